This design comes from an exercise in tuning for small area and a short achievable clock period on the open sky130 flow, not from production work.
Where RTL was checked, it was by simulation tests only, not by an equivalence proof against the original.
The runs stand in the order in which they began. Some may have run side by side, so a run need not build on the results above it, and the first need not be the original design.
Not every run is shown, and edits may drop behaviour that the tests do not exercise.
For runs 11, 14, 18 and 20, only the layout was checked, not whether the RTL still works.
No driver is modelled on the clock port, so clocking that relies on it looks cheaper here than on a real chip.
Power and IR drop assume default switching activity.

File: flow/design.v
module ibuffer_pack #(
  parameter int DATA_WIDTH = 64,
  parameter int BEATS      = 2,
  parameter int DEPTH      = 16,
  parameter int DEST_WIDTH = 4,
  localparam int BEAT_W    = DATA_WIDTH + 7,
  localparam int WORD_W    = BEATS * BEAT_W
) (
  input  logic                  clk,
  input  logic                  reset,
  input  logic                  i_valid,
  input  logic                  i_sop,
  input  logic                  i_eop,
  input  logic                  i_error,
  input  logic [2:0]            i_empty,
  input  logic [DATA_WIDTH-1:0] i_data,
  output logic                  o_ready,
  output logic                  o_valid,
  output logic [WORD_W-1:0]     o_data,
  output logic [DEST_WIDTH-1:0] o_dest,
  input  logic                  i_ready,
  output logic                  o_sop_err
);
  localparam int UW = BEAT_W - 1;    
  localparam int LW = BEAT_W;        
  localparam int RD = DEPTH - 1;     
  logic [DEPTH-1:0] occ_q, occ_d;
  logic             rdy_q;
  logic             slot_q, sop_err_q;
  logic [RD-1:0]    wptr_q, rptr_q;
  logic [RD-1:0][UW-1:0] ram_up_q;
  logic [RD-1:0][LW-1:0] ram_lo_q;
  logic [UW-1:0]         hd_up_q;
  logic [LW-1:0]         hd_lo_q;
  logic [UW-1:0] beat_up, rd_up, hd_up_d;
  logic [LW-1:0] beat_lo, rd_lo, hd_lo_d;
  logic          valid, two;
  logic          accept, sec, push, pop, to_head, ram_push, ram_pop, hd_en, up_wr;
  assign valid     = occ_q[0];
  assign two       = occ_q[1];
  assign o_ready   = rdy_q;
  assign o_valid   = valid;
  assign o_data    = {1'b1, hd_up_q, hd_lo_q};
  assign o_dest    = o_data[WORD_W-8 -: DEST_WIDTH];
  assign o_sop_err = sop_err_q;
  assign beat_up  = {i_sop, i_eop, i_empty, i_error, i_data};
  assign sec      = slot_q && !i_sop;
  assign beat_lo  = sec ? {1'b1, beat_up} : '0;
  assign accept   = i_valid && rdy_q;
  assign push     = accept && (i_eop || sec);
  assign pop      = valid && i_ready;
  assign to_head  = push && (!valid || (!two && pop));
  assign ram_push = push && !to_head;
  assign ram_pop  = pop && two;
  assign hd_en    = ram_pop || to_head;
  assign up_wr    = !slot_q || (i_valid && i_sop);
  always_comb begin
    rd_up = '0;
    rd_lo = '0;
    for (int i = 0; i < RD; i++) begin
      rd_up = rd_up | (ram_up_q[i] & {UW{rptr_q[i]}});
      rd_lo = rd_lo | (ram_lo_q[i] & {LW{rptr_q[i]}});
    end
    hd_up_d = (two || sec) ? rd_up : beat_up;
    hd_lo_d = two ? rd_lo : beat_lo;
  end
  always_comb begin
    occ_d = occ_q;
    if (push && !pop)      occ_d = {occ_q[DEPTH-2:0], 1'b1};
    else if (pop && !push) occ_d = {1'b0, occ_q[DEPTH-1:1]};
  end
  always_ff @(posedge clk or posedge reset) begin
    if (reset) begin
      occ_q     <= '0;
      rdy_q     <= 1'b1;
      slot_q    <= 1'b0;
      sop_err_q <= 1'b0;
      wptr_q    <= RD'(1);
      rptr_q    <= RD'(1);
    end else begin
      occ_q     <= occ_d;
      rdy_q     <= !occ_d[DEPTH-1];
      sop_err_q <= accept && i_sop && slot_q;
      if (accept) slot_q <= !push;
      if (ram_push) wptr_q <= {wptr_q[RD-2:0], wptr_q[RD-1]};
      if (ram_pop)  rptr_q <= {rptr_q[RD-2:0], rptr_q[RD-1]};
    end
  end
  always_ff @(posedge clk) begin
    for (int i = 0; i < RD; i++) begin
      if (rdy_q && wptr_q[i]) begin
        if (up_wr) ram_up_q[i] <= beat_up;
        ram_lo_q[i] <= beat_lo;
      end
    end
    if (hd_en) begin
      hd_up_q <= hd_up_d;
      hd_lo_q <= hd_lo_d;
    end
  end
endmodule
File: flow/run.sh
#!/bin/bash
# synth_recipe.tcl (not shown) runs the flow's synth.tcl, then flattens the netlist and writes it again
# the make line also repeats each setting of config.mk as NAME=value (left out here)
make -C /OpenROAD-flow-scripts/flow DESIGN_CONFIG=/design/flow/config.mk WORK_HOME=/design/flow/orfs CLKGATE_MAP_FILE= SYNTH_SCRIPT=/design/flow/synth_recipe.tcl finish
File: flow/config.mk
export PLATFORM = sky130hd
export DESIGN_NAME = ibuffer_pack
export DESIGN_NICKNAME = ibuffer_pack
export VERILOG_FILES = /design/flow/design.v
export SDC_FILE = /design/flow/constraint.sdc
export NUM_CORES = 4
export LEC_CHECK = 0
export CAP_MARGIN = 20
export CORE_MARGIN = 2
export CORE_UTILIZATION = 40
export SETUP_SLACK_MARGIN = 3.2
export SLEW_MARGIN = 20
File: flow/constraint.sdc
create_clock -name core_clock -period 5.5 [get_ports {clk}]
set_input_delay 1.1000 -clock core_clock [delete_from_list [all_inputs] [get_ports {clk}]]
set_output_delay 1.1000 -clock core_clock [all_outputs]
set_load 0.01 [all_outputs]
==> results of run 1 <==
[cell type report]
cell class | count | area, um2
Tap cell | 2704 | 3380
Sequential cell | 2305 | 69000
Inverter | 6 | 22.5
Fill cell | 17028 | 108000
Clock inverter | 130 | 1100
Clock buffer | 280 | 5930
Multi-Input combinational cell | 1889 | 13300
Timing Repair Buffer | 483 | 5510
Antenna cell | 22 | 55.1
[flip-flops by register name, indices dropped and copies added, names as in the netlist]
signal     cells
ram_lo_q    1065
ram_up_q    1050
hd_lo_q       71
hd_up_q       70
occ_q         16
rptr_q        15
wptr_q        15
rdy_q          1
slot_q         1
sop_err_q      1
[routing by layer]
layer	global-route usage, %	wire [um]	up-vias
met5	0	156	-
met4	7.85	9920	18
met3	5.77	33500	486
met2	39.9	130000	3514
met1	35.0	106000	25805
li1	-	-	19574
[repair_timing]
item | CTS | global route
endpoints found under the setup margin | 3019 | 1192
pin swaps | 13 | 3
hold buffers | 0 | 0
setup buffers | 83 | 37
cloned | 34 | 18
resized for setup | 737 | 83
[stage by stage]
step / total power, mW / area, um2 / cells / utilization [%] / worst slack [ps]
finish: 36.6 / 98300 / 7819 / 47.6 / 2760
global route: 37.4 / 98300 / 7805 / 47.5 / 2740
CTS: 36.6 / 97200 / 7742 / 47.0 / 2700
detailed placement: 21.9 / 88800 / 7215 / 43.0 / 1110
global placement: 21.9 / 88800 / 7214 / 43.0 / 1220
floorplan: 20.8 / 83100 / 4463 / - / 1180
[cell usage after synthesis, drive strengths merged (2+ instances only)]
cell,number,area (um2)
a22o,140,1230
o22a,69,604
nand3,140,701
conb,2,7.51
ha,2,25.0
buf,156,726
inv,6,22.5
edfxtp,2256,67700
nor2,155,582
nand2,102,383
dfstp,3,78.8
nand4,140,876
dfrtp,46,1150
clkbuf,141,529
and2,100,626
a221oi,141,1230
a21oi,18,90.1
o21ai,16,80.1
a222oi,71,711
nor3,69,345
a22oi,636,4770
mux2,30,375
[logic make-up (layout without fill, tap and decap cells)]
logic type      after synthesis  count (layout)
flops                      2305            2305
fa+ha+maj                     2               2
compound gates             1097            1097
buf+inv                     303             899
mux                          30              30
other cells                   2              38
simple gates                710             744
[worst max-delay path by stage]
| stage | startpoint | end | slack (ps) | cells after the start |
|---|---|---|---|---|
| finish | hd_up_q[64] | o_data[135] | 2760 | 1 |
| global placement | i_sop | occ_q[15] | 1220 | 7 |
| global route | hd_lo_q[66] | o_data[66] | 2740 | 1 |
| floorplan | i_sop | hd_lo_q[0] | 1180 | 5 |
| detailed placement | i_sop | occ_q[15] | 1110 | 7 |
| CTS | hd_lo_q[66] | o_data[66] | 2700 | 1 |
[power by group]
part | leakage (nW) | switching [mW] | internal [mW]
logic | 6.77 | 1.24 | 0.664
clock network | 3.43 | 6.59 | 8.31
registers | 22.1 | 0.233 | 19.6
==> run notes, run 1 <==
* outcome: timing/DRC/antenna clean
* proportion of synthesized flip-flops having asynchronous set or reset: 2.13%
* synthesized area per cell: 18.7 um2
* WL/cell: 35.7 um
* Final Net Count: 4983
* number of enable-type register cells in the synthesized netlist: 2256
* clock root cell: clkbuf_16
* cell depth of the worst hold path: 1
* sequence of cells on the critical path: buf_6
* Longest Clk Path Bufs: 3
* Total Routing Usage GR: 25.3%
* Horiz. Die Dim: 460 um
* I/O pin total: 223
* Final Cycle Share: 49.9%
* Area Growth Syn to Fin: 18.4%
* maximum net fanout on the critical path: 1
* parity-gate share of the synthesized area counting xor and xnor cells: 0%
* initial antenna violation count: 43
* sequential area share after synthesis: 83.1%
* Pins Over Slew Limit: 0
* Top delay family on crit path: flip-flops
* mean number of vias per cell: 6.32
* area share of fa/ha/maj cells after synthesis: 0.0302%
* DRC: 0
* detailed-routing iteration count for the pre-antenna-repair pass: 7
* terminating pin of the worst hold path: rdy_q
* cell area power density: 372 mW/mm2
* Chip Height: 460 um
* worst vdd ir: 0.263 mV
* Setup CP Type: reg2out
* final critical-path required period: 2740 ps
* Fin. Hold Viols: 0
* first-pass GRT wire length: 373000 um
* cell row count: 167
* share of layout cells above drive strength 1: 17.0%
* cell count after synthesis: 4449
* post-synthesis cell area: 0.0830 mm2
* Req. time, crit path: 4400 ps
* smallest hold slack: 466 ps
* Antenna Violating Nets Remaining: 0
* clock-pin transition on the worst setup and hold timing paths: 60 ps
* total grt overflow: 0
* DRT Wirelength: 279000 um
* overall die area: 0.211 mm2
* kind of path behind the tightest hold check: reg2reg
* CTS Buf Count: 222
* count of distinct cell types in the synthesized netlist: 36
* Critical Path Source Type: register
* setup repair after global routing missed its margin: yes
* yosys synthesis warning count: 1
* Slew @ Worst Pin: 1220 ps
* commonest cells after routing, fill and taps aside: edfxtp_1 (2256), a22oi_1 (636), clkbuf_16 (236)
* arrival time of data at the critical path endpoint: 1640 ps
* # setup viols final: 0
* leading cell type in the layout, fill and taps excluded: edfxtp_1
* setup skew after layout: 34.2 ps
* number of sinks handled by clock tree synthesis: 2305
* FF-to-FF End: ram_up_q[940]
* Floorplan Core Area: 0.207 mm2
* leak pwr: 32.3 nW
* R2R setup slack: 3020 ps
* gpl congestion: 0.769
* Setup crit end kind: output port
* post-synthesis share of cell area spent on and, or, nand and nor gates: 4.27%
* HPWL reported at the end of detailed placement: 129000 um
* vias after detailed routing: 49397
* Compound-Gate Fraction of Synth Area: 10.6%
* launch instance of the worst min-delay path: occ_q[15]
* CTS H-tree lvls: 4
* starting density of the core: 40.2%
* maximum number of pins on one net before global-route repair: 86
* CP max stage delay: 570 ps
* leading register cell type out of synthesis: edfxtp_1
* mux cell area share after synthesis: 0.452%
* CTS tree: built
* Worst-Skew Late Latency: 870 ps
* Critical path buffers and inverters: 1
* number of global-route vias before repair: 46471
* initial drt markers: 8415
* Buffers on Ports: 221
* combinational family with the most area after synthesis: compound AO/OA/AOI/OAI gates
* RR Startpoint: rdy_q
* post-synthesis sequential element count: 2305
* R2R depth: 6
* master of the slowest instance on the critical path: edfxtp_1
* highest clock rate: 364 MHz
* headroom to the max-slew limit: 18.5%
* final sum of negative setup slack: 0 ps
* maximum capacitance violations: 0
==> run 2, diff against run 1 <==
--- a/flow/config.mk
+++ b/flow/config.mk
@@ -7,6 +7,7 @@
 export LEC_CHECK = 0
 export CAP_MARGIN = 20
 export CORE_MARGIN = 2
-export CORE_UTILIZATION = 40
+export CORE_UTILIZATION = 70
+export PLACE_DENSITY = 0.8
 export SETUP_SLACK_MARGIN = 3.2
 export SLEW_MARGIN = 20
==> run 2 against run 1 <==
- still clean on timing, DRC and antenna
- first-iteration DRC count rose by 56%
- sequential power barely moved
- die area fell by 43%
- cell area fell by 2.7%
- clock skew rose by 16 ps
- worst hold slack got worse by 9.7 ps
- combinational power barely moved
- non-clock buffer count fell by 32
- sequential share of layout area rose by 2.0 points
- global-route usage rose by 18 points
- via count rose by 8.7%
- largest power group unchanged
- highest routed layer unchanged
==> run notes, run 2 <==
* number of global-route vias before repair: 50328, +8.3%
* dominant cell type by area after synthesis: edfxtp_1
* overall die area: 0.121 mm2, -43%
* CTS H-tree lvls: 4, unchanged
* # setup viols final: 0, unchanged
* CTS Buf Count: 206, -7.2%
* Longest Clk Path Bufs: 3, unchanged
* top-area cell type share of the netlist area: 81.6%, unchanged
* ranking of synthesized cells by area: edfxtp_1 (82%), a22oi_1 (5.8%), a221oi_1 (1.5%), a22o_1 (1.5%), dfrtp_1 (1.4%)
* placed insts: 6046, -16%
* switching part of the total power: 21.9%, -0.065 points
* area of all sequential standard cells: 0.0690 mm2, about the same
* headroom to the max-slew limit: 19.2%, +0.76 points
* DRC: 0, unchanged
* setup skew after layout: 50.2 ps, +16.0 ps
* overall power consumption: 36.0 mW, -1.7%
* Post-CTS Hold Buffers: 0, unchanged
* smallest hold slack: 456 ps, -9.65 ps
* total grt overflow: 0, unchanged
* initial drt markers: 13103, +56%
* Area Growth Syn to Fin: 15.2%
* depth of the critical timing path with buffers and inverters included: 1, unchanged
* master of the slowest instance on the critical path: edfxtp_1
* Chip Height: 348 um, -24%
* R2R setup slack: 2890 ps, -130 ps
* yosys synthesis warning count: 1, unchanged
* count of distinct cell types in the synthesized netlist: 36, unchanged
* internal power summed over all cells: 28.1 mW, -1.6%
* initial antenna violation count: 39, -9.3%
* arrival time of data at the critical path endpoint: 1590 ps, -50 ps
* Top delay family on crit path: flip-flops
* HPWL reported at the end of detailed placement: 117000 um, -9.6%
* most instantiated cells after synthesis: edfxtp_1 (2256), a22oi_1 (636), nor2_1 (155), a221oi_1 (141), clkbuf_1 (141)
* mean number of vias per cell: 8.12, +28%
* starting density of the core: 70.5%, +30 points
* Worst-Skew Late Latency: 850 ps, -20 ps
* first-pass GRT wire length: 361000 um, -3.4%
* post-detailed-placement cell area: 0.0872 mm2, -1.8%
* Total Routing Usage GR: 42.9%, +18 points
* Floorplan Core Area: 0.118 mm2, -43%
* fill cell total of the finished layout: 5080, -70%
* post-synthesis cell area: 0.0830 mm2, unchanged
* Critical path buffers and inverters: 1, unchanged
* Fin. Hold Viols: 0, unchanged
* Final Net Count: 4949, -0.68%
* gpl congestion: 0.795, +3.4%
* sequential area share after synthesis: 83.1%, unchanged
* largest registers: ram_lo_q: 1065 flops, ram_up_q: 1050 flops, hd_lo_q: 71 flops
* outcome: timing/DRC/antenna clean
* final critical-path required period: 2690 ps, -52.8 ps
* WL/cell: 42.2 um, +18%
* Reg power frac: 54.9%, +0.8 points
* Antenna Violating Nets Remaining: 0, unchanged
* proportion of power drawn by the clock network: 39.9%, -0.8 points
* launch instance of the worst min-delay path: occ_q[15]
* DRT Wirelength: 279000 um, -0.16%
* Horiz. Die Dim: 348 um, -24%
* cell area after layout: 0.0956 mm2, -2.7%
* CP Capture Point: o_data[16]
* share of layout cells above drive strength 1: 17.0%, about the same
* commonest cells after routing, fill and taps aside: edfxtp_1 (2256), a22oi_1 (636), clkbuf_16 (222)
* max reg flops: 1065, unchanged
* Final Cycle Share: 48.9%, -0.96 points
* CTS tree: built
* final standard cell count with taps included and fillers excluded: 6615, -15%
* leading cell type in the layout, fill and taps excluded: edfxtp_1
* I/O pin total: 223, unchanged
* worst vdd ir: 0.364 mV, +38%
* vias after detailed routing: 53695, +8.7%
* proportion of synthesized flip-flops having asynchronous set or reset: 2.13%, unchanged
* number of sinks handled by clock tree synthesis: 2305, unchanged
* Buffers on Ports: 221, unchanged
* cell count after synthesis: 4449, unchanged
* worst setup path startpoint: hd_lo_q[16]
* most common cell in the synthesized netlist: edfxtp_1
* cell row count: 126, -25%
* leading register cell type out of synthesis: edfxtp_1
* Setup crit end kind: output port
* kind of path behind the tightest hold check: reg2reg
* maximum net fanout on the critical path: 1, unchanged
* maximum capacitance violations: 0, unchanged
* synthesized area per cell: 18.7 um2, unchanged
* CP max stage delay: 550 ps, -20 ps
* number of enable-type register cells in the synthesized netlist: 2256, unchanged
* RR Startpoint: rptr_q[11]
* leak pwr: 31.7 nW, -1.7%
* FF-to-FF End: hd_up_q[43]
* post-synthesis sequential element count: 2305, unchanged
* share of power burned in combinational logic: 5.2%, about the same
* detailed-routing iteration count for the pre-antenna-repair pass: 13, +6
* Pins Over Slew Limit: 0, unchanged
* Slew @ Worst Pin: 1210 ps, -15.2 ps
* clock root cell: clkbuf_16
* Setup CP Type: reg2out
* R2R depth: 5, -1
* final sum of negative setup slack: 0 ps, unchanged
* area occupied by multi-input gates: 0.0135 mm2, +1.6%
* sequence of cells on the critical path: buf_6
* highest clock rate: 371 MHz, +2.0%
* cell area power density: 377 mW/mm2, +1.1%
* Req. time, crit path: 4400 ps, about the same
* Critical Path Source Type: register
* register with the highest flop count: ram_lo_q
* setup repair after global routing missed its margin: yes
* clock-pin transition on the worst setup and hold timing paths: 60 ps, about the same
* maximum number of pins on one net before global-route repair: 141, +64%
* switching component of the power: 7.90 mW, -1.9%
-- run 2: cell counts after synthesis --
No cell type changed its count.
-- run 2: what timing repair did --
item,in CTS,in global routing
setup endpoints to repair,2980,1152
pin swaps,16,4
setup buffers,51,43
gates resized for setup,747,105
gates cloned,36,25
-- run 2: per-stage QoR --
stage               setup WS (ps)  util, %
CTS                          2830     80.2
finish                       2810     81.2
floorplan                    1180        -
detailed placement           1240     74.1
global route                 2820     81.1
global placement             1330     74.1
-- run 2: kinds of logic after synthesis --
kind of cell / after synthesis / share of synthesized area (%)
muxes: 30 / 0.452
adders and majority gates: 2 / 0.0301
buffers and inverters: 303 / 1.54
AOI/OAI and AO/OA: 1097 / 10.6
other: 2 / 0.00905
and+or+nand+nor: 710 / 4.27
DFF: 2305 / 83.1
-- run 2: worst min-delay path by stage --
stage,endpoint,slack [ps],cells after the start
floorplan,rdy_q,410,1
global placement,rdy_q,430,1
detailed placement,rdy_q,440,1
CTS,rdy_q,470,1
global route,rdy_q,500,1
finish,rdy_q,460,1
-- run 2: area by class of cell --
class	count	share of cell area [%]
flip-flops and latches	2305	72.2
multi-input cells	1903	14.1
clock buffers	261	5.78
repair buffers	451	4.76
well taps	1536	2.01
clock inverters	110	1.03
diodes	43	0.113
inverters	6	0.0249
-- run 2: power by group through the flow --
stage,Sequential (mW),Clock (mW),Combinational [mW]
after floorplan,20.1,0,0.660
after global placement,20.1,0,1.64
after detailed placement,20.1,0,1.70
after CTS,19.7,14.0,1.66
after global routing,19.8,14.8,1.91
final,19.8,14.4,1.88
-- run 2: metal layers --
layer | vias to the layer above | wire length [um] | global-route usage, %
li1 | 19500 | - | -
met1 | 25706 | 81700 | 56.0
met2 | 6883 | 121000 | 62.8
met3 | 1578 | 53900 | 15.6
met4 | 28 | 22500 | 25.2
met5 | - | 294 | 0
==> run 3, diff against run 2 <==
--- a/flow/design.v
+++ b/flow/design.v
@@ -25,9 +25,9 @@
   localparam int LW = BEAT_W;        
   localparam int RD = DEPTH - 1;     
   logic [DEPTH-1:0] occ_q, occ_d;
-  logic             rdy_q;
+  logic             full_q, rdy_q;
   logic             slot_q, sop_err_q;
-  logic [RD-1:0]    wptr_q, rptr_q;
+  logic [RD-1:0]    wen_q, wen_d, rptr_q;
   logic [RD-1:0][UW-1:0] ram_up_q;
   logic [RD-1:0][LW-1:0] ram_lo_q;
   logic [UW-1:0]         hd_up_q;
@@ -36,6 +36,7 @@
   logic [LW-1:0] beat_lo, rd_lo, hd_lo_d;
   logic          valid, two;
   logic          accept, sec, push, pop, to_head, ram_push, ram_pop, hd_en, up_wr;
+  assign rdy_q     = !full_q;
   assign valid     = occ_q[0];
   assign two       = occ_q[1];
   assign o_ready   = rdy_q;
@@ -68,27 +69,31 @@
     occ_d = occ_q;
     if (push && !pop)      occ_d = {occ_q[DEPTH-2:0], 1'b1};
     else if (pop && !push) occ_d = {1'b0, occ_q[DEPTH-1:1]};
+    if (occ_d[DEPTH-1])  wen_d = '0;
+    else if (full_q)     wen_d = rptr_q;
+    else if (ram_push)   wen_d = {wen_q[RD-2:0], wen_q[RD-1]};
+    else                 wen_d = wen_q;
   end
   always_ff @(posedge clk or posedge reset) begin
     if (reset) begin
       occ_q     <= '0;
-      rdy_q     <= 1'b1;
+      full_q    <= 1'b0;
       slot_q    <= 1'b0;
       sop_err_q <= 1'b0;
-      wptr_q    <= RD'(1);
+      wen_q     <= RD'(1);
       rptr_q    <= RD'(1);
     end else begin
       occ_q     <= occ_d;
-      rdy_q     <= !occ_d[DEPTH-1];
+      full_q    <= occ_d[DEPTH-1];
       sop_err_q <= accept && i_sop && slot_q;
       if (accept) slot_q <= !push;
-      if (ram_push) wptr_q <= {wptr_q[RD-2:0], wptr_q[RD-1]};
+      wen_q     <= wen_d;
       if (ram_pop)  rptr_q <= {rptr_q[RD-2:0], rptr_q[RD-1]};
     end
   end
   always_ff @(posedge clk) begin
     for (int i = 0; i < RD; i++) begin
-      if (rdy_q && wptr_q[i]) begin
+      if (wen_q[i]) begin
         if (up_wr) ram_up_q[i] <= beat_up;
         ram_lo_q[i] <= beat_lo;
       end
--- a/flow/config.mk
+++ b/flow/config.mk
@@ -7,7 +7,9 @@
 export LEC_CHECK = 0
 export CAP_MARGIN = 20
 export CORE_MARGIN = 2
-export CORE_UTILIZATION = 70
-export PLACE_DENSITY = 0.8
-export SETUP_SLACK_MARGIN = 3.2
+export CORE_UTILIZATION = 60
+export CTS_CLUSTER_DIAMETER = 100
+export CTS_CLUSTER_SIZE = 30
+export PLACE_DENSITY = 0.7
+export SETUP_SLACK_MARGIN = 3.4
 export SLEW_MARGIN = 20
==> run 3 against run 2 <==
- cell area fell by 3.3%
- largest cell class unchanged
- setup slack got worse by 13 ps
- via count fell by 9.6%
- total power fell by 11%
- area after synthesis rose by 0.17%
- count of clock-buffer cells in the layout fell by 135
- final cell count fell by 0.23%
- non-clock buffer count rose by 22
- register-to-register slack improved by 480 ps
- clock skew fell by 8.5 ps
==> run notes, run 3 <==
* Critical path buffers and inverters: 1, unchanged
* ranking of synthesized cells by area: edfxtp_1 (81%), a22oi_1 (5.7%), a221oi_1 (1.5%), a22o_1 (1.5%), dfrtp_1 (1.4%)
* DRT Wirelength: 256000 um, -8.1%
* Antenna Violating Nets Remaining: 0, unchanged
* CTS H-tree lvls: 3, -1
* R2R depth: 2, -3
* starting density of the core: 60.5%, -10 points
* maximum capacitance violations: 0, unchanged
* worst vdd ir: 0.252 mV, -31%
* total grt overflow: 0, unchanged
* # setup viols final: 0, unchanged
* commonest cells after routing, fill and taps aside: edfxtp_1 (2256), a22oi_1 (635), nor2_1 (169)
* Chip Height: 376 um, +8.0%
* WL/cell: 38.9 um, -7.8%
* most instantiated cells after synthesis: edfxtp_1 (2256), a22oi_1 (636), nor2_1 (170), clkbuf_1 (145), a221oi_1 (141)
* post-synthesis cell area: 0.0831 mm2, +0.17%
* final critical-path required period: 2700 ps, +12.6 ps
* setup repair after global routing missed its margin: yes
* number of global-route vias before repair: 45399, -9.8%
* cell area power density: 346 mW/mm2, -8.0%
* Total Routing Usage GR: 35.2%, -7.7 points
* mean number of vias per cell: 7.36, -9.4%
* Setup CP Type: reg2out
* share of layout cells above drive strength 1: 13.8%, -3.2 points
* kind of path behind the tightest hold check: reg2reg
* terminating pin of the worst hold path: occ_q[8]
* sequential area share after synthesis: 82.9%, -0.17 points
* yosys synthesis warning count: 1, unchanged
* Longest Clk Path Bufs: 3, unchanged
* initial drt markers: 9865, -25%
* Floorplan Core Area: 0.137 mm2, +17%
* FF-to-FF End: ram_up_q[457]
* Critical Path Source Type: register
* Horiz. Die Dim: 376 um, +8.0%
* CP max stage delay: 630 ps, +80 ps
* DRC: 0, unchanged
* Post-CTS Hold Buffers: 0, unchanged
* vias after detailed routing: 48552, -9.6%
* R2R setup slack: 3370 ps, +480 ps
* leading cell type in the layout, fill and taps excluded: edfxtp_1
* Worst-Skew Late Latency: 750 ps, -100 ps
* CTS tree: built
* Final Cycle Share: 49.2%, +0.23 points
* leading register cell type out of synthesis: edfxtp_1
* Buffers on Ports: 221, unchanged
* most common cell in the synthesized netlist: edfxtp_1
* minimum setup slack in the final design: 2800 ps, -12.6 ps
* outcome: timing/DRC/antenna clean
* depth of the critical timing path with buffers and inverters included: 1, unchanged
* Fin. Hold Viols: 0, unchanged
* clock root cell: clkbuf_16
* Req. time, crit path: 4400 ps, about the same
* Finished Core Util: 67.2%, -14 points
* detailed-routing iteration count for the pre-antenna-repair pass: 6, -7
* leak pwr: 33.1 nW, +4.3%
* cell depth of the worst hold path: 2, +1
* cell row count: 136, +7.9%
* number of sinks handled by clock tree synthesis: 2304, -0.043%
* Final Net Count: 4825, -2.5%
* Setup crit end kind: output port
* Pins Over Slew Limit: 0, unchanged
* overall die area: 0.142 mm2, +17%
* maximum number of pins on one net before global-route repair: 113, -20%
* proportion of synthesized flip-flops having asynchronous set or reset: 2.08%, -0.042 points
* maximum net fanout on the critical path: 1, unchanged
* number of enable-type register cells in the synthesized netlist: 2256, unchanged
* CTS Buf Count: 87, -58%
* launch instance of the worst min-delay path: occ_q[8]
* top-area cell type share of the netlist area: 81.5%, -0.14 points
* highest clock rate: 370 MHz, -0.47%
* first-pass GRT wire length: 346000 um, -4.0%
* dominant cell type by area after synthesis: edfxtp_1
* max reg flops: 1065, unchanged
* sequence of cells on the critical path: buf_2
* arrival time of data at the critical path endpoint: 1600 ps, about the same
* largest registers: ram_lo_q: 1065 flops, ram_up_q: 1050 flops, hd_lo_q: 71 flops
* cell count after synthesis: 4467, +0.40%
* RR Startpoint: wen_q[6]
* fill cell total of the finished layout: 8772, +73%
* master of the slowest instance on the critical path: edfxtp_1
* Top delay family on crit path: flip-flops
* count of distinct cell types in the synthesized netlist: 40, +11%
* gpl congestion: 0.766, -3.7%
* register with the highest flop count: ram_lo_q
* headroom to the max-slew limit: 30.3%, +11 points
* I/O pin total: 223, unchanged
* Slew @ Worst Pin: 1050 ps, -162 ps
* synthesized area per cell: 18.6 um2, -0.24%
* post-synthesis sequential element count: 2304, -0.043%
* setup skew after layout: 41.8 ps, -8.45 ps
* clock-pin transition on the worst setup and hold timing paths: 120 ps, +60 ps
* Area Growth Syn to Fin: 11.2%
* Post-Place Worst Slack: 1210 ps, -33.8 ps
* HPWL reported at the end of detailed placement: 110000 um, -5.7%
* initial antenna violation count: 39, unchanged
-- run 3: kinds of logic (layout without fill, tap and decap cells) --
kind of cell,Yosys count,count (layout),synth area share [%]
flops,2304,2304,82.9
compound gates,1096,1096,10.6
simple gates,712,717,4.24
buf+inv,306,611,1.58
mux,45,45,0.632
fa+ha+maj,2,2,0.0301
other cells,2,31,0.00903
-- run 3: what timing repair did --
item,in CTS,in global routing
setup buffers,102,27
pin swaps,9,7
resized for setup,811,84
endpoints found under the setup margin,3035,742
endpoints found under the hold margin,0,0
cloned,24,11
-- run 3: worst max path at each step --
stage | from | end | slack (ps)
after floorplan | i_sop | hd_lo_q[0] | -310
after global placement | i_sop | ram_up_q[833] | 1250
after detailed placement | i_sop | ram_up_q[830] | 1210
after CTS | hd_up_q[68] | o_data[139] | 2750
after global routing | hd_up_q[68] | o_data[139] | 2780
final | hd_up_q[68] | o_data[139] | 2800
-- run 3: area by class of cell --
cell class              count  area, um2  share of cell area (%)
clock inverters             5       68.8                  0.0744
multi-input cells        1876      13300                    14.4
flip-flops and latches   2304      69100                    74.7
repair buffers            473       5270                    5.70
diodes                     15       37.5                  0.0406
clock buffers             126       2430                    2.63
inverters                   7       30.0                  0.0325
well taps                1794       2240                    2.43
-- run 3: through the flow --
stage                     power [mW]  TNS (ps)  cells  instance area [um2]  hold slack [ps]
after floorplan                 22.6    -44280   4481                83300              471
after global placement          23.9         0   6290                87500              498
after detailed placement        24.0         0   6290                87500              503
after CTS                       31.8         0   6547                91600              529
after global routing            32.7         0   6591                92400              543
final                           32.0         0   6600                92400              530
-- run 3: worst reg2reg max path, cell delays in order (launching register included) --
cell,delay (ps)
dfrtp_4,910
nor2b_4,380
buf_12,420
-- run 3: metal layers --
metal  GRT usage (%)  part of all wire [%]  vias to the layer above
li1                -                     -                    19054
met3            6.29                    14                      596
met1            50.6                    35                    24625
met5               0                 0.046                        -
met2            53.7                    46                     4257
met4            15.4                   4.9                       20
-- run 3: power breakdown --
group	leakage, nW	internal [mW]	switching [mW]
clock	1.21	3.14	5.06
sequential	25.1	20.9	0.533
combinational	6.77	0.712	1.72
total	33.1	24.7	7.32
==> run 4, diff against run 3 <==
==> flow/flow/run.sh (new file) <==
#!/bin/bash
# Standard ORFS layout, with three changes:
#  * port buffers are sky130_fd_sc_hd__buf_4 (buffer_ports -buffer_cell) instead of the
#    default choice (a slow delay buffer);
#  * after global placement, flow/post_gpl.tcl moves each output port's buffer next to the
#    register that drives it;
#  * after CTS, flow/post_cts.tcl rebuilds the top of the clock tree (see clk_eco.tcl).
# Each tool's output goes to the ORFS logs under orfs/logs; make's own output to run_make.log.
set -euo pipefail
W=$(pwd)
cat >> "$W/config.mk" <<EOT
export POST_GLOBAL_PLACE_TCL = $W/flow/post_gpl.tcl
export POST_CTS_TCL = $W/flow/post_cts.tcl
export BUFFER_PORTS_ARGS = -buffer_cell sky130_fd_sc_hd__buf_4
EOT
bash standard.sh finish > "$W/run_make.log" 2>&1
==> flow/flow/clk_eco.tcl (new file) <==
set blk [ord::get_db_block]
set clk_port_net [[$blk findBTerm clk] getNet]

proc out_net {inst} {
  foreach it [$inst getITerms] { if {[$it isOutputSignal]} { return [$it getNet] } }
  return "NULL"
}
proc is_reg_clk {it} {
  set inst [$it getInst]
  if {[[$inst getMaster] isSequential]} { return 1 }
  return 0
}

# Walk the clock tree from the port: collect leaves (buffers driving register clock pins)
# and upper cells (everything else in the tree above the leaves).
set leaves {}
set upper {}
set upper_nets {}
set todo [list $clk_port_net]
while {[llength $todo]} {
  set net [lindex $todo 0]; set todo [lrange $todo 1 end]
  foreach it [$net getITerms] {
    if {![$it isInputSignal]} continue
    set inst [$it getInst]
    if {[[$inst getMaster] isSequential]} continue
    set on [out_net $inst]
    if {$on eq "NULL"} { lappend upper $inst; continue }
    set leaf 0
    foreach it2 [$on getITerms] {
      if {[$it2 isInputSignal] && [[[$it2 getInst] getMaster] isSequential]} { set leaf 1; break }
    }
    if {$leaf} { lappend leaves $inst } else { lappend upper $inst; lappend upper_nets $on; lappend todo $on }
  }
}
puts "clock eco: [llength $leaves] leaf buffers, [llength $upper] upper cells"

set die [$blk getDieArea]
set cx [expr {([$die xMin] + [$die xMax]) / 2}]
set cy [expr {([$die yMin] + [$die yMax]) / 2}]
array set grp {}
foreach l $leaves {
  set loc [$l getLocation]
  set q [expr {([lindex $loc 0] >= $cx ? 1 : 0) + ([lindex $loc 1] >= $cy ? 2 : 0)}]
  lappend grp($q) $l
}

set master [[ord::get_db] findMaster sky130_fd_sc_hd__clkbuf_16]
foreach q [lsort [array names grp]] {
  set sx 0; set sy 0; set n 0
  foreach l $grp($q) { set loc [$l getLocation]; incr sx [lindex $loc 0]; incr sy [lindex $loc 1]; incr n }
  set net [odb::dbNet_create $blk "clknet_eco_$q"]
  $net setSigType CLOCK
  set b [odb::dbInst_create $blk $master "clkbuf_eco_$q"]
  $b setSourceType TIMING
  [$b findITerm A] connect $clk_port_net
  [$b findITerm X] connect $net
  $b setLocation [expr {$sx / $n}] [expr {$sy / $n}]
  $b setPlacementStatus PLACED
  foreach l $grp($q) {
    set a [$l findITerm A]
    $a disconnect
    $a connect $net
  }
  puts "clock eco: quadrant $q buffer drives $n leaves"
}
foreach u $upper { odb::dbInst_destroy $u }
foreach n $upper_nets { if {[llength [$n getITerms]] == 0} { odb::dbNet_destroy $n } }
==> flow/flow/post_cts.tcl (new file) <==
# Runs at the end of ORFS's CTS step (POST_CTS_TCL): replace the top of the clock tree by
# four port-driven quadrant buffers, then repair setup and hold again around the new tree.
source [file join [file dirname [info script]] clk_eco.tcl]
set_propagated_clock [all_clocks]
estimate_parasitics -placement
detailed_placement
estimate_parasitics -placement
report_clock_latency
repair_timing_helper
detailed_placement
check_placement -verbose
estimate_parasitics -placement
report_clock_latency
report_worst_slack
==> flow/flow/post_gpl.tcl (new file) <==
# Runs at the end of ORFS's global placement (POST_GLOBAL_PLACE_TCL): put each output port's
# buffer next to the cell that drives it, so that the register driving an output sees a short
# wire and the (stronger) port buffer drives the long wire to the pin. Detailed placement
# legalizes the moved buffers afterwards.
set blk [ord::get_db_block]
set moved 0
foreach bt [$blk getBTerms] {
  if {[$bt getIoType] ne "OUTPUT"} continue
  set net [$bt getNet]
  set buf ""
  foreach it [$net getITerms] { if {[$it isOutputSignal]} { set buf [$it getInst] } }
  if {$buf eq ""} continue
  set in [$buf findITerm A]
  if {$in eq "NULL"} continue
  set drv ""
  foreach it [[$in getNet] getITerms] { if {[$it isOutputSignal]} { set drv [$it getInst] } }
  if {$drv eq ""} continue
  set loc [$drv getLocation]
  $buf setLocation [lindex $loc 0] [lindex $loc 1]
  incr moved
}
puts "post_gpl: moved $moved output buffers next to their drivers"
==> flow/standard.sh (new file) <==
#!/bin/bash
# synth_recipe.tcl (not shown) runs the flow's synth.tcl, then flattens the netlist and writes it again
# the make line also repeats each setting of config.mk as NAME=value (left out here)
make -C /OpenROAD-flow-scripts/flow DESIGN_CONFIG=/design/flow/config.mk WORK_HOME=/design/flow/orfs CLKGATE_MAP_FILE= SYNTH_SCRIPT=/design/flow/synth_recipe.tcl "${@:-finish}"
--- a/flow/config.mk
+++ b/flow/config.mk
@@ -9,7 +9,10 @@
 export CORE_MARGIN = 2
 export CORE_UTILIZATION = 60
 export CTS_CLUSTER_DIAMETER = 100
-export CTS_CLUSTER_SIZE = 30
+export CTS_CLUSTER_SIZE = 25
 export PLACE_DENSITY = 0.7
-export SETUP_SLACK_MARGIN = 3.4
+export SETUP_SLACK_MARGIN = 3.1
 export SLEW_MARGIN = 20
+export POST_GLOBAL_PLACE_TCL = /design/flow/flow/post_gpl.tcl
+export POST_CTS_TCL = /design/flow/flow/post_cts.tcl
+export BUFFER_PORTS_ARGS = -buffer_cell sky130_fd_sc_hd__buf_4
removed: flow/run.sh
==> run 4 against run 3 <==
- setup slack improved by 250 ps
- area after synthesis is the same
- global-route usage decreased by 2.0 points
- total power decreased by 0.45%
- flip-flop and latch count did not move
- critical path depth up 4
- via count shrank 2.4%
- die area stayed put
- fmax increased by 10%
- largest cell class unchanged
- highest routed layer unchanged
==> run notes, run 4 <==
* maximum capacitance violations: 0, unchanged
* area occupied by multi-input gates: 0.0132 mm2, -0.49%
* Slew @ Worst Pin: 1170 ps, +126 ps
* clock-pin transition on the worst setup and hold timing paths: 100 ps, -20 ps
* setup repair after global routing missed its margin: no
* detailed-routing iteration count for the pre-antenna-repair pass: 6, unchanged
* DRC: 0, unchanged
* Pins Over Slew Limit: 0, unchanged
* CTS tree: built
* most common cell in the synthesized netlist: edfxtp_1
* post-detailed-placement cell area: 0.0869 mm2, -0.69%
* Req. time, crit path: 5810 ps, +1410 ps
* final sum of negative setup slack: 0 ps, unchanged
* worst vdd ir: 0.467 mV, +86%
* setup skew after layout: 54.0 ps, +12.2 ps
* leading cell type in the layout, fill and taps excluded: edfxtp_1
* proportion of synthesized flip-flops having asynchronous set or reset: 2.08%, unchanged
* cell count after synthesis: 4467, unchanged
* starting density of the core: 60.5%, unchanged
* Chip Height: 376 um, unchanged
* yosys synthesis warning count: 1, unchanged
* mean number of vias per cell: 7.31, -0.59%
* cell area after layout: 0.0911 mm2, -1.5%
* ranking of synthesized cells by area: edfxtp_1 (81%), a22oi_1 (5.7%), a221oi_1 (1.5%), a22o_1 (1.5%), dfrtp_1 (1.4%)
* kind of path behind the tightest hold check: reg2reg
* max reg flops: 1065, unchanged
* first-pass GRT wire length: 332000 um, -4.3%
* Total Routing Usage GR: 33.2%, -2.0 points
* HPWL reported at the end of detailed placement: 116000 um, +5.7%
* synthesized area per cell: 18.6 um2, unchanged
* initial antenna violation count: 31, -21%
* leak pwr: 32.3 nW, -2.5%
* smallest hold slack: 525 ps, -5.11 ps
* area of all sequential standard cells: 0.0691 mm2, unchanged
* share of layout cells above drive strength 1: 13.1%, -0.69 points
* Antenna Violating Nets Remaining: 0, unchanged
* fill cell total of the finished layout: 8966, +2.2%
* final critical-path required period: 2460 ps, -247 ps
* combinational family with the most area after synthesis: compound AO/OA/AOI/OAI gates
* Compound-Gate Fraction of Synth Area: 10.6%, unchanged
* # setup viols final: 0, unchanged
* Critical Path Source Type: register
* sequential area share after synthesis: 82.9%, unchanged
* overall die area: 0.142 mm2, unchanged
* arrival time of data at the critical path endpoint: 2770 ps, +1170 ps
* number of sinks handled by clock tree synthesis: 2304, unchanged
* Setup CP Type: reg2reg
* post-synthesis share of cell area spent on and, or, nand and nor gates: 4.24%, unchanged
* number of global-route vias before repair: 44996, -0.89%
* Finished Core Util: 66.3%, -0.98 points
* Horiz. Die Dim: 376 um, unchanged
* commonest cells after routing, fill and taps aside: edfxtp_1 (2256), a22oi_1 (635), nor2_1 (169)
* leading register cell type out of synthesis: edfxtp_1
* post-synthesis sequential element count: 2304, unchanged
* total grt overflow: 0, unchanged
* parity-gate share of the synthesized area counting xor and xnor cells: 0%, unchanged
* Final Cycle Share: 44.7%, -4.5 points
* dominant cell type by area after synthesis: edfxtp_1
* number of enable-type register cells in the synthesized netlist: 2256, unchanged
* DRT Wirelength: 241000 um, -6.0%
* Buffers on Ports: 221, unchanged
* Area Growth Syn to Fin: 9.58%
* Fin. Hold Viols: 0, unchanged
* Final Net Count: 4731, -1.9%
* largest registers: ram_lo_q: 1065 flops, ram_up_q: 1050 flops, hd_lo_q: 71 flops
* highest clock rate: 407 MHz, +10%
* area share of fa/ha/maj cells after synthesis: 0.0301%, unchanged
* post-synthesis cell area: 0.0831 mm2, unchanged
* Setup crit end kind: register
* maximum net fanout on the critical path: 86, +85
* maximum number of pins on one net before global-route repair: 113, unchanged
* Worst-Skew Late Latency: 640 ps, -110 ps
* vias after detailed routing: 47386, -2.4%
* register with the highest flop count: ram_lo_q
* headroom to the max-slew limit: 21.5%, -8.7 points
* mux cell area share after synthesis: 0.632%, unchanged
* most instantiated cells after synthesis: edfxtp_1 (2256), a22oi_1 (636), nor2_1 (170), clkbuf_1 (145), a221oi_1 (141)
* cell area power density: 350 mW/mm2, +1.0%
* initial drt markers: 8160, -17%
* WL/cell: 37.2 um, -4.2%
* top-area cell type share of the netlist area: 81.5%, unchanged
* cell row count: 136, unchanged
* outcome: timing/DRC/antenna clean
* Floorplan Core Area: 0.137 mm2, unchanged
* minimum setup slack in the final design: 3040 ps, +247 ps
* count of distinct cell types in the synthesized netlist: 40, unchanged
* Post-Place Worst Slack: 1520 ps, +312 ps
* I/O pin total: 223, unchanged
run 4: changes by cell type in the layout (fill, tap and decap cells not counted), sizes merged, moves of 4 or more:
cell           previous run  this run
dlygate4sd2              33         0
clkdlybuf4s50            18         0
buf                     381       363
bufbuf                    7         0
clkdlybuf4s15             4         0
dlymetal6s2s             12         0
clkbuf                  144       121
diode                    15        10
run 4: per-layer routing:
layer | global-route usage (%) | up-vias | routed length, um
li1 | - | 18824 | -
met1 | 47.0 | 24422 | 86600
met2 | 52.5 | 3664 | 114000
met3 | 7.11 | 460 | 32500
met4 | 10.0 | 16 | 8300
met5 | 0 | - | 98
run 4: final timing paths:
| path | startpoint | end | slack (ps) | cells after the start |
|---|---|---|---|---|
| min | occ_q[6] | occ_q[6] | 530 | 2 |
| max reg2reg | rptr_q[13] | hd_up_q[69] | 3040 | 5 |
| min in group asynchronous | reset | occ_q[12] | 630 | 2 |
| min reg2reg | occ_q[6] | occ_q[6] | 530 | 2 |
| max | rptr_q[13] | hd_up_q[69] | 3040 | 5 |
| max in group asynchronous | reset | wen_q[5] | 4250 | 2 |
run 4: worst max-delay path: stages (launching register included):
cell and delay (ps):
dfrtp_4 770, buf_16 460, a22oi_1 150, nand3_1 140, o22ai_1 70, o21ai_1 370
run 4: metrics by stage:
stage	power (mW)	std cells
finish	31.9	6480
global route	32.6	6474
detailed placement	23.9	6286
global placement	23.7	6285
floorplan	22.6	4481
run 4: logic make-up after synthesis:
kind of cell,count (synthesis)
multiplexers,45
flip-flops,2304
AND/OR/NAND/NOR,712
other,2
adder cells (fa/ha/maj),2
AO/OA/AOI/OAI,1096
buffers and inverters,306
run 4: cell type report, clock buffers not listed:
type	count	area share (%)
diodes	10	0.0275
well taps	1794	2.46
multi-input cells	1880	14.5
inverters	7	0.0330
clock inverters	1	0.0220
flip-flops and latches	2304	75.8
repair buffers	365	4.36
run 4: power breakdown:
group,switching [mW],leakage (nW),internal [mW]
clock,4.92,1.23,3.18
sequential,0.435,25.1,20.9
combinational,1.72,5.93,0.773
total,7.07,32.3,24.8
==> run 5, diff against run 4 <==
--- a/flow/config.mk
+++ b/flow/config.mk
@@ -11,7 +11,7 @@
 export CTS_CLUSTER_DIAMETER = 100
 export CTS_CLUSTER_SIZE = 25
 export PLACE_DENSITY = 0.7
-export SETUP_SLACK_MARGIN = 3.1
+export SETUP_SLACK_MARGIN = 3.2
 export SLEW_MARGIN = 20
 export POST_GLOBAL_PLACE_TCL = /design/flow/flow/post_gpl.tcl
 export POST_CTS_TCL = /design/flow/flow/post_cts.tcl
==> run 5 against run 4 <==
- still clean
- area after synthesis unchanged
- global-route usage grew 0.81 points
- clock power about the same
- total power is 0.14% higher
- synthesized cell count did not move
- core utilization grew 0.32 points
- via count increased by 0.81%
- sequential power about the same
- cell area rose by 0.48%
- critical endpoint is now o_dest[1]
==> run notes, run 5 <==
* outcome: timing/DRC/antenna clean
* R2R depth: 5, unchanged
* total grt overflow: 0, unchanged
* Setup crit end kind: output port
* setup skew after layout: 54.1 ps, +0.104 ps
* most common cell in the synthesized netlist: edfxtp_1
* ranking of synthesized cells by area: edfxtp_1 (81%), a22oi_1 (5.7%), a221oi_1 (1.5%), a22o_1 (1.5%), dfrtp_1 (1.4%)
* overall die area: 0.142 mm2, unchanged
* DRT Wirelength: 245000 um, +1.8%
* maximum capacitance violations: 0, unchanged
* maximum net fanout on the critical path: 2, -98%
* post-detailed-placement cell area: 0.0869 mm2, unchanged
* Fin. Hold Viols: 0, unchanged
* yosys synthesis warning count: 1, unchanged
* worst vdd ir: 0.427 mV, -8.7%
* detailed-routing iteration count for the pre-antenna-repair pass: 8, +2
* cell row count: 136, unchanged
* terminating pin of the worst hold path: occ_q[6]
* # setup viols final: 0, unchanged
* Final Net Count: 4763, +0.68%
* Critical path buffers and inverters: 1, unchanged
* arrival time of data at the critical path endpoint: 1260 ps, -1510 ps
* initial drt markers: 8806, +7.9%
* share of layout cells above drive strength 1: 13.7%, +0.63 points
* mean number of vias per cell: 7.33, +0.30%
* DRC: 0, unchanged
* top-area cell type share of the netlist area: 81.5%, unchanged
* commonest cells after routing, fill and taps aside: edfxtp_1 (2256), a22oi_1 (635), buf_4 (180)
* highest clock rate: 424 MHz, +4.2%
* smallest hold slack: 525 ps, +0.0700 ps
* vias after detailed routing: 47769, +0.81%
* Total Routing Usage GR: 34.0%, +0.81 points
* Worst-Skew Late Latency: 630 ps, about the same
* Req. time, crit path: 4400 ps, -1410 ps
* kind of path behind the tightest hold check: reg2reg
* dominant cell type by area after synthesis: edfxtp_1
* CP max stage delay: 450 ps, -320 ps
* post-synthesis sequential element count: 2304, unchanged
* Chip Height: 376 um, unchanged
* Slew @ Worst Pin: 1170 ps, -2.64 ps
* maximum number of pins on one net before global-route repair: 113, unchanged
* Critical Path Source Type: register
* Top delay family on crit path: flip-flops
* setup repair after global routing missed its margin: yes
* Area Growth Syn to Fin: 10.1%
* CTS tree: built
* Buffers on Ports: 221, unchanged
* final critical-path required period: 2360 ps, -99.9 ps
* post-synthesis cell area: 0.0831 mm2, unchanged
* leading register cell type out of synthesis: edfxtp_1
* Post-Place Worst Slack: 1520 ps, unchanged
* cell area power density: 349 mW/mm2, -0.35%
* RR Startpoint: rptr_q[6]
* largest registers: ram_lo_q: 1065 flops, ram_up_q: 1050 flops, hd_lo_q: 71 flops
* first-pass GRT wire length: 338000 um, +2.0%
* headroom to the max-slew limit: 21.7%, +0.18 points
* launch instance of the worst min-delay path: occ_q[6]
* Floorplan Core Area: 0.137 mm2, unchanged
* WL/cell: 37.7 um, +1.2%
* sequence of cells on the critical path: buf_6
* leak pwr: 32.5 nW, +0.70%
* R2R setup slack: 3190 ps, +150 ps
* count of distinct cell types in the synthesized netlist: 40, unchanged
* max reg flops: 1065, unchanged
* cell count after synthesis: 4467, unchanged
* Pins Over Slew Limit: 0, unchanged
* master of the slowest instance on the critical path: edfxtp_1
* number of enable-type register cells in the synthesized netlist: 2256, unchanged
* synthesized area per cell: 18.6 um2, unchanged
* starting density of the core: 60.5%, unchanged
* Setup CP Type: reg2out
* initial antenna violation count: 39, +26%
* FF-to-FF End: hd_up_q[50]
* HPWL reported at the end of detailed placement: 116000 um, unchanged
* clock-pin transition on the worst setup and hold timing paths: 90 ps, about the same
* Final Cycle Share: 42.9%, -1.8 points
* number of sinks handled by clock tree synthesis: 2304, unchanged
* register with the highest flop count: ram_lo_q
* cell area after layout: 0.0915 mm2, +0.48%
* cell depth of the worst hold path: 2, unchanged
* Antenna Violating Nets Remaining: 0, unchanged
* most instantiated cells after synthesis: edfxtp_1 (2256), a22oi_1 (636), nor2_1 (170), clkbuf_1 (145), a221oi_1 (141)
* Horiz. Die Dim: 376 um, unchanged
* I/O pin total: 223, unchanged
* proportion of synthesized flip-flops having asynchronous set or reset: 2.08%, unchanged
* minimum setup slack in the final design: 3140 ps, +99.9 ps
* leading cell type in the layout, fill and taps excluded: edfxtp_1
* sequential area share after synthesis: 82.9%, unchanged
* number of global-route vias before repair: 45204, +0.46%
run 5: cell counts after synthesis:
Identical to the previous run, type by type.
run 5: area by class of cell, clock buffers not listed:
class,count,area (um2)
Timing Repair Buffer,397,4400
Fill cell,8924,46000
Clock inverter,1,20.0
Inverter,7,30.0
Tap cell,1794,2240
Multi-Input combinational cell,1880,13200
Sequential cell,2304,69100
Antenna cell,11,27.5
run 5: kinds of logic (layout without fill, tap and decap cells):
kind of cell,after synthesis,in the layout,synth area share [%]
adder cells (fa/ha/maj),2,2,0.0301
multiplexers,45,45,0.632
flip-flops,2304,2304,82.9
AND/OR/NAND/NOR,712,721,4.24
other,2,27,0.00903
buffers and inverters,306,524,1.58
AO/OA/AOI/OAI,1096,1096,10.6
run 5: power by group:
part	internal (mW)	leakage (nW)	switching [mW]
combinational	0.799	6.15	1.74
clock	3.18	1.23	4.92
sequential	20.9	25.1	0.438
run 5: tightest hold or removal path, delay by kind of cell (launching register included):
family / cells / cell delay (ps)
flops: 1 / 380
simple gates: 1 / 60
compound gates: 1 / 60
run 5: routing by layer:
layer	vias to the layer above	part of all wire [%]	global-route usage, %	wire (um)
met5	-	0.052	0	128
met4	20	3.8	11.4	9280
met3	498	14	7.48	34000
met2	3735	47	53.5	115000
met1	24621	35	47.8	87000
li1	18895	-	-	-
run 5: how the worst max path moves through the flow:
stage | slack [ps] | cells after the start | start | to
2_1_floorplan | -310 | 4 | i_sop | hd_lo_q[0]
3_3_place_gp | 1620 | 9 | i_sop | wen_q[11]
3_5_place_dp | 1520 | 9 | i_sop | wen_q[2]
5_1_grt | 3120 | 2 | occ_q[15] | o_ready
6_report | 3140 | 1 | hd_up_q[61] | o_dest[1]
run 5: metrics by stage:
stage | utilization [%] | setup TNS [ps] | power, mW | cells
2_1_floorplan | - | -44280 | 22.6 | 4481
5_1_grt | 66.6 | 0 | 32.6 | 6507
3_5_place_dp | 63.2 | 0 | 23.9 | 6286
6_report | 66.6 | 0 | 31.9 | 6513
3_3_place_gp | 63.2 | 0 | 23.7 | 6285
==> run 6, diff against run 5 <==
--- a/flow/design.v
+++ b/flow/design.v
@@ -22,7 +22,8 @@
   output logic                  o_sop_err
 );
   localparam int UW = BEAT_W - 1;    
-  localparam int LW = BEAT_W;        
+  localparam int LW = BEAT_W - 2;    
+  localparam int EOP = UW - 2;       
   localparam int RD = DEPTH - 1;     
   logic [DEPTH-1:0] occ_q, occ_d;
   logic             full_q, rdy_q;
@@ -32,6 +33,7 @@
   logic [RD-1:0][LW-1:0] ram_lo_q;
   logic [UW-1:0]         hd_up_q;
   logic [LW-1:0]         hd_lo_q;
+  logic                  hd_lv_q, hd_lv_d;
   logic [UW-1:0] beat_up, rd_up, hd_up_d;
   logic [LW-1:0] beat_lo, rd_lo, hd_lo_d;
   logic          valid, two;
@@ -41,12 +43,12 @@
   assign two       = occ_q[1];
   assign o_ready   = rdy_q;
   assign o_valid   = valid;
-  assign o_data    = {1'b1, hd_up_q, hd_lo_q};
+  assign o_data    = {1'b1, hd_up_q, hd_lv_q, 1'b0, hd_lo_q};
   assign o_dest    = o_data[WORD_W-8 -: DEST_WIDTH];
   assign o_sop_err = sop_err_q;
   assign beat_up  = {i_sop, i_eop, i_empty, i_error, i_data};
   assign sec      = slot_q && !i_sop;
-  assign beat_lo  = sec ? {1'b1, beat_up} : '0;
+  assign beat_lo  = sec ? {i_eop, i_empty, i_error, i_data} : '0;
   assign accept   = i_valid && rdy_q;
   assign push     = accept && (i_eop || sec);
   assign pop      = valid && i_ready;
@@ -64,6 +66,7 @@
     end
     hd_up_d = (two || sec) ? rd_up : beat_up;
     hd_lo_d = two ? rd_lo : beat_lo;
+    hd_lv_d = two ? !rd_up[EOP] : sec;
   end
   always_comb begin
     occ_d = occ_q;
@@ -101,6 +104,7 @@
     if (hd_en) begin
       hd_up_q <= hd_up_d;
       hd_lo_q <= hd_lo_d;
+      hd_lv_q <= hd_lv_d;
     end
   end
 endmodule
--- a/flow/flow/clk_eco.tcl
+++ b/flow/flow/clk_eco.tcl
@@ -44,7 +44,7 @@
   lappend grp($q) $l
 }
 
-set master [[ord::get_db] findMaster sky130_fd_sc_hd__clkbuf_16]
+set master [[ord::get_db] findMaster sky130_fd_sc_hd__buf_16]
 foreach q [lsort [array names grp]] {
   set sx 0; set sy 0; set n 0
   foreach l $grp($q) { set loc [$l getLocation]; incr sx [lindex $loc 0]; incr sy [lindex $loc 1]; incr n }
--- a/flow/config.mk
+++ b/flow/config.mk
@@ -8,8 +8,8 @@
 export CAP_MARGIN = 20
 export CORE_MARGIN = 2
 export CORE_UTILIZATION = 60
-export CTS_CLUSTER_DIAMETER = 100
-export CTS_CLUSTER_SIZE = 25
+export CTS_CLUSTER_DIAMETER = 90
+export CTS_CLUSTER_SIZE = 28
 export PLACE_DENSITY = 0.7
 export SETUP_SLACK_MARGIN = 3.2
 export SLEW_MARGIN = 20
==> run 6 against run 5 <==
- synthesized cell count down 1.2%
- clock power down 4.4%
- global-route usage down 0.51 points
- core utilization shrank 0.13 points
- sequential share of layout area increased by 0.14 points
- area after synthesis is 1.2% lower
- setup slack improved by 13 ps
- via count decreased by 2.0%
- worst hold slack worse by 2.6 ps
- die area decreased by 1.2%
- critical path depth grew 1
- clock skew decreased by 12 ps
- critical endpoint is now o_ready
- highest routed layer unchanged
==> run notes, run 6 <==
* outcome: timing/DRC/antenna clean
* Horiz. Die Dim: 374 um, -0.61%
* proportion of synthesized flip-flops having asynchronous set or reset: 2.11%, +0.028 points
* post-synthesis sequential element count: 2273, -1.3%
* most instantiated cells after synthesis: edfxtp_1 (2225), a22oi_1 (625), nor2_1 (168), a221oi_1 (140), a22o_1 (139)
* most common cell in the synthesized netlist: edfxtp_1
* leading cell type in the layout, fill and taps excluded: edfxtp_1
* Floorplan Core Area: 0.136 mm2, -1.3%
* total grt overflow: 0, unchanged
* arrival time of data at the critical path endpoint: 1240 ps, -20 ps
* commonest cells after routing, fill and taps aside: edfxtp_1 (2225), a22oi_1 (624), nor2_1 (165)
* ranking of synthesized cells by area: edfxtp_1 (81%), a22oi_1 (5.7%), a221oi_1 (1.5%), a22o_1 (1.5%), dfrtp_1 (1.4%)
* Post-Place Worst Slack: 1820 ps, +301 ps
* maximum net fanout on the critical path: 2, unchanged
* first-pass GRT wire length: 332000 um, -1.8%
* number of enable-type register cells in the synthesized netlist: 2225, -1.4%
* Antenna Violating Nets Remaining: 0, unchanged
* Final Net Count: 4665, -2.1%
* Setup crit end kind: output port
* Area Growth Syn to Fin: 9.78%
* Finished Core Util: 66.5%, -0.13 points
* sequential area share after synthesis: 82.8%, -0.096 points
* Buffers on Ports: 220, -0.45%
* cell area power density: 365 mW/mm2, +4.7%
* initial antenna violation count: 22, -44%
* largest registers: ram_up_q: 1050 flops, ram_lo_q: 1035 flops, hd_up_q: 70 flops
* Critical Path Source Type: register
* mean number of vias per cell: 7.32, -0.17%
* setup repair after global routing missed its margin: yes
* initial drt markers: 8059, -8.5%
* worst vdd ir: 0.380 mV, -11%
* synthesized area per cell: 18.6 um2, about the same
* post-synthesis cell area: 0.0821 mm2, -1.2%
* max reg flops: 1050, -1.4%
* headroom to the max-slew limit: 27.9%, +6.2 points
* yosys synthesis warning count: 1, unchanged
* Req. time, crit path: 4400 ps, about the same
* starting density of the core: 60.5%, +0.070 points
* HPWL reported at the end of detailed placement: 114000 um, -1.7%
* Worst-Skew Late Latency: 580 ps, -50 ps
* setup skew after layout: 41.8 ps, -12.3 ps
* Slew @ Worst Pin: 1080 ps, -87.2 ps
* vias after detailed routing: 46823, -2.0%
* dominant cell type by area after synthesis: edfxtp_1
* maximum number of pins on one net before global-route repair: 111, -1.8%
* final critical-path required period: 2340 ps, -13.1 ps
* I/O pin total: 223, unchanged
* CTS tree: built
* leak pwr: 32.2 nW, -0.95%
* leading register cell type out of synthesis: edfxtp_1
* clock-pin transition on the worst setup and hold timing paths: 110 ps, +20 ps
* Fin. Hold Viols: 0, unchanged
* detailed-routing iteration count for the pre-antenna-repair pass: 9, +1
* Total Routing Usage GR: 33.4%, -0.51 points
* register with the highest flop count: ram_up_q
* overall die area: 0.140 mm2, -1.2%
* top-area cell type share of the netlist area: 81.4%, -0.11 points
* count of distinct cell types in the synthesized netlist: 41, +2.5%
* # setup viols final: 0, unchanged
* WL/cell: 37.7 um, about the same
* number of sinks handled by clock tree synthesis: 2273, -1.3%
* highest clock rate: 427 MHz, +0.56%
* overall power consumption: 32.9 mW, +3.1%
* minimum setup slack in the final design: 3160 ps, +13.1 ps
* cell count after synthesis: 4415, -1.2%
* share of layout cells above drive strength 1: 13.2%, -0.53 points
* maximum capacitance violations: 0, unchanged
* Setup CP Type: reg2out
* DRT Wirelength: 241000 um, -1.8%
* kind of path behind the tightest hold check: reg2reg
* cell row count: 135, -0.74%
* Final Cycle Share: 42.6%, -0.24 points
* Chip Height: 374 um, -0.61%
* DRC: 0, unchanged
* Pins Over Slew Limit: 0, unchanged
* number of global-route vias before repair: 44399, -1.8%
## run 6: cell count changes in the layout (fill, tap and decap cells not counted), moves of 10 or more
| cell | change |
|---|---|
| conb_1 | -14 |
| and2_1 | +15 |
| clkbuf_16 | -10 |
| buf_4 | -18 |
| nor3_1 | -69 |
| buf_16 | +11 |
| a21oi_1 | +68 |
| and2_2 | -14 |
| edfxtp_1 | -31 |
| a22oi_1 | -11 |
## run 6: report_power, final
| part | total, mW | switching (mW) | internal, mW |
|---|---|---|---|
| combinational | 3.72 | 2.42 | 1.30 |
| sequential | 21.4 | 0.547 | 20.9 |
| clock | 7.74 | 4.83 | 2.92 |
| total | 32.9 | 7.79 | 25.1 |
## run 6: final timing paths
| kind | startpoint | endpoint | slack [ps] | cells after the start |
|---|---|---|---|---|
| min reg2reg | occ_q[7] | occ_q[7] | 520 | 2 |
| max reg2reg | wen_q[9] | ram_up_q[633] | 3190 | 2 |
| max in group asynchronous | reset | rptr_q[10] | 4180 | 2 |
| min | occ_q[7] | occ_q[7] | 520 | 2 |
| min in group asynchronous | reset | rptr_q[1] | 680 | 2 |
| max | occ_q[15] | o_ready | 3160 | 2 |
## run 6: area by class of cell, clock buffers not listed
type | instances | area, um2
clock inverters | 5 | 68.8
repair buffers | 373 | 4330
multi-input cells | 1846 | 13100
inverters | 8 | 33.8
well taps | 1781 | 2230
fillers | 8784 | 45500
diodes | 5 | 12.5
flip-flops and latches | 2273 | 68100
## run 6: cell families (layout without fill, tap and decap cells)
kind of cell             after synthesis  after routing  synth area share [%]
AO/OA/AOI/OAI                       1151           1151                  11.0
other                                  2              7               0.00915
adder cells (fa/ha/maj)                2              2                0.0305
flip-flops                          2273           2273                  82.8
buffers and inverters                308            490                  1.66
multiplexers                          45             45                 0.640
AND/OR/NAND/NOR                      634            646                  3.83
## run 6: metal layers
metal  share of wire [%]  up-vias  global-route usage [%]  routed length (um)
met3                  13      395                    5.81               32400
met5               0.021        -                       0                  51
li1                    -    18601                       -                   -
met2                  47     3669                    54.5              114000
met1                  36    24148                    47.1               86500
met4                 3.1       10                    9.73                7550
## run 6: stage by stage
stage / hold slack (ps) / TNS (ps) / instance area, um2 / std cells
finish: 523 / 0 / 90100 / 6395
global route: 567 / 0 / 90100 / 6391
detailed placement: 504 / 0 / 85800 / 6192
global placement: 490 / 0 / 85800 / 6192
floorplan: 471 / -39190 / 82200 / 4415
## run 6: critical path, stage by stage (launching register included)
cell and delay [ps]:
dfrtp_4 520, inv_4 70, buf_6 100
==> run 7, diff against run 6 <==
--- a/flow/design.v
+++ b/flow/design.v
@@ -26,7 +26,7 @@
   localparam int EOP = UW - 2;       
   localparam int RD = DEPTH - 1;     
   logic [DEPTH-1:0] occ_q, occ_d;
-  logic             full_q, rdy_q;
+  logic             full_q, rdy_q, o_ready_q;
   logic             slot_q, sop_err_q;
   logic [RD-1:0]    wen_q, wen_d, rptr_q;
   logic [RD-1:0][UW-1:0] ram_up_q;
@@ -41,7 +41,7 @@
   assign rdy_q     = !full_q;
   assign valid     = occ_q[0];
   assign two       = occ_q[1];
-  assign o_ready   = rdy_q;
+  assign o_ready   = o_ready_q;    
   assign o_valid   = valid;
   assign o_data    = {1'b1, hd_up_q, hd_lv_q, 1'b0, hd_lo_q};
   assign o_dest    = o_data[WORD_W-8 -: DEST_WIDTH];
@@ -81,6 +81,7 @@
     if (reset) begin
       occ_q     <= '0;
       full_q    <= 1'b0;
+      o_ready_q <= 1'b1;
       slot_q    <= 1'b0;
       sop_err_q <= 1'b0;
       wen_q     <= RD'(1);
@@ -88,6 +89,7 @@
     end else begin
       occ_q     <= occ_d;
       full_q    <= occ_d[DEPTH-1];
+      o_ready_q <= !occ_d[DEPTH-1];
       sop_err_q <= accept && i_sop && slot_q;
       if (accept) slot_q <= !push;
       wen_q     <= wen_d;
==> run 7 against run 6 <==
- still clean on timing, DRC and antenna
- cell area rose by 0.21%
- combinational power is 17% lower
- core utilization rose by 0.14 points
- flip-flop and latch count increased by 1
- global-route usage shrank 0.85 points
- die area is essentially flat
- synthesized cell count about the same
- largest cell class unchanged
- highest routed layer unchanged
==> run notes, run 7 <==
* Horiz. Die Dim: 374 um, about the same
* clock-pin transition on the worst setup and hold timing paths: 110 ps, about the same
* mean number of vias per cell: 7.21, -1.5%
* share of power burned in combinational logic: 10.1%, -1.2 points
* Final Cycle Share: 44.5%, +1.9 points
* final critical-path required period: 2450 ps, +104 ps
* Area Growth Syn to Fin: 9.93%
* post-synthesis cell area: 0.0822 mm2, about the same
* R2R setup slack: 3200 ps, about the same
* leading cell type in the layout, fill and taps excluded: edfxtp_1
* setup skew after layout: 67.7 ps, +25.9 ps
* yosys synthesis warning count: 1, unchanged
* post-synthesis sequential element count: 2274, +0.044%
* proportion of synthesized flip-flops having asynchronous set or reset: 2.15%, +0.043 points
* Finished Core Util: 66.6%, +0.14 points
* Reg power frac: 64.6%, -0.6 points
* CP max stage delay: 640 ps, +120 ps
* DRT Wirelength: 235000 um, -2.5%
* switching component of the power: 6.92 mW, -11%
* synthesized area per cell: 18.6 um2, about the same
* Final Net Count: 4701, +0.77%
* cell row count: 135, unchanged
* vias after detailed routing: 46443, -0.81%
* share of layout cells above drive strength 1: 13.8%, +0.59 points
* RR Startpoint: rptr_q[14]
* Buffers on Ports: 220, unchanged
* arrival time of data at the critical path endpoint: 2590 ps, +1350 ps
* initial antenna violation count: 22, unchanged
* leading register cell type out of synthesis: edfxtp_1
* fill cell total of the finished layout: 8842, +0.66%
* Setup CP Type: in2reg
* sequential area share after synthesis: 82.8%, about the same
* Floorplan Core Area: 0.136 mm2, unchanged
* CP Capture Point: ram_up_q[51]
* Slew @ Worst Pin: 1050 ps, -32.7 ps
* largest registers: ram_up_q: 1050 flops, ram_lo_q: 1035 flops, hd_up_q: 70 flops
* Pins Over Slew Limit: 0, unchanged
* cell with the most instances on the worst path: buf_4
* overall die area: 0.140 mm2, about the same
* number of enable-type register cells in the synthesized netlist: 2225, unchanged
* Req. time, crit path: 5640 ps, +1240 ps
* Critical Path Source Type: primary input
* most instantiated cells after synthesis: edfxtp_1 (2225), a22oi_1 (625), nor2_1 (168), a221oi_1 (140), a22o_1 (139)
* WL/cell: 36.5 um, -3.2%
* count of distinct cell types in the synthesized netlist: 40, -2.4%
* Total Routing Usage GR: 32.6%, -0.85 points
* highest clock rate: 408 MHz, -4.2%
* HPWL reported at the end of detailed placement: 114000 um, -0.57%
* maximum net fanout on the critical path: 24, +22
* Setup crit end kind: register
* cell area power density: 340 mW/mm2, -7.0%
* total grt overflow: 0, unchanged
* switching part of the total power: 22.6%, -1.1 points
* CTS tree: built
* headroom to the max-slew limit: 30.1%, +2.2 points
* number of sinks handled by clock tree synthesis: 2274, +0.044%
* internal power summed over all cells: 23.8 mW, -5.4%
* # setup viols final: 0, unchanged
* outcome: timing/DRC/antenna clean
* Fin. Hold Viols: 0, unchanged
* commonest cells after routing, fill and taps aside: edfxtp_1 (2225), a22oi_1 (624), buf_4 (200)
* worst vdd ir: 0.368 mV, -3.1%
* max reg flops: 1050, unchanged
* R2R depth: 5, +3
* register with the highest flop count: ram_up_q
* cell count after synthesis: 4417, +0.045%
* kind of path behind the tightest hold check: reg2reg
* proportion of power drawn by the clock network: 25.3%, +1.8 points
* FF-to-FF End: hd_up_q[65]
* sequence of cells on the critical path: buf_4 -> a21boi_2 -> buf_4 -> and2b_1
* first-pass GRT wire length: 326000 um, -1.9%
* dominant cell type by area after synthesis: edfxtp_1
* number of global-route vias before repair: 44528, +0.29%
* top-area cell type share of the netlist area: 81.3%, about the same
* Worst-Skew Late Latency: 580 ps, about the same
* DRC: 0, unchanged
* leak pwr: 27.6 nW, -14%
* maximum capacitance violations: 0, unchanged
* post-detailed-placement cell area: 0.0859 mm2, +0.17%
* initial drt markers: 7673, -4.8%
* maximum number of pins on one net before global-route repair: 86, -23%
* worst setup path startpoint: i_valid
* master of the slowest instance on the critical path: and2b_1
* final standard cell count with taps included and fillers excluded: 6439, +0.69%
* most common cell in the synthesized netlist: edfxtp_1
* Antenna Violating Nets Remaining: 0, unchanged
* detailed-routing iteration count for the pre-antenna-repair pass: 7, -2
* overall power consumption: 30.7 mW, -6.8%
* cell area after layout: 0.0903 mm2, +0.21%
* placed insts: 6219, +0.44%
* setup repair after global routing missed its margin: yes
* starting density of the core: 60.6%, about the same
* ranking of synthesized cells by area: edfxtp_1 (81%), a22oi_1 (5.7%), a221oi_1 (1.5%), a22o_1 (1.5%), dfrtp_1 (1.4%)
* Chip Height: 374 um, about the same
* I/O pin total: 223, unchanged
[run 7: cell types whose count changed after synthesis, sizes merged]
cell / before / now
and2b: 0 / 4
buf: 186 / 190
clkbuf: 114 / 110
nor2b: 17 / 13
a21oi: 83 / 84
dfstp: 2 / 3
o211ai: 1 / 0
o21ai: 19 / 20
[run 7: how the worst min path moves through the flow]
| stage | start | to | depth (start not counted) |
|---|---|---|---|
| 2_1_floorplan | occ_q[3] | occ_q[3] | 2 |
| 3_3_place_gp | occ_q[3] | occ_q[3] | 2 |
| 3_5_place_dp | occ_q[13] | occ_q[13] | 2 |
| 5_1_grt | occ_q[8] | occ_q[8] | 2 |
| 6_report | occ_q[2] | occ_q[2] | 2 |
[run 7: kinds of logic after synthesis]
group | synth area share, %
muxes | 0.640
DFF | 82.8
AOI/OAI and AO/OA | 11.0
other | 0.00914
adders and majority gates | 0.0304
and+or+nand+nor | 3.83
buffers and inverters | 1.69
[run 7: layer usage]
metal / track usage (%) / part of all wire, %
met2: 53.0 / 48
met5: 0 / 0.063
met4: 10.6 / 3.6
met3: 5.62 / 13
met1: 45.5 / 35
[run 7: power by group through the flow]
| stage | combinational, mW | sequential [mW] | clock (mW) |
|---|---|---|---|
| 2_1_floorplan | 1.04 | 20.4 | 0 |
| 3_3_place_gp | 2.39 | 20.3 | 0 |
| 3_5_place_dp | 2.66 | 20.1 | 0 |
| 5_1_grt | 3.25 | 19.9 | 8.34 |
| 6_report | 3.09 | 19.8 | 7.77 |
[run 7: metrics by stage]
step	setup TNS [ps]	hold WS, ps	setup WS, ps
finish	0	530	3050
global route	0	552	3090
detailed placement	0	504	1550
global placement	0	496	1580
floorplan	-39240	472	-280
[run 7: worst max-delay path, delay by kind of cell]
kind            cells  cell delay, ps
simple gates        1             640
buf+inv             2             640
compound gates      1             140
[run 7: area by class of cell, clock buffers not listed]
cell class / instances / area, um2 / share of cell area, %
well taps: 1781 / 2230 / 2.47
flip-flops and latches: 2274 / 68200 / 75.5
clock inverters: 3 / 56.3 / 0.0623
multi-input cells: 1845 / 13100 / 14.5
inverters: 8 / 30.0 / 0.0332
repair buffers: 409 / 4470 / 4.95
diodes: 6 / 15.0 / 0.0166
==> run 8, diff against run 7 <==
--- a/flow/config.mk
+++ b/flow/config.mk
@@ -7,11 +7,11 @@
 export LEC_CHECK = 0
 export CAP_MARGIN = 20
 export CORE_MARGIN = 2
-export CORE_UTILIZATION = 60
+export CORE_UTILIZATION = 66
 export CTS_CLUSTER_DIAMETER = 90
 export CTS_CLUSTER_SIZE = 28
-export PLACE_DENSITY = 0.7
-export SETUP_SLACK_MARGIN = 3.2
+export PLACE_DENSITY = 0.75
+export SETUP_SLACK_MARGIN = 3.3
 export SLEW_MARGIN = 20
 export POST_GLOBAL_PLACE_TCL = /design/flow/flow/post_gpl.tcl
 export POST_CTS_TCL = /design/flow/flow/post_cts.tcl
==> run 8 against run 7 <==
- core utilization increased by 6.7 points
- critical path depth is 2 higher
- sequential share of layout area shrank 0.29 points
- total power grew 0.28%
- synthesized cell count did not move
- register-to-register slack improved by 60 ps
- still clean
- clock skew decreased by 30 ps
- clock power is 1% lower
- cell area up 0.39%
- setup slack improved by 130 ps
- first-iteration DRC count rose by 23%
- wire length increased by 2.5%
==> run notes, run 8 <==
* area of all sequential standard cells: 0.0682 mm2, unchanged
* Critical Path Source Type: primary input
* area occupied by multi-input gates: 0.0132 mm2, +0.68%
* Horiz. Die Dim: 357 um, -4.6%
* leak pwr: 27.7 nW, +0.60%
* cell row count: 129, -4.4%
* register with the highest flop count: ram_up_q
* overall die area: 0.127 mm2, -9.0%
* master of the slowest instance on the critical path: buf_6
* DRT Wirelength: 241000 um, +2.5%
* launch instance of the worst min-delay path: occ_q[8]
* HPWL reported at the end of detailed placement: 113000 um, -0.49%
* Worst-Skew Late Latency: 570 ps, about the same
* R2R depth: 2, -3
* most instantiated cells after synthesis: edfxtp_1 (2225), a22oi_1 (625), nor2_1 (168), a221oi_1 (140), a22o_1 (139)
* top-area cell type share of the netlist area: 81.3%, unchanged
* arrival time of data at the critical path endpoint: 2500 ps, -90 ps
* cell depth of the worst hold path: 2, unchanged
* highest clock rate: 432 MHz, +5.7%
* highest layer used for signal routing: met5
* dominant cell type by area after synthesis: edfxtp_1
* total grt overflow: 0, unchanged
* Final Net Count: 4714, +0.28%
* proportion of synthesized flip-flops having asynchronous set or reset: 2.15%, unchanged
* Area Growth Syn to Fin: 10.4%
* FF-to-FF End: ram_lo_q[363]
* post-synthesis cell area: 0.0822 mm2, unchanged
* number of global-route vias before repair: 45268, +1.7%
* starting density of the core: 66.5%, +5.9 points
* cell with the most instances on the worst path: buf_12
* Antenna Violating Nets Remaining: 0, unchanged
* Setup crit end kind: register
* DRC: 0, unchanged
* clock-pin transition on the worst setup and hold timing paths: 110 ps, about the same
* overall power consumption: 30.8 mW, +0.28%
* worst setup path startpoint: i_sop
* cell area power density: 339 mW/mm2, -0.11%
* Setup CP Type: in2reg
* post-synthesis sequential element count: 2274, unchanged
* initial antenna violation count: 20, -9.1%
* yosys synthesis warning count: 1, unchanged
* count of distinct cell types in the synthesized netlist: 40, unchanged
* most common cell in the synthesized netlist: edfxtp_1
* placed insts: 6062, -2.5%
* Total Routing Usage GR: 37.3%, +4.7 points
* Critical path buffers and inverters: 3, +1
* outcome: timing/DRC/antenna clean
* worst vdd ir: 0.404 mV, +9.8%
* commonest cells after routing, fill and taps aside: edfxtp_1 (2225), a22oi_1 (624), buf_4 (175)
* final standard cell count with taps included and fillers excluded: 6301, -2.1%
* ranking of synthesized cells by area: edfxtp_1 (81%), a22oi_1 (5.7%), a221oi_1 (1.5%), a22o_1 (1.5%), dfrtp_1 (1.4%)
* final critical-path required period: 2320 ps, -133 ps
* max reg flops: 1050, unchanged
* cell count after synthesis: 4417, unchanged
* I/O pin total: 223, unchanged
* maximum capacitance violations: 0, unchanged
* Pins Over Slew Limit: 0, unchanged
* CTS tree: built
* maximum number of pins on one net before global-route repair: 84, -2.3%
* synthesized area per cell: 18.6 um2, unchanged
* met2 layer wire length in the routed design: 112000 um, -0.65%
* first-pass GRT wire length: 333000 um, +2.2%
* Req. time, crit path: 5680 ps, +40 ps
* mean number of vias per cell: 7.55, +4.7%
* sequence of cells on the critical path: buf_12 -> nor2b_4 -> o21ai_4 -> a22oi_2 -> buf_12 -> buf_6
* met1 wire length: 80700 um, -1.9%
* leading register cell type out of synthesis: edfxtp_1
* sequential area share after synthesis: 82.8%, unchanged
* Buffers on Ports: 220, unchanged
* CP max stage delay: 550 ps, -90 ps
* # setup viols final: 0, unchanged
* Chip Height: 357 um, -4.6%
* leading cell type in the layout, fill and taps excluded: edfxtp_1
* RR Startpoint: wen_q[5]
* Top delay family on crit path: buffers and inverters
* initial drt markers: 9467, +23%
* R2R setup slack: 3260 ps, +60 ps
* vias after detailed routing: 47604, +2.5%
* Final Cycle Share: 42.1%, -2.4 points
* number of enable-type register cells in the synthesized netlist: 2225, unchanged
* share of layout cells above drive strength 1: 14.7%, +0.95 points
* metal3 WL: 36700 um, +17%
* kind of path behind the tightest hold check: reg2reg
* largest registers: ram_up_q: 1050 flops, ram_lo_q: 1035 flops, hd_up_q: 70 flops
* maximum net fanout on the critical path: 39, +63%
* setup repair after global routing missed its margin: yes
* WL/cell: 38.2 um, +4.7%
* terminating pin of the worst hold path: occ_q[8]
* Fin. Hold Viols: 0, unchanged
* fill cell total of the finished layout: 7079, -20%
* Floorplan Core Area: 0.124 mm2, -8.8%
* headroom to the max-slew limit: 29.9%, -0.13 points
* detailed-routing iteration count for the pre-antenna-repair pass: 8, +1
* setup skew after layout: 38.1 ps, -29.6 ps
* Slew @ Worst Pin: 1050 ps, +1.90 ps
* number of sinks handled by clock tree synthesis: 2274, unchanged
run 8: per-layer routing:
metal / track usage, % / vias up
met5: 0 / -
met4: 15.2 / 18
met3: 8.59 / 568
met2: 58.7 / 4297
met1: 51.5 / 24043
li1: - / 18678
run 8: power by group:
part	internal (mW)	switching, mW
combinational	1.25	2.00
clock	2.91	4.77
sequential	19.6	0.211
total	23.8	6.98
run 8: metrics by stage:
step | instance area, um2 | utilization (%) | setup TNS [ps] | setup slack [ps] | hold slack [ps]
after floorplan | 82300 | - | -39240 | -280 | 472
after global placement | 85600 | 69.3 | 0 | 1840 | 493
after detailed placement | 85700 | 69.3 | 0 | 1800 | 505
after global routing | 90700 | 73.3 | 0 | 3180 | 549
final | 90700 | 73.3 | 0 | 3180 | 532
run 8: logic make-up after synthesis:
logic type / synth area share (%)
multiplexers: 0.640
buffers and inverters: 1.69
other: 0.00914
AND/OR/NAND/NOR: 3.83
AO/OA/AOI/OAI: 11.0
adder cells (fa/ha/maj): 0.0304
flip-flops: 82.8
run 8: final cells by class, clock buffers not listed:
type	instances	share of cell area, %
clock inverter	4	0.0635
tap	1637	2.26
timing repair buffer	424	5.48
sequential	2274	75.2
multi-input combinational	1844	14.5
inverter	8	0.0373
antenna	8	0.0221
run 8: worst max-delay path by stage:
stage	to	slack, ps	cells after the start
floorplan	hd_lo_q[0]	-280	4
global placement	wen_q[10]	1840	9
detailed placement	wen_q[3]	1800	9
global route	hd_lo_q[57]	3180	6
finish	hd_lo_q[62]	3180	6
run 8: worst min-delay path, cell delays in order (launching register included):
cell,delay (ps)
dfrtp_1,380
nand2_1,60
o21ai_0,60
==> run 9, diff against run 8 <==
--- a/flow/flow/run.sh
+++ b/flow/flow/run.sh
@@ -3,7 +3,7 @@
 #  * port buffers are sky130_fd_sc_hd__buf_4 (buffer_ports -buffer_cell) instead of the
 #    default choice (a slow delay buffer);
 #  * after global placement, flow/post_gpl.tcl moves each output port's buffer next to the
-#    register that drives it;
+#    register that drives it, then places the pins again;
 #  * after CTS, flow/post_cts.tcl rebuilds the top of the clock tree (see clk_eco.tcl).
 # Each tool's output goes to the ORFS logs under orfs/logs; make's own output to run_make.log.
 set -euo pipefail
--- a/flow/flow/post_gpl.tcl
+++ b/flow/flow/post_gpl.tcl
@@ -20,3 +20,10 @@
   incr moved
 }
 puts "post_gpl: moved $moved output buffers next to their drivers"
+
+# Place the pins again, now that the cells (and the moved port buffers) have their places, so
+# each pin sits near the cell it connects to. Same layers as ORFS's own pin placement step.
+set hl met3; set vl met2
+if {[info exists ::env(IO_PLACER_H)]} { set hl $::env(IO_PLACER_H) }
+if {[info exists ::env(IO_PLACER_V)]} { set vl $::env(IO_PLACER_V) }
+place_pins -hor_layers $hl -ver_layers $vl
--- a/flow/config.mk
+++ b/flow/config.mk
@@ -7,10 +7,10 @@
 export LEC_CHECK = 0
 export CAP_MARGIN = 20
 export CORE_MARGIN = 2
-export CORE_UTILIZATION = 66
+export CORE_UTILIZATION = 60
 export CTS_CLUSTER_DIAMETER = 90
 export CTS_CLUSTER_SIZE = 28
-export PLACE_DENSITY = 0.75
+export PLACE_DENSITY = 0.7
 export SETUP_SLACK_MARGIN = 3.3
 export SLEW_MARGIN = 20
 export POST_GLOBAL_PLACE_TCL = /design/flow/flow/post_gpl.tcl
==> run 9 against run 8 <==
- setup slack improved by 4.4 ps
- fmax rose by 0.19%
- first-iteration DRC count decreased by 9.1%
- critical path type unchanged
- still clean on timing, DRC and antenna
- worst hold slack worse by 0.96 ps
==> run notes, run 9 <==
* CTS tree: built
* post-detailed-placement cell area: 0.0859 mm2, +0.30%
* RR Startpoint: rptr_q[10]
* sequential area share after synthesis: 82.8%, unchanged
* Floorplan Core Area: 0.136 mm2, +9.7%
* post-synthesis sequential element count: 2274, unchanged
* max reg flops: 1050, unchanged
* Slew @ Worst Pin: 1040 ps, -8.29 ps
* leading cell type in the layout, fill and taps excluded: edfxtp_1
* setup skew after layout: 38.7 ps, +0.523 ps
* cell count after synthesis: 4417, unchanged
* share of layout cells above drive strength 1: 15.4%, +0.73 points
* proportion of synthesized flip-flops having asynchronous set or reset: 2.15%, unchanged
* post-synthesis cell area: 0.0822 mm2, unchanged
* DRC: 0, unchanged
* worst vdd ir: 0.365 mV, -9.6%
* commonest cells after routing, fill and taps aside: edfxtp_1 (2225), a22oi_1 (624), buf_4 (200)
* initial antenna violation count: 16, -20%
* detailed-routing iteration count for the pre-antenna-repair pass: 8, unchanged
* Worst-Skew Late Latency: 570 ps, about the same
* arrival time of data at the critical path endpoint: 2750 ps, +250 ps
* count of distinct cell types in the synthesized netlist: 40, unchanged
* number of global-route vias before repair: 44878, -0.86%
* terminating pin of the worst hold path: occ_q[6]
* final critical-path required period: 2310 ps, -4.44 ps
* mean number of vias per cell: 7.26, -3.9%
* first-pass GRT wire length: 335000 um, +0.70%
* Setup crit end kind: register
* yosys synthesis warning count: 1, unchanged
* cell area power density: 339 mW/mm2, about the same
* Post-Place Worst Slack: 1540 ps, -253 ps
* cell area after layout: 0.0912 mm2, +0.63%
* initial drt markers: 8604, -9.1%
* leading register cell type out of synthesis: edfxtp_1
* highest clock rate: 433 MHz, +0.19%
* Antenna Violating Nets Remaining: 0, unchanged
* minimum setup slack in the final design: 3190 ps, +4.44 ps
* overall die area: 0.140 mm2, +9.9%
* Req. time, crit path: 5940 ps, +260 ps
* clock-pin transition on the worst setup and hold timing paths: 110 ps, about the same
* synthesized area per cell: 18.6 um2, unchanged
* most common cell in the synthesized netlist: edfxtp_1
* FF-to-FF End: hd_up_q[67]
* Pins Over Slew Limit: 0, unchanged
* number of sinks handled by clock tree synthesis: 2274, unchanged
* Final Net Count: 4743, +0.62%
* cell depth of the worst hold path: 2, unchanged
* Total Routing Usage GR: 33.9%, -3.4 points
* Fin. Hold Viols: 0, unchanged
* Chip Height: 374 um, +4.8%
* largest registers: ram_up_q: 1050 flops, ram_lo_q: 1035 flops, hd_up_q: 70 flops
* R2R setup slack: 3260 ps, about the same
* vias after detailed routing: 47029, -1.2%
* most instantiated cells after synthesis: edfxtp_1 (2225), a22oi_1 (625), nor2_1 (168), a221oi_1 (140), a22o_1 (139)
* launch instance of the worst min-delay path: occ_q[6]
* HPWL reported at the end of detailed placement: 113000 um, about the same
* WL/cell: 37.3 um, -2.4%
* Setup CP Type: in2reg
* R2R depth: 5, +3
* Final Cycle Share: 42.0%, -0.081 points
* # setup viols final: 0, unchanged
* top-area cell type share of the netlist area: 81.3%, unchanged
* Buffers on Ports: 220, unchanged
* kind of path behind the tightest hold check: reg2reg
* Area Growth Syn to Fin: 11.1%
* number of enable-type register cells in the synthesized netlist: 2225, unchanged
* headroom to the max-slew limit: 30.2%, +0.24 points
* Horiz. Die Dim: 374 um, +4.8%
* DRT Wirelength: 242000 um, +0.33%
* Critical Path Source Type: primary input
* I/O pin total: 223, unchanged
* maximum net fanout on the critical path: 5, -87%
* cell row count: 135, +4.7%
* fill cell total of the finished layout: 8717, +23%
* leak pwr: 28.0 nW, +1.0%
* starting density of the core: 60.6%, -5.9 points
* dominant cell type by area after synthesis: edfxtp_1
* outcome: timing/DRC/antenna clean
* maximum capacitance violations: 0, unchanged
* total grt overflow: 0, unchanged
* maximum number of pins on one net before global-route repair: 86, +2.4%
* ranking of synthesized cells by area: edfxtp_1 (81%), a22oi_1 (5.7%), a221oi_1 (1.5%), a22o_1 (1.5%), dfrtp_1 (1.4%)
* setup repair after global routing missed its margin: yes
* register with the highest flop count: ram_up_q
run 9: cell families (layout without fill, tap and decap cells):
family,Yosys count,after routing,synth area share [%]
flip-flops,2274,2274,82.8
AO/OA/AOI/OAI,1152,1152,11.0
AND/OR/NAND/NOR,634,645,3.83
buffers and inverters,308,574,1.69
multiplexers,45,45,0.640
adder cells (fa/ha/maj),2,2,0.0304
other,2,7,0.00914
run 9: worst max path at each step:
| stage | startpoint | to | slack [ps] | cells past startpoint |
|---|---|---|---|---|
| after floorplan | i_sop | hd_lo_q[0] | -280 | 4 |
| final | i_sop | wen_q[14] | 3190 | 13 |
| after global routing | i_sop | wen_q[14] | 3140 | 13 |
| after detailed placement | i_sop | wen_q[10] | 1540 | 10 |
| after global placement | i_sop | wen_q[9] | 1580 | 10 |
run 9: metrics by stage:
stage / utilization, % / instances / setup TNS [ps] / hold slack, ps / power [mW]
final: 67.3 / 6480 / 0 / 531 / 31.0
after global placement: 63.4 / 6219 / 0 / 496 / 22.7
after detailed placement: 63.4 / 6219 / 0 / 506 / 22.8
after floorplan: - / 4417 / -39240 / 472 / 21.4
after global routing: 67.3 / 6475 / 0 / 546 / 31.7
run 9: power breakdown:
part           switching [mW]  internal [mW]  total [mW]
Combinational            2.02           1.37        3.38
Clock                    4.83           2.94        7.77
Sequential              0.220           19.6        19.8
Total                    7.07           23.9        31.0
run 9: layer usage:
layer | part of all wire (%) | track usage, %
met3 | 13 | 6.70
met4 | 4.1 | 12.8
met1 | 35 | 47.0
met5 | 0.018 | 0
met2 | 47 | 54.0
run 9: cell type report, clock buffers not listed:
class                           count  area, um2  area share (%)
Sequential cell                  2274      68200            74.7
Tap cell                         1781       2230            2.44
Multi-Input combinational cell   1846      13200            14.5
Clock inverter                      3       62.6          0.0686
Inverter                            8       30.0          0.0329
Timing Repair Buffer              450       5250            5.75
Antenna cell                        5       12.5          0.0137
run 9: worst max-delay path, stage by stage:
cell	delay, ps
buf_12	80
buf_6	90
nor2b_4	40
buf_12	120
o21ai_4	160
inv_2	80
ha_4	180
nand2b_4	150
o21ai_4	170
buf_6	150
buf_12	140
nor2_4	30
mux2_4	260
==> run 10, diff against run 9 <==
--- a/flow/flow/post_cts.tcl
+++ b/flow/flow/post_cts.tcl
@@ -7,6 +7,10 @@
 estimate_parasitics -placement
 report_clock_latency
 repair_timing_helper
+# A fresh call of repair_timing gets further than the first one stopped, so call it again.
+repair_timing_helper -setup
+repair_timing_helper -setup
+repair_timing_helper -hold
 detailed_placement
 check_placement -verbose
 estimate_parasitics -placement
==> run 10 against run 9 <==
- fmax up 0.39%
- die area unchanged
- area after synthesis unchanged
- total power about the same
- critical path depth unchanged
- largest power group unchanged
- final cell count about the same
- clock power about the same
- synthesized cell count unchanged
- clock skew down 3.0 ps
- register-to-register slack about the same
==> run notes, run 10 <==
* WL/cell: 37.3 um, +0.16%
* arrival time of data at the critical path endpoint: 2740 ps, about the same
* Slew @ Worst Pin: 1000 ps, -42.5 ps
* Req. time, crit path: 5940 ps, about the same
* sequential area share after synthesis: 82.8%, unchanged
* Critical Path Source Type: primary input
* cell depth of the worst hold path: 2, unchanged
* cell area after layout: 0.0913 mm2, about the same
* first-pass GRT wire length: 335000 um, about the same
* Setup crit end kind: register
* HPWL reported at the end of detailed placement: 113000 um, unchanged
* mean number of vias per cell: 7.27, +0.12%
* register with the highest flop count: ram_up_q
* Post-Place Worst Slack: 1540 ps, unchanged
* highest clock rate: 434 MHz, +0.39%
* most common cell in the synthesized netlist: edfxtp_1
* starting density of the core: 60.6%, unchanged
* Setup CP Type: in2reg
* proportion of synthesized flip-flops having asynchronous set or reset: 2.15%, unchanged
* placed insts: 6219, unchanged
* Fin. Hold Viols: 0, unchanged
* worst vdd ir: 0.363 mV, -0.38%
* final critical-path required period: 2300 ps, -8.97 ps
* cell row count: 135, unchanged
* Area Growth Syn to Fin: 11.1%, about the same
* Buffers on Ports: 220, unchanged
* share of layout cells above drive strength 1: 15.5%, +0.023 points
* leading register cell type out of synthesis: edfxtp_1
* kind of path behind the tightest hold check: reg2reg
* number of sinks handled by clock tree synthesis: 2274, unchanged
* commonest cells after routing, fill and taps aside: edfxtp_1 (2225), a22oi_1 (624), buf_4 (192)
* maximum capacitance violations: 0, unchanged
* fill cell total of the finished layout: 8697, -0.23%
* final standard cell count with taps included and fillers excluded: 6475, -0.077%
* count of distinct cell types in the synthesized netlist: 40, unchanged
* maximum number of pins on one net before global-route repair: 86, unchanged
* detailed-routing iteration count for the pre-antenna-repair pass: 7, -1
* number of enable-type register cells in the synthesized netlist: 2225, unchanged
* setup skew after layout: 35.6 ps, -3.01 ps
* leading cell type in the layout, fill and taps excluded: edfxtp_1
* maximum net fanout on the critical path: 5, unchanged
* ranking of synthesized cells by area: edfxtp_1 (81%), a22oi_1 (5.7%), a221oi_1 (1.5%), a22o_1 (1.5%), dfrtp_1 (1.4%)
* Horiz. Die Dim: 374 um, unchanged
* post-synthesis sequential element count: 2274, unchanged
* initial antenna violation count: 17, +1
* clock-pin transition on the worst setup and hold timing paths: 110 ps, about the same
* overall die area: 0.140 mm2, unchanged
* # setup viols final: 0, unchanged
* overall power consumption: 31.0 mW, about the same
* CTS tree: built
* cell area power density: 339 mW/mm2, about the same
* outcome: timing/DRC/antenna clean
* cell count after synthesis: 4417, unchanged
* initial drt markers: 8525, -0.92%
* smallest hold slack: 531 ps, -0.457 ps
* Antenna Violating Nets Remaining: 0, unchanged
* yosys synthesis warning count: 1, unchanged
* dominant cell type by area after synthesis: edfxtp_1
* Final Net Count: 4736, -0.15%
* largest registers: ram_up_q: 1050 flops, ram_lo_q: 1035 flops, hd_up_q: 70 flops
* minimum setup slack in the final design: 3200 ps, +8.97 ps
* post-synthesis cell area: 0.0822 mm2, unchanged
* number of global-route vias before repair: 44887, +0.020%
* top-area cell type share of the netlist area: 81.3%, unchanged
* Chip Height: 374 um, unchanged
* Worst-Skew Late Latency: 570 ps, about the same
* most instantiated cells after synthesis: edfxtp_1 (2225), a22oi_1 (625), nor2_1 (168), a221oi_1 (140), a22o_1 (139)
* DRC: 0, unchanged
* Total Routing Usage GR: 33.9%, about the same
* vias after detailed routing: 47051, +0.047%
* DRT Wirelength: 242000 um, about the same
* headroom to the max-slew limit: 33.0%, +2.8 points
* synthesized area per cell: 18.6 um2, unchanged
* leak pwr: 28.0 nW, -0.18%
* post-detailed-placement cell area: 0.0859 mm2, unchanged
* Floorplan Core Area: 0.136 mm2, unchanged
* R2R depth: 5, unchanged
* max reg flops: 1050, unchanged
* total grt overflow: 0, unchanged
* Final Cycle Share: 41.9%, -0.16 points
* Pins Over Slew Limit: 0, unchanged
* setup repair after global routing missed its margin: yes
* I/O pin total: 223, unchanged
==> run 10: cell types whose count changed in the layout (fill, tap and decap cells not counted), sizes merged <==
cell | before | now
buf | 443 | 436
diode | 5 | 7
==> run 10: path summary, 6_finish.rpt <==
path                          start         end  slack, ps
max                           i_sop   wen_q[12]       3200
min                        occ_q[6]    occ_q[6]        530
max reg2reg                occ_q[1]    wen_q[2]       3270
min reg2reg                occ_q[6]    occ_q[6]        530
max in group asynchronous     reset  rptr_q[10]       4160
min in group asynchronous     reset   occ_q[15]        770
==> run 10: critical path, stage by stage <==
cell,delay (ps)
buf_12,80
buf_6,90
nor2b_4,40
buf_12,120
o21ai_4,160
inv_2,80
ha_4,180
nand2b_4,150
o21ai_4,160
buf_6,150
buf_12,140
nor2_4,40
mux2_4,260
==> run 10: logic make-up (layout without fill, tap and decap cells) <==
group / Yosys count / after routing / share of synthesized area, %
and+or+nand+nor: 634 / 645 / 3.83
muxes: 45 / 45 / 0.640
buffers and inverters: 308 / 567 / 1.69
adders and majority gates: 2 / 2 / 0.0304
AOI/OAI and AO/OA: 1152 / 1152 / 11.0
DFF: 2274 / 2274 / 82.8
other: 2 / 9 / 0.00914
==> run 10: where the power goes <==
part           switching, mW  total (mW)  leakage, nW  internal [mW]
registers              0.220        19.8         20.0           19.6
logic                   2.01        3.38         6.79           1.36
clock network           4.83        7.78         1.13           2.94
total                   7.07        31.0         28.0           23.9
==> run 10: per-layer routing <==
metal	up-vias	global-route usage (%)	part of all wire (%)	routed length [um]
li1	18748	-	-	-
met1	24230	47.0	35	85700
met3	500	6.71	13	31700
met4	12	12.9	4.3	10500
met2	3561	54.0	47	114000
met5	-	0	0.031	74
==> run 10: final cells by class, clock buffers not listed <==
type | count | area (um2) | share of cell area, %
flip-flops and latches | 2274 | 68200 | 74.7
multi-input cells | 1846 | 13300 | 14.5
repair buffers | 443 | 5200 | 5.70
well taps | 1781 | 2230 | 2.44
clock inverters | 3 | 62.6 | 0.0686
inverters | 8 | 30.0 | 0.0329
diodes | 7 | 17.5 | 0.0192
==> run 10: stage by stage <==
| step | util (%) | setup TNS [ps] |
|---|---|---|
| after floorplan | - | -39240 |
| after global routing | 67.3 | 0 |
| final | 67.3 | 0 |
| after global placement | 63.4 | 0 |
| after detailed placement | 63.4 | 0 |
==> run 11, diff against run 10 <==
--- a/flow/design.v
+++ b/flow/design.v
@@ -26,7 +26,7 @@
   localparam int EOP = UW - 2;       
   localparam int RD = DEPTH - 1;     
   logic [DEPTH-1:0] occ_q, occ_d;
-  logic             full_q, rdy_q, o_ready_q;
+  logic             full_q, rdy_q, nrdy_q, nrdy_d;
   logic             slot_q, sop_err_q;
   logic [RD-1:0]    wen_q, wen_d, rptr_q;
   logic [RD-1:0][UW-1:0] ram_up_q;
@@ -41,7 +41,7 @@
   assign rdy_q     = !full_q;
   assign valid     = occ_q[0];
   assign two       = occ_q[1];
-  assign o_ready   = o_ready_q;    
+  assign o_ready   = !nrdy_q;
   assign o_valid   = valid;
   assign o_data    = {1'b1, hd_up_q, hd_lv_q, 1'b0, hd_lo_q};
   assign o_dest    = o_data[WORD_W-8 -: DEST_WIDTH];
@@ -72,16 +72,16 @@
     occ_d = occ_q;
     if (push && !pop)      occ_d = {occ_q[DEPTH-2:0], 1'b1};
     else if (pop && !push) occ_d = {1'b0, occ_q[DEPTH-1:1]};
-    if (occ_d[DEPTH-1])  wen_d = '0;
-    else if (full_q)     wen_d = rptr_q;
-    else if (ram_push)   wen_d = {wen_q[RD-2:0], wen_q[RD-1]};
+    if (full_q)          wen_d = pop ? rptr_q : '0;
+    else if (ram_push)   wen_d = (occ_q[DEPTH-2] && !pop) ? '0 : {wen_q[RD-2:0], wen_q[RD-1]};
     else                 wen_d = wen_q;
+    nrdy_d = full_q ? !pop : (occ_q[DEPTH-2] && push && !pop);
   end
   always_ff @(posedge clk or posedge reset) begin
     if (reset) begin
       occ_q     <= '0;
       full_q    <= 1'b0;
-      o_ready_q <= 1'b1;
+      nrdy_q    <= 1'b0;
       slot_q    <= 1'b0;
       sop_err_q <= 1'b0;
       wen_q     <= RD'(1);
@@ -89,7 +89,7 @@
     end else begin
       occ_q     <= occ_d;
       full_q    <= occ_d[DEPTH-1];
-      o_ready_q <= !occ_d[DEPTH-1];
+      nrdy_q    <= nrdy_d;
       sop_err_q <= accept && i_sop && slot_q;
       if (accept) slot_q <= !push;
       wen_q     <= wen_d;
==> run 11 against run 10 <==
- combinational power rose by 4%
- highest routed layer unchanged
- fmax fell by 4.7%
- first-iteration DRC count increased by 12%
- critical endpoint is now hd_up_q[13]
- area after synthesis decreased by 0.24%
- die area down 0.24%
- setup slack worse by 110 ps
- cell area up 0.50%
- final cell count rose by 0.29%
- via count increased by 1.4%
- sequential power hardly changed
==> run notes, run 11 <==
* Setup CP Type: reg2reg
* cell area after layout: 0.0917 mm2, +0.50%
* post-detailed-placement cell area: 0.0857 mm2, -0.30%
* sequential area share after synthesis: 83.0%, +0.20 points
* initial drt markers: 9540, +12%
* highest clock rate: 414 MHz, -4.7%
* FF-to-FF End: hd_up_q[13]
* overall die area: 0.140 mm2, -0.24%
* Floorplan Core Area: 0.135 mm2, -0.12%
* post-synthesis cell area: 0.0820 mm2, -0.24%
* outcome: timing/DRC/antenna clean
* Slew @ Worst Pin: 1060 ps, +63.5 ps
* R2R setup slack: 3080 ps, -190 ps
* Horiz. Die Dim: 374 um, -0.12%
* Critical Path Source Type: register
* Reg power frac: 63.6%, -0.4 points
* most common cell in the synthesized netlist: edfxtp_1
* Final Cycle Share: 43.9%, +2.1 points
* internal power summed over all cells: 24.0 mW, +0.45%
* number of enable-type register cells in the synthesized netlist: 2225, unchanged
* mux cell area share after synthesis: 0.458%, -0.18 points
* leading register cell type out of synthesis: edfxtp_1
* Pins Over Slew Limit: 0, unchanged
* leading cell type in the layout, fill and taps excluded: edfxtp_1
* DRC: 0, unchanged
* combinational family with the most area after synthesis: compound AO/OA/AOI/OAI gates
* arrival time of data at the critical path endpoint: 2720 ps, -20 ps
* final sum of negative setup slack: 0 ps, unchanged
* setup repair after global routing missed its margin: yes
* leak pwr: 28.2 nW, +0.89%
* Buffers on Ports: 220, unchanged
* share of layout cells above drive strength 1: 16.1%, +0.60 points
* commonest cells after routing, fill and taps aside: edfxtp_1 (2225), a22oi_1 (624), buf_4 (194)
* clock-pin transition on the worst setup and hold timing paths: 120 ps, about the same
* fill cell total of the finished layout: 8651, -0.53%
* synthesized area per cell: 18.6 um2, about the same
* Worst-Skew Late Latency: 600 ps, +30 ps
* minimum setup slack in the final design: 3080 ps, -114 ps
* Setup crit end kind: register
* most instantiated cells after synthesis: edfxtp_1 (2225), a22oi_1 (624), clkbuf_1 (166), a22o_1 (154), nor2_1 (154)
* post-synthesis share of cell area spent on and, or, nand and nor gates: 3.77%, -0.061 points
* number of global-route vias before repair: 44942, +0.12%
* CTS tree: built
* DRT Wirelength: 249000 um, +3.0%
* cell area power density: 340 mW/mm2, +0.21%
* starting density of the core: 60.5%, -0.071 points
* ranking of synthesized cells by area: edfxtp_1 (82%), a22oi_1 (5.7%), a22o_1 (1.6%), a221oi_1 (1.5%), dfrtp_1 (1.4%)
* number of sinks handled by clock tree synthesis: 2274, unchanged
* maximum number of pins on one net before global-route repair: 105, +22%
* proportion of synthesized flip-flops having asynchronous set or reset: 2.15%, unchanged
* Compound-Gate Fraction of Synth Area: 11.2%, +0.19 points
* Fin. Hold Viols: 0, unchanged
* dominant cell type by area after synthesis: edfxtp_1
* Total Routing Usage GR: 34.7%, +0.77 points
* yosys synthesis warning count: 1, unchanged
* I/O pin total: 223, unchanged
* post-synthesis sequential element count: 2274, unchanged
* top-area cell type share of the netlist area: 81.5%, +0.20 points
* worst vdd ir: 0.343 mV, -5.5%
* total grt overflow: 0, unchanged
* Finished Core Util: 67.7%, +0.42 points
* detailed-routing iteration count for the pre-antenna-repair pass: 6, -1
* maximum capacitance violations: 0, unchanged
* Antenna Violating Nets Remaining: 0, unchanged
* parity-gate share of the synthesized area counting xor and xnor cells: 0%, unchanged
* final critical-path required period: 2420 ps, +114 ps
* worst setup path startpoint: rptr_q[4]
* HPWL reported at the end of detailed placement: 110000 um, -2.3%
* count of distinct cell types in the synthesized netlist: 39, -2.5%
* RR Startpoint: rptr_q[4]
* switching part of the total power: 23.0%, +0.20 points
* R2R depth: 4, -1
* area share of fa/ha/maj cells after synthesis: 0.0305%, +0.000074 points
* Area Growth Syn to Fin: 11.9%
* mean number of vias per cell: 7.35, +1.1%
* largest registers: ram_up_q: 1050 flops, ram_lo_q: 1035 flops, hd_up_q: 70 flops
* share of power burned in combinational logic: 11.3%, +0.4 points
* WL/cell: 38.3 um, +2.7%
* setup skew after layout: 89.9 ps, +54.3 ps
* vias after detailed routing: 47699, +1.4%
* Post-Place Worst Slack: 2040 ps, +496 ps
* initial antenna violation count: 21, +4
* max reg flops: 1050, unchanged
* proportion of power drawn by the clock network: 25.1%, about the same
* cell row count: 135, unchanged
* Final Net Count: 4734, -0.042%
* cell count after synthesis: 4404, -0.29%
* Chip Height: 374 um, -0.12%
* # setup viols final: 0, unchanged
* headroom to the max-slew limit: 29.1%, -3.9 points
* CP Capture Point: hd_up_q[13]
* first-pass GRT wire length: 342000 um, +1.8%
* register with the highest flop count: ram_up_q
* maximum net fanout on the critical path: 8, +3
* Req. time, crit path: 5800 ps, -140 ps
* kind of path behind the tightest hold check: reg2reg
* switching component of the power: 7.18 mW, +1.6%
-- run 11: cell count changes after synthesis, moves of 4 or more --
| cell | delta |
|---|---|
| and2b_1 | -4 |
| a22o_1 | +15 |
| nor2_1 | -14 |
| clkbuf_1 | +56 |
| nor2b_1 | +4 |
| buf_2 | -75 |
| mux2i_1 | -15 |
| buf_1 | +22 |
-- run 11: power by group through the flow --
| stage | Sequential, mW | Clock [mW] | Combinational (mW) |
|---|---|---|---|
| 2_1_floorplan | 20.3 | 0 | 1.04 |
| 5_1_grt | 19.9 | 8.35 | 3.66 |
| 3_5_place_dp | 20.2 | 0 | 2.57 |
| 6_report | 19.8 | 7.83 | 3.52 |
| 3_3_place_gp | 20.4 | 0 | 2.33 |
-- run 11: cell families (layout without fill, tap and decap cells) --
group,count (synthesis),in the layout
DFF,2274,2274
AOI/OAI and AO/OA,1168,1168
and+or+nand+nor,622,630
buffers and inverters,306,598
adders and majority gates,2,2
muxes,30,30
other,2,11
-- run 11: stage by stage --
step           hold slack [ps]  instances  power [mW]
3_3_place_gp               506       6183        22.7
3_5_place_dp               505       6183        22.8
6_report                   534       6494        31.2
5_1_grt                    546       6485        31.9
2_1_floorplan              472       4404        21.4
-- run 11: layout make-up, clock buffers not listed --
type / count / area [um2] / share of cell area (%)
Inverter: 7 / 26.3 / 0.0287
Timing Repair Buffer: 457 / 5670 / 6.19
Tap cell: 1781 / 2230 / 2.43
Multi-Input combinational cell: 1832 / 13200 / 14.4
Sequential cell: 2274 / 68200 / 74.3
Antenna cell: 9 / 22.5 / 0.0246
Clock inverter: 4 / 28.8 / 0.0314
-- run 11: worst max-delay path, stage by stage (launching register included) --
cell and delay [ps]:
dfrtp_4 580, a222oi_1 950, nand3_1 280, nor2_2 220
a21oi_1 90
-- run 11: worst min-delay path by stage --
stage | end | slack (ps) | depth (start not counted) | from
floorplan | occ_q[4] | 470 | 2 | occ_q[4]
global placement | occ_q[9] | 510 | 2 | occ_q[9]
detailed placement | occ_q[11] | 510 | 2 | occ_q[11]
global route | occ_q[7] | 550 | 2 | occ_q[7]
finish | occ_q[11] | 530 | 2 | occ_q[11]
-- run 11: routing by layer --
| layer | part of all wire, % | up-vias | track usage [%] |
|---|---|---|---|
| met5 | 0.019 | - | 0 |
| met4 | 3.9 | 8 | 12.4 |
| met3 | 15 | 502 | 7.90 |
| met2 | 46 | 4131 | 53.3 |
| met1 | 35 | 24300 | 49.5 |
| li1 | - | 18758 | - |
==> run 12, diff against run 11 <==
--- a/flow/design.v
+++ b/flow/design.v
@@ -26,7 +26,7 @@
   localparam int EOP = UW - 2;       
   localparam int RD = DEPTH - 1;     
   logic [DEPTH-1:0] occ_q, occ_d;
-  logic             full_q, rdy_q, nrdy_q, nrdy_d;
+  logic             full_q, rdy_q;
   logic             slot_q, sop_err_q;
   logic [RD-1:0]    wen_q, wen_d, rptr_q;
   logic [RD-1:0][UW-1:0] ram_up_q;
@@ -41,7 +41,7 @@
   assign rdy_q     = !full_q;
   assign valid     = occ_q[0];
   assign two       = occ_q[1];
-  assign o_ready   = !nrdy_q;
+  assign o_ready   = rdy_q;
   assign o_valid   = valid;
   assign o_data    = {1'b1, hd_up_q, hd_lv_q, 1'b0, hd_lo_q};
   assign o_dest    = o_data[WORD_W-8 -: DEST_WIDTH];
@@ -72,16 +72,15 @@
     occ_d = occ_q;
     if (push && !pop)      occ_d = {occ_q[DEPTH-2:0], 1'b1};
     else if (pop && !push) occ_d = {1'b0, occ_q[DEPTH-1:1]};
-    if (full_q)          wen_d = pop ? rptr_q : '0;
-    else if (ram_push)   wen_d = (occ_q[DEPTH-2] && !pop) ? '0 : {wen_q[RD-2:0], wen_q[RD-1]};
+    if (occ_d[DEPTH-1])  wen_d = '0;
+    else if (full_q)     wen_d = rptr_q;
+    else if (ram_push)   wen_d = {wen_q[RD-2:0], wen_q[RD-1]};
     else                 wen_d = wen_q;
-    nrdy_d = full_q ? !pop : (occ_q[DEPTH-2] && push && !pop);
   end
   always_ff @(posedge clk or posedge reset) begin
     if (reset) begin
       occ_q     <= '0;
       full_q    <= 1'b0;
-      nrdy_q    <= 1'b0;
       slot_q    <= 1'b0;
       sop_err_q <= 1'b0;
       wen_q     <= RD'(1);
@@ -89,7 +88,6 @@
     end else begin
       occ_q     <= occ_d;
       full_q    <= occ_d[DEPTH-1];
-      nrdy_q    <= nrdy_d;
       sop_err_q <= accept && i_sop && slot_q;
       if (accept) slot_q <= !push;
       wen_q     <= wen_d;
--- a/flow/flow/run.sh
+++ b/flow/flow/run.sh
@@ -3,7 +3,7 @@
 #  * port buffers are sky130_fd_sc_hd__buf_4 (buffer_ports -buffer_cell) instead of the
 #    default choice (a slow delay buffer);
 #  * after global placement, flow/post_gpl.tcl moves each output port's buffer next to the
-#    register that drives it, then places the pins again;
+#    register that drives it;
 #  * after CTS, flow/post_cts.tcl rebuilds the top of the clock tree (see clk_eco.tcl).
 # Each tool's output goes to the ORFS logs under orfs/logs; make's own output to run_make.log.
 set -euo pipefail
--- a/flow/flow/post_cts.tcl
+++ b/flow/flow/post_cts.tcl
@@ -7,10 +7,6 @@
 estimate_parasitics -placement
 report_clock_latency
 repair_timing_helper
-# A fresh call of repair_timing gets further than the first one stopped, so call it again.
-repair_timing_helper -setup
-repair_timing_helper -setup
-repair_timing_helper -hold
 detailed_placement
 check_placement -verbose
 estimate_parasitics -placement
--- a/flow/flow/post_gpl.tcl
+++ b/flow/flow/post_gpl.tcl
@@ -20,10 +20,3 @@
   incr moved
 }
 puts "post_gpl: moved $moved output buffers next to their drivers"
-
-# Place the pins again, now that the cells (and the moved port buffers) have their places, so
-# each pin sits near the cell it connects to. Same layers as ORFS's own pin placement step.
-set hl met3; set vl met2
-if {[info exists ::env(IO_PLACER_H)]} { set hl $::env(IO_PLACER_H) }
-if {[info exists ::env(IO_PLACER_V)]} { set vl $::env(IO_PLACER_V) }
-place_pins -hor_layers $hl -ver_layers $vl
==> run 12 against run 11 <==
- sequential share of layout area grew 0.61 points
- core utilization shrank 0.66 points
- cell area shrank 0.85%
- total power grew 6.5%
- final cell count shrank 0.86%
- combinational power grew 14%
- first-iteration DRC count shrank 13%
- clock power shrank 0.9%
==> run notes, run 12 <==
* outcome: timing/DRC/antenna clean
* CTS tree: built
* initial antenna violation count: 20, -4.8%
* setup repair after global routing missed its margin: yes
* Final Cycle Share: 42.4%, -1.5 points
* leading cell type in the layout, fill and taps excluded: edfxtp_1
* kind of path behind the tightest hold check: reg2reg
* Compound-Gate Fraction of Synth Area: 11.0%, -0.18 points
* count of distinct cell types in the synthesized netlist: 41, +5.1%
* post-synthesis cell area: 0.0821 mm2, +0.17%
* switching component of the power: 7.95 mW, +11%
* Req. time, crit path: 4400 ps, -1400 ps
* first-pass GRT wire length: 340000 um, -0.37%
* final sum of negative setup slack: 0 ps, unchanged
* vias after detailed routing: 47362, -0.71%
* overall die area: 0.140 mm2, +0.16%
* Floorplan Core Area: 0.136 mm2, +0.12%
* worst vdd ir: 0.378 mV, +10%
* Total Routing Usage GR: 34.5%, -0.23 points
* largest registers: ram_up_q: 1050 flops, ram_lo_q: 1035 flops, hd_up_q: 70 flops
* maximum net fanout on the critical path: 2, -6
* sequential area share after synthesis: 82.8%, -0.17 points
* sequence of cells on the critical path: inv_4 -> buf_6
* Buffers on Ports: 220, unchanged
* Reg power frac: 64.5%, +0.9 points
* smallest hold slack: 523 ps, -11.0 ps
* CP max stage delay: 530 ps, -420 ps
* post-synthesis sequential element count: 2273, -0.044%
* DRT Wirelength: 246000 um, -1.1%
* mux cell area share after synthesis: 0.640%, +0.18 points
* final standard cell count with taps included and fillers excluded: 6438, -0.86%
* starting density of the core: 60.5%, about the same
* ranking of synthesized cells by area: edfxtp_1 (81%), a22oi_1 (5.7%), a221oi_1 (1.5%), a22o_1 (1.5%), dfrtp_1 (1.4%)
* cell row count: 135, unchanged
* highest clock rate: 429 MHz, +3.5%
* maximum capacitance violations: 0, unchanged
* switching part of the total power: 23.9%, +0.90 points
* # setup viols final: 0, unchanged
* master of the slowest instance on the critical path: dfrtp_4
* Setup crit end kind: output port
* Critical Path Source Type: register
* share of power burned in combinational logic: 12.1%, +0.8 points
* share of layout cells above drive strength 1: 14.5%, -1.6 points
* proportion of synthesized flip-flops having asynchronous set or reset: 2.11%, -0.043 points
* top-area cell type share of the netlist area: 81.4%, -0.14 points
* setup skew after layout: 50.2 ps, -39.7 ps
* HPWL reported at the end of detailed placement: 114000 um, +3.5%
* number of enable-type register cells in the synthesized netlist: 2225, unchanged
* arrival time of data at the critical path endpoint: 1230 ps, -1490 ps
* total grt overflow: 0, unchanged
* register with the highest flop count: ram_up_q
* Antenna Violating Nets Remaining: 0, unchanged
* Slew @ Worst Pin: 1110 ps, +47.1 ps
* parity-gate share of the synthesized area counting xor and xnor cells: 0%, unchanged
* DRC: 0, unchanged
* max reg flops: 1050, unchanged
* area share of fa/ha/maj cells after synthesis: 0.0305%, -0.000051 points
* I/O pin total: 223, unchanged
* Worst-Skew Late Latency: 580 ps, -20 ps
* maximum number of pins on one net before global-route repair: 101, -3.8%
* Chip Height: 374 um, about the same
* number of sinks handled by clock tree synthesis: 2273, -0.044%
* synthesized area per cell: 18.6 um2, about the same
* Fin. Hold Viols: 0, unchanged
* placed insts: 6192, +0.15%
* final critical-path required period: 2330 ps, -82.6 ps
* mean number of vias per cell: 7.36, +0.16%
* initial drt markers: 8318, -13%
* Finished Core Util: 67.0%, -0.66 points
* Final Net Count: 4704, -0.63%
* fill cell total of the finished layout: 8672, +0.24%
* post-synthesis share of cell area spent on and, or, nand and nor gates: 3.83%, +0.056 points
* dominant cell type by area after synthesis: edfxtp_1
* most instantiated cells after synthesis: edfxtp_1 (2225), a22oi_1 (625), nor2_1 (168), a221oi_1 (140), a22o_1 (139)
* headroom to the max-slew limit: 26.0%, -3.1 points
* commonest cells after routing, fill and taps aside: edfxtp_1 (2225), a22oi_1 (624), buf_4 (163)
* cell count after synthesis: 4415, +0.25%
* internal power summed over all cells: 25.3 mW, +5.3%
* combinational family with the most area after synthesis: compound AO/OA/AOI/OAI gates
* clock-pin transition on the worst setup and hold timing paths: 110 ps, about the same
* Area Growth Syn to Fin: 10.7%
* detailed-routing iteration count for the pre-antenna-repair pass: 8, +2
* WL/cell: 38.2 um, -0.23%
* Setup CP Type: reg2out
* Horiz. Die Dim: 374 um, about the same
* most common cell in the synthesized netlist: edfxtp_1
* Pins Over Slew Limit: 0, unchanged
* leading register cell type out of synthesis: edfxtp_1
* yosys synthesis warning count: 1, unchanged
* proportion of power drawn by the clock network: 23.4%, -1.7 points
* cell area power density: 365 mW/mm2, +7.4%
* leak pwr: 32.6 nW, +15%
* number of global-route vias before repair: 44925, -0.038%
==> run 12: cell count changes after synthesis, moves of 3 or more <==
cell      previous run  this run
a21oi_1             87        83
a22o_1             154       139
buf_1               65        56
buf_2               59       119
clkbuf_1           166       114
mux2i_1              0        15
nand2_1            102        99
nor2_1             154       168
==> run 12: final cells by class, clock buffers not listed <==
cell class	instances	area (um2)	area share, %
flip-flops and latches	2273	68100	74.9
multi-input cells	1846	13200	14.5
repair buffers	412	5040	5.54
well taps	1781	2230	2.45
clock inverters	5	68.8	0.0757
inverters	8	33.8	0.0372
diodes	9	22.5	0.0248
==> run 12: power by group through the flow <==
stage | clock (mW) | combinational (mW) | sequential, mW
2_1_floorplan | 0 | 1.27 | 21.9
3_3_place_gp | 0 | 2.86 | 21.9
6_report | 7.76 | 4.02 | 21.4
5_1_grt | 8.29 | 4.15 | 21.6
3_5_place_dp | 0 | 3.17 | 21.8
==> run 12: path summary, 6_finish.rpt <==
path                       slack (ps)         end  cells past startpoint      start
min in group asynchronous         690   rptr_q[1]                      2      reset
max reg2reg                      3230  hd_up_q[5]                      5  rptr_q[1]
max in group asynchronous        4160  rptr_q[12]                      2      reset
min                               520    occ_q[7]                      2   occ_q[7]
min reg2reg                       520    occ_q[7]                      2   occ_q[7]
max                              3170     o_ready                      2  occ_q[15]
==> run 12: kinds of logic (layout without fill, tap and decap cells) <==
logic type,count (synthesis),after routing
AOI/OAI and AO/OA,1151,1151
adders and majority gates,2,2
buffers and inverters,308,529
DFF,2273,2273
muxes,45,45
other,2,11
and+or+nand+nor,634,646
==> run 12: through the flow <==
| stage | setup slack (ps) | power (mW) | instance area, um2 |
|---|---|---|---|
| after global placement | 1850 | 24.8 | 85800 |
| after global routing | 3150 | 34.0 | 90900 |
| after floorplan | -280 | 23.2 | 82200 |
| final | 3170 | 33.2 | 90900 |
| after detailed placement | 1820 | 24.9 | 85800 |
==> run 12: worst max-delay path: cells and delay by family, from the launching register on <==
kind | cells | cell delay (ps)
buffers and inverters | 2 | 170
DFF | 1 | 530
==> run 12: layer usage <==
layer | wire length [um] | track usage (%) | vias to the layer above | share of wire, %
li1 | - | - | 18677 | -
met1 | 86900 | 48.2 | 24357 | 35
met2 | 116000 | 54.9 | 3845 | 47
met3 | 33400 | 6.81 | 473 | 14
met4 | 9420 | 12.0 | 10 | 3.8
met5 | 171 | 0 | - | 0.069
==> run 13, diff against run 12 <==
--- a/flow/design.v
+++ b/flow/design.v
@@ -26,7 +26,7 @@
   localparam int EOP = UW - 2;       
   localparam int RD = DEPTH - 1;     
   logic [DEPTH-1:0] occ_q, occ_d;
-  logic             full_q, rdy_q;
+  logic             full_q, rdy_q, nrdy_q, nrdy_d;
   logic             slot_q, sop_err_q;
   logic [RD-1:0]    wen_q, wen_d, rptr_q;
   logic [RD-1:0][UW-1:0] ram_up_q;
@@ -41,7 +41,7 @@
   assign rdy_q     = !full_q;
   assign valid     = occ_q[0];
   assign two       = occ_q[1];
-  assign o_ready   = rdy_q;
+  assign o_ready   = !nrdy_q;
   assign o_valid   = valid;
   assign o_data    = {1'b1, hd_up_q, hd_lv_q, 1'b0, hd_lo_q};
   assign o_dest    = o_data[WORD_W-8 -: DEST_WIDTH];
@@ -55,7 +55,7 @@
   assign to_head  = push && (!valid || (!two && pop));
   assign ram_push = push && !to_head;
   assign ram_pop  = pop && two;
-  assign hd_en    = ram_pop || to_head;
+  assign hd_en    = !valid || i_ready;
   assign up_wr    = !slot_q || (i_valid && i_sop);
   always_comb begin
     rd_up = '0;
@@ -72,15 +72,16 @@
     occ_d = occ_q;
     if (push && !pop)      occ_d = {occ_q[DEPTH-2:0], 1'b1};
     else if (pop && !push) occ_d = {1'b0, occ_q[DEPTH-1:1]};
-    if (occ_d[DEPTH-1])  wen_d = '0;
-    else if (full_q)     wen_d = rptr_q;
-    else if (ram_push)   wen_d = {wen_q[RD-2:0], wen_q[RD-1]};
+    if (full_q)          wen_d = pop ? rptr_q : '0;
+    else if (ram_push)   wen_d = (occ_q[DEPTH-2] && !pop) ? '0 : {wen_q[RD-2:0], wen_q[RD-1]};
     else                 wen_d = wen_q;
+    nrdy_d = full_q ? !pop : (occ_q[DEPTH-2] && push && !pop);
   end
   always_ff @(posedge clk or posedge reset) begin
     if (reset) begin
       occ_q     <= '0;
       full_q    <= 1'b0;
+      nrdy_q    <= 1'b0;
       slot_q    <= 1'b0;
       sop_err_q <= 1'b0;
       wen_q     <= RD'(1);
@@ -88,6 +89,7 @@
     end else begin
       occ_q     <= occ_d;
       full_q    <= occ_d[DEPTH-1];
+      nrdy_q    <= nrdy_d;
       sop_err_q <= accept && i_sop && slot_q;
       if (accept) slot_q <= !push;
       wen_q     <= wen_d;
--- a/flow/flow/run.sh
+++ b/flow/flow/run.sh
@@ -3,7 +3,7 @@
 #  * port buffers are sky130_fd_sc_hd__buf_4 (buffer_ports -buffer_cell) instead of the
 #    default choice (a slow delay buffer);
 #  * after global placement, flow/post_gpl.tcl moves each output port's buffer next to the
-#    register that drives it;
+#    register that drives it, then places the pins again;
 #  * after CTS, flow/post_cts.tcl rebuilds the top of the clock tree (see clk_eco.tcl).
 # Each tool's output goes to the ORFS logs under orfs/logs; make's own output to run_make.log.
 set -euo pipefail
--- a/flow/flow/post_cts.tcl
+++ b/flow/flow/post_cts.tcl
@@ -7,6 +7,10 @@
 estimate_parasitics -placement
 report_clock_latency
 repair_timing_helper
+# A fresh call of repair_timing gets further than the first one stopped, so call it again.
+repair_timing_helper -setup
+repair_timing_helper -setup
+repair_timing_helper -hold
 detailed_placement
 check_placement -verbose
 estimate_parasitics -placement
--- a/flow/flow/post_gpl.tcl
+++ b/flow/flow/post_gpl.tcl
@@ -20,3 +20,10 @@
   incr moved
 }
 puts "post_gpl: moved $moved output buffers next to their drivers"
+
+# Place the pins again, now that the cells (and the moved port buffers) have their places, so
+# each pin sits near the cell it connects to. Same layers as ORFS's own pin placement step.
+set hl met3; set vl met2
+if {[info exists ::env(IO_PLACER_H)]} { set hl $::env(IO_PLACER_H) }
+if {[info exists ::env(IO_PLACER_V)]} { set vl $::env(IO_PLACER_V) }
+place_pins -hor_layers $hl -ver_layers $vl
==> run 13 against run 12 <==
- wire length down 4.6%
- combinational power decreased by 16%
- synthesized cell count shrank 0.41%
- total power shrank 6.5%
- clock skew grew 18 ps
- die area decreased by 0.21%
- fmax grew 3.0%
- first-iteration DRC count increased by 0.77%
- still clean on timing, DRC and antenna
- setup slack gained 69 ps
- core utilization decreased by 0.14 points
- critical path depth is 1 lower
- clock power fell by 0.5%
==> run notes, run 13 <==
* arrival time of data at the critical path endpoint: 1160 ps, -70 ps
* headroom to the max-slew limit: 30.4%, +4.4 points
* maximum number of pins on one net before global-route repair: 93, -7.9%
* cell area after layout: 0.0906 mm2, -0.33%
* switching component of the power: 7.03 mW, -12%
* worst vdd ir: 0.394 mV, +4.1%
* internal power summed over all cells: 24.1 mW, -4.8%
* Antenna Violating Nets Remaining: 0, unchanged
* Critical path buffers and inverters: 1, -1
* detailed-routing iteration count for the pre-antenna-repair pass: 9, +1
* depth of the critical timing path with buffers and inverters included: 1, -1
* R2R depth: 1, -4
* mean number of vias per cell: 7.26, -1.3%
* yosys synthesis warning count: 1, unchanged
* Final Net Count: 4661, -0.91%
* Pins Over Slew Limit: 0, unchanged
* Reg power frac: 64.4%, about the same
* maximum net fanout on the critical path: 2, unchanged
* Area Growth Syn to Fin: 10.6%
* number of enable-type register cells in the synthesized netlist: 2225, unchanged
* setup skew after layout: 67.8 ps, +17.6 ps
* ranking of synthesized cells by area: edfxtp_1 (82%), a22oi_1 (5.7%), a22o_1 (1.6%), a221oi_1 (1.5%), dfrtp_1 (1.4%)
* synthesized area per cell: 18.6 um2, +0.20%
* largest registers: ram_up_q: 1050 flops, ram_lo_q: 1035 flops, hd_up_q: 70 flops
* final critical-path required period: 2260 ps, -68.9 ps
* number of global-route vias before repair: 43737, -2.6%
* WL/cell: 36.6 um, -4.3%
* Final Cycle Share: 41.2%, -1.3 points
* Critical Path Source Type: register
* Slew @ Worst Pin: 1040 ps, -66.0 ps
* overall die area: 0.140 mm2, -0.21%
* initial drt markers: 8382, +0.77%
* clock-pin transition on the worst setup and hold timing paths: 110 ps, about the same
* most instantiated cells after synthesis: edfxtp_1 (2225), a22oi_1 (626), clkbuf_1 (165), a22o_1 (154), nor2_1 (151)
* Total Routing Usage GR: 32.9%, -1.5 points
* DRC: 0, unchanged
* Buffers on Ports: 220, unchanged
* DRT Wirelength: 235000 um, -4.6%
* Worst-Skew Late Latency: 590 ps, about the same
* leak pwr: 27.8 nW, -15%
* cell row count: 135, unchanged
* most common cell in the synthesized netlist: edfxtp_1
* Chip Height: 374 um, -0.10%
* post-synthesis cell area: 0.0819 mm2, -0.21%
* maximum capacitance violations: 0, unchanged
* Top delay family on crit path: flip-flops
* smallest hold slack: 565 ps, +42.1 ps
* commonest cells after routing, fill and taps aside: edfxtp_1 (2225), a22oi_1 (624), buf_4 (158)
* initial antenna violation count: 24, +20%
* post-synthesis sequential element count: 2274, +0.044%
* share of power burned in combinational logic: 10.8%, -1.3 points
* cell area power density: 343 mW/mm2, -6.1%
* Floorplan Core Area: 0.135 mm2, -0.12%
* master of the slowest instance on the critical path: edfxtp_1
* Setup crit end kind: output port
* CP max stage delay: 460 ps, -70 ps
* sequential area share after synthesis: 83.0%, +0.20 points
* kind of path behind the tightest hold check: reg2reg
* highest clock rate: 442 MHz, +3.0%
* cell count after synthesis: 4397, -0.41%
* top-area cell type share of the netlist area: 81.5%, +0.17 points
* starting density of the core: 60.5%, about the same
* proportion of power drawn by the clock network: 24.8%, +1.4 points
* dominant cell type by area after synthesis: edfxtp_1
* CTS tree: built
* first-pass GRT wire length: 327000 um, -3.9%
* setup repair after global routing missed its margin: yes
* sequence of cells on the critical path: buf_6
* proportion of synthesized flip-flops having asynchronous set or reset: 2.15%, +0.043 points
* Req. time, crit path: 4400 ps, about the same
* switching part of the total power: 22.6%, -1.3 points
* count of distinct cell types in the synthesized netlist: 39, -4.9%
* Setup CP Type: reg2out
* Horiz. Die Dim: 374 um, -0.10%
* I/O pin total: 223, unchanged
* number of sinks handled by clock tree synthesis: 2274, +0.044%
* max reg flops: 1050, unchanged
* final sum of negative setup slack: 0 ps, unchanged
* leading register cell type out of synthesis: edfxtp_1
* HPWL reported at the end of detailed placement: 109000 um, -4.7%
* Fin. Hold Viols: 0, unchanged
* vias after detailed routing: 46551, -1.7%
* # setup viols final: 0, unchanged
* share of layout cells above drive strength 1: 14.3%, -0.13 points
* cell depth of the worst hold path: 2, unchanged
* register with the highest flop count: ram_up_q
* total grt overflow: 0, unchanged
* leading cell type in the layout, fill and taps excluded: edfxtp_1
* post-detailed-placement cell area: 0.0857 mm2, about the same
* outcome: timing/DRC/antenna clean
## run 13: cell types whose count changed after synthesis, sizes merged, moves of 2 or more
cell	before	now
o21ai	19	17
nor2	168	151
clkbuf	114	165
buf	186	134
inv	8	6
a22o	139	154
mux2i	15	0
## run 13: cells by family after synthesis
family	share of synthesized area (%)
AND/OR/NAND/NOR	3.76
multiplexers	0.458
AO/OA/AOI/OAI	11.2
buffers and inverters	1.53
flip-flops	83.0
other	0.00917
adder cells (fa/ha/maj)	0.0305
## run 13: cell type report, clock buffers not listed
class	count	area, um2
fill	8783	44800
tap	1781	2230
timing repair buffer	396	4830
multi-input combinational	1821	13000
sequential	2274	68200
inverter	6	26.3
antenna	13	32.5
clock inverter	2	22.5
## run 13: power groups by stage
stage                     clock [mW]  sequential (mW)  combinational [mW]
after floorplan                    0             20.5                1.08
after global placement             0             20.5                2.58
after detailed placement           0             20.3                2.83
after global routing            8.23             20.1                3.54
final                           7.72             20.0                3.36
## run 13: through the flow
| stage | power, mW | instances | setup WS, ps | utilization [%] |
|---|---|---|---|---|
| global placement | 23.1 | 6176 | 1950 | 63.3 |
| floorplan | 21.6 | 4397 | 2600 | - |
| detailed placement | 23.2 | 6177 | 1980 | 63.3 |
| global route | 31.8 | 6401 | 3220 | 66.9 |
| finish | 31.1 | 6414 | 3240 | 66.9 |
## run 13: per-layer routing
layer	global-route usage, %	wire length (um)
met2	52.6	111000
met5	0	29
met1	47.8	85400
met3	4.82	29700
met4	10.0	8480
## run 13: worst paths after layout
kind / slack (ps) / to / start
hold reg to reg: 570 / occ_q[7] / occ_q[7]
max in group asynchronous: 4230 / rptr_q[13] / reset
setup / recovery: 3240 / o_dest[0] / hd_up_q[60]
hold / removal: 570 / occ_q[7] / occ_q[7]
setup reg to reg: 3300 / ram_lo_q[7] / wen_q[0]
min in group asynchronous: 740 / occ_q[15] / reset
==> run 14, diff against run 13 <==
--- a/flow/design.v
+++ b/flow/design.v
@@ -103,7 +103,13 @@
         ram_lo_q[i] <= beat_lo;
       end
     end
-    if (hd_en) begin
+  end
+  always_ff @(posedge clk or posedge reset) begin
+    if (reset) begin
+      hd_up_q <= '0;
+      hd_lo_q <= '0;
+      hd_lv_q <= 1'b0;
+    end else if (hd_en) begin
       hd_up_q <= hd_up_d;
       hd_lo_q <= hd_lo_d;
       hd_lv_q <= hd_lv_d;
==> run 14 against run 13 <==
- still clean
- clock skew shrank 1.8 ps
- flip-flop and latch count unchanged
- area after synthesis rose by 0.98%
- largest cell class unchanged
- largest power group unchanged
==> run notes, run 14 <==
* outcome: timing/DRC/antenna clean
* Reg power frac: 63.2%, -1.2 points
* Worst-Skew Late Latency: 580 ps, about the same
* cell count after synthesis: 4799, +9.1%
* switching component of the power: 7.19 mW, +2.3%
* cell area power density: 335 mW/mm2, -2.3%
* area occupied by multi-input gates: 0.0144 mm2, +11%
* largest registers: ram_up_q: 1050 flops, ram_lo_q: 1035 flops, hd_up_q: 70 flops
* I/O pin total: 223, unchanged
* internal power summed over all cells: 23.7 mW, -1.4%
* leading register cell type out of synthesis: edfxtp_1
* leading cell type in the layout, fill and taps excluded: edfxtp_1
* most common cell in the synthesized netlist: edfxtp_1
* DRC: 0, unchanged
* Antenna Violating Nets Remaining: 0, unchanged
* kind of path behind the tightest hold check: reg2reg
* maximum capacitance violations: 0, unchanged
* worst vdd ir: 0.368 mV, -6.6%
* Chip Height: 375 um, +0.48%
* top-area cell type share of the netlist area: 75.7%, -5.9 points
* cell row count: 136, +0.74%
* Slew @ Worst Pin: 1010 ps, -36.7 ps
* Final Cycle Share: 42.7%, +1.5 points
* Setup crit end kind: register
* Floorplan Core Area: 0.137 mm2, +1.2%
* initial drt markers: 8867, +5.8%
* number of global-route vias before repair: 46885, +7.2%
* Buffers on Ports: 220, unchanged
* maximum net fanout on the critical path: 52, +50
* CTS tree: built
* setup skew after layout: 66.0 ps, -1.80 ps
* Total Routing Usage GR: 35.5%, +2.5 points
* leak pwr: 29.1 nW, +4.7%
* Critical Path Source Type: register
* Setup CP Type: reg2reg
* register with the highest flop count: ram_up_q
* total grt overflow: 0, unchanged
* maximum number of pins on one net before global-route repair: 101, +8.6%
* first-pass GRT wire length: 352000 um, +7.5%
* headroom to the max-slew limit: 32.8%, +2.4 points
* Final Net Count: 5107, +9.6%
* area share of fa/ha/maj cells after synthesis: 0.0302%, -0.00030 points
* HPWL reported at the end of detailed placement: 119000 um, +9.1%
* post-synthesis share of cell area spent on and, or, nand and nor gates: 6.01%, +2.2 points
* starting density of the core: 60.3%, -0.16 points
* initial antenna violation count: 23, -4.2%
* mean number of vias per cell: 7.19, -0.97%
* arrival time of data at the critical path endpoint: 2820 ps, +1660 ps
* dominant cell type by area after synthesis: edfxtp_1
* sequential area share after synthesis: 81.4%, -1.6 points
* vias after detailed routing: 49679, +6.7%
* Horiz. Die Dim: 375 um, +0.48%
* proportion of power drawn by the clock network: 25.9%, +1.1 points
* Compound-Gate Fraction of Synth Area: 10.4%, -0.77 points
* post-synthesis sequential element count: 2274, unchanged
* detailed-routing iteration count for the pre-antenna-repair pass: 7, -2
* proportion of synthesized flip-flops having asynchronous set or reset: 8.31%, +6.2 points
* clock-pin transition on the worst setup and hold timing paths: 110 ps, about the same
* share of layout cells above drive strength 1: 14.3%, -0.024 points
* count of distinct cell types in the synthesized netlist: 44, +13%
* yosys synthesis warning count: 1, unchanged
* overall power consumption: 30.9 mW, -0.57%
* commonest cells after routing, fill and taps aside: edfxtp_1 (2085), a22oi_1 (818), nand2_1 (323)
* share of power burned in combinational logic: 10.8%, about the same
* fill cell total of the finished layout: 8939, +1.8%
* Area Growth Syn to Fin: 11.5%
* final sum of negative setup slack: 0 ps, unchanged
* final critical-path required period: 2350 ps, +84.8 ps
* mux cell area share after synthesis: 0.454%, -0.0044 points
* DRT Wirelength: 255000 um, +8.8%
* Fin. Hold Viols: 0, unchanged
* area of all sequential standard cells: 0.0675 mm2, -1.0%
* Pins Over Slew Limit: 0, unchanged
* setup repair after global routing missed its margin: yes
* Req. time, crit path: 5970 ps, +1570 ps
* number of sinks handled by clock tree synthesis: 2274, unchanged
* switching part of the total power: 23.3%, +0.65 points
* synthesized area per cell: 17.2 um2, -7.5%
* most instantiated cells after synthesis: edfxtp_1 (2085), a22oi_1 (819), nand2_1 (324), clkbuf_1 (209), nor3_1 (204)
* overall die area: 0.141 mm2, +0.97%
* number of enable-type register cells in the synthesized netlist: 2085, -6.3%
* post-synthesis cell area: 0.0827 mm2, +0.98%
* ranking of synthesized cells by area: edfxtp_1 (76%), a22oi_1 (7.4%), dfrtp_1 (5.7%), nand2_1 (1.5%), nor3_1 (1.2%)
* parity-gate share of the synthesized area counting xor and xnor cells: 0%, unchanged
* smallest hold slack: 508 ps, -57.3 ps
* WL/cell: 36.9 um, +0.94%
* max reg flops: 1050, unchanged
* R2R setup slack: 3150 ps, -150 ps
* # setup viols final: 0, unchanged
* highest clock rate: 426 MHz, -3.6%
* combinational family with the most area after synthesis: compound AO/OA/AOI/OAI gates
## run 14: changes by cell type in the layout (fill, tap and decap cells not counted), moves of 55 or more
cell      delta
a221oi_1    -98
a22o_1      -83
nand2_1    +228
nor4_1      +55
a22oi_1    +194
nor3_1     +193
nand4_1     -68
o31ai_1     +55
o22a_1      -69
dfrtp_1    +140
edfxtp_1   -140
## run 14: worst paths after layout
kind	start	to	depth (start not counted)
worst min register to register	hd_lo_q[61]	hd_lo_q[61]	2
worst max-delay path	rptr_q[10]	hd_up_q[46]	5
worst min-delay path	hd_lo_q[61]	hd_lo_q[61]	2
min in group asynchronous	reset	hd_lo_q[58]	2
worst max register to register	rptr_q[10]	hd_up_q[46]	5
max in group asynchronous	reset	hd_lo_q[42]	3
## run 14: critical path: stages (launching register included)
cell	delay (ps)
dfrtp_4	630
buf_16	240
a222oi_1	610
nand3_1	290
nor3_1	210
nor3_1	70
## run 14: kinds of logic (layout without fill, tap and decap cells)
family	after synthesis	after routing
compound gates	1114	1114
fa+ha+maj	2	2
buf+inv	335	629
flops	2274	2274
mux	30	30
other cells	2	17
simple gates	1042	1052
## run 14: power groups by stage
| stage | logic (mW) | registers [mW] | clock network [mW] |
|---|---|---|---|
| 5_1_grt | 3.51 | 19.6 | 8.57 |
| 3_3_place_gp | 2.41 | 20.1 | 0 |
| 3_5_place_dp | 2.66 | 19.8 | 0 |
| 6_report | 3.35 | 19.5 | 8.02 |
| 2_1_floorplan | 0.984 | 20.0 | 0 |
## run 14: final cells by class, clock buffers not listed
type                    count  area share, %
inverters                   4         0.0203
multi-input cells        2200           15.6
well taps                1794           2.43
clock inverters             4         0.0692
flip-flops and latches   2274           73.1
repair buffers            464           6.07
diodes                     15         0.0407
## run 14: per-stage QoR
| stage | area (um2) | cells | setup slack (ps) | util [%] |
|---|---|---|---|---|
| 2_1_floorplan | 82900 | 4799 | 1760 | - |
| 3_3_place_gp | 86200 | 6556 | 1840 | 62.9 |
| 3_5_place_dp | 86300 | 6558 | 1800 | 62.9 |
| 5_1_grt | 92200 | 6898 | 3210 | 67.3 |
| 6_report | 92300 | 6912 | 3150 | 67.3 |
## run 14: per-layer routing
metal	vias to the layer above	track usage, %	routed length [um]
met5	-	0	83
met4	12	14.7	12200
met3	569	7.74	35300
met2	3843	55.3	119000
met1	25436	49.2	89000
li1	19819	-	-
==> run 15, diff against run 14 <==
--- a/flow/design.v
+++ b/flow/design.v
@@ -103,13 +103,7 @@
         ram_lo_q[i] <= beat_lo;
       end
     end
-  end
-  always_ff @(posedge clk or posedge reset) begin
-    if (reset) begin
-      hd_up_q <= '0;
-      hd_lo_q <= '0;
-      hd_lv_q <= 1'b0;
-    end else if (hd_en) begin
+    if (hd_en) begin
       hd_up_q <= hd_up_d;
       hd_lo_q <= hd_lo_d;
       hd_lv_q <= hd_lv_d;
--- a/flow/config.mk
+++ b/flow/config.mk
@@ -11,7 +11,7 @@
 export CTS_CLUSTER_DIAMETER = 90
 export CTS_CLUSTER_SIZE = 28
 export PLACE_DENSITY = 0.7
-export SETUP_SLACK_MARGIN = 3.3
+export SETUP_SLACK_MARGIN = 3.4
 export SLEW_MARGIN = 20
 export POST_GLOBAL_PLACE_TCL = /design/flow/flow/post_gpl.tcl
 export POST_CTS_TCL = /design/flow/flow/post_cts.tcl
==> run 15 against run 14 <==
- total power grew 0.59%
- critical path depth shrank 4
- final cell count shrank 6.4%
- core utilization grew 0.47 points
- clock skew shrank 31 ps
- first-iteration DRC count shrank 4.4%
- setup slack gained 74 ps
- register-to-register slack gained 250 ps
- global-route usage shrank 1.8 points
- synthesized cell count shrank 8.4%
- largest cell class unchanged
==> run notes, run 15 <==
* post-synthesis cell area: 0.0819 mm2, -0.97%
* leak pwr: 28.4 nW, -2.6%
* maximum capacitance violations: 0, unchanged
* commonest cells after routing, fill and taps aside: edfxtp_1 (2225), a22oi_1 (623), buf_4 (172)
* mux cell area share after synthesis: 0.458%, +0.0044 points
* R2R depth: 6, +1
* Finished Core Util: 67.7%, +0.47 points
* headroom to the max-slew limit: 36.0%, +3.2 points
* Final Net Count: 4723, -7.5%
* I/O pin total: 223, unchanged
* yosys synthesis warning count: 1, unchanged
* switching component of the power: 7.00 mW, -2.6%
* DRC: 0, unchanged
* Buffers on Ports: 220, unchanged
* Final Cycle Share: 41.4%, -1.3 points
* cell depth of the worst hold path: 2, unchanged
* cell area power density: 339 mW/mm2, +1.1%
* Pins Over Slew Limit: 0, unchanged
* post-synthesis sequential element count: 2274, unchanged
* # setup viols final: 0, unchanged
* first-pass GRT wire length: 333000 um, -5.3%
* mean number of vias per cell: 7.24, +0.76%
* arrival time of data at the critical path endpoint: 1180 ps, -1640 ps
* sequence of cells on the critical path: buf_6
* dominant cell type by area after synthesis: edfxtp_1
* master of the slowest instance on the critical path: edfxtp_1
* Floorplan Core Area: 0.135 mm2, -1.2%
* combinational family with the most area after synthesis: compound AO/OA/AOI/OAI gates
* Critical path buffers and inverters: 1, unchanged
* depth of the critical timing path with buffers and inverters included: 1, -4
* CTS tree: built
* number of global-route vias before repair: 44765, -4.5%
* sequential area share after synthesis: 83.0%, +1.6 points
* Req. time, crit path: 4400 ps, -1570 ps
* synthesized area per cell: 18.6 um2, +8.1%
* number of enable-type register cells in the synthesized netlist: 2225, +6.7%
* outcome: timing/DRC/antenna clean
* detailed-routing iteration count for the pre-antenna-repair pass: 9, +2
* maximum number of pins on one net before global-route repair: 139, +38%
* top-area cell type share of the netlist area: 81.5%, +5.9 points
* HPWL reported at the end of detailed placement: 110000 um, -7.8%
* Critical Path Source Type: register
* post-synthesis share of cell area spent on and, or, nand and nor gates: 3.76%, -2.2 points
* final sum of negative setup slack: 0 ps, unchanged
* highest clock rate: 439 MHz, +3.2%
* worst vdd ir: 0.385 mV, +4.8%
* leading cell type in the layout, fill and taps excluded: edfxtp_1
* setup repair after global routing missed its margin: yes
* fill cell total of the finished layout: 8571, -4.1%
* ranking of synthesized cells by area: edfxtp_1 (82%), a22oi_1 (5.7%), a22o_1 (1.6%), a221oi_1 (1.5%), dfrtp_1 (1.4%)
* area share of fa/ha/maj cells after synthesis: 0.0305%, +0.00030 points
* starting density of the core: 60.5%, +0.16 points
* share of layout cells above drive strength 1: 16.2%, +1.9 points
* Setup CP Type: reg2out
* initial antenna violation count: 20, -13%
* proportion of power drawn by the clock network: 24.9%, -1.0 points
* most instantiated cells after synthesis: edfxtp_1 (2225), a22oi_1 (626), clkbuf_1 (165), a22o_1 (154), nor2_1 (151)
* Chip Height: 374 um, -0.48%
* max reg flops: 1050, unchanged
* Setup crit end kind: output port
* cell row count: 135, -0.74%
* final critical-path required period: 2280 ps, -73.9 ps
* internal power summed over all cells: 24.1 mW, +1.6%
* initial drt markers: 8480, -4.4%
* parity-gate share of the synthesized area counting xor and xnor cells: 0%, unchanged
* leading register cell type out of synthesis: edfxtp_1
* register with the highest flop count: ram_up_q
* proportion of synthesized flip-flops having asynchronous set or reset: 2.15%, -6.2 points
* Area Growth Syn to Fin: 12.0%
* total grt overflow: 0, unchanged
* Horiz. Die Dim: 374 um, -0.48%
* largest registers: ram_up_q: 1050 flops, ram_lo_q: 1035 flops, hd_up_q: 70 flops
* clock-pin transition on the worst setup and hold timing paths: 110 ps, about the same
* Compound-Gate Fraction of Synth Area: 11.2%, +0.77 points
* CP max stage delay: 450 ps, -180 ps
* kind of path behind the tightest hold check: reg2reg
* Reg power frac: 64.3%, +1.1 points
* Worst-Skew Late Latency: 570 ps, about the same
* cell count after synthesis: 4397, -8.4%
* overall power consumption: 31.1 mW, +0.59%
* number of sinks handled by clock tree synthesis: 2274, unchanged
* Fin. Hold Viols: 0, unchanged
* most common cell in the synthesized netlist: edfxtp_1
* setup skew after layout: 35.1 ps, -30.9 ps
* vias after detailed routing: 46857, -5.7%
* switching part of the total power: 22.5%, -0.74 points
* DRT Wirelength: 241000 um, -5.7%
* Total Routing Usage GR: 33.7%, -1.8 points
* share of power burned in combinational logic: 10.8%, about the same
* maximum net fanout on the critical path: 2, -96%
* Slew @ Worst Pin: 959 ps, -48.5 ps
* overall die area: 0.140 mm2, -0.96%
* WL/cell: 37.2 um, +0.76%
* Top delay family on crit path: flip-flops
* count of distinct cell types in the synthesized netlist: 39, -11%
* Antenna Violating Nets Remaining: 0, unchanged
-- run 15: cell types whose count changed after synthesis, sizes merged, moves of 55 or more --
| cell | delta |
|---|---|
| a21oi | +65 |
| a221oi | +99 |
| a22o | +83 |
| a22oi | -193 |
| dfrtp | -140 |
| edfxtp | +140 |
| nand2 | -225 |
| nand4 | +68 |
| nor3 | -204 |
| nor4 | -55 |
| o22a | +69 |
| o31ai | -55 |
-- run 15: worst reg2reg max path, stage by stage (launching register included) --
cell,delay [ps]
dfrtp_4,570
buf_6,200
buf_16,200
a22o_1,260
a221oi_2,220
nand4_1,160
o22a_1,240
-- run 15: layout make-up, clock buffers not listed --
class	count	area, um2	area share (%)
Tap cell	1781	2230	2.43
Timing Repair Buffer	452	5760	6.28
Sequential cell	2274	68200	74.3
Antenna cell	7	17.5	0.0191
Clock inverter	3	28.8	0.0314
Multi-Input combinational cell	1827	13300	14.4
Inverter	6	26.3	0.0286
-- run 15: kinds of logic (layout without fill, tap and decap cells) --
group                      count (synthesis)  in the layout
and+or+nand+nor                          618            627
other                                      2              9
buffers and inverters                    305            581
DFF                                     2274           2274
muxes                                     30             30
AOI/OAI and AO/OA                       1166           1166
adders and majority gates                  2              2
-- run 15: power groups by stage --
stage	combinational [mW]	sequential [mW]	clock, mW
after floorplan	1.12	20.5	0
after global placement	2.60	20.5	0
after detailed placement	2.90	20.3	0
after global routing	3.55	20.0	8.25
final	3.36	20.0	7.73
-- run 15: path summary, 6_finish.rpt --
check / slack [ps] / from / endpoint
max: 3220 / hd_up_q[60] / o_dest[0]
min: 560 / occ_q[11] / occ_q[11]
max reg2reg: 3400 / rptr_q[7] / hd_lo_q[28]
min reg2reg: 560 / occ_q[11] / occ_q[11]
max in group asynchronous: 4190 / reset / wen_q[8]
min in group asynchronous: 730 / reset / occ_q[12]
-- run 15: stage by stage --
step                instance area, um2  hold slack, ps  setup slack [ps]  instances
floorplan                        82500             500              2600       4397
global placement                 85900             524              1650       6183
detailed placement               85900             538              1590       6183
global route                     91800             593              3200       6463
finish                           91800             563              3220       6470
-- run 15: routing by layer --
metal / track usage [%] / part of all wire [%] / up-vias
met2: 53.0 / 47 / 3683
met1: 48.1 / 35 / 23958
li1: - / - / 18736
met4: 11.7 / 3.9 / 12
met3: 6.28 / 14 / 468
met5: 0 / 0.12 / -
==> run 16, diff against run 15 <==
--- a/flow/flow/clk_eco.tcl
+++ b/flow/flow/clk_eco.tcl
@@ -1,3 +1,6 @@
+# Rebuild the top of the clock tree: the clock port drives 4 new buffers, one per quarter of
+# the leaf buffers that CTS made, each driving the leaf buffers of its quarter directly. This removes
+# the root and intermediate levels of the CTS tree; leaf buffers and their sinks are unchanged.
 set blk [ord::get_db_block]
 set clk_port_net [[$blk findBTerm clk] getNet]
 
@@ -34,14 +37,19 @@
 }
 puts "clock eco: [llength $leaves] leaf buffers, [llength $upper] upper cells"
 
-set die [$blk getDieArea]
-set cx [expr {([$die xMin] + [$die xMax]) / 2}]
-set cy [expr {([$die yMin] + [$die yMax]) / 2}]
+# Split the leaves into four groups of equal size (halves by x, then each half by y), so the
+# four buffers carry the same load.
+proc by_x {a b} { expr {[lindex [$a getLocation] 0] - [lindex [$b getLocation] 0]} }
+proc by_y {a b} { expr {[lindex [$a getLocation] 1] - [lindex [$b getLocation] 1]} }
+set sx [lsort -command by_x $leaves]
+set h [expr {[llength $sx] / 2}]
 array set grp {}
-foreach l $leaves {
-  set loc [$l getLocation]
-  set q [expr {([lindex $loc 0] >= $cx ? 1 : 0) + ([lindex $loc 1] >= $cy ? 2 : 0)}]
-  lappend grp($q) $l
+set q 0
+foreach half [list [lrange $sx 0 [expr {$h-1}]] [lrange $sx $h end]] {
+  set sy [lsort -command by_y $half]
+  set h2 [expr {[llength $sy] / 2}]
+  set grp($q) [lrange $sy 0 [expr {$h2-1}]]; incr q
+  set grp($q) [lrange $sy $h2 end]; incr q
 }
 
 set master [[ord::get_db] findMaster sky130_fd_sc_hd__buf_16]
--- a/flow/config.mk
+++ b/flow/config.mk
@@ -11,7 +11,7 @@
 export CTS_CLUSTER_DIAMETER = 90
 export CTS_CLUSTER_SIZE = 28
 export PLACE_DENSITY = 0.7
-export SETUP_SLACK_MARGIN = 3.4
+export SETUP_SLACK_MARGIN = 3.3
 export SLEW_MARGIN = 20
 export POST_GLOBAL_PLACE_TCL = /design/flow/flow/post_gpl.tcl
 export POST_CTS_TCL = /design/flow/flow/post_cts.tcl
==> run 16 against run 15 <==
- first-iteration DRC count shrank 0.73%
- global-route usage fell by 0.85 points
- sequential share of layout area rose by 0.99 points
- setup slack worse by 17 ps
- sequential power is essentially flat
- still clean on timing, DRC and antenna
- cell area down 1.3%
- final cell count is 1.1% lower
- core utilization down 0.89 points
- critical path depth stayed put
- worst hold slack better by 2.5 ps
==> run notes, run 16 <==
* outcome: timing/DRC/antenna clean
* R2R setup slack: 3270 ps, -130 ps
* Slew @ Worst Pin: 1070 ps, +109 ps
* count of distinct cell types in the synthesized netlist: 39, unchanged
* Final Cycle Share: 41.7%, +0.31 points
* sequence of cells on the critical path: buf_6
* leading register cell type out of synthesis: edfxtp_1
* Floorplan Core Area: 0.135 mm2, unchanged
* smallest hold slack: 566 ps, +2.50 ps
* launch instance of the worst min-delay path: occ_q[7]
* minimum setup slack in the final design: 3210 ps, -17.0 ps
* first-pass GRT wire length: 325000 um, -2.3%
* register with the highest flop count: ram_up_q
* number of sinks handled by clock tree synthesis: 2274, unchanged
* final critical-path required period: 2290 ps, +17.0 ps
* I/O pin total: 223, unchanged
* sequential area share after synthesis: 83.0%, unchanged
* worst vdd ir: 0.376 mV, -2.3%
* proportion of synthesized flip-flops having asynchronous set or reset: 2.15%, unchanged
* CTS tree: built
* leak pwr: 27.8 nW, -2.0%
* RR Startpoint: wen_q[0]
* Critical path buffers and inverters: 1, unchanged
* maximum capacitance violations: 0, unchanged
* post-synthesis cell area: 0.0819 mm2, unchanged
* vias after detailed routing: 46193, -1.4%
* WL/cell: 36.6 um, -1.7%
* Total Routing Usage GR: 32.8%, -0.85 points
* post-detailed-placement cell area: 0.0857 mm2, -0.19%
* initial antenna violation count: 24, +20%
* # setup viols final: 0, unchanged
* number of global-route vias before repair: 43781, -2.2%
* dominant cell type by area after synthesis: edfxtp_1
* DRC: 0, unchanged
* Setup crit end kind: output port
* overall die area: 0.140 mm2, unchanged
* Post-Place Worst Slack: 1980 ps, +385 ps
* share of layout cells above drive strength 1: 14.4%, -1.8 points
* FF-to-FF End: ram_lo_q[13]
* Final Net Count: 4661, -1.3%
* DRT Wirelength: 234000 um, -2.7%
* top-area cell type share of the netlist area: 81.5%, unchanged
* synthesized area per cell: 18.6 um2, unchanged
* mean number of vias per cell: 7.22, -0.37%
* cell row count: 135, unchanged
* headroom to the max-slew limit: 28.8%, -7.2 points
* Critical Path Source Type: register
* cell count after synthesis: 4397, unchanged
* commonest cells after routing, fill and taps aside: edfxtp_1 (2225), a22oi_1 (624), buf_6 (158)
* kind of path behind the tightest hold check: reg2reg
* yosys synthesis warning count: 1, unchanged
* Fin. Hold Viols: 0, unchanged
* ranking of synthesized cells by area: edfxtp_1 (82%), a22oi_1 (5.7%), a22o_1 (1.6%), a221oi_1 (1.5%), dfrtp_1 (1.4%)
* maximum number of pins on one net before global-route repair: 93, -33%
* cell depth of the worst hold path: 2, unchanged
* HPWL reported at the end of detailed placement: 109000 um, -0.63%
* post-synthesis sequential element count: 2274, unchanged
* number of enable-type register cells in the synthesized netlist: 2225, unchanged
* Chip Height: 374 um, unchanged
* largest registers: ram_up_q: 1050 flops, ram_lo_q: 1035 flops, hd_up_q: 70 flops
* most common cell in the synthesized netlist: edfxtp_1
* maximum net fanout on the critical path: 2, unchanged
* detailed-routing iteration count for the pre-antenna-repair pass: 8, -1
* Setup CP Type: reg2out
* initial drt markers: 8418, -0.73%
* arrival time of data at the critical path endpoint: 1190 ps, about the same
* setup repair after global routing missed its margin: yes
* starting density of the core: 60.5%, unchanged
* setup skew after layout: 39.8 ps, +4.75 ps
* Antenna Violating Nets Remaining: 0, unchanged
* most instantiated cells after synthesis: edfxtp_1 (2225), a22oi_1 (626), clkbuf_1 (165), a22o_1 (154), nor2_1 (151)
* Worst-Skew Late Latency: 570 ps, about the same
* terminating pin of the worst hold path: occ_q[7]
* clock-pin transition on the worst setup and hold timing paths: 110 ps, about the same
* Req. time, crit path: 4400 ps, about the same
* CP max stage delay: 460 ps, about the same
* final sum of negative setup slack: 0 ps, unchanged
* cell area after layout: 0.0906 mm2, -1.3%
* master of the slowest instance on the critical path: edfxtp_1
* cell area power density: 343 mW/mm2, +1.4%
* depth of the critical timing path with buffers and inverters included: 1, unchanged
* Horiz. Die Dim: 374 um, unchanged
* highest clock rate: 436 MHz, -0.74%
* Area Growth Syn to Fin: 10.5%
* Buffers on Ports: 220, unchanged
* R2R depth: 1, -5
* max reg flops: 1050, unchanged
* Top delay family on crit path: flip-flops
* leading cell type in the layout, fill and taps excluded: edfxtp_1
* Pins Over Slew Limit: 0, unchanged
* total grt overflow: 0, unchanged
[run 16: cell counts after synthesis]
Identical to the previous run, type by type.
[run 16: worst max path at each step]
stage / end / startpoint / slack, ps
after floorplan: ram_up_q[0] / i_valid / 2600
after global placement: ram_up_q[1001] / i_sop / 1950
after detailed placement: ram_up_q[686] / i_sop / 1980
after global routing: o_dest[0] / hd_up_q[60] / 3200
final: o_data[131] / hd_up_q[60] / 3210
[run 16: kinds of logic after synthesis]
| group | Yosys count | synth area share, % |
|---|---|---|
| compound gates | 1166 | 11.2 |
| fa+ha+maj | 2 | 0.0305 |
| buf+inv | 305 | 1.53 |
| flops | 2274 | 83.0 |
| mux | 30 | 0.458 |
| other cells | 2 | 0.00917 |
| simple gates | 618 | 3.76 |
[run 16: cell type report, clock buffers not listed]
type	instances	area, um2
Antenna cell	1	2.50
Clock inverter	2	22.5
Fill cell	8787	44900
Inverter	6	26.3
Multi-Input combinational cell	1821	13000
Sequential cell	2274	68200
Tap cell	1781	2230
Timing Repair Buffer	396	4790
[run 16: per-layer routing]
layer | wire [um] | GRT usage [%]
met4 | 8490 | 9.75
met3 | 31800 | 6.40
met2 | 111000 | 52.1
met1 | 83200 | 47.0
met5 | 76 | 0
[run 16: stage by stage]
stage	std cells	power [mW]	utilization (%)
after floorplan	4397	21.6	-
after global placement	6176	23.1	63.3
after detailed placement	6177	23.2	63.3
after global routing	6401	31.8	66.9
final	6402	31.1	66.9
[run 16: tightest hold or removal path, cell delays in order (launching register included)]
cell	delay, ps
dfrtp_1	410
nand2_1	60
o21ai_1	60
[run 16: report_power, final]
group          internal, mW  switching (mW)
registers              19.7           0.301
clock network          2.93            4.79
logic                  1.43            1.94
total                  24.1            7.03
==> run 17, diff against run 16 <==
--- a/flow/flow/clk_eco.tcl
+++ b/flow/flow/clk_eco.tcl
@@ -1,6 +1,3 @@
-# Rebuild the top of the clock tree: the clock port drives 4 new buffers, one per quarter of
-# the leaf buffers that CTS made, each driving the leaf buffers of its quarter directly. This removes
-# the root and intermediate levels of the CTS tree; leaf buffers and their sinks are unchanged.
 set blk [ord::get_db_block]
 set clk_port_net [[$blk findBTerm clk] getNet]
 
@@ -37,19 +34,14 @@
 }
 puts "clock eco: [llength $leaves] leaf buffers, [llength $upper] upper cells"
 
-# Split the leaves into four groups of equal size (halves by x, then each half by y), so the
-# four buffers carry the same load.
-proc by_x {a b} { expr {[lindex [$a getLocation] 0] - [lindex [$b getLocation] 0]} }
-proc by_y {a b} { expr {[lindex [$a getLocation] 1] - [lindex [$b getLocation] 1]} }
-set sx [lsort -command by_x $leaves]
-set h [expr {[llength $sx] / 2}]
+set die [$blk getDieArea]
+set cx [expr {([$die xMin] + [$die xMax]) / 2}]
+set cy [expr {([$die yMin] + [$die yMax]) / 2}]
 array set grp {}
-set q 0
-foreach half [list [lrange $sx 0 [expr {$h-1}]] [lrange $sx $h end]] {
-  set sy [lsort -command by_y $half]
-  set h2 [expr {[llength $sy] / 2}]
-  set grp($q) [lrange $sy 0 [expr {$h2-1}]]; incr q
-  set grp($q) [lrange $sy $h2 end]; incr q
+foreach l $leaves {
+  set loc [$l getLocation]
+  set q [expr {([lindex $loc 0] >= $cx ? 1 : 0) + ([lindex $loc 1] >= $cy ? 2 : 0)}]
+  lappend grp($q) $l
 }
 
 set master [[ord::get_db] findMaster sky130_fd_sc_hd__buf_16]
--- a/flow/config.mk
+++ b/flow/config.mk
@@ -7,10 +7,10 @@
 export LEC_CHECK = 0
 export CAP_MARGIN = 20
 export CORE_MARGIN = 2
-export CORE_UTILIZATION = 60
+export CORE_UTILIZATION = 65
 export CTS_CLUSTER_DIAMETER = 90
 export CTS_CLUSTER_SIZE = 28
-export PLACE_DENSITY = 0.7
+export PLACE_DENSITY = 0.74
 export SETUP_SLACK_MARGIN = 3.3
 export SLEW_MARGIN = 20
 export POST_GLOBAL_PLACE_TCL = /design/flow/flow/post_gpl.tcl
==> run 17 against run 16 <==
- still clean
- sequential share of layout area down 0.059 points
- worst hold slack worse by 9.9 ps
- flip-flop and latch count is the same
- fmax up 0.87%
- combinational power grew 6%
- register-to-register slack got worse by 40 ps
- via count increased by 3.0%
- largest power group unchanged
==> run notes, run 17 <==
* outcome: timing/DRC/antenna clean
* initial drt markers: 9631, +14%
* Reg power frac: 63.9%, -0.4 points
* Area Growth Syn to Fin: 10.6%, about the same
* switching component of the power: 7.17 mW, +1.9%
* cell area after layout: 0.0906 mm2, about the same
* highest clock rate: 440 MHz, +0.87%
* minimum setup slack in the final design: 3230 ps, +19.7 ps
* proportion of synthesized flip-flops having asynchronous set or reset: 2.15%, unchanged
* mean number of vias per cell: 7.57, +4.9%
* placed insts: 6045, -2.1%
* cell area power density: 345 mW/mm2, +0.56%
* Critical path buffers and inverters: 1, unchanged
* leading cell type in the layout, fill and taps excluded: edfxtp_1
* synthesized area per cell: 18.6 um2, unchanged
* vias after detailed routing: 47597, +3.0%
* CP max stage delay: 670 ps, +210 ps
* sequential area share after synthesis: 83.0%, unchanged
* depth of the critical timing path with buffers and inverters included: 5, +4
* largest registers: ram_up_q: 1050 flops, ram_lo_q: 1035 flops, hd_up_q: 70 flops
* kind of path behind the tightest hold check: reg2reg
* Fin. Hold Viols: 0, unchanged
* setup skew after layout: 33.7 ps, -6.17 ps
* Compound-Gate Fraction of Synth Area: 11.2%, unchanged
* post-synthesis cell area: 0.0819 mm2, unchanged
* worst vdd ir: 0.368 mV, -2.3%
* cell row count: 130, -3.7%
* number of enable-type register cells in the synthesized netlist: 2225, unchanged
* arrival time of data at the critical path endpoint: 2560 ps, +1370 ps
* most common cell in the synthesized netlist: edfxtp_1
* maximum capacitance violations: 0, unchanged
* combinational family with the most area after synthesis: compound AO/OA/AOI/OAI gates
* overall die area: 0.129 mm2, -7.6%
* Total Routing Usage GR: 36.8%, +3.9 points
* max reg flops: 1050, unchanged
* detailed-routing iteration count for the pre-antenna-repair pass: 7, -1
* CTS tree: built
* RR Startpoint: rptr_q[9]
* fill cell total of the finished layout: 7161, -19%
* Worst-Skew Late Latency: 570 ps, about the same
* leading register cell type out of synthesis: edfxtp_1
* number of sinks handled by clock tree synthesis: 2274, unchanged
* setup repair after global routing missed its margin: yes
* Floorplan Core Area: 0.125 mm2, -7.4%
* Critical Path Source Type: register
* Req. time, crit path: 5790 ps, +1390 ps
* starting density of the core: 65.3%, +4.9 points
* leak pwr: 27.9 nW, +0.37%
* I/O pin total: 223, unchanged
* final standard cell count with taps included and fillers excluded: 6290, -1.7%
* most instantiated cells after synthesis: edfxtp_1 (2225), a22oi_1 (626), clkbuf_1 (165), a22o_1 (154), nor2_1 (151)
* Final Net Count: 4678, +0.36%
* Setup crit end kind: register
* total grt overflow: 0, unchanged
* DRC: 0, unchanged
* switching part of the total power: 22.9%, +0.28 points
* proportion of power drawn by the clock network: 24.7%, about the same
* master of the slowest instance on the critical path: dfrtp_4
* ranking of synthesized cells by area: edfxtp_1 (82%), a22oi_1 (5.7%), a22o_1 (1.6%), a221oi_1 (1.5%), dfrtp_1 (1.4%)
* count of distinct cell types in the synthesized netlist: 39, unchanged
* internal power summed over all cells: 24.1 mW, +0.27%
* Post-Place Worst Slack: 1590 ps, -386 ps
* R2R depth: 5, +4
* yosys synthesis warning count: 1, unchanged
* commonest cells after routing, fill and taps aside: edfxtp_1 (2225), a22oi_1 (624), buf_4 (167)
* WL/cell: 38.4 um, +4.9%
* headroom to the max-slew limit: 26.9%, -1.9 points
* final critical-path required period: 2270 ps, -19.7 ps
* worst setup path startpoint: rptr_q[9]
* CP Capture Point: hd_up_q[68]
* share of layout cells above drive strength 1: 14.5%, +0.074 points
* Buffers on Ports: 220, unchanged
* maximum net fanout on the critical path: 63, +61
* Slew @ Worst Pin: 1100 ps, +28.9 ps
* post-synthesis share of cell area spent on and, or, nand and nor gates: 3.76%, unchanged
* final sum of negative setup slack: 0 ps, unchanged
* Top delay family on crit path: compound AO/OA/AOI/OAI gates
* Setup CP Type: reg2reg
* FF-to-FF End: hd_up_q[68]
* Pins Over Slew Limit: 0, unchanged
* Horiz. Die Dim: 359 um, -3.9%
* Chip Height: 359 um, -3.9%
* post-detailed-placement cell area: 0.0856 mm2, -0.12%
* parity-gate share of the synthesized area counting xor and xnor cells: 0%, unchanged
* initial antenna violation count: 23, -4.2%
* share of power burned in combinational logic: 11.4%, +0.6 points
* DRT Wirelength: 241000 um, +3.0%
* clock-pin transition on the worst setup and hold timing paths: 110 ps, about the same
* # setup viols final: 0, unchanged
* cell count after synthesis: 4397, unchanged
* first-pass GRT wire length: 334000 um, +2.7%
* area share of fa/ha/maj cells after synthesis: 0.0305%, unchanged
* register with the highest flop count: ram_up_q
* post-synthesis sequential element count: 2274, unchanged
* sequence of cells on the critical path: buf_12 -> a22o_1 -> a221oi_1 -> and3_1 -> a31oi_1
* R2R setup slack: 3230 ps, -40 ps
* top-area cell type share of the netlist area: 81.5%, unchanged
* Final Cycle Share: 41.3%, -0.36 points
* mux cell area share after synthesis: 0.458%, unchanged
* maximum number of pins on one net before global-route repair: 83, -11%
* HPWL reported at the end of detailed placement: 109000 um, -0.33%
* dominant cell type by area after synthesis: edfxtp_1
* Antenna Violating Nets Remaining: 0, unchanged
* number of global-route vias before repair: 45370, +3.6%
## run 17: cell types whose count changed in the layout (fill, tap and decap cells not counted), sizes merged
cell	before	now
clkbuf	120	119
nor2b	17	26
inv	7	6
buf	389	400
clkinv	0	1
bufbuf	8	7
diode	1	2
## run 17: routing by layer
| layer | routed length [um] | share of wire [%] | GRT usage (%) | vias up |
|---|---|---|---|---|
| li1 | - | - | - | 18621 |
| met1 | 80400 | 33 | 51.0 | 23990 |
| met2 | 113000 | 47 | 58.2 | 4329 |
| met3 | 36800 | 15 | 7.87 | 645 |
| met4 | 11100 | 4.6 | 14.4 | 12 |
| met5 | 71 | 0.029 | 0 | - |
## run 17: power groups by stage
stage | clock network, mW | logic, mW | registers (mW)
global placement | 0 | 2.61 | 20.5
global route | 8.22 | 3.70 | 20.0
finish | 7.74 | 3.56 | 20.0
floorplan | 0 | 1.08 | 20.5
detailed placement | 0 | 2.91 | 20.3
## run 17: kinds of logic after synthesis
kind of cell,after synthesis
buf+inv,305
compound gates,1166
simple gates,618
other cells,2
fa+ha+maj,2
flops,2274
mux,30
## run 17: tightest hold or removal path, stage by stage (launching register included)
cell	delay [ps]
dfrtp_1	400
nand2_1	60
o21ai_1	60
## run 17: worst min-delay path by stage
stage / cells after the start / start / endpoint / slack (ps)
6_report: 2 / occ_q[9] / occ_q[9] / 560
5_1_grt: 2 / occ_q[11] / occ_q[11] / 580
3_5_place_dp: 2 / occ_q[9] / occ_q[9] / 530
3_3_place_gp: 2 / occ_q[11] / occ_q[11] / 520
2_1_floorplan: 2 / occ_q[13] / occ_q[13] / 500
## run 17: through the flow
step           total power [mW]  hold WS (ps)  utilization [%]
3_3_place_gp               23.1           519             68.2
2_1_floorplan              21.6           500                -
5_1_grt                    32.0           585             72.3
3_5_place_dp               23.2           529             68.3
6_report                   31.3           556             72.3
## run 17: cell type report, clock buffers not listed
| cell class | instances | area, um2 | area share [%] |
|---|---|---|---|
| Tap cell | 1650 | 2060 | 2.28 |
| Clock inverter | 2 | 25.0 | 0.0276 |
| Antenna cell | 2 | 5.00 | 0.00552 |
| Timing Repair Buffer | 404 | 4910 | 5.41 |
| Inverter | 6 | 26.3 | 0.0290 |
| Sequential cell | 2274 | 68200 | 75.2 |
| Multi-Input combinational cell | 1830 | 13200 | 14.5 |
==> run 18, diff against run 17 <==
--- a/flow/design.v
+++ b/flow/design.v
@@ -34,6 +34,7 @@
   logic [UW-1:0]         hd_up_q;
   logic [LW-1:0]         hd_lo_q;
   logic                  hd_lv_q, hd_lv_d;
+  logic [DEST_WIDTH-1:0] hd_dest_q, hd_dest_d;
   logic [UW-1:0] beat_up, rd_up, hd_up_d;
   logic [LW-1:0] beat_lo, rd_lo, hd_lo_d;
   logic          valid, two;
@@ -44,7 +45,8 @@
   assign o_ready   = !nrdy_q;
   assign o_valid   = valid;
   assign o_data    = {1'b1, hd_up_q, hd_lv_q, 1'b0, hd_lo_q};
-  assign o_dest    = o_data[WORD_W-8 -: DEST_WIDTH];
+  localparam int DLSB = WORD_W - 8 - DEST_WIDTH + 1 - BEAT_W;   
+  assign o_dest    = hd_dest_q;
   assign o_sop_err = sop_err_q;
   assign beat_up  = {i_sop, i_eop, i_empty, i_error, i_data};
   assign sec      = slot_q && !i_sop;
@@ -67,6 +69,8 @@
     hd_up_d = (two || sec) ? rd_up : beat_up;
     hd_lo_d = two ? rd_lo : beat_lo;
     hd_lv_d = two ? !rd_up[EOP] : sec;
+    hd_dest_d = two ? rd_up[DLSB +: DEST_WIDTH]
+                    : (sec ? rd_up[DLSB +: DEST_WIDTH] : beat_up[DLSB +: DEST_WIDTH]);
   end
   always_comb begin
     occ_d = occ_q;
@@ -107,6 +111,7 @@
       hd_up_q <= hd_up_d;
       hd_lo_q <= hd_lo_d;
       hd_lv_q <= hd_lv_d;
+      hd_dest_q <= hd_dest_d;
     end
   end
 endmodule
--- a/flow/config.mk
+++ b/flow/config.mk
@@ -7,10 +7,10 @@
 export LEC_CHECK = 0
 export CAP_MARGIN = 20
 export CORE_MARGIN = 2
-export CORE_UTILIZATION = 65
+export CORE_UTILIZATION = 60
 export CTS_CLUSTER_DIAMETER = 90
 export CTS_CLUSTER_SIZE = 28
-export PLACE_DENSITY = 0.74
+export PLACE_DENSITY = 0.7
 export SETUP_SLACK_MARGIN = 3.3
 export SLEW_MARGIN = 20
 export POST_GLOBAL_PLACE_TCL = /design/flow/flow/post_gpl.tcl
==> run 18 against run 17 <==
- core utilization fell by 5.3 points
- clock power fell by 0.9%
- via count fell by 0.57%
- final cell count rose by 1.8%
- critical endpoint is now hd_up_q[43]
- clock skew rose by 13 ps
- sequential power barely moved
- critical path depth rose by 1
- total power fell by 0.10%
- still clean
- cell area rose by 0.15%
==> run notes, run 18 <==
* outcome: timing/DRC/antenna clean
* # setup viols final: 0, unchanged
* Final Net Count: 4679, +0.021%
* top-area cell type share of the netlist area: 81.6%, about the same
* initial drt markers: 9111, -5.4%
* commonest cells after routing, fill and taps aside: edfxtp_1 (2229), a22oi_1 (624), buf_6 (161)
* Floorplan Core Area: 0.136 mm2, +8.2%
* maximum capacitance violations: 0, unchanged
* minimum setup slack in the final design: 3230 ps, +5.05 ps
* detailed-routing iteration count for the pre-antenna-repair pass: 9, +2
* switching part of the total power: 22.9%, -0.024 points
* cell row count: 135, +3.8%
* cell area power density: 344 mW/mm2, -0.26%
* mean number of vias per cell: 7.39, -2.3%
* Reg power frac: 64.1%, +0.2 points
* maximum number of pins on one net before global-route repair: 93, +12%
* initial antenna violation count: 27, +17%
* Slew @ Worst Pin: 1150 ps, +51.1 ps
* register with the highest flop count: ram_up_q
* count of distinct cell types in the synthesized netlist: 40, +2.6%
* cell count after synthesis: 4407, +0.23%
* setup repair after global routing missed its margin: yes
* worst vdd ir: 0.357 mV, -2.9%
* Setup crit end kind: register
* Pins Over Slew Limit: 0, unchanged
* Final Cycle Share: 41.2%, -0.092 points
* switching component of the power: 7.15 mW, -0.21%
* sequential area share after synthesis: 83.0%, about the same
* area occupied by multi-input gates: 0.0130 mm2, -0.83%
* vias after detailed routing: 47328, -0.57%
* Req. time, crit path: 5800 ps, about the same
* arrival time of data at the critical path endpoint: 2570 ps, about the same
* largest registers: ram_up_q: 1050 flops, ram_lo_q: 1035 flops, hd_up_q: 70 flops
* share of layout cells above drive strength 1: 14.2%, -0.26 points
* kind of path behind the tightest hold check: reg2reg
* final critical-path required period: 2270 ps, -5.05 ps
* number of global-route vias before repair: 44997, -0.82%
* proportion of synthesized flip-flops having asynchronous set or reset: 2.15%, -0.0038 points
* leak pwr: 27.9 nW, about the same
* I/O pin total: 223, unchanged
* Total Routing Usage GR: 34.0%, -2.7 points
* headroom to the max-slew limit: 23.5%, -3.4 points
* number of enable-type register cells in the synthesized netlist: 2229, +0.18%
* Chip Height: 374 um, +4.1%
* leading cell type in the layout, fill and taps excluded: edfxtp_1
* final sum of negative setup slack: 0 ps, unchanged
* leading register cell type out of synthesis: edfxtp_1
* overall power consumption: 31.3 mW, -0.10%
* total grt overflow: 0, unchanged
* Buffers on Ports: 220, unchanged
* CTS tree: built
* ranking of synthesized cells by area: edfxtp_1 (82%), a22oi_1 (5.7%), a22o_1 (1.6%), a221oi_1 (1.5%), dfrtp_1 (1.4%)
* HPWL reported at the end of detailed placement: 111000 um, +2.1%
* internal power summed over all cells: 24.1 mW, about the same
* most instantiated cells after synthesis: edfxtp_1 (2229), a22oi_1 (624), clkbuf_1 (168), a22o_1 (154), nor2_1 (154)
* Worst-Skew Late Latency: 560 ps, about the same
* yosys synthesis warning count: 1, unchanged
* proportion of power drawn by the clock network: 24.5%, -0.2 points
* first-pass GRT wire length: 336000 um, +0.64%
* max reg flops: 1050, unchanged
* highest clock rate: 441 MHz, +0.22%
* Horiz. Die Dim: 374 um, +4.1%
* setup skew after layout: 46.9 ps, +13.2 ps
* dominant cell type by area after synthesis: edfxtp_1
* Setup CP Type: reg2reg
* fill cell total of the finished layout: 8694, +21%
* Post-Place Worst Slack: 1560 ps, -35.3 ps
* synthesized area per cell: 18.6 um2, about the same
* Area Growth Syn to Fin: 10.6%, about the same
* WL/cell: 38.2 um, -0.53%
* starting density of the core: 60.5%, -4.8 points
* most common cell in the synthesized netlist: edfxtp_1
* share of power burned in combinational logic: 11.3%, about the same
* smallest hold slack: 530 ps, -25.4 ps
* R2R setup slack: 3230 ps, about the same
* Fin. Hold Viols: 0, unchanged
* Critical Path Source Type: register
* DRC: 0, unchanged
* DRT Wirelength: 244000 um, +1.3%
* area of all sequential standard cells: 0.0683 mm2, +0.18%
* number of sinks handled by clock tree synthesis: 2278, +0.18%
* Finished Core Util: 66.9%, -5.3 points
* post-synthesis cell area: 0.0821 mm2, +0.17%
* clock-pin transition on the worst setup and hold timing paths: 110 ps, about the same
* Antenna Violating Nets Remaining: 0, unchanged
* overall die area: 0.140 mm2, +8.4%
* maximum net fanout on the critical path: 4, -94%
* post-synthesis sequential element count: 2278, +0.18%
[run 18: per-layer routing]
layer  track usage, %  part of all wire (%)
met3             5.99                    15
met2             53.9                    46
met5                0                 0.024
met4             11.8                   4.2
met1             48.5                    35
[run 18: cell type report, clock buffers not listed]
type	count	share of cell area, %
clock inverter	1	0.0179
timing repair buffer	395	5.44
antenna	4	0.0110
multi-input combinational	1836	14.4
sequential	2278	75.2
tap	1781	2.45
inverter	6	0.0289
[run 18: logic make-up after synthesis]
kind of cell / synth area share, %
compound gates: 11.2
flops: 83.0
other cells: 0.00915
buf+inv: 1.52
simple gates: 3.77
mux: 0.457
fa+ha+maj: 0.0305
[run 18: worst paths after layout]
kind / cells after the start / startpoint / end
min in group asynchronous: 3 / reset / occ_q[11]
worst max register to register: 6 / rptr_q[4] / hd_up_q[43]
worst max-delay path: 6 / rptr_q[4] / hd_up_q[43]
max in group asynchronous: 3 / reset / rptr_q[6]
worst min register to register: 2 / occ_q[5] / occ_q[5]
worst min-delay path: 2 / occ_q[5] / occ_q[5]
[run 18: stage by stage]
step | cells | cell area (um2)
global placement | 6187 | 85800
detailed placement | 6187 | 85800
floorplan | 4407 | 82300
global route | 6399 | 90800
finish | 6403 | 90800
[run 18: critical path: stages, from the launching register on]
cell	delay, ps
dfrtp_4	580
buf_12	160
buf_16	110
a222oi_1	760
nand3_1	150
nor2_1	180
a21oi_1	90
[run 18: power groups by stage]
stage / registers, mW / logic (mW) / clock network (mW)
3_3_place_gp: 20.6 / 2.62 / 0
5_1_grt: 20.1 / 3.70 / 8.21
3_5_place_dp: 20.3 / 2.89 / 0
6_report: 20.0 / 3.54 / 7.67
2_1_floorplan: 20.6 / 1.04 / 0
==> run 19, diff against run 18 <==
--- a/flow/design.v
+++ b/flow/design.v
@@ -34,7 +34,6 @@
   logic [UW-1:0]         hd_up_q;
   logic [LW-1:0]         hd_lo_q;
   logic                  hd_lv_q, hd_lv_d;
-  logic [DEST_WIDTH-1:0] hd_dest_q, hd_dest_d;
   logic [UW-1:0] beat_up, rd_up, hd_up_d;
   logic [LW-1:0] beat_lo, rd_lo, hd_lo_d;
   logic          valid, two;
@@ -45,8 +44,7 @@
   assign o_ready   = !nrdy_q;
   assign o_valid   = valid;
   assign o_data    = {1'b1, hd_up_q, hd_lv_q, 1'b0, hd_lo_q};
-  localparam int DLSB = WORD_W - 8 - DEST_WIDTH + 1 - BEAT_W;   
-  assign o_dest    = hd_dest_q;
+  assign o_dest    = o_data[WORD_W-8 -: DEST_WIDTH];
   assign o_sop_err = sop_err_q;
   assign beat_up  = {i_sop, i_eop, i_empty, i_error, i_data};
   assign sec      = slot_q && !i_sop;
@@ -69,8 +67,6 @@
     hd_up_d = (two || sec) ? rd_up : beat_up;
     hd_lo_d = two ? rd_lo : beat_lo;
     hd_lv_d = two ? !rd_up[EOP] : sec;
-    hd_dest_d = two ? rd_up[DLSB +: DEST_WIDTH]
-                    : (sec ? rd_up[DLSB +: DEST_WIDTH] : beat_up[DLSB +: DEST_WIDTH]);
   end
   always_comb begin
     occ_d = occ_q;
@@ -111,7 +107,6 @@
       hd_up_q <= hd_up_d;
       hd_lo_q <= hd_lo_d;
       hd_lv_q <= hd_lv_d;
-      hd_dest_q <= hd_dest_d;
     end
   end
 endmodule
--- a/flow/flow/post_gpl.tcl
+++ b/flow/flow/post_gpl.tcl
@@ -27,3 +27,25 @@
 if {[info exists ::env(IO_PLACER_H)]} { set hl $::env(IO_PLACER_H) }
 if {[info exists ::env(IO_PLACER_V)]} { set vl $::env(IO_PLACER_V) }
 place_pins -hor_layers $hl -ver_layers $vl
+
+# Then move each output's driving register, with its port buffer, half way towards the pin:
+# the register's inputs have more timing slack than the path from it to the pin.
+foreach bt [$blk getBTerms] {
+  if {[$bt getIoType] ne "OUTPUT"} continue
+  set net [$bt getNet]
+  set buf ""
+  foreach it [$net getITerms] { if {[$it isOutputSignal]} { set buf [$it getInst] } }
+  if {$buf eq ""} continue
+  set in [$buf findITerm A]
+  if {$in eq "NULL"} continue
+  set drv ""
+  foreach it [[$in getNet] getITerms] { if {[$it isOutputSignal]} { set drv [$it getInst] } }
+  if {$drv eq ""} continue
+  if {![[$drv getMaster] isSequential]} continue
+  set bb [$bt getBBox]
+  set loc [$drv getLocation]
+  set x [expr {([lindex $loc 0] + [$bb xMin]) / 2}]
+  set y [expr {([lindex $loc 1] + [$bb yMin]) / 2}]
+  $drv setLocation $x $y
+  $buf setLocation $x $y
+}
==> run 19 against run 18 <==
- still clean on timing, DRC and antenna
- area after synthesis fell by 0.17%
- setup slack better by 6.3 ps
- sequential power about the same
- fmax up 0.28%
- clock power is 0.9% higher
==> run notes, run 19 <==
* number of enable-type register cells in the synthesized netlist: 2225, -0.18%
* detailed-routing iteration count for the pre-antenna-repair pass: 6, -3
* commonest cells after routing, fill and taps aside: edfxtp_1 (2225), a22oi_1 (624), buf_4 (157)
* Top delay family on crit path: flip-flops
* sequential area share after synthesis: 83.0%, about the same
* placed insts: 6177, -0.16%
* WL/cell: 36.8 um, -3.5%
* number of sinks handled by clock tree synthesis: 2274, -0.18%
* Setup CP Type: reg2out
* ranking of synthesized cells by area: edfxtp_1 (82%), a22oi_1 (5.7%), a22o_1 (1.6%), a221oi_1 (1.5%), dfrtp_1 (1.4%)
* Slew @ Worst Pin: 1090 ps, -55.1 ps
* CTS tree: built
* maximum capacitance violations: 0, unchanged
* Final Net Count: 4671, -0.17%
* Pins Over Slew Limit: 0, unchanged
* top-area cell type share of the netlist area: 81.5%, about the same
* cell count after synthesis: 4397, -0.23%
* count of distinct cell types in the synthesized netlist: 39, -2.5%
* setup skew after layout: 41.4 ps, -5.50 ps
* final critical-path required period: 2260 ps, -6.32 ps
* leak pwr: 27.9 nW, about the same
* overall die area: 0.140 mm2, -0.17%
* initial drt markers: 8037, -12%
* I/O pin total: 223, unchanged
* synthesized area per cell: 18.6 um2, about the same
* leading register cell type out of synthesis: edfxtp_1
* total grt overflow: 0, unchanged
* Total Routing Usage GR: 33.0%, -1.1 points
* Horiz. Die Dim: 374 um, about the same
* HPWL reported at the end of detailed placement: 109000 um, -1.9%
* final standard cell count with taps included and fillers excluded: 6414, +0.17%
* initial antenna violation count: 19, -30%
* register with the highest flop count: ram_up_q
* setup repair after global routing missed its margin: yes
* Worst-Skew Late Latency: 580 ps, +20 ps
* Antenna Violating Nets Remaining: 0, unchanged
* Area Growth Syn to Fin: 10.9%
* Setup crit end kind: output port
* vias after detailed routing: 46416, -1.9%
* DRC: 0, unchanged
* sequence of cells on the critical path: buf_6
* most common cell in the synthesized netlist: edfxtp_1
* CP max stage delay: 460 ps, -300 ps
* headroom to the max-slew limit: 27.1%, +3.7 points
* # setup viols final: 0, unchanged
* RR Startpoint: wen_q[0]
* Critical Path Source Type: register
* Req. time, crit path: 4400 ps, -1400 ps
* cell depth of the worst hold path: 2, unchanged
* R2R setup slack: 3280 ps, +50 ps
* mean number of vias per cell: 7.24, -2.1%
* clock-pin transition on the worst setup and hold timing paths: 110 ps, about the same
* terminating pin of the worst hold path: occ_q[11]
* maximum net fanout on the critical path: 2, -2
* post-synthesis sequential element count: 2274, -0.18%
* cell area power density: 343 mW/mm2, -0.48%
* yosys synthesis warning count: 1, unchanged
* worst vdd ir: 0.382 mV, +7.0%
* max reg flops: 1050, unchanged
* starting density of the core: 60.5%, about the same
* kind of path behind the tightest hold check: reg2reg
* share of layout cells above drive strength 1: 14.6%, +0.38 points
* master of the slowest instance on the critical path: edfxtp_1
* final sum of negative setup slack: 0 ps, unchanged
* arrival time of data at the critical path endpoint: 1160 ps, -1410 ps
* Buffers on Ports: 220, unchanged
* number of global-route vias before repair: 44306, -1.5%
* highest clock rate: 442 MHz, +0.28%
* Chip Height: 374 um, about the same
* cell row count: 135, unchanged
* Floorplan Core Area: 0.135 mm2, -0.12%
* leading cell type in the layout, fill and taps excluded: edfxtp_1
* most instantiated cells after synthesis: edfxtp_1 (2225), a22oi_1 (626), clkbuf_1 (165), a22o_1 (154), nor2_1 (151)
* largest registers: ram_up_q: 1050 flops, ram_lo_q: 1035 flops, hd_up_q: 70 flops
* outcome: timing/DRC/antenna clean
* Fin. Hold Viols: 0, unchanged
* launch instance of the worst min-delay path: occ_q[11]
* DRT Wirelength: 236000 um, -3.4%
* first-pass GRT wire length: 327000 um, -2.7%
* maximum number of pins on one net before global-route repair: 93, unchanged
* R2R depth: 1, -5
* Final Cycle Share: 41.1%, -0.11 points
* proportion of synthesized flip-flops having asynchronous set or reset: 2.15%, +0.0038 points
* FF-to-FF End: ram_lo_q[13]
* dominant cell type by area after synthesis: edfxtp_1
* fill cell total of the finished layout: 8687, -0.081%
* post-synthesis cell area: 0.0819 mm2, -0.17%
* Critical path buffers and inverters: 1, -1
==> run 19: changes by cell type after synthesis, moves of 4 or more <==
cell	delta
edfxtp_1	-4
buf_4	+4
a21oi_1	-6
buf_1	+17
buf_2	-15
==> run 19: how the worst max path moves through the flow <==
stage                 from        endpoint  slack [ps]  cells past startpoint
6_report       hd_up_q[60]     o_data[131]        3240                      1
5_1_grt        hd_up_q[16]      o_data[87]        3200                      1
2_1_floorplan      i_valid     ram_up_q[0]        2600                      3
3_5_place_dp         i_sop      hd_up_q[6]        1930                      6
3_3_place_gp         i_sop  ram_up_q[1001]        1950                      4
==> run 19: stage by stage <==
| step | setup WS, ps | total power [mW] | instance area (um2) | hold WS (ps) | util, % |
|---|---|---|---|---|---|
| detailed placement | 1930 | 23.2 | 85700 | 532 | 63.3 |
| finish | 3240 | 31.1 | 90800 | 564 | 67.1 |
| global route | 3200 | 31.9 | 90800 | 586 | 67.0 |
| global placement | 1950 | 23.1 | 85700 | 523 | 63.3 |
| floorplan | 2600 | 21.6 | 82400 | 500 | - |
==> run 19: cells by family (layout without fill, tap and decap cells) <==
family | after synthesis | after routing | synth area share, %
flops | 2274 | 2274 | 83.0
buf+inv | 305 | 534 | 1.53
mux | 30 | 30 | 0.458
compound gates | 1166 | 1166 | 11.2
fa+ha+maj | 2 | 2 | 0.0305
simple gates | 618 | 621 | 3.76
other cells | 2 | 6 | 0.00917
==> run 19: power breakdown <==
| group | total, mW | leakage (nW) | switching [mW] | internal, mW |
|---|---|---|---|---|
| registers | 20.0 | 20.2 | 0.297 | 19.7 |
| logic | 3.39 | 6.57 | 1.95 | 1.45 |
| clock network | 7.74 | 1.12 | 4.82 | 2.91 |
| total | 31.1 | 27.9 | 7.07 | 24.1 |
==> run 19: routing by layer <==
layer / track usage (%) / vias to the layer above / part of all wire, %
li1: - / 18619 / -
met1: 47.1 / 23776 / 36
met2: 52.1 / 3603 / 47
met3: 5.95 / 414 / 13
met4: 11.1 / 4 / 3.7
met5: 0 / - / 0.0097
==> run 19: cell type report, clock buffers not listed <==
type                            instances  area [um2]  share of cell area, %
Antenna cell                            4        10.0                 0.0110
Clock inverter                          3        30.0                 0.0331
Inverter                                6        26.3                 0.0289
Multi-Input combinational cell       1821       13100                   14.4
Sequential cell                      2274       68200                   75.0
Tap cell                             1781        2230                   2.45
Timing Repair Buffer                  406        5040                   5.54
==> run 20, diff against run 19 <==
--- a/flow/design.v
+++ b/flow/design.v
@@ -34,6 +34,7 @@
   logic [UW-1:0]         hd_up_q;
   logic [LW-1:0]         hd_lo_q;
   logic                  hd_lv_q, hd_lv_d;
+  logic [DEST_WIDTH-1:0] hd_dest_q, hd_dest_d;
   logic [UW-1:0] beat_up, rd_up, hd_up_d;
   logic [LW-1:0] beat_lo, rd_lo, hd_lo_d;
   logic          valid, two;
@@ -44,7 +45,8 @@
   assign o_ready   = !nrdy_q;
   assign o_valid   = valid;
   assign o_data    = {1'b1, hd_up_q, hd_lv_q, 1'b0, hd_lo_q};
-  assign o_dest    = o_data[WORD_W-8 -: DEST_WIDTH];
+  localparam int DLSB = WORD_W - 8 - DEST_WIDTH + 1 - BEAT_W;   
+  assign o_dest    = hd_dest_q;
   assign o_sop_err = sop_err_q;
   assign beat_up  = {i_sop, i_eop, i_empty, i_error, i_data};
   assign sec      = slot_q && !i_sop;
@@ -67,6 +69,8 @@
     hd_up_d = (two || sec) ? rd_up : beat_up;
     hd_lo_d = two ? rd_lo : beat_lo;
     hd_lv_d = two ? !rd_up[EOP] : sec;
+    hd_dest_d = two ? rd_up[DLSB +: DEST_WIDTH]
+                    : (sec ? rd_up[DLSB +: DEST_WIDTH] : beat_up[DLSB +: DEST_WIDTH]);
   end
   always_comb begin
     occ_d = occ_q;
@@ -107,6 +111,7 @@
       hd_up_q <= hd_up_d;
       hd_lo_q <= hd_lo_d;
       hd_lv_q <= hd_lv_d;
+      hd_dest_q <= hd_dest_d;
     end
   end
 endmodule
==> run 20 against run 19 <==
- still clean on timing, DRC and antenna
- combinational power up 3%
- clock power hardly changed
- critical path depth increased by 1
- synthesized cell count increased by 0.23%
- critical endpoint is now ram_up_q[156]
- largest power group unchanged
- highest routed layer unchanged
==> run notes, run 20 <==
* share of layout cells above drive strength 1: 14.7%, +0.13 points
* Setup CP Type: reg2reg
* cell area power density: 344 mW/mm2, +0.41%
* cell count after synthesis: 4407, +0.23%
* Req. time, crit path: 5700 ps, +1300 ps
* Final Net Count: 4693, +0.47%
* most instantiated cells after synthesis: edfxtp_1 (2229), a22oi_1 (624), clkbuf_1 (168), a22o_1 (154), nor2_1 (154)
* final standard cell count with taps included and fillers excluded: 6425, +0.17%
* arrival time of data at the critical path endpoint: 2470 ps, +1310 ps
* cell row count: 135, unchanged
* DRT Wirelength: 242000 um, +2.3%
* Setup crit end kind: register
* CTS tree: built
* layer with the highest usage after global routing: met2
* R2R setup slack: 3230 ps, -50 ps
* initial drt markers: 8672, +7.9%
* first-pass GRT wire length: 337000 um, +2.9%
* commonest cells after routing, fill and taps aside: edfxtp_1 (2229), a22oi_1 (624), buf_4 (161), buf_6 (161), a22o_1 (154)
* starting density of the core: 60.5%, about the same
* total grt overflow: 0, unchanged
* maximum net fanout on the critical path: 32, +30
* sequential area share after synthesis: 83.0%, about the same
* dominant cell type by area after synthesis: edfxtp_1
* cell depth of the worst hold path: 2, unchanged
* kind of path behind the tightest hold check: reg2reg
* HPWL reported at the end of detailed placement: 110000 um, +1.4%
* number of global-route vias before repair: 45186, +2.0%
* R2R depth: 2, +1
* final sum of negative setup slack: 0 ps, unchanged
* clock-pin transition on the worst setup and hold timing paths: 110 ps, about the same
* CP max stage delay: 910 ps, +450 ps
* global-route met2 utilization: 53.9%, +1.7 points
* leading cell type in the layout, fill and taps excluded: edfxtp_1
* Floorplan Core Area: 0.136 mm2, +0.12%
* leading register cell type out of synthesis: edfxtp_1
* synthesized area per cell: 18.6 um2, about the same
* launch instance of the worst min-delay path: occ_q[4]
* final critical-path required period: 2270 ps, +8.41 ps
* Fin. Hold Viols: 0, unchanged
* leak pwr: 28.0 nW, +0.26%
* Total Routing Usage GR: 34.1%, +1.1 points
* most common cell in the synthesized netlist: edfxtp_1
* Antenna Violating Nets Remaining: 0, unchanged
* Worst-Skew Late Latency: 580 ps, about the same
* GRT met1 Usage: 48.3%, +1.2 points
* setup repair after global routing missed its margin: yes
* ranking of synthesized cells by area: edfxtp_1 (82%), a22oi_1 (5.7%), a22o_1 (1.6%), a221oi_1 (1.5%), dfrtp_1 (1.4%)
* RR Startpoint: wen_q[2]
* vias after detailed routing: 46885, +1.0%
* maximum number of pins on one net before global-route repair: 75, -19%
* Horiz. Die Dim: 374 um, about the same
* overall die area: 0.140 mm2, +0.17%
* placed insts: 6187, +0.16%
* max reg flops: 1050, unchanged
* FF-to-FF End: ram_up_q[156]
* setup skew after layout: 43.2 ps, +1.79 ps
* terminating pin of the worst hold path: occ_q[4]
* number of enable-type register cells in the synthesized netlist: 2229, +0.18%
* Pins Over Slew Limit: 0, unchanged
* WL/cell: 37.6 um, +2.1%
* Finished Core Util: 67.0%, about the same
* sequence of cells on the critical path: nor2b_4 -> buf_4
* post-synthesis sequential element count: 2278, +0.18%
* smallest hold slack: 534 ps, -30.8 ps
* minimum setup slack in the final design: 3230 ps, -8.41 ps
* count of distinct cell types in the synthesized netlist: 40, +2.6%
* master of the slowest instance on the critical path: dfrtp_4
* # setup viols final: 0, unchanged
* DRC: 0, unchanged
* mean number of vias per cell: 7.30, +0.84%
* initial antenna violation count: 27, +8
* Critical Path Source Type: register
* Slew @ Worst Pin: 1170 ps, +74.9 ps
* cell area after layout: 0.0909 mm2, +0.11%
* highest clock rate: 441 MHz, -0.37%
* Area Growth Syn to Fin: 10.8%, about the same
* maximum capacitance violations: 0, unchanged
* outcome: timing/DRC/antenna clean
* I/O pin total: 223, unchanged
* number of sinks handled by clock tree synthesis: 2278, +0.18%
* Post-Place Worst Slack: 1550 ps, -375 ps
* register with the highest flop count: ram_up_q
* largest registers: ram_up_q: 1050 flops, ram_lo_q: 1035 flops, hd_up_q: 70 flops
* headroom to the max-slew limit: 22.1%, -5.0 points
* post-detailed-placement cell area: 0.0858 mm2, about the same
* top-area cell type share of the netlist area: 81.6%, about the same
* post-synthesis cell area: 0.0821 mm2, +0.17%
* Final Cycle Share: 41.3%, +0.15 points
* Chip Height: 374 um, about the same
* Buffers on Ports: 220, unchanged
* detailed-routing iteration count for the pre-antenna-repair pass: 9, +3
* met3 Track Usage GR: 6.56%, +0.61 points
* yosys synthesis warning count: 1, unchanged
* overall power consumption: 31.3 mW, +0.52%
* proportion of synthesized flip-flops having asynchronous set or reset: 2.15%, -0.0038 points
* worst vdd ir: 0.384 mV, +0.51%
==> run 20: critical path, delay by kind of cell, from the launching register on <==
family / cells / cell delay, ps
flops: 1 / 910
buf+inv: 1 / 530
simple gates: 1 / 430
==> run 20: area by class of cell, clock buffers not listed <==
class | instances | area (um2)
Inverter | 6 | 26.3
Multi-Input combinational cell | 1837 | 13100
Tap cell | 1781 | 2230
Clock inverter | 5 | 60.1
Timing Repair Buffer | 407 | 4970
Antenna cell | 9 | 22.5
Fill cell | 8721 | 44700
Sequential cell | 2278 | 68300
==> run 20: report_power, final <==
part           switching [mW]  internal [mW]
Clock                    4.83           2.91
Sequential              0.291           19.8
Combinational            2.02           1.48
Total                    7.14           24.2
==> run 20: layer usage <==
| metal | wire (um) | vias up | part of all wire, % |
|---|---|---|---|
| met5 | 57 | - | 0.024 |
| met4 | 8520 | 8 | 3.5 |
| met3 | 33300 | 459 | 14 |
| met2 | 113000 | 3610 | 47 |
| met1 | 86700 | 24146 | 36 |
| li1 | - | 18662 | - |
==> run 20: how the worst max path moves through the flow <==
| stage | from | endpoint | slack, ps | cells past startpoint |
|---|---|---|---|---|
| after detailed placement | i_sop | ram_up_q[85] | 1550 | 5 |
| after global routing | hd_lo_q[19] | o_data[19] | 3220 | 1 |
| final | wen_q[2] | ram_up_q[156] | 3230 | 2 |
| after global placement | i_sop | ram_up_q[73] | 1590 | 5 |
| after floorplan | i_sop | ram_up_q[0] | 2600 | 3 |
==> run 20: cells by family (layout without fill, tap and decap cells) <==
family	Yosys count	count (layout)	synth area share [%]
buffers and inverters	302	520	1.52
AND/OR/NAND/NOR	623	633	3.77
multiplexers	30	30	0.457
other	2	11	0.00915
adder cells (fa/ha/maj)	2	2	0.0305
AO/OA/AOI/OAI	1170	1170	11.2
flip-flops	2278	2278	83.0

==> port drivers added, routing unchanged <==
No port has a modelled driver above. Below, the same layouts with a new extraction and two added sets of constraints. Step 1: set_driving_cell puts a clkbuf_16 on clk and a buf_2 on each other input, an assumption about the parent block. Step 2 adds t to the input delays and takes it off the output delays; t is the mean of the earliest and latest rising clock arrival at the registers after step 1. Input paths then give back, and output paths get back, about the clock's delay inside the block. Slacks: no drivers / after step 1 / after step 2; pairs: no drivers / after step 1.
| run | t, ns | setup slack, ns | hold slack, ns | worst setup path at the end | worst slew at a driven data input, ns |
|---|---|---|---|---|---|
| run 1 | 0.945 | 2.755 / 2.671 / 2.009 | 0.466 / 0.466 / 0.466 | input to register | 0.17 |
| run 2 | 0.904 | 2.808 / 2.730 / 2.198 | 0.456 / 0.456 / 0.456 | input to register | 0.17 |
| run 3 | 0.828 | 2.795 / 2.704 / 2.538 | 0.530 / 0.530 / 0.530 | input to register | 0.15 |
| run 4 | 0.778 | 3.043 / 2.957 / 2.413 | 0.525 / 0.485 / 0.525 | input to register | 0.16 |
| run 5 | 0.778 | 3.142 / 2.967 / 2.529 | 0.525 / 0.482 / 0.525 | input to register | 0.16 |
| run 6 | 0.736 | 3.156 / 2.976 / 2.634 | 0.523 / 0.523 / 0.523 | input to register | 0.12 |
| run 7 | 0.723 | 3.052 / 3.029 / 2.465 | 0.530 / 0.530 / 0.530 | input to register | 0.08 |
| run 8 | 0.727 | 3.184 / 3.030 / 2.572 | 0.532 / 0.532 / 0.532 | input to register | 0.10 |
| run 9 | 0.724 | 3.189 / 3.029 / 2.551 | 0.531 / 0.531 / 0.531 | input to register | 0.08 |
| run 10 | 0.724 | 3.198 / 3.033 / 2.560 | 0.531 / 0.531 / 0.531 | input to register | 0.08 |
| run 11 | 0.742 | 3.084 / 3.007 / 2.571 | 0.534 / 0.519 / 0.534 | input to register | 0.10 |
| run 12 | 0.735 | 3.167 / 2.988 / 2.654 | 0.523 / 0.523 / 0.523 | input to register | 0.13 |
| run 13 | 0.735 | 3.235 / 3.056 / 2.744 | 0.565 / 0.565 / 0.565 | input to register | 0.08 |
| run 14 | 0.736 | 3.151 / 3.048 / 2.627 | 0.508 / 0.361 / 0.508 | input to register | 0.11 |
| run 15 | 0.728 | 3.225 / 3.045 / 2.776 | 0.563 / 0.563 / 0.563 | input to register | 0.07 |
| run 16 | 0.730 | 3.208 / 3.025 / 2.708 | 0.566 / 0.555 / 0.566 | input to register | 0.07 |
| run 17 | 0.730 | 3.227 / 3.049 / 2.691 | 0.556 / 0.556 / 0.556 | input to register | 0.14 |
| run 18 | 0.717 | 3.232 / 3.078 / 2.675 | 0.530 / 0.530 / 0.530 | input to register | 0.13 |
| run 19 | 0.739 | 3.239 / 3.059 / 2.664 | 0.564 / 0.564 / 0.564 | input to register | 0.08 |
| run 20 | 0.730 | 3.230 / 3.077 / 2.654 | 0.534 / 0.534 / 0.534 | input to register | 0.15 |
After both steps setup and hold are still met in every run listed. For run 1, which loses most, drivers alone change the setup slack by -0.084 ns; drivers and shift together by -0.746 ns.
